Context: an optimization exercise on an open-source flow, tuned for small area, a short achievable clock period and few clock cycles per item. The choices shown serve that exercise and are no tape-out recipe. Where RTL was checked, it was by simulation tests only, not by an equivalence proof against the original. Runs are listed by start time; runs that overlapped did not see each other's results, and the first one shown may already differ from the original design. Not every run is shown, and edits may drop behaviour that the tests do not exercise. The RTL of runs 2, 4, 5, 16, 17, 21, 29 and 30 was laid out without a check of its function. No activity file was given, so power comes from the tool's default toggle rates.

[flow/config.mk]
export PLATFORM = sky130hd
export DESIGN_NAME = signed_int32_divider
export DESIGN_NICKNAME = signed_int32_divider
export VERILOG_FILES = /design/flow/design.v
export SDC_FILE = /design/flow/constraint.sdc
export NUM_CORES = 4
export LEC_CHECK = 0
export CAP_MARGIN = 20
export CORE_MARGIN = 2
export CORE_UTILIZATION = 40
export SLEW_MARGIN = 20
[flow/constraint.sdc]
create_clock -name core_clock -period 4.4 [get_ports {i_clk}]
set_input_delay 0.8800 -clock core_clock [delete_from_list [all_inputs] [get_ports {i_clk}]]
set_output_delay 0.8800 -clock core_clock [all_outputs]
set_load 0.01 [all_outputs]
[flow/design.v]
module signed_int32_divider (
    input  logic        i_clk,
    input  logic        i_rst_n,
    input  logic        i_req_valid,
    output logic        o_req_ready,
    input  logic [31:0] i_req_numerator,
    input  logic [31:0] i_req_denominator,
    output logic        o_rsp_valid,
    input  logic        i_rsp_ready,
    output logic [31:0] o_rsp_quotient,
    output logic [1:0]  o_rsp_status
);
    localparam logic [1:0] ST_OK   = 2'd0;
    localparam logic [1:0] ST_OVF  = 2'd1;
    localparam logic [1:0] ST_DIV0 = 2'd2;
    logic        r_idle;    
    logic        r_setup;   
    logic        r_iter;    
    logic        r_done;    
    logic [31:0] r_rem;     
    logic [31:0] r_den;     
    logic [31:0] r_quot;    
    logic [4:0]  r_cnt;     
    logic        r_neg;     
    logic [1:0]  r_status;
    logic        take;
    logic [31:0] n_abs;
    logic [31:0] d_abs;
    assign take  = r_idle & i_req_valid;
    assign n_abs = i_req_numerator[31]   ? (~i_req_numerator + 32'd1)   : i_req_numerator;
    assign d_abs = i_req_denominator[31] ? (~i_req_denominator + 32'd1) : i_req_denominator;
    function automatic logic [5:0] clz32(input logic [31:0] x);
        clz32 = 6'd32;
        for (int i = 0; i < 32; i++) begin
            if (x[i]) clz32 = 31 - i;
        end
    endfunction
    logic [5:0]  clz_n;
    logic [5:0]  clz_d;
    logic [6:0]  kdiff;     
    logic        k_neg;
    logic [4:0]  k;
    logic [31:0] d_al;
    logic        s_div0;
    logic        s_ovf;
    assign clz_n  = clz32(r_rem);
    assign clz_d  = clz32(r_den);
    assign kdiff  = {1'b0, clz_d} - {1'b0, clz_n};
    assign k_neg  = kdiff[6];
    assign k      = kdiff[4:0];
    assign d_al   = r_den << k;
    assign s_div0 = (r_den == 32'd0);
    assign s_ovf  = (r_rem == 32'h8000_0000) & (r_den == 32'd1) & ~r_neg;
    logic [32:0] diff;
    logic        ge;
    logic        last;
    logic [31:0] q_next;
    logic [31:0] q_neg;
    assign diff   = {1'b0, r_rem} - {1'b0, r_den};
    assign ge     = ~diff[32];
    assign last   = (r_cnt == 5'd0);
    assign q_next = {r_quot[30:0], ge};
    assign q_neg  = ~q_next + 32'd1;
    always_ff @(posedge i_clk) begin
        if (!i_rst_n) begin
            r_idle  <= 1'b1;
            r_setup <= 1'b0;
            r_iter  <= 1'b0;
            r_done  <= 1'b0;
        end else begin
            if (take) begin
                r_idle  <= 1'b0;
                r_setup <= 1'b1;
            end
            if (r_setup) begin
                r_setup <= 1'b0;
                if (s_div0 | s_ovf | k_neg) r_done <= 1'b1;
                else                        r_iter <= 1'b1;
            end
            if (r_iter & last) begin
                r_iter <= 1'b0;
                r_done <= 1'b1;
            end
            if (r_done & i_rsp_ready) begin
                r_done <= 1'b0;
                r_idle <= 1'b1;
            end
        end
    end
    always_ff @(posedge i_clk) begin
        if (take) begin
            r_rem <= n_abs;
            r_den <= d_abs;
            r_neg <= i_req_numerator[31] ^ i_req_denominator[31];
        end else if (r_setup) begin
            r_den    <= d_al;
            r_cnt    <= k;
            r_quot   <= s_ovf ? 32'h7FFF_FFFF : 32'd0;
            r_status <= s_div0 ? ST_DIV0 : (s_ovf ? ST_OVF : ST_OK);
        end else if (r_iter) begin
            if (ge) r_rem <= diff[31:0];
            r_den  <= r_den >> 1;
            r_cnt  <= r_cnt - 5'd1;
            r_quot <= (last & r_neg) ? q_neg : q_next;
        end
    end
    assign o_req_ready    = r_idle;
    assign o_rsp_valid    = r_done;
    assign o_rsp_quotient = r_quot;
    assign o_rsp_status   = r_status;
endmodule
[flow/run.sh]
#!/bin/bash
# synth_recipe.tcl (not shown) runs the flow's synth.tcl, then flattens the netlist and writes it again
# the make line also repeats each setting of config.mk as NAME=value (left out here)
make -C /OpenROAD-flow-scripts/flow DESIGN_CONFIG=/design/flow/config.mk WORK_HOME=/design/flow/orfs CLKGATE_MAP_FILE= SYNTH_SCRIPT=/design/flow/synth_recipe.tcl finish
==> results.py, run 1 <==
metrics = {
    "logic_synthesis": {
        "synth_xor_area_share_pct": 10.3,
        "syn_area_mm2": 0.0103,
        "synth_nets": 1322,
        "synthMuxAreaShare_pct": 6.76,
        "synth_compound_area_share_pct": 24.0,
        "ys_async_sr_fraction_pct": 0,
        "synth_comb_area_leader": "compound AO/OA/AOI/OAI gates",
        "synth_area_leaders": "edfxtp_1 30%, a21oi_1 5.5%, xor2_1 5.2%",
        "seq_area_frac_synth_pct": 31.2,
        "yosysWarningCount": 1,
        "synth-simple-area-share_pct": 18.0,
        "synth_top_area_share_pct": 30.4,
        "synth_seq_cells": 108,
        "yosysUniqueCellTypes": 67,
        "post-synth-top-count-cell": "nand2_1",
        "synth_adder_area_share_pct": 5.50,
        "syn_inst": 1210,
        "avgSynthCellArea_um2": 8.49,
        "synth_flop_cell": "edfxtp_1",
        "synthTopCellsByCount": "128 x nand2_1, 113 x a21oi_1, 104 x edfxtp_1, 98 x nor2_1, 97 x o21ai_0",
        "synth_edf_count": 104,
        "synth_top_cell_by_area": "edfxtp_1",
    },
    "worst_setup_path": {
        "crit_path_end": "r_den[30]",
        "startpoint": "r_den[1]",
        "endpoint_kind": "flip-flop",
        "rr_startpoint": "r_den[1]",
        "criticalPathCategory": "reg2reg",
        "worstPathCellList": "nor2b_2 > o21ai_1 > a21oi_1 > o21ai_1 > a21oi_2 > o2111ai_2 > a311oi_2 > o2111ai_1 > a221o_1 > ha_2 > inv_2 > fa_2 > buf_6 > mux4_2 > mux2i_2 > mux2i_2 > o211ai_1 > o211a_1 > a21oi_2",
        "cp_slowest_stage_delay_ns": 0.54,
        "reg2reg_depth": 19,
        "cp-start-kind": "flip-flop",
        "crit_slowest_cell": "fa_2",
        "ff2ff_setup_slack_ns": -0.14,
        "critPathBufInv": 2,
        "cp_max_fo": 6,
        "timing.rr.end": "r_den[30]",
        "cp.arrival_ns": 4.67,
        "cpLargestDelayFamily": "compound AO/OA/AOI/OAI gates",
        "critPathRequiredTime_ns": 4.53,
        "worst-path-stages": 19,
    },
    "sta": {
        "period_minus_slack_ns": 4.54,
        "slew_headroom_pct": 30.9,
        "timing.final.max_slew_violations": 0,
        "tightest_slew_ns": 1.03,
        "whs_ns": 0.550,
        "hold_violations": 0,
        "setup_viol": 24,
        "setup_tns_ns": -1.78,
        "rsz0062_at_grt": "true",
        "finalCritPeriodShare_pct": 103,
        "skew_ns": 0.0123,
        "setup_ws_ns": -0.143,
        "clock.fmax_ghz": 0.220,
    },
    "placement": {
        "place_area_mm2": 0.0124,
        "port_buffers": 103,
        "place_hpwl_um": 25200,
        "place_congestion": 0.936,
    },
    "drt": {
        "viasPerCell": 5.83,
        "drtIter0Drc": 835,
        "drtAntennaViolNets": 0,
        "detail_route.first_pass.iterations": 6,
        "wire_per_inst_um": 19.2,
        "drc": 0,
        "totalWireLength_um": 33200,
        "dr_total_vias": 10100,
    },
    "clock_tree": {
        "insertion_delay_ns": 0.38,
        "cts-root-buf": "clkbuf_16",
        "path_clk_slew_ns": 0.08,
        "postCtsHoldBufs": 0,
        "clock_tree.buffer_depth": 2,
        "cts_tree": "built",
        "cts_inserted_buffers": 9,
        "h-tree-depth": 3,
        "clock-sinks": 108,
    },
    "hold_path": {
        "min_path_type": "reg2reg",
        "whs_path_depth": 2,
    },
    "outcome": {
        "failed_checks": "setup timing",
        "status": "complete, but fails checks",
    },
    "layout": {
        "utilization_pct": 52.6,
        "drive_above_1_share_pct": 17.3,
        "fillers": 2357,
        "area_delta_synth_final_pct": 28.8,
        "n_antenna_cell": 0,
        "final_nets": 1507,
        "fin_area_mm2": 0.0132,
    },
    "global_route": {
        "grt_pass1_wl_um": 52300,
        "grt_util_all_layers_pct": 24.7,
        "overflow": 0,
        "antenna_found_initial": 0,
        "grt_pass1_vias": 9724,
        "grt_max_degree": 59,
    },
    "floorplan": {
        "die_area_mm2": 0.0270,
        "initial_core_util_pct": 40.8,
        "fp.dieH_um": 164,
        "io-pin-count": 104,
        "placementRows": 58,
        "die_x_um": 164,
        "core_area_mm2": 0.0252,
    },
    "power": {
        "powerDensity_mw_per_mm2": 787,
        "power_w": 0.0104,
        "leakagePower_nw": 4.90,
        "peakVddDrop_mv": 0.436,
    },
    "flow_run": {
        "maxCapViolCount": 0,
    },
}
==> cell type report <==
cell class,instances,area (um^2),area share [%]
Inverter,59,221,1.67
Sequential cell,108,3200,24.2
Clock buffer,9,225,1.70
Tap cell,330,413,3.12
Multi-Input combinational cell,985,6960,52.6
Timing Repair Buffer,232,2110,15.9
Clock inverter,7,103,0.775
==> worst register-to-register path, stage by stage, from the launching register on <==
cell and delay [ns]:
edfxtp_1 0.43, nor2b_2 0.16, o21ai_1 0.07, a21oi_1 0.13
o21ai_1 0.09, a21oi_2 0.20, o2111ai_2 0.14, a311oi_2 0.39
o2111ai_1 0.16, a221o_1 0.32, ha_2 0.19, inv_2 0.06
fa_2 0.54, buf_6 0.19, mux4_2 0.46, mux2i_2 0.21
mux2i_2 0.15, o211ai_1 0.20, o211a_1 0.18, a21oi_2 0.03
==> worst min path at each step <==
| stage | start | end | slack (ns) |
|---|---|---|---|
| after floorplan | r_iter | r_iter | 0.51 |
| after global placement | r_done | r_idle | 0.54 |
| after detailed placement | r_done | r_idle | 0.54 |
| after CTS | r_idle | r_idle | 0.56 |
| after global routing | r_idle | r_idle | 0.59 |
| final | r_idle | r_idle | 0.55 |
==> flip-flops by register name, indices dropped and copies added (netlist names) <==
signal    count
r_cnt         5
r_den        32
r_done        1
r_idle        1
r_iter        1
r_neg         1
r_quot       32
r_rem        32
r_setup       1
r_status      2
==> routing by layer <==
metal | global-route usage (%) | wire length, um
met1 | 31.6 | 14300
met2 | 42.7 | 16400
met3 | 2.63 | 1460
met4 | 9.85 | 1110
met5 | 0 | 0
==> power by group <==
group          switching (W)  leakage (nW)  internal (W)
sequential          0.000291          1.03       0.00150
clock               0.000451         0.160      0.000465
combinational        0.00409          3.72       0.00362
==> cells in the final DEF, fill, tap and decap left out, types with 8 or more instances in the layout <==
cell             Yosys  layout
nand2b_1            15      15
o41ai_1             10      10
clkbuf_16            0       9
xor2_1              61      60
and3_1               9       9
a21oi_1            113     108
o21ai_0             97      70
buf_4                0     113
edfxtp_1           104     104
o21ai_1              5      25
nand2_1            128     123
inv_1               58      56
or4_1               10      10
nand3_1             26      24
ha_1                42      41
nor2_1              98      95
mux2i_1             30      16
nor2b_1             12      11
mux4_2              17      17
xnor2_1             60      58
a21o_1               8       8
o21a_1              12      12
mux2i_2              0      12
nor4_1              14      14
or3_1               17      17
buf_6                0       9
o22ai_1             10      10
clkdlybuf4s50_1      0     101
a211oi_1            19      15
o211ai_1            22      22
nor3_1              25      25
o31ai_1             31      30
==> logic make-up after synthesis <==
| family | after synthesis |
|---|---|
| AOI/OAI and AO/OA | 389 |
| and+or+nand+nor | 383 |
| xor gates and xnor gates | 121 |
| muxes | 48 |
| adders and majority gates | 44 |
| DFF | 108 |
| buffers and inverters | 117 |
==> what timing repair did <==
action | in CTS | in global routing
gates cloned | 0 | 0
endpoints found under the setup margin | 26 | 34
resized for setup | 42 | 60
setup buffers | 18 | 10
pin swaps | 14 | 32
==> metrics by stage <==
stage          worst slack (ns)  cells
3_3_place_gp             -0.157   1686
3_5_place_dp             -0.218   1686
2_1_floorplan            0.0459   1210
4_1_cts                 -0.0458   1720
5_1_grt                  -0.326   1730
6_report                 -0.143   1730
Testbench counts, summed over its fixed seeds: cycles 21,063, items 2,400.
==> run 2, diff against run 1 <==
==> flow/design.v (replaced) <==
module signed_int32_divider (
    input  logic        i_clk,
    input  logic        i_rst_n,
    input  logic        i_req_valid,
    output logic        o_req_ready,
    input  logic [31:0] i_req_numerator,
    input  logic [31:0] i_req_denominator,
    output logic        o_rsp_valid,
    input  logic        i_rsp_ready,
    output logic [31:0] o_rsp_quotient,
    output logic [1:0]  o_rsp_status
);
    localparam logic [1:0] ST_OK   = 2'd0;
    localparam logic [1:0] ST_OVF  = 2'd1;
    localparam logic [1:0] ST_DIV0 = 2'd2;
    logic        r_idle;    
    logic        r_setup;   
    logic        r_iter;    
    logic        r_done;    
    logic [31:0] r_rem;     
    logic [31:0] r_den;     
    logic        r_cin;     
    logic [31:0] r_quot;    
    logic [4:0]  r_cnt;     
    logic        r_neg;     
    logic [1:0]  r_status;
    logic [5:0]  r_cn;      
    logic [5:0]  r_cd;      
    logic        r_pn;      
    logic        r_pd;      
    function automatic logic [5:0] clz32(input logic [31:0] x);
        clz32 = 6'd32;
        for (int i = 0; i < 32; i++) begin
            if (x[i]) clz32 = 31 - i;
        end
    endfunction
    function automatic logic negpow2(input logic [31:0] x);
        negpow2 = x[31] & ~|(~x[31:1] & x[30:0]);
    endfunction
    logic        take;
    logic        nneg;
    logic        dneg;
    logic [31:0] n_abs;
    logic [31:0] n_mag1;    
    logic [31:0] d_mag1;
    assign take   = r_idle & i_req_valid;
    assign nneg   = i_req_numerator[31];
    assign dneg   = i_req_denominator[31];
    assign n_abs  = nneg ? (~i_req_numerator + 32'd1) : i_req_numerator;
    assign n_mag1 = i_req_numerator ^ {32{nneg}};
    assign d_mag1 = i_req_denominator ^ {32{dneg}};
    logic [6:0]  kdiff;
    logic        k_neg;
    logic [4:0]  k;
    logic [31:0] d_al;
    assign kdiff = {1'b0, r_cd} - {1'b0, r_cn} + {6'd0, r_pn} - {6'd0, r_pd};
    assign k_neg = kdiff[6];
    assign k     = kdiff[4:0];
    always_comb begin
        d_al = r_den;
        for (int s = 0; s < 5; s++) begin
            if (k[s]) d_al = (d_al << (1 << s)) | ({32{r_cin}} >> (32 - (1 << s)));
        end
    end
    logic [32:0] sum;
    logic        ge;
    logic        last;
    assign sum  = {1'b0, r_rem} + {1'b0, r_den} + {32'd0, r_cin};
    assign ge   = sum[32];
    assign last = (r_cnt == 5'd0);
    always_ff @(posedge i_clk) begin
        if (!i_rst_n) begin
            r_idle  <= 1'b1;
            r_setup <= 1'b0;
            r_iter  <= 1'b0;
            r_done  <= 1'b0;
        end else begin
            if (take) begin
                r_idle  <= 1'b0;
                r_setup <= 1'b1;
            end
            if (r_setup) begin
                r_setup <= 1'b0;
                if ((r_status != ST_OK) | k_neg) r_done <= 1'b1;
                else                             r_iter <= 1'b1;
            end
            if (r_iter & last) begin
                r_iter <= 1'b0;
                r_done <= 1'b1;
            end
            if (r_done & i_rsp_ready) begin
                r_done <= 1'b0;
                r_idle <= 1'b1;
            end
        end
    end
    always_ff @(posedge i_clk) begin
        if (take) begin
            r_rem    <= n_abs;
            r_den    <= dneg ? i_req_denominator : ~i_req_denominator;
            r_cin    <= ~dneg;
            r_neg    <= nneg ^ dneg;
            r_cn     <= clz32(n_mag1);
            r_cd     <= clz32(d_mag1);
            r_pn     <= negpow2(i_req_numerator);
            r_pd     <= negpow2(i_req_denominator);
            if (i_req_denominator == 32'd0)
                r_status <= ST_DIV0;
            else if (i_req_numerator == 32'h8000_0000 && i_req_denominator == 32'hFFFF_FFFF)
                r_status <= ST_OVF;
            else
                r_status <= ST_OK;
        end else if (r_setup) begin
            r_den  <= d_al;
            r_cnt  <= k;
            r_quot <= (r_status == ST_OVF) ? 32'h7FFF_FFFF : 32'd0;
        end else if (r_iter) begin
            if (ge) r_rem <= sum[31:0];
            r_den  <= {1'b1, r_den[31:1]};
            r_cnt  <= r_cnt - 5'd1;
            r_quot <= {r_quot[30:0], ge};
        end
    end
    assign o_req_ready    = r_idle;
    assign o_rsp_valid    = r_done;
    assign o_rsp_quotient = r_neg ? (~r_quot + 32'd1) : r_quot;
    assign o_rsp_status   = r_status;
endmodule
==> run 2 against run 1 <==
Net effect:
- now clean on timing, DRC and antenna
- worst hold slack got worse by 0.031 ns
- area after synthesis increased by 16%
- flip-flop and latch count increased by 15
- combinational power decreased by 63%
- cell count increased by 12%
- fmax increased by 6.8%
- register-to-register slack improved by 0.39 ns
- synthesized cell count increased by 23%
- critical path type is now reg2out
- largest power group unchanged
- highest routed layer unchanged
==> results.py, run 2 <==
metrics = {
    "global_route": {
        "grt_pass1_vias": 10600,
        "overflow": 0,
        "grt_max_degree": 64,
        "antenna_found_initial": 0,
        "grt_pass1_wl_um": 57600,
        "grt_util_all_layers_pct": 23.4,
    },
    "layout": {
        "final_common_cell": "nand2_1",
        "area_delta_synth_final_pct": 17.6,
        "drive_above_1_share_pct": 8.11,
        "final_cell_mix": "165 x nand2_1, 136 x o21ai_0, 128 x nor2_1",
        "largest_registers": "r_den x32, r_quot x32, r_rem x32",
        "regArea_mm2": 0.00365,
        "n_antenna_cell": 0,
        "multi_input_area_mm2": 0.00758,
        "final_nets": 1667,
        "fillers": 2920,
    },
    "sta": {
        "timing.final.max_slew_violations": 0,
        "slew_headroom_pct": 30.5,
        "finalCritPeriodShare_pct": 96.7,
        "setup_tns_ns": 0,
        "setup_ws_ns": 0.147,
        "skew_ns": 0.0111,
        "hold_violations": 0,
        "clock.fmax_ghz": 0.235,
        "tightest_slew_ns": 1.04,
        "setup_viol": 0,
        "rsz0062_at_grt": "false",
        "period_minus_slack_ns": 4.25,
    },
    "drt": {
        "drtAntennaViolNets": 0,
        "dr_total_vias": 11200,
        "drtIter0Drc": 1174,
        "viasPerCell": 5.78,
        "drc": 0,
        "wire_per_inst_um": 18.6,
        "detail_route.first_pass.iterations": 5,
        "totalWireLength_um": 36100,
    },
    "clock_tree": {
        "cts_inserted_buffers": 17,
        "cts_tree": "built",
        "clock-sinks": 123,
        "path_clk_slew_ns": 0.06,
        "clock_tree.buffer_depth": 2,
        "h-tree-depth": 4,
        "insertion_delay_ns": 0.43,
        "postCtsHoldBufs": 0,
        "cts-root-buf": "clkbuf_16",
    },
    "logic_synthesis": {
        "yosysWarningCount": 1,
        "synth_edf_count": 119,
        "ys_async_sr_fraction_pct": 0,
        "synth_top_cell_by_area": "edfxtp_1",
        "avgSynthCellArea_um2": 8.05,
        "synthTopCellsByCount": "166 x nand2_1, 139 x o21ai_0, 129 x nor2_1, 119 x edfxtp_1, 117 x a21oi_1",
        "synth_seq_cells": 123,
        "synth_area_leaders": "edfxtp_1 30%, o21ai_0 5.8%, xnor2_1 5.8%",
        "synth_nets": 1609,
        "syn_area_mm2": 0.0119,
        "post-synth-top-count-cell": "nand2_1",
        "synth_top_area_share_pct": 29.9,
        "yosysUniqueCellTypes": 73,
        "seq_area_frac_synth_pct": 30.6,
        "syn_inst": 1483,
        "synth_flop_cell": "edfxtp_1",
    },
    "worst_setup_path": {
        "crit_slowest_cell": "or4_4",
        "ff2ff_setup_slack_ns": 0.25,
        "cp_max_fo": 4,
        "cpLargestDelayFamily": "simple AND/OR/NAND/NOR gates",
        "cp_slowest_stage_delay_ns": 0.48,
        "reg2reg_depth": 17,
        "timing.rr.end": "r_rem[0]",
        "endpoint_kind": "output pin",
        "critPathRequiredTime_ns": 3.52,
        "criticalPathCategory": "reg2out",
        "worstPathCellList": "nor4_4 > nand3_2 > or3_4 > or3_4 > nand2b_4 > or4_4 > o21ai_1 > xnor2_1 > clkdlybuf4s15_1",
        "worst-path-stages": 9,
        "cp-start-kind": "flip-flop",
        "startpoint": "r_quot[6]",
        "crit_top_cell": "or3_4",
        "cp.arrival_ns": 3.37,
        "rr_startpoint": "r_den[0]",
        "critPathBufInv": 1,
    },
    "floorplan": {
        "die_x_um": 177,
        "fp.dieH_um": 177,
        "placementRows": 63,
        "io-pin-count": 104,
        "initial_core_util_pct": 40.5,
        "core_area_mm2": 0.0295,
        "die_area_mm2": 0.0312,
    },
    "power": {
        "peakVddDrop_mv": 0.341,
        "leakagePower_nw": 5.39,
        "powerDensity_mw_per_mm2": 418,
    },
    "hold_path": {
        "min_path_type": "reg2reg",
        "hold_start": "r_idle",
        "whs_path_depth": 2,
        "hold_end": "r_idle",
    },
    "placement": {
        "place_congestion": 0.982,
        "port_buffers": 103,
        "place_ws_ns": 0.147,
        "place_hpwl_um": 27400,
    },
    "flow_run": {
        "maxCapViolCount": 0,
    },
    "outcome": {
        "status": "finished clean",
    },
}
-- run 2: changes by cell type after synthesis, moves of 19 or more --
cell	change
o21ai_0	+42
nand2_1	+38
clkbuf_1	+36
inv_1	+31
nor2_1	+31
a21o_1	+21
xnor2_1	+19
-- run 2: logic make-up after synthesis --
group	share of synthesized area (%)
AO/OA/AOI/OAI	24.4
AND/OR/NAND/NOR	18.1
flip-flops	30.6
adder cells (fa/ha/maj)	6.39
XOR/XNOR	9.32
buffers and inverters	6.43
multiplexers	4.78
-- run 2: metal layers --
| metal | wire (um) | track usage (%) |
|---|---|---|
| met5 | 0 | 0 |
| met4 | 1010 | 7.99 |
| met3 | 2200 | 3.82 |
| met2 | 16400 | 37.8 |
| met1 | 16500 | 31.9 |
-- run 2: worst max path at each step --
stage,end,slack [ns]
CTS,o_rsp_quotient[29],0.006
global route,o_rsp_quotient[26],0.007
finish,o_rsp_quotient[30],0.15
floorplan,r_rem[0],0.30
global placement,r_cn[0],0.23
detailed placement,r_cn[0],0.15
-- run 2: power breakdown --
group / internal (W) / total (W) / switching [W]
registers: 0.00152 / 0.00168 / 0.000161
logic: 0.00119 / 0.00283 / 0.00164
clock network: 0.000784 / 0.00136 / 0.000580
total: 0.00350 / 0.00587 / 0.00238
-- run 2: metrics by stage --
stage	hold slack (ns)	instances	total power (W)	utilization (%)	instance area, um^2
final	0.519	1944	0.00587	47.6	14000
after global routing	0.558	1944	0.00625	47.6	14000
after floorplan	0.520	1483	0.00361	-	11900
after detailed placement	0.506	1907	0.00447	45.4	13400
after CTS	0.522	1942	0.00586	47.4	14000
after global placement	0.504	1907	0.00446	45.4	13400
-- run 2: layout make-up --
cell class	instances	share of cell area, %
well taps	390	3.48
clock inverters	15	0.998
inverters	93	2.49
multi-input cells	1158	54.0
clock buffers	17	3.03
repair buffers	148	10.0
flip-flops and latches	123	26.0
-- run 2: worst reg2reg max path, stage by stage, from the launching register on --
cell	delay [ns]
edfxtp_1	0.46
inv_2	0.13
fa_1	0.20
inv_1	0.06
fa_1	0.40
a21o_1	0.19
a21oi_2	0.17
o21bai_1	0.08
a21oi_1	0.21
o21bai_1	0.12
a221o_1	0.38
o31a_1	0.37
a31o_1	0.29
o2bb2ai_1	0.19
a21oi_1	0.17
o2bb2ai_1	0.08
a21o_1	0.21
buf_12	0.18
-- run 2: repair_timing --
action / in CTS / in global routing
setup buffers: 3 / 2
pin swaps: 1 / 2
setup endpoints to repair: 5 / 39
gates resized for setup: 7 / 18
==> run 3, diff against run 2 <==
--- a/flow/design.v
+++ b/flow/design.v
@@ -26,11 +26,29 @@
     logic [1:0]  r_status;
-    logic [5:0]  r_cn;      
-    logic [5:0]  r_cd;      
-    logic        r_pn;      
-    logic        r_pd;      
     function automatic logic [5:0] clz32(input logic [31:0] x);
-        clz32 = 6'd32;
-        for (int i = 0; i < 32; i++) begin
-            if (x[i]) clz32 = 31 - i;
+        logic [15:0] z1;
+        logic [15:0] c1;
+        logic [7:0]  z2;
+        logic [15:0] c2;
+        logic [3:0]  z3;
+        logic [11:0] c3;
+        logic [1:0]  z4;
+        logic [7:0]  c4;
+        for (int i = 0; i < 16; i++) begin
+            z1[i] = ~(x[2*i+1] | x[2*i]);
+            c1[i] = ~x[2*i+1];
         end
+        for (int i = 0; i < 8; i++) begin
+            z2[i]       = z1[2*i+1] & z1[2*i];
+            c2[2*i +: 2] = z1[2*i+1] ? {1'b1, c1[2*i]} : {1'b0, c1[2*i+1]};
+        end
+        for (int i = 0; i < 4; i++) begin
+            z3[i]        = z2[2*i+1] & z2[2*i];
+            c3[3*i +: 3] = z2[2*i+1] ? {1'b1, c2[4*i +: 2]} : {1'b0, c2[4*i+2 +: 2]};
+        end
+        for (int i = 0; i < 2; i++) begin
+            z4[i]        = z3[2*i+1] & z3[2*i];
+            c4[4*i +: 4] = z3[2*i+1] ? {1'b1, c3[6*i +: 3]} : {1'b0, c3[6*i+3 +: 3]};
+        end
+        if (z4[1] & z4[0]) clz32 = 6'd32;
+        else               clz32 = z4[1] ? {2'b01, c4[3:0]} : {2'b00, c4[7:4]};
     endfunction
@@ -45,2 +63,6 @@
     logic [31:0] d_mag1;
+    logic        s_div0;
+    logic        s_ovf;
+    logic [6:0]  kdiff;
+    logic        k_neg;
     assign take   = r_idle & i_req_valid;
@@ -51,9 +73,10 @@
     assign d_mag1 = i_req_denominator ^ {32{dneg}};
-    logic [6:0]  kdiff;
-    logic        k_neg;
+    assign s_div0 = (i_req_denominator == 32'd0);
+    assign s_ovf  = (i_req_numerator == 32'h8000_0000) & (i_req_denominator == 32'hFFFF_FFFF);
+    assign kdiff  = {1'b0, clz32(d_mag1)} - {1'b0, clz32(n_mag1)}
+                  + {6'd0, negpow2(i_req_numerator)} - {6'd0, negpow2(i_req_denominator)};
+    assign k_neg  = kdiff[6];
     logic [4:0]  k;
     logic [31:0] d_al;
-    assign kdiff = {1'b0, r_cd} - {1'b0, r_cn} + {6'd0, r_pn} - {6'd0, r_pd};
-    assign k_neg = kdiff[6];
-    assign k     = kdiff[4:0];
+    assign k = r_cnt;
     always_comb begin
@@ -79,3 +102,4 @@
                 r_idle  <= 1'b0;
-                r_setup <= 1'b1;
+                if (s_div0 | s_ovf | k_neg) r_done  <= 1'b1;
+                else                        r_setup <= 1'b1;
             end
@@ -83,4 +107,3 @@
                 r_setup <= 1'b0;
-                if ((r_status != ST_OK) | k_neg) r_done <= 1'b1;
-                else                             r_iter <= 1'b1;
+                r_iter  <= 1'b1;
             end
@@ -102,16 +125,7 @@
             r_neg    <= nneg ^ dneg;
-            r_cn     <= clz32(n_mag1);
-            r_cd     <= clz32(d_mag1);
-            r_pn     <= negpow2(i_req_numerator);
-            r_pd     <= negpow2(i_req_denominator);
-            if (i_req_denominator == 32'd0)
-                r_status <= ST_DIV0;
-            else if (i_req_numerator == 32'h8000_0000 && i_req_denominator == 32'hFFFF_FFFF)
-                r_status <= ST_OVF;
-            else
-                r_status <= ST_OK;
+            r_cnt    <= kdiff[4:0];
+            r_quot   <= s_ovf ? 32'h7FFF_FFFF : 32'd0;
+            r_status <= s_div0 ? ST_DIV0 : (s_ovf ? ST_OVF : ST_OK);
         end else if (r_setup) begin
             r_den  <= d_al;
-            r_cnt  <= k;
-            r_quot <= (r_status == ST_OVF) ? 32'h7FFF_FFFF : 32'd0;
         end else if (r_iter) begin
==> run 3 against run 2 <==
Net effect:
- still clean
- cell count grew 4.7%
- clock power shrank 37%
- sequential share of layout area shrank 4.8 points
- worst hold slack gained 0.028 ns
- final area grew 8.5%
- area after synthesis shrank 0.51%
- power shrank 3.0%
- largest cell class unchanged
- largest power group unchanged
==> results.py, run 3 <==
metrics = {
    "placement": {
        "port_buffers": 103,
        "place_area_mm2": 0.0144,
        "place_congestion": 0.957,
        "place_hpwl_um": 29600,
        "placed_cells": 2006,
    },
    "layout": {
        "largest_registers": "r_den x32, r_quot x32, r_rem x32",
        "n_antenna_cell": 0,
        "final_common_cell": "buf_4",
        "final_cell_mix": "193 x buf_4, 191 x nand2_1, 126 x o21ai_0",
        "area_delta_synth_final_pct": 28.4,
        "fin_area_mm2": 0.0152,
        "final_nets": 1767,
        "drive_above_1_share_pct": 21.7,
        "finalNonFillerCells": 2035,
    },
    "logic_synthesis": {
        "seq_area_frac_synth_pct": 27.2,
        "synth_edf_count": 105,
        "syn_inst": 1432,
        "synth_nets": 1558,
        "yosysUniqueCellTypes": 83,
        "avgSynthCellArea_um2": 8.29,
        "ys_async_sr_fraction_pct": 0,
        "synthTopCellsByCount": "194 x nand2_1, 132 x o21ai_0, 108 x a21oi_1, 106 x nor2_1, 105 x edfxtp_1",
        "post-synth-top-count-cell": "nand2_1",
        "syn_area_mm2": 0.0119,
        "yosysWarningCount": 1,
        "synth_top_area_share_pct": 26.6,
        "synth_seq_cells": 109,
        "synth_top_cell_by_area": "edfxtp_1",
        "synth_area_leaders": "edfxtp_1 27%, nand2_1 6.1%, xnor2_1 5.8%",
        "synth_flop_cell": "edfxtp_1",
    },
    "global_route": {
        "antenna_found_initial": 0,
        "busiest_layer": "met2",
        "overflow": 0,
        "grt_max_degree": 85,
        "grt_pass1_wl_um": 60600,
        "grt.met1_usage_pct": 35.4,
        "grt_pass1_vias": 11000,
        "grt_util_all_layers_pct": 24.7,
        "grt_use_met2_pct": 38.6,
        "grt_use_met3_pct": 2.37,
    },
    "clock_tree": {
        "cts_inserted_buffers": 9,
        "clock_tree.buffer_depth": 2,
        "path_clk_slew_ns": 0.07,
        "h-tree-depth": 3,
        "postCtsHoldBufs": 0,
        "cts_tree": "built",
        "clock-sinks": 109,
        "cts-root-buf": "clkbuf_16",
        "insertion_delay_ns": 0.37,
    },
    "floorplan": {
        "die_x_um": 176,
        "io-pin-count": 104,
        "die_area_mm2": 0.0311,
        "initial_core_util_pct": 40.4,
        "placementRows": 63,
        "core_area_mm2": 0.0294,
        "fp.dieH_um": 176,
    },
    "sta": {
        "hold_violations": 0,
        "setup_viol": 0,
        "timing.final.max_slew_violations": 0,
        "skew_ns": 0.0130,
        "finalCritPeriodShare_pct": 95.7,
        "tightest_slew_ns": 1.00,
        "slew_headroom_pct": 33.2,
        "clock.fmax_ghz": 0.237,
        "period_minus_slack_ns": 4.21,
        "whs_ns": 0.547,
    },
    "drt": {
        "drtIter0Drc": 1119,
        "viasPerCell": 5.85,
        "drtAntennaViolNets": 0,
        "totalWireLength_um": 38700,
        "dr_total_vias": 11900,
        "drc": 0,
        "detail_route.first_pass.iterations": 5,
        "wire_per_inst_um": 19.0,
    },
    "power": {
        "switching_share_pct": 41.9,
        "p_comb_share_pct": 55.0,
        "p_sw_w": 0.00239,
        "p_int_w": 0.00331,
        "peakVddDrop_mv": 0.266,
        "powerDensity_mw_per_mm2": 374,
        "leakagePower_nw": 6.20,
        "pwr-share-clk_pct": 15.0,
        "seq_power_share_pct": 29.9,
    },
    "hold_path": {
        "min_path_type": "reg2reg",
        "hold_start": "r_idle",
        "hold_end": "r_idle",
        "whs_path_depth": 2,
    },
    "worst_setup_path": {
        "cp-start-kind": "primary input",
        "reg2reg_depth": 11,
        "cp.arrival_ns": 4.46,
        "critPathRequiredTime_ns": 4.65,
        "cp_max_fo": 3,
        "criticalPathCategory": "in2reg",
        "rr_startpoint": "r_cin",
        "ff2ff_setup_slack_ns": 0.63,
        "timing.rr.end": "r_rem[30]",
        "endpoint_kind": "flip-flop",
    },
    "outcome": {
        "status": "finished clean",
    },
    "flow_run": {
        "maxCapViolCount": 0,
    },
}
## run 3: cell types whose count changed in the layout (fill, tap and decap cells not counted), moves of 9 or more
cell             previous run  this run
a211oi_1                   23         5
a21o_1                     29        16
a21oi_1                   117       103
a22oi_1                    10         1
buf_4                      41       193
clkdlybuf4s50_1            93        62
dlymetal6s2s_1              4        28
edfxtp_1                  119       105
inv_1                      88        47
mux4_2                      9        29
nand2_1                   165       191
nand3_1                    34        25
nor2_1                    128       103
o21ai_0                   136       126
## run 3: how the worst max path moves through the flow
stage / cells past startpoint / endpoint / startpoint / slack [ns]
final: 17 / r_done / i_req_numerator[25] / 0.19
after global routing: 19 / r_done / i_req_numerator[10] / -0.006
after CTS: 18 / r_done / i_req_denominator[1] / 0.004
after detailed placement: 19 / r_done / i_req_numerator[14] / -0.53
after global placement: 19 / r_setup / i_req_numerator[14] / -0.42
after floorplan: 19 / r_setup / i_req_numerator[15] / 0.006
## run 3: cells by family after synthesis
| logic type | after synthesis | synth area share, % |
|---|---|---|
| flip-flops | 109 | 27.2 |
| XOR/XNOR | 119 | 8.78 |
| buffers and inverters | 157 | 5.30 |
| adder cells (fa/ha/maj) | 58 | 6.43 |
| AND/OR/NAND/NOR | 483 | 19.5 |
| AO/OA/AOI/OAI | 428 | 23.0 |
| multiplexers | 78 | 9.76 |
## run 3: metal layers
layer / routed length, um / vias up
met5: 0 / -
met4: 1430 / 0
met3: 2440 / 77
met2: 17200 / 482
met1: 17600 / 5633
li1: - / 5709
## run 3: power groups by stage
stage / clock [W] / combinational, W / sequential, W
after floorplan: 0 / 0.00219 / 0.00159
after global placement: 0 / 0.00298 / 0.00173
after detailed placement: 0 / 0.00301 / 0.00174
after CTS: 0.000864 / 0.00306 / 0.00171
after global routing: 0.000903 / 0.00345 / 0.00173
final: 0.000857 / 0.00314 / 0.00171
## run 3: through the flow
step / TNS, ns / setup WS [ns] / total power (W) / util [%]
6_report: 0 / 0.187 / 0.00570 / 51.8
5_1_grt: -0.00610 / -0.00610 / 0.00608 / 51.8
4_1_cts: 0 / 0.00380 / 0.00564 / 50.6
3_5_place_dp: -1.89 / -0.528 / 0.00474 / 49.0
3_3_place_gp: -1.53 / -0.417 / 0.00471 / 49.0
2_1_floorplan: 0 / 0.00600 / 0.00377 / -
## run 3: area by class of cell
type                    count  area (um^2)
flip-flops and latches    109         3230
fillers                  2754        14200
inverters                  52          195
clock buffers               9          225
clock inverters             6         72.6
multi-input cells        1166         8410
repair buffers            303         2610
well taps                 390          488
## run 3: repair_timing
item	in CTS	in global routing
endpoints found under the setup margin	2	3
setup buffers	5	8
resized for setup	41	87
pin swaps	22	39
## run 3: critical path, stage by stage
cell and delay (ns):
clkdlybuf4s50_1 0.42, or4_4 0.55, o22a_1 0.19, nand2b_4 0.15, a21oi_2 0.14, a31oi_2 0.07
fa_2 0.38, inv_2 0.07, fa_2 0.46, ha_4 0.18, a21o_1 0.15, a21oi_2 0.13
o21bai_1 0.09, a21oi_1 0.15, xnor2_1 0.10, o31ai_1 0.24, a21oi_1 0.11
Testbench counts for the RTL of run 3, summed over its fixed seeds: cycles 19,860, items 2,400.
==> run 4, diff against run 3 <==
==> flow/design.v: back to that of run 2 <==
--- a/flow/config.mk
+++ b/flow/config.mk
@@ -10,2 +10,3 @@
 export CORE_UTILIZATION = 40
+export SETUP_SLACK_MARGIN = 0.5
 export SLEW_MARGIN = 20
==> run 4 against run 3 <==
Net effect:
- clock power is 59% higher
- worst setup slack got worse by 0.081 ns
- clock-buffer cell count increased by 8
- power up 5.2%
- still clean
- via count decreased by 3.8%
- critical path type is now reg2out
==> results.py, run 4 <==
metrics = {
    "outcome": {
        "status": "finished clean",
    },
    "worst_setup_path": {
        "cpLargestDelayFamily": "simple AND/OR/NAND/NOR gates",
        "ff2ff_setup_slack_ns": 0.67,
        "cp_slowest_stage_delay_ns": 0.56,
        "startpoint": "r_quot[6]",
        "critPathRequiredTime_ns": 3.52,
        "reg2reg_depth": 15,
        "rr_startpoint": "r_cn[0]",
        "timing.rr.end": "r_den[29]",
        "cp_max_fo": 4,
        "crit_top_cell": "or3_4",
        "endpoint_kind": "output pin",
        "crit_slowest_cell": "or4_4",
        "worstPathCellList": "nor4_4 > nand3_2 > or3_4 > or3_4 > nand2b_4 > or4_4 > o41ai_4 > xnor2_1 > buf_2",
        "criticalPathCategory": "reg2out",
        "cp.arrival_ns": 3.41,
        "cp-start-kind": "flip-flop",
        "critPathBufInv": 1,
    },
    "global_route": {
        "grt_pass1_wl_um": 57300,
        "antenna_found_initial": 1,
        "grt_max_degree": 66,
        "overflow": 0,
        "grt_pass1_vias": 10600,
        "grt_util_all_layers_pct": 23.5,
    },
    "hold_path": {
        "hold_start": "r_done",
        "hold_end": "r_idle",
        "min_path_type": "reg2reg",
        "whs_path_depth": 2,
    },
    "logic_synthesis": {
        "synth-simple-area-share_pct": 18.1,
        "synth_area_leaders": "edfxtp_1 30%, o21ai_0 5.8%, xnor2_1 5.8%",
        "avgSynthCellArea_um2": 8.05,
        "synth_flop_cell": "edfxtp_1",
        "synth_edf_count": 119,
        "synthMuxAreaShare_pct": 4.78,
        "syn_area_mm2": 0.0119,
        "synthTopCellsByCount": "166 x nand2_1, 139 x o21ai_0, 129 x nor2_1, 119 x edfxtp_1, 117 x a21oi_1",
        "yosysUniqueCellTypes": 73,
        "synth_comb_area_leader": "compound AO/OA/AOI/OAI gates",
        "synth_top_area_share_pct": 29.9,
        "seq_area_frac_synth_pct": 30.6,
        "synth_nets": 1609,
        "synth_seq_cells": 123,
        "syn_inst": 1483,
        "ys_async_sr_fraction_pct": 0,
        "synth_xor_area_share_pct": 9.32,
        "synth_adder_area_share_pct": 6.39,
        "post-synth-top-count-cell": "nand2_1",
        "yosysWarningCount": 1,
        "synth_compound_area_share_pct": 24.4,
        "synth_top_cell_by_area": "edfxtp_1",
    },
    "drt": {
        "drtAntennaViolNets": 0,
        "detail_route.first_pass.iterations": 6,
        "drtIter0Drc": 998,
        "wl_met3_um": 2380,
        "totalWireLength_um": 37100,
        "viasPerCell": 5.83,
        "dr_total_vias": 11500,
        "highest_layer": "met4",
        "m1WireLength_um": 16500,
        "wl_met2_um": 16900,
        "drc": 0,
        "wire_per_inst_um": 18.9,
    },
    "layout": {
        "final_nets": 1686,
        "drive_above_1_share_pct": 10.4,
        "final_cell_mix": "163 x nand2_1, 136 x o21ai_0, 128 x nor2_1",
        "area_delta_synth_final_pct": 19.9,
        "final_common_cell": "nand2_1",
        "utilization_pct": 48.6,
        "largest_registers": "r_den x32, r_quot x32, r_rem x32",
    },
    "floorplan": {
        "fp.dieH_um": 177,
        "placementRows": 63,
        "core_area_mm2": 0.0295,
        "initial_core_util_pct": 40.5,
        "io-pin-count": 104,
        "die_x_um": 177,
        "die_area_mm2": 0.0312,
    },
    "flow_run": {
        "maxCapViolCount": 0,
    },
    "sta": {
        "period_minus_slack_ns": 4.29,
        "tightest_slew_ns": 1.18,
        "setup_tns_ns": 0,
        "slew_headroom_pct": 21.3,
        "finalCritPeriodShare_pct": 97.6,
        "whs_ns": 0.522,
        "skew_ns": 0.0120,
        "hold_violations": 0,
        "timing.final.max_slew_violations": 0,
        "rsz0062_at_grt": "true",
        "setup_viol": 0,
        "clock.fmax_ghz": 0.233,
        "setup_ws_ns": 0.106,
    },
    "clock_tree": {
        "clock_tree.buffer_depth": 2,
        "clock-sinks": 123,
        "cts_tree": "built",
        "postCtsHoldBufs": 0,
        "cts-root-buf": "clkbuf_16",
        "h-tree-depth": 4,
        "insertion_delay_ns": 0.43,
        "cts_inserted_buffers": 17,
        "path_clk_slew_ns": 0.06,
    },
    "placement": {
        "place_hpwl_um": 27100,
        "port_buffers": 103,
        "place_congestion": 0.939,
        "place_ws_ns": 0.154,
    },
    "power": {
        "powerDensity_mw_per_mm2": 419,
        "peakVddDrop_mv": 0.299,
        "leakagePower_nw": 5.51,
    },
}
## run 4: cell count changes after synthesis, moves of 8 or more
| cell | delta |
|---|---|
| a211oi_1 | +17 |
| a21o_1 | +13 |
| a21oi_1 | +9 |
| a22oi_1 | +8 |
| buf_2 | -13 |
| clkbuf_1 | +14 |
| edfxtp_1 | +14 |
| inv_1 | +40 |
| mux4_2 | -20 |
| nand2_1 | -28 |
| nor2_1 | +23 |
## run 4: report_power, final
group	switching [W]	leakage [nW]	internal, W	total, W
logic	0.00169	4.07	0.00126	0.00295
registers	0.000163	1.17	0.00152	0.00168
clock network	0.000575	0.271	0.000784	0.00136
## run 4: worst max-delay path by stage
stage | slack, ns | endpoint | cells past startpoint
finish | 0.11 | o_rsp_quotient[26] | 9
global route | 0.004 | o_rsp_quotient[26] | 9
CTS | 0.14 | o_rsp_quotient[26] | 9
detailed placement | 0.15 | r_rem[30] | 10
global placement | 0.17 | r_rem[30] | 10
floorplan | 0.57 | r_rem[0] | 16
## run 4: final cells by class
type                            count  area, um^2
Clock inverter                     15         141
Sequential cell                   123        3650
Multi-Input combinational cell   1161        7760
Timing Repair Buffer              164        1500
Clock buffer                       17         425
Fill cell                        2896       15200
Inverter                           93         349
Antenna cell                        1        2.50
Tap cell                          390         488
## run 4: kinds of logic after synthesis
kind of cell / Yosys count
AOI/OAI and AO/OA: 462
xor gates and xnor gates: 127
adders and majority gates: 58
buffers and inverters: 202
DFF: 123
muxes: 45
and+or+nand+nor: 466
## run 4: worst reg2reg max path: stages (launching register included)
cell	delay [ns]
edfxtp_1	0.32
inv_1	0.07
fa_1	0.44
fa_1	0.55
ha_4	0.16
inv_1	0.05
fa_1	0.49
clkinv_1	0.07
buf_4	0.29
nand2_1	0.12
o21a_1	0.14
mux2i_1	0.31
nand2_1	0.11
o311ai_0	0.15
o21ai_0	0.15
o21ai_0	0.17
## run 4: timing repair
item | 4_1_cts | 5_1_grt
cloned | 3 | 1
setup endpoints to repair | 64 | 71
gates resized for setup | 38 | 29
setup buffers | 7 | 11
pin swaps | 12 | 12
## run 4: layer usage
| metal | track usage (%) | vias up |
|---|---|---|
| li1 | - | 5555 |
| met1 | 31.6 | 5387 |
| met2 | 37.4 | 438 |
| met3 | 3.84 | 74 |
| met4 | 9.92 | 0 |
| met5 | 0 | - |
## run 4: stage by stage
step | power [W] | std cells | instance area (um^2)
global placement | 0.00443 | 1909 | 13400
floorplan | 0.00361 | 1483 | 11900
detailed placement | 0.00446 | 1909 | 13400
global route | 0.00637 | 1963 | 14300
finish | 0.00600 | 1964 | 14300
CTS | 0.00588 | 1951 | 14100
==> run 5, diff against run 4 <==
--- a/flow/config.mk
+++ b/flow/config.mk
@@ -10,3 +10,3 @@
 export CORE_UTILIZATION = 40
-export SETUP_SLACK_MARGIN = 0.5
+export SETUP_SLACK_MARGIN = 1.0
 export SLEW_MARGIN = 20
==> run 5 against run 4 <==
Net effect:
- still clean
- area after synthesis unchanged
- sequential power about the same
- wire length up 12%
- utilization up 6.2 points
- worst hold slack worse by 0.0016 ns
- cell count up 2.7%
- worst setup slack better by 0.072 ns
- clock skew down 0.0016 ns
- largest cell class unchanged
==> results.py, run 5 <==
metrics = {
    "outcome": {
        "status": "finished clean",
    },
    "worst_setup_path": {
        "cp_max_fo": 5,
        "rr_startpoint": "r_cin",
        "ff2ff_setup_slack_ns": 0.68,
        "timing.rr.end": "r_rem[14]",
        "cp-start-kind": "flip-flop",
        "endpoint_kind": "output pin",
        "cp.arrival_ns": 3.34,
        "startpoint": "r_quot[3]",
        "crit_path_end": "o_rsp_quotient[26]",
        "criticalPathCategory": "reg2out",
        "critPathRequiredTime_ns": 3.52,
        "reg2reg_depth": 16,
    },
    "logic_synthesis": {
        "post-synth-top-count-cell": "nand2_1",
        "yosysUniqueCellTypes": 73,
        "synth_flop_cell": "edfxtp_1",
        "synth_nets": 1609,
        "synthMuxAreaShare_pct": 4.78,
        "synth_xor_area_share_pct": 9.32,
        "synth_top_area_share_pct": 29.9,
        "synth_adder_area_share_pct": 6.39,
        "synth_edf_count": 119,
        "synth_comb_area_leader": "compound AO/OA/AOI/OAI gates",
        "synth_top_cell_by_area": "edfxtp_1",
        "synth_compound_area_share_pct": 24.4,
        "ys_async_sr_fraction_pct": 0,
        "avgSynthCellArea_um2": 8.05,
        "synth_seq_cells": 123,
        "syn_area_mm2": 0.0119,
        "synth-simple-area-share_pct": 18.1,
        "seq_area_frac_synth_pct": 30.6,
        "synthTopCellsByCount": "166 x nand2_1, 139 x o21ai_0, 129 x nor2_1, 119 x edfxtp_1, 117 x a21oi_1",
        "synth_area_leaders": "edfxtp_1 30%, o21ai_0 5.8%, xnor2_1 5.8%",
        "yosysWarningCount": 1,
        "syn_inst": 1483,
    },
    "power": {
        "leakagePower_nw": 6.21,
        "peakVddDrop_mv": 0.306,
        "p_int_w": 0.00442,
        "powerDensity_mw_per_mm2": 467,
        "seq_power_share_pct": 22.5,
        "p_comb_share_pct": 56.9,
        "p_sw_w": 0.00312,
        "switching_share_pct": 41.4,
        "pwr-share-clk_pct": 20.6,
    },
    "clock_tree": {
        "insertion_delay_ns": 0.43,
        "cts_tree": "built",
        "clock-sinks": 123,
        "clock_tree.buffer_depth": 2,
        "path_clk_slew_ns": 0.06,
        "postCtsHoldBufs": 0,
        "cts-root-buf": "clkbuf_16",
        "cts_inserted_buffers": 17,
        "h-tree-depth": 4,
    },
    "layout": {
        "area_delta_synth_final_pct": 35.2,
        "fillers": 2566,
        "finalNonFillerCells": 2018,
        "multi_input_area_mm2": 0.00881,
        "largest_registers": "r_den x32, r_quot x32, r_rem x32",
        "final_common_cell": "nand2_1",
        "drive_above_1_share_pct": 23.8,
        "regArea_mm2": 0.00365,
        "n_antenna_cell": 0,
        "final_nets": 1741,
        "final_cell_mix": "142 x nand2_1, 119 x edfxtp_1, 111 x nor2_1",
    },
    "drt": {
        "viasPerCell": 5.99,
        "drtIter0Drc": 1252,
        "dr_total_vias": 12100,
        "wire_per_inst_um": 20.6,
        "detail_route.first_pass.iterations": 5,
        "totalWireLength_um": 41600,
        "drc": 0,
        "drtAntennaViolNets": 0,
    },
    "global_route": {
        "grt_pass1_vias": 11000,
        "grt_util_all_layers_pct": 24.8,
        "antenna_found_initial": 0,
        "grt_pass1_wl_um": 61100,
        "grt_max_degree": 65,
        "overflow": 0,
    },
    "placement": {
        "port_buffers": 103,
        "place_congestion": 0.954,
        "placed_cells": 1892,
        "place_hpwl_um": 27200,
    },
    "hold_path": {
        "min_path_type": "reg2reg",
        "hold_start": "r_idle",
    },
    "sta": {
        "clock.fmax_ghz": 0.237,
        "slew_headroom_pct": 32.1,
        "period_minus_slack_ns": 4.22,
        "hold_violations": 0,
        "setup_viol": 0,
        "finalCritPeriodShare_pct": 95.9,
        "skew_ns": 0.0104,
        "setup_tns_ns": 0,
        "rsz0062_at_grt": "true",
        "tightest_slew_ns": 1.02,
        "timing.final.max_slew_violations": 0,
    },
    "flow_run": {
        "maxCapViolCount": 0,
    },
    "floorplan": {
        "initial_core_util_pct": 40.5,
        "die_area_mm2": 0.0312,
        "core_area_mm2": 0.0295,
        "die_x_um": 177,
        "placementRows": 63,
        "fp.dieH_um": 177,
        "io-pin-count": 104,
    },
}
run 5: cell counts after synthesis:
No cell type changed its count.
run 5: critical path: stages, from the launching register on:
cell and delay, ns:
edfxtp_1 0.49, nor4_4 0.34, nand3_2 0.13, or3_4 0.36
or3_4 0.34, nand2b_4 0.15, or4_4 0.46, buf_6 0.14
o41ai_4 0.21, xnor2_1 0.15, buf_2 0.15
run 5: worst min-delay path by stage:
stage                     endpoint  slack [ns]  cells after the start
after floorplan             r_idle        0.52                      2
after global placement      r_idle        0.51                      2
after detailed placement    r_idle        0.51                      2
after CTS                   r_idle        0.53                      2
after global routing        r_idle        0.57                      2
final                       r_idle        0.52                      2
run 5: timing repair:
| action | 4_1_cts | 5_1_grt |
|---|---|---|
| setup buffers | 43 | 39 |
| cloned | 9 | 2 |
| pin swaps | 49 | 78 |
| resized for setup | 194 | 204 |
| setup endpoints to repair | 101 | 104 |
run 5: cell families (layout without fill, tap and decap cells):
logic type / count (synthesis) / in the layout
simple gates: 466 / 466
mux: 45 / 45
xor+xnor: 127 / 127
compound gates: 462 / 465
buf+inv: 202 / 344
flops: 123 / 123
fa+ha+maj: 58 / 58
run 5: through the flow:
step / setup slack, ns / hold WS, ns / power, W / instance area [um^2] / util, %
after floorplan: 0.795 / 0.520 / 0.00363 / 12000 / -
after global placement: 0.211 / 0.505 / 0.00440 / 13300 / 45.2
after detailed placement: 0.166 / 0.514 / 0.00441 / 13300 / 45.2
after CTS: 0.0902 / 0.528 / 0.00662 / 15000 / 50.8
after global routing: 0.0504 / 0.565 / 0.00788 / 16100 / 54.8
final: 0.178 / 0.520 / 0.00754 / 16100 / 54.8
run 5: power by group through the flow:
stage                     registers, W  clock network (W)  logic, W
after floorplan                0.00162                  0   0.00201
after global placement         0.00171                  0   0.00269
after detailed placement       0.00171                  0   0.00270
after CTS                      0.00168            0.00156   0.00338
after global routing           0.00171            0.00162   0.00456
final                          0.00170            0.00155   0.00429
run 5: cell type report:
cell class              count  share of cell area [%]
clock buffers              17                    2.64
clock inverters            15                    1.33
inverters                  93                    2.27
multi-input cells        1161                    54.6
flip-flops and latches    123                    22.6
well taps                 390                    3.02
repair buffers            217                    13.3
repair inverters            2                   0.202
run 5: per-layer routing:
layer | track usage, % | wire, um | up-vias
li1 | - | - | 5673
met1 | 33.8 | 17500 | 5693
met2 | 40.0 | 19400 | 604
met3 | 3.67 | 3270 | 115
met4 | 8.85 | 1440 | 0
met5 | 0 | 0 | -
==> run 6, diff against run 5 <==
==> flow/design.v (replaced) <==
module signed_int32_divider (
    input  logic        i_clk,
    input  logic        i_rst_n,
    input  logic        i_req_valid,
    output logic        o_req_ready,
    input  logic [31:0] i_req_numerator,
    input  logic [31:0] i_req_denominator,
    output logic        o_rsp_valid,
    input  logic        i_rsp_ready,
    output logic [31:0] o_rsp_quotient,
    output logic [1:0]  o_rsp_status
);
    localparam logic [1:0] ST_OK   = 2'd0;
    localparam logic [1:0] ST_OVF  = 2'd1;
    localparam logic [1:0] ST_DIV0 = 2'd2;
    logic        r_idle;    
    logic        r_setup;   
    logic        r_iter;    
    logic        r_done;    
    logic [31:0] r_rem;     
    logic [31:0] r_den;     
    logic        r_cin;     
    logic [31:0] r_quot;    
    logic [4:0]  r_cnt;     
    logic        r_neg;     
    logic [1:0]  r_status;
    logic [4:0]  r_cn;      
    logic [4:0]  r_cd;      
    function automatic logic [4:0] clz32(input logic [31:0] x);
        logic [15:0] z1;
        logic [15:0] c1;
        logic [7:0]  z2;
        logic [15:0] c2;
        logic [3:0]  z3;
        logic [11:0] c3;
        logic [1:0]  z4;
        logic [7:0]  c4;
        for (int i = 0; i < 16; i++) begin
            z1[i] = ~(x[2*i+1] | x[2*i]);
            c1[i] = ~x[2*i+1];
        end
        for (int i = 0; i < 8; i++) begin
            z2[i]        = z1[2*i+1] & z1[2*i];
            c2[2*i +: 2] = z1[2*i+1] ? {1'b1, c1[2*i]} : {1'b0, c1[2*i+1]};
        end
        for (int i = 0; i < 4; i++) begin
            z3[i]        = z2[2*i+1] & z2[2*i];
            c3[3*i +: 3] = z2[2*i+1] ? {1'b1, c2[4*i +: 2]} : {1'b0, c2[4*i+2 +: 2]};
        end
        for (int i = 0; i < 2; i++) begin
            z4[i]        = z3[2*i+1] & z3[2*i];
            c4[4*i +: 4] = z3[2*i+1] ? {1'b1, c3[6*i +: 3]} : {1'b0, c3[6*i+3 +: 3]};
        end
        if (z4[1]) clz32 = z4[0] ? 5'd0 : {1'b1, c4[3:0]};
        else       clz32 = {1'b0, c4[7:4]};
    endfunction
    function automatic logic negpow2(input logic [31:0] x);
        negpow2 = x[31] & ~|(~x[31:1] & x[30:0]);
    endfunction
    logic        take;
    logic        nneg;
    logic        dneg;
    logic [31:0] n_abs;
    logic [31:0] d_sub;     
    logic        s_div0;
    logic        s_ovf;
    assign take   = r_idle & i_req_valid;
    assign nneg   = i_req_numerator[31];
    assign dneg   = i_req_denominator[31];
    assign n_abs  = nneg ? (~i_req_numerator + 32'd1) : i_req_numerator;
    assign d_sub  = i_req_denominator ^ {32{~dneg}};
    assign s_div0 = (i_req_denominator == 32'd0);
    assign s_ovf  = (i_req_numerator == 32'h8000_0000) & (i_req_denominator == 32'hFFFF_FFFF);
    logic [4:0]  k;
    logic [31:0] d_al;
    logic [32:0] sum;
    logic        ge;
    logic        last;
    assign k = r_cd - r_cn;
    always_comb begin
        d_al = r_den;
        for (int s = 0; s < 5; s++) begin
            if (k[s]) d_al = (d_al << (1 << s)) | ({32{r_cin}} >> (32 - (1 << s)));
        end
    end
    logic [33:0] sum_x;
    assign sum_x = {1'b0, r_rem, 1'b1} + {1'b0, r_den, r_cin};
    assign sum   = sum_x[33:1];
    assign ge    = sum[32];
    assign last = (r_cnt == 5'd0);
    always_ff @(posedge i_clk) begin
        if (!i_rst_n) begin
            r_idle  <= 1'b1;
            r_setup <= 1'b0;
            r_iter  <= 1'b0;
            r_done  <= 1'b0;
        end else begin
            if (take) begin
                r_idle <= 1'b0;
                if (s_div0 | s_ovf) r_done  <= 1'b1;
                else                r_setup <= 1'b1;
            end
            if (r_setup) begin
                r_setup <= 1'b0;
                if (ge) r_iter <= 1'b1;
                else    r_done <= 1'b1;
            end
            if (r_iter & last) begin
                r_iter <= 1'b0;
                r_done <= 1'b1;
            end
            if (r_done & i_rsp_ready) begin
                r_done <= 1'b0;
                r_idle <= 1'b1;
            end
        end
    end
    always_ff @(posedge i_clk) begin
        if (r_idle) begin
            r_cin    <= ~dneg;
            r_neg    <= nneg ^ dneg;
            r_status <= s_div0 ? ST_DIV0 : (s_ovf ? ST_OVF : ST_OK);
        end
    end
    always_ff @(posedge i_clk) begin
        if (r_idle) begin
            r_rem <= n_abs;
        end else if ((r_iter | (r_setup & r_neg)) & ge) begin
            r_rem <= sum[31:0];
        end
    end
    always_ff @(posedge i_clk) begin
        if (r_idle) begin
            r_quot <= s_ovf ? 32'h7FFF_FFFF : 32'd0;
        end else if (r_setup) begin
            r_quot <= {32{r_neg & ge}};
        end else if (r_iter) begin
            r_quot <= {r_quot[30:0], ge ^ r_neg};
        end
    end
    always_ff @(posedge i_clk) begin
        if (r_idle)       r_den <= d_sub;
        else if (r_setup) r_den <= d_al;
        else              r_den <= {1'b1, r_den[31:1]};
        if (r_setup) r_cnt <= k;
        else         r_cnt <= r_cnt - 5'd1;
        r_cn <= clz32(i_req_numerator ^ {32{nneg}}) - {4'd0, negpow2(i_req_numerator)};
        r_cd <= clz32(~d_sub) - {4'd0, negpow2(i_req_denominator)};
    end
    assign o_req_ready    = r_idle;
    assign o_rsp_valid    = r_done;
    assign o_rsp_quotient = r_quot;
    assign o_rsp_status   = r_status;
endmodule
--- a/flow/config.mk
+++ b/flow/config.mk
@@ -10,3 +10,2 @@
 export CORE_UTILIZATION = 40
-export SETUP_SLACK_MARGIN = 1.0
 export SLEW_MARGIN = 20
==> run 6 against run 5 <==
Net effect:
- die area decreased by 7.4%
- worst setup slack improved by 0.43 ns
- power decreased by 12%
- flip-flop and latch count decreased by 4
- clock skew increased by 0.0033 ns
- first-iteration DRC count decreased by 15%
- largest power group unchanged
- register-to-register slack got worse by 0.08 ns
- via count decreased by 14%
- global-route usage decreased by 1.7 points
- largest cell class unchanged
- clock-buffer cell count unchanged
- synthesized cell count decreased by 9.2%
- utilization decreased by 6.9 points
==> results.py, run 6 <==
metrics = {
    "worst_setup_path": {
        "endpoint_kind": "flip-flop",
        "worstPathCellList": "ha_1 > a211oi_1 > o211ai_1 > a32oi_1 > o22ai_1 > o221ai_1 > o21ai_0 > o21ai_0 > buf_4 > nand2b_1 > ha_1 > nand2_1 > o21ai_4 > a21o_1",
        "cp-start-kind": "flip-flop",
        "criticalPathCategory": "reg2reg",
        "crit_slowest_cell": "a32oi_1",
        "cpLargestDelayFamily": "compound AO/OA/AOI/OAI gates",
        "cp.arrival_ns": 3.97,
        "reg2reg_depth": 14,
        "cp_max_fo": 31,
        "worst-path-stages": 14,
        "critPathBufInv": 1,
        "cp_slowest_stage_delay_ns": 0.53,
        "critPathRequiredTime_ns": 4.58,
    },
    "layout": {
        "largest_registers": "r_den x32, r_quot x32, r_rem x32",
        "final_cell_mix": "137 x nand2_1, 123 x nor2_1, 111 x a21oi_1",
        "drive_above_1_share_pct": 9.28,
        "fillers": 2651,
        "n_antenna_cell": 0,
        "area_delta_synth_final_pct": 17.2,
        "final_nets": 1517,
        "final_common_cell": "nand2_1",
    },
    "clock_tree": {
        "clock_tree.buffer_depth": 2,
        "cts-root-buf": "clkbuf_16",
        "cts_inserted_buffers": 17,
        "path_clk_slew_ns": 0.07,
        "postCtsHoldBufs": 0,
        "cts_tree": "built",
        "insertion_delay_ns": 0.43,
        "cts_setup_buffers": 0,
        "clock-sinks": 119,
        "cts-resized-gates": 0,
        "h-tree-depth": 4,
    },
    "sta": {
        "hold_violations": 0,
        "setup_ws_ns": 0.604,
        "clock.fmax_ghz": 0.263,
        "period_minus_slack_ns": 3.80,
        "tightest_slew_ns": 0.932,
        "timing.final.max_slew_violations": 0,
        "rsz0062_at_grt": "false",
        "slew_headroom_pct": 37.6,
        "setup_viol": 0,
        "setup_tns_ns": 0,
        "finalCritPeriodShare_pct": 86.3,
        "skew_ns": 0.0137,
    },
    "floorplan": {
        "io-pin-count": 104,
        "core_area_mm2": 0.0270,
        "die_x_um": 170,
        "die_area_mm2": 0.0289,
        "fp.dieH_um": 170,
        "initial_core_util_pct": 40.8,
        "placementRows": 60,
    },
    "logic_synthesis": {
        "synth_top_area_share_pct": 19.0,
        "ys_async_sr_fraction_pct": 0,
        "synth_edf_count": 70,
        "syn_area_mm2": 0.0110,
        "synth_top_cell_by_area": "edfxtp_1",
        "synth_area_leaders": "edfxtp_1 19%, dfxtp_1 8.9%, mux2i_1 5.6%",
        "seq_area_frac_synth_pct": 27.9,
        "synth_nets": 1466,
        "synth_xor_area_share_pct": 7.30,
        "yosysUniqueCellTypes": 80,
        "synth_compound_area_share_pct": 23.9,
        "avgSynthCellArea_um2": 8.19,
        "synth_flop_cell": "edfxtp_1",
        "synth_comb_area_leader": "compound AO/OA/AOI/OAI gates",
        "yosysWarningCount": 1,
        "synthTopCellsByCount": "137 x nand2_1, 124 x nor2_1, 112 x a21oi_1, 98 x o21ai_0, 78 x clkbuf_1",
        "synth_seq_cells": 119,
        "synth-simple-area-share_pct": 18.3,
        "synth_adder_area_share_pct": 5.92,
        "post-synth-top-count-cell": "nand2_1",
        "synthMuxAreaShare_pct": 10.9,
        "syn_inst": 1347,
    },
    "hold_path": {
        "whs_path_depth": 1,
        "min_path_type": "reg2reg",
    },
    "drt": {
        "drc": 0,
        "totalWireLength_um": 33600,
        "dr_total_vias": 10400,
        "detail_route.first_pass.iterations": 5,
        "wire_per_inst_um": 19.2,
        "drtAntennaViolNets": 0,
        "viasPerCell": 5.95,
        "drtIter0Drc": 1064,
    },
    "power": {
        "leakagePower_nw": 5.19,
        "p_int_w": 0.00377,
        "pwr-share-clk_pct": 21.1,
        "seq_power_share_pct": 26.4,
        "p_sw_w": 0.00285,
        "p_comb_share_pct": 52.5,
        "powerDensity_mw_per_mm2": 512,
        "peakVddDrop_mv": 0.335,
        "switching_share_pct": 43.0,
    },
    "placement": {
        "place_hpwl_um": 25700,
        "place_ws_ns": 0.367,
        "port_buffers": 103,
        "place_congestion": 0.920,
    },
    "global_route": {
        "grt_max_degree": 52,
        "overflow": 0,
        "antenna_found_initial": 0,
        "grt_pass1_wl_um": 52800,
        "grt_pass1_vias": 9620,
        "grt_util_all_layers_pct": 23.1,
    },
    "flow_run": {
        "maxCapViolCount": 0,
    },
    "outcome": {
        "status": "finished clean",
    },
}
## run 6: cell types whose count changed in the layout (fill, tap and decap cells not counted), moves of 21 or more
cell	before	now
a21oi_2	21	0
buf_4	72	35
mux2i_1	23	62
inv_1	83	48
clkdlybuf4s50_1	73	101
o21ai_1	24	2
dfxtp_1	3	47
buf_6	22	0
edfxtp_1	119	70
## run 6: final cells by class
| class | instances | area [um^2] | area share, % |
|---|---|---|---|
| tap | 341 | 427 | 3.30 |
| multi-input combinational | 1070 | 7350 | 56.8 |
| timing repair buffer | 139 | 1300 | 10.0 |
| clock inverter | 15 | 154 | 1.19 |
| clock buffer | 17 | 425 | 3.29 |
| sequential | 119 | 3090 | 23.9 |
| inverter | 51 | 191 | 1.48 |
## run 6: per-stage QoR
| step | hold WS [ns] | instance area (um^2) | std cells | total power, W | util [%] |
|---|---|---|---|---|---|
| 6_report | 0.474 | 12900 | 1752 | 0.00662 | 47.9 |
| 3_3_place_gp | 0.457 | 12300 | 1719 | 0.00516 | 45.7 |
| 4_1_cts | 0.477 | 12900 | 1752 | 0.00660 | 47.9 |
| 3_5_place_dp | 0.463 | 12400 | 1720 | 0.00518 | 45.7 |
| 5_1_grt | 0.491 | 12900 | 1752 | 0.00705 | 47.9 |
| 2_1_floorplan | 0.435 | 11000 | 1347 | 0.00422 | - |
## run 6: cell families after synthesis
logic type | count (synthesis)
xor gates and xnor gates | 92
buffers and inverters | 158
muxes | 92
AOI/OAI and AO/OA | 411
adders and majority gates | 51
and+or+nand+nor | 424
DFF | 119
## run 6: final timing paths
kind	startpoint	to	slack, ns
worst max-delay path	r_den[0]	r_quot[23]	0.60
worst min-delay path	r_cnt[0]	r_cnt[0]	0.47
worst max register to register	r_den[0]	r_quot[23]	0.60
worst min register to register	r_cnt[0]	r_cnt[0]	0.47
## run 6: layer usage
layer  up-vias  track usage [%]  share of wire, %
met3        42             3.53               5.9
met2       366             36.4                45
met5         -                0                 0
met4         0             6.17               1.9
li1       5066                -                 -
met1      4958             32.9                47
## run 6: power groups by stage
| stage | combinational (W) | sequential, W | clock [W] |
|---|---|---|---|
| global placement | 0.00339 | 0.00177 | 0 |
| finish | 0.00348 | 0.00175 | 0.00140 |
| detailed placement | 0.00341 | 0.00177 | 0 |
| floorplan | 0.00252 | 0.00170 | 0 |
| global route | 0.00381 | 0.00177 | 0.00146 |
| CTS | 0.00344 | 0.00174 | 0.00142 |
Testbench counts for the RTL of run 6, summed over its fixed seeds: cycles 20,871, items 2,400.
==> run 7, diff against run 6 <==
--- a/flow/design.v
+++ b/flow/design.v
@@ -23,2 +23,3 @@
     logic [31:0] r_quot;    
+    logic        r_zero;    
     logic [4:0]  r_cnt;     
@@ -27,2 +28,3 @@
     logic [4:0]  r_cn;      
+    logic        r_pn;      
     logic [4:0]  r_cd;      
@@ -78,3 +80,3 @@
     logic        last;
-    assign k = r_cd - r_cn;
+    assign k = r_cd - r_cn + {4'd0, r_pn};
     always_comb begin
@@ -133,5 +135,3 @@
         if (r_idle) begin
-            r_quot <= s_ovf ? 32'h7FFF_FFFF : 32'd0;
-        end else if (r_setup) begin
-            r_quot <= {32{r_neg & ge}};
+            r_quot <= {nneg ^ dneg, {31{(nneg ^ dneg) | s_ovf}}};
         end else if (r_iter) begin
@@ -139,2 +139,6 @@
         end
+    end
+    always_ff @(posedge i_clk) begin
+        if (r_idle)       r_zero <= s_div0;
+        else if (r_setup) r_zero <= ~ge;
     end
@@ -146,4 +150,5 @@
         else         r_cnt <= r_cnt - 5'd1;
-        r_cn <= clz32(i_req_numerator ^ {32{nneg}}) - {4'd0, negpow2(i_req_numerator)};
-        r_cd <= clz32(~d_sub) - {4'd0, negpow2(i_req_denominator)};
+        r_cn <= clz32(i_req_numerator ^ {32{nneg}});
+        r_pn <= negpow2(i_req_numerator);
+        r_cd <= clz32(~d_sub);
     end
@@ -151,3 +156,3 @@
     assign o_rsp_valid    = r_done;
-    assign o_rsp_quotient = r_quot;
+    assign o_rsp_quotient = r_quot & {32{~r_zero}};
     assign o_rsp_status   = r_status;
==> run 7 against run 6 <==
Net effect:
- still clean
- clock-buffer cell count is the same
- wire length grew 2.4%
- critical path depth is the same
- worst hold slack improved by 0.065 ns
- clock power about the same
- power about the same
- final area decreased by 0.84%
- synthesized cell count grew 3.6%
- cell count increased by 3.0%
- sequential share of layout area is 0.58 points higher
==> results.py, run 7 <==
metrics = {
    "sta": {
        "clock.fmax_ghz": 0.275,
        "setup_viol": 0,
        "skew_ns": 0.0141,
        "hold_violations": 0,
        "slew_headroom_pct": 25.4,
        "timing.final.max_slew_violations": 0,
        "tightest_slew_ns": 1.11,
        "finalCritPeriodShare_pct": 82.7,
        "period_minus_slack_ns": 3.64,
        "rsz0062_at_grt": "false",
        "setup_tns_ns": 0,
    },
    "logic_synthesis": {
        "synth_nets": 1513,
        "yosysWarningCount": 1,
        "synth_flop_cell": "edfxtp_1",
        "synth_adder_area_share_pct": 5.75,
        "post-synth-top-count-cell": "nand2_1",
        "synth_area_leaders": "edfxtp_1 20%, dfxtp_1 9.2%, o21ai_0 6.0%",
        "synth_xor_area_share_pct": 7.45,
        "synth_comb_area_leader": "compound AO/OA/AOI/OAI gates",
        "yosysUniqueCellTypes": 79,
        "ys_async_sr_fraction_pct": 0,
        "syn_area_mm2": 0.0109,
        "synth-simple-area-share_pct": 19.7,
        "avgSynthCellArea_um2": 7.83,
        "synth_edf_count": 71,
        "synthTopCellsByCount": "161 x nand2_1, 137 x nor2_1, 132 x o21ai_0, 114 x a21oi_1, 81 x clkbuf_1",
        "seq_area_frac_synth_pct": 28.7,
        "synth_compound_area_share_pct": 23.6,
        "synthMuxAreaShare_pct": 8.87,
        "syn_inst": 1396,
        "synth_top_cell_by_area": "edfxtp_1",
        "synth_seq_cells": 121,
        "synth_top_area_share_pct": 19.5,
    },
    "power": {
        "p_sw_w": 0.00288,
        "powerDensity_mw_per_mm2": 516,
        "peakVddDrop_mv": 0.296,
        "switching_share_pct": 43.6,
        "seq_power_share_pct": 25.9,
        "p_int_w": 0.00374,
        "p_comb_share_pct": 53.2,
        "pwr-share-clk_pct": 20.8,
        "leakagePower_nw": 5.13,
    },
    "global_route": {
        "grt_max_degree": 78,
        "antenna_found_initial": 0,
        "grt_pass1_vias": 9986,
        "grt_pass1_wl_um": 54500,
        "grt_util_all_layers_pct": 24.1,
        "overflow": 0,
    },
    "drt": {
        "dr_total_vias": 10500,
        "drtAntennaViolNets": 0,
        "drtIter0Drc": 869,
        "viasPerCell": 5.82,
        "drc": 0,
        "totalWireLength_um": 34500,
        "wire_per_inst_um": 19.1,
        "detail_route.first_pass.iterations": 5,
    },
    "clock_tree": {
        "path_clk_slew_ns": 0.07,
        "cts-root-buf": "clkbuf_16",
        "clock_tree.buffer_depth": 2,
        "h-tree-depth": 4,
        "clock-sinks": 121,
        "insertion_delay_ns": 0.44,
        "cts_setup_buffers": 0,
        "cts_inserted_buffers": 17,
        "cts-resized-gates": 0,
        "postCtsHoldBufs": 0,
        "cts_tree": "built",
    },
    "worst_setup_path": {
        "critPathRequiredTime_ns": 4.55,
        "ff2ff_setup_slack_ns": 0.76,
        "cp.arrival_ns": 3.79,
        "criticalPathCategory": "reg2reg",
        "cp_max_fo": 17,
        "endpoint_kind": "flip-flop",
        "cp-start-kind": "flip-flop",
    },
    "outcome": {
        "status": "finished clean",
    },
    "layout": {
        "drive_above_1_share_pct": 7.65,
        "n_antenna_cell": 0,
        "area_delta_synth_final_pct": 17.4,
        "final_nets": 1568,
        "fillers": 2627,
        "multi_input_area_mm2": 0.00717,
        "largest_registers": "r_den x32, r_quot x32, r_rem x32",
        "utilization_pct": 47.7,
        "regArea_mm2": 0.00314,
        "final_common_cell": "nand2_1",
        "final_cell_mix": "161 x nand2_1, 137 x nor2_1, 132 x o21ai_0",
    },
    "placement": {
        "port_buffers": 103,
        "place_congestion": 0.897,
        "place_hpwl_um": 26200,
    },
    "hold_path": {
        "min_path_type": "reg2reg",
    },
    "floorplan": {
        "fp.dieH_um": 169,
        "core_area_mm2": 0.0269,
        "die_x_um": 169,
        "placementRows": 60,
        "initial_core_util_pct": 40.7,
        "die_area_mm2": 0.0287,
        "io-pin-count": 104,
    },
    "flow_run": {
        "maxCapViolCount": 0,
    },
}
==> run 7: worst max-delay path, stage by stage (launching register included) <==
cell	delay [ns]
dfxtp_1	0.40
inv_1	0.07
ha_1	0.27
inv_1	0.04
ha_2	0.17
fa_1	0.76
inv_1	0.20
buf_4	0.27
and3_1	0.17
a211oi_1	0.26
nor3_1	0.07
o21ai_0	0.19
o21ai_0	0.12
a211oi_1	0.26
a21oi_1	0.07
==> run 7: power groups by stage <==
stage                     combinational [W]  sequential [W]  clock [W]
after detailed placement            0.00345         0.00175          0
after global routing                0.00389         0.00174    0.00144
after floorplan                     0.00252         0.00164          0
final                               0.00352         0.00172    0.00138
after global placement              0.00344         0.00175          0
after CTS                           0.00348         0.00173    0.00140
==> run 7: area by class of cell <==
class,instances,share of cell area (%)
Timing Repair Buffer,134,9.83
Tap cell,341,3.33
Inverter,70,2.05
Sequential cell,121,24.5
Clock inverter,15,1.13
Multi-Input combinational cell,1107,55.9
Clock buffer,17,3.32
==> run 7: stage by stage <==
stage               total power (W)  instance area (um^2)  setup WS [ns]  std cells  hold WS (ns)
global route                0.00707                 12800          0.547       1805         0.571
floorplan                   0.00415                 10900           1.06       1396         0.509
finish                      0.00662                 12800          0.761       1805         0.539
CTS                         0.00660                 12800          0.782       1804         0.543
global placement            0.00519                 12200          0.696       1772         0.521
detailed placement          0.00520                 12200          0.534       1772         0.532
==> run 7: layer usage <==
layer / vias up / GRT usage [%] / part of all wire, %
met5: - / 0 / 0
met4: 0 / 6.65 / 2.0
met3: 44 / 3.17 / 6.4
met2: 355 / 40.5 / 47
met1: 4964 / 32.8 / 45
li1: 5145 / - / -
==> run 7: cell families after synthesis <==
family / count (synthesis)
adder cells (fa/ha/maj): 49
buffers and inverters: 168
multiplexers: 82
flip-flops: 121
AO/OA/AOI/OAI: 416
XOR/XNOR: 93
AND/OR/NAND/NOR: 467
==> run 7: path summary, 6_finish.rpt <==
path	from	to	depth (start not counted)
max	r_cd[0]	r_den[30]	14
min	r_done	r_idle	2
max reg2reg	r_cd[0]	r_den[30]	14
min reg2reg	r_done	r_idle	2
Testbench counts for the RTL of run 7, summed over its fixed seeds: cycles 20,933, items 2,400.
==> run 8, diff against run 7 <==
--- a/flow/design.v
+++ b/flow/design.v
@@ -27,6 +27,4 @@
     logic [1:0]  r_status;
-    logic [4:0]  r_cn;      
     logic        r_pn;      
-    logic [4:0]  r_cd;      
-    function automatic logic [4:0] clz32(input logic [31:0] x);
+    function automatic logic [5:0] clz32(input logic [31:0] x);
         logic [15:0] z1;
@@ -55,4 +53,4 @@
         end
-        if (z4[1]) clz32 = z4[0] ? 5'd0 : {1'b1, c4[3:0]};
-        else       clz32 = {1'b0, c4[7:4]};
+        if (z4[1]) clz32 = z4[0] ? 6'd32 : {2'b01, c4[3:0]};
+        else       clz32 = {2'b00, c4[7:4]};
     endfunction
@@ -68,2 +66,4 @@
     logic        s_ovf;
+    logic [6:0]  kk;
+    logic        k_neg;
     assign take   = r_idle & i_req_valid;
@@ -75,2 +75,4 @@
     assign s_ovf  = (i_req_numerator == 32'h8000_0000) & (i_req_denominator == 32'hFFFF_FFFF);
+    assign kk    = {1'b0, clz32(~d_sub)} - {1'b0, clz32(i_req_numerator ^ {32{nneg}})};
+    assign k_neg = kk[6] & ~negpow2(i_req_numerator);
     logic [4:0]  k;
@@ -80,3 +82,3 @@
     logic        last;
-    assign k = r_cd - r_cn + {4'd0, r_pn};
+    assign k = r_cnt + {4'd0, r_pn};
     always_comb begin
@@ -91,3 +93,3 @@
     assign ge    = sum[32];
-    assign last = (r_cnt == 5'd0);
+    assign last  = (r_cnt == 5'd0);
     always_ff @(posedge i_clk) begin
@@ -101,4 +103,4 @@
                 r_idle <= 1'b0;
-                if (s_div0 | s_ovf) r_done  <= 1'b1;
-                else                r_setup <= 1'b1;
+                if (s_div0 | s_ovf | k_neg) r_done  <= 1'b1;
+                else                        r_setup <= 1'b1;
             end
@@ -123,2 +125,3 @@
             r_neg    <= nneg ^ dneg;
+            r_pn     <= negpow2(i_req_numerator);
             r_status <= s_div0 ? ST_DIV0 : (s_ovf ? ST_OVF : ST_OK);
@@ -141,3 +144,3 @@
     always_ff @(posedge i_clk) begin
-        if (r_idle)       r_zero <= s_div0;
+        if (r_idle)       r_zero <= s_div0 | k_neg;
         else if (r_setup) r_zero <= ~ge;
@@ -148,7 +151,5 @@
         else              r_den <= {1'b1, r_den[31:1]};
-        if (r_setup) r_cnt <= k;
-        else         r_cnt <= r_cnt - 5'd1;
-        r_cn <= clz32(i_req_numerator ^ {32{nneg}});
-        r_pn <= negpow2(i_req_numerator);
-        r_cd <= clz32(~d_sub);
+        if (r_idle)       r_cnt <= kk[4:0];
+        else if (r_setup) r_cnt <= k;
+        else              r_cnt <= r_cnt - 5'd1;
     end
==> run 8 against run 7 <==
Net effect:
- register-to-register slack improved by 0.14 ns
- wire length fell by 0.81%
- critical endpoint is now r_done
- clock-buffer cell count fell by 8
- flip-flop and latch count fell by 10
- largest cell class unchanged
- utilization rose by 1.8 points
- critical path depth rose by 4
- highest routed layer unchanged
- die area fell by 2.6%
- still clean on timing, DRC and antenna
- combinational power rose by 2%
- power fell by 7.8%
==> results.py, run 8 <==
metrics = {
    "clock_tree": {
        "path_clk_slew_ns": 0.09,
        "cts_inserted_buffers": 9,
        "cts-root-buf": "clkbuf_16",
        "postCtsHoldBufs": 0,
        "cts_tree": "built",
        "insertion_delay_ns": 0.38,
        "cts-resized-gates": 0,
        "h-tree-depth": 3,
        "clock-sinks": 111,
        "clock_tree.buffer_depth": 2,
        "cts_setup_buffers": 0,
    },
    "sta": {
        "finalCritPeriodShare_pct": 93.6,
        "clock.fmax_ghz": 0.243,
        "rsz0062_at_grt": "false",
        "hold_violations": 0,
        "whs_ns": 0.579,
        "tightest_slew_ns": 0.781,
        "skew_ns": 0.0106,
        "timing.final.max_slew_violations": 0,
        "period_minus_slack_ns": 4.12,
        "slew_headroom_pct": 47.9,
        "setup_tns_ns": 0,
        "setup_viol": 0,
    },
    "hold_path": {
        "min_path_type": "reg2reg",
        "whs_path_depth": 2,
    },
    "power": {
        "p_sw_w": 0.00279,
        "peakVddDrop_mv": 0.247,
        "switching_share_pct": 45.7,
        "p_comb_share_pct": 58.7,
        "powerDensity_mw_per_mm2": 473,
        "seq_power_share_pct": 27.2,
        "pwr-share-clk_pct": 14.1,
        "leakagePower_nw": 5.22,
        "p_int_w": 0.00331,
        "power_w": 0.00610,
    },
    "drt": {
        "drc": 0,
        "drtAntennaViolNets": 0,
        "detail_route.first_pass.iterations": 6,
        "dr_total_vias": 10600,
        "wire_per_inst_um": 18.6,
        "viasPerCell": 5.76,
        "totalWireLength_um": 34200,
        "drtIter0Drc": 718,
    },
    "flow_run": {
        "maxCapViolCount": 0,
    },
    "placement": {
        "place_congestion": 0.951,
        "port_buffers": 103,
        "place_hpwl_um": 26800,
        "placed_cells": 1821,
    },
    "global_route": {
        "busiest_layer": "met2",
        "grt_pass1_vias": 9960,
        "grt_use_met3_pct": 2.19,
        "grt_util_all_layers_pct": 24.1,
        "grt_use_met2_pct": 41.2,
        "grt.met1_usage_pct": 32.3,
        "grt_max_degree": 57,
        "overflow": 0,
        "grt_pass1_wl_um": 53700,
        "antenna_found_initial": 0,
    },
    "logic_synthesis": {
        "ys_async_sr_fraction_pct": 0,
        "synth_seq_cells": 111,
        "synthTopCellsByCount": "174 x nand2_1, 142 x o21ai_0, 121 x nor2_1, 107 x a21oi_1, 85 x clkbuf_1",
        "yosysWarningCount": 1,
        "synth_nets": 1493,
        "seq_area_frac_synth_pct": 27.7,
        "synth_top_area_share_pct": 20.3,
        "synth_area_leaders": "edfxtp_1 20%, dfxtp_1 7.3%, o21ai_0 6.7%",
        "avgSynthCellArea_um2": 7.73,
        "syn_area_mm2": 0.0106,
        "synth_top_cell_by_area": "edfxtp_1",
        "post-synth-top-count-cell": "nand2_1",
        "synth_edf_count": 72,
        "syn_inst": 1376,
        "synth_flop_cell": "edfxtp_1",
        "yosysUniqueCellTypes": 77,
    },
    "layout": {
        "finalNonFillerCells": 1838,
        "area_delta_synth_final_pct": 21.3,
        "largest_registers": "r_den x32, r_quot x32, r_rem x32",
        "drive_above_1_share_pct": 11.4,
        "final_common_cell": "nand2_1",
        "n_antenna_cell": 0,
        "utilization_pct": 49.5,
        "fillers": 2622,
        "final_nets": 1615,
        "final_cell_mix": "174 x nand2_1, 142 x o21ai_0, 119 x nor2_1",
    },
    "worst_setup_path": {
        "crit_slowest_cell": "fa_1",
        "cp-start-kind": "primary input",
        "cp_max_fo": 5,
        "critPathRequiredTime_ns": 4.66,
        "reg2reg_depth": 10,
        "cpLargestDelayFamily": "compound AO/OA/AOI/OAI gates",
        "endpoint_kind": "flip-flop",
        "criticalPathCategory": "in2reg",
        "worst-path-stages": 18,
        "cp_slowest_stage_delay_ns": 0.43,
        "critPathBufInv": 1,
        "worstPathCellList": "clkdlybuf4s50_1 > or2_2 > nor4_1 > a41oi_2 > a21oi_1 > and3b_1 > o21ai_0 > a21oi_1 > o211a_1 > fa_1 > nor2b_1 > o21ai_0 > a21oi_1 > o21ai_0 > a31oi_1 > nand2b_1 > nand3_1 > a31oi_1",
        "cp.arrival_ns": 4.38,
    },
    "floorplan": {
        "die_x_um": 167,
        "io-pin-count": 104,
        "fp.dieH_um": 167,
        "placementRows": 59,
        "die_area_mm2": 0.0279,
        "initial_core_util_pct": 40.8,
        "core_area_mm2": 0.0261,
    },
    "outcome": {
        "status": "finished clean",
    },
}
-- run 8: layout make-up --
| class | instances | area, um^2 | share of cell area, % |
|---|---|---|---|
| Multi-Input combinational cell | 1095 | 7100 | 55.0 |
| Tap cell | 335 | 419 | 3.25 |
| Clock inverter | 7 | 75.1 | 0.582 |
| Sequential cell | 111 | 2950 | 22.8 |
| Clock buffer | 9 | 225 | 1.75 |
| Timing Repair Buffer | 214 | 1880 | 14.6 |
| Inverter | 67 | 251 | 1.95 |
-- run 8: through the flow --
| stage | worst slack [ns] | area [um^2] |
|---|---|---|
| 2_1_floorplan | 0.507 | 10600 |
| 3_3_place_gp | -0.0924 | 12600 |
| 3_5_place_dp | -0.124 | 12600 |
| 4_1_cts | 0.265 | 12900 |
| 5_1_grt | 0.00843 | 12900 |
| 6_report | 0.283 | 12900 |
-- run 8: logic make-up after synthesis --
family,count (synthesis),share of synthesized area [%]
AOI/OAI and AO/OA,410,24.0
xor gates and xnor gates,98,8.07
adders and majority gates,49,5.91
buffers and inverters,170,6.12
DFF,111,27.7
muxes,64,7.29
and+or+nand+nor,474,21.0
-- run 8: worst reg2reg max path: cells and delay by family, from the launching register on --
family / cells / cell delay (ns)
simple gates: 2 / 0.32
fa+ha+maj: 1 / 0.44
compound gates: 6 / 1.72
flops: 1 / 0.54
buf+inv: 1 / 0.24
-- run 8: worst paths after layout --
check | from | end | slack (ns)
worst min register to register | r_done | r_idle | 0.58
worst max-delay path | i_req_numerator[6] | r_done | 0.28
worst min-delay path | r_done | r_idle | 0.58
worst max register to register | r_cin | r_rem[31] | 0.90
-- run 8: layer usage --
metal,share of wire (%),vias to the layer above
met5,0,-
li1,-,5232
met4,2.5,0
met2,48,308
met3,4.7,47
met1,45,5009
-- run 8: power groups by stage --
stage | logic (W) | clock network (W) | registers, W
finish | 0.00358 | 0.000862 | 0.00166
global placement | 0.00349 | 0 | 0.00168
floorplan | 0.00258 | 0 | 0.00153
CTS | 0.00353 | 0.000871 | 0.00166
global route | 0.00395 | 0.000902 | 0.00168
detailed placement | 0.00351 | 0 | 0.00169
Testbench counts for the RTL of run 8, summed over its fixed seeds: cycles 19,964, items 2,400.
==> run 9, diff against run 8 <==
--- a/flow/design.v
+++ b/flow/design.v
@@ -27,4 +27,6 @@
     logic [1:0]  r_status;
+    logic [4:0]  r_cn;      
     logic        r_pn;      
-    function automatic logic [5:0] clz32(input logic [31:0] x);
+    logic [4:0]  r_cd;      
+    function automatic logic [4:0] clz32(input logic [31:0] x);
         logic [15:0] z1;
@@ -53,4 +55,4 @@
         end
-        if (z4[1]) clz32 = z4[0] ? 6'd32 : {2'b01, c4[3:0]};
-        else       clz32 = {2'b00, c4[7:4]};
+        if (z4[1]) clz32 = z4[0] ? 5'd0 : {1'b1, c4[3:0]};
+        else       clz32 = {1'b0, c4[7:4]};
     endfunction
@@ -66,4 +68,2 @@
     logic        s_ovf;
-    logic [6:0]  kk;
-    logic        k_neg;
     assign take   = r_idle & i_req_valid;
@@ -75,4 +75,2 @@
     assign s_ovf  = (i_req_numerator == 32'h8000_0000) & (i_req_denominator == 32'hFFFF_FFFF);
-    assign kk    = {1'b0, clz32(~d_sub)} - {1'b0, clz32(i_req_numerator ^ {32{nneg}})};
-    assign k_neg = kk[6] & ~negpow2(i_req_numerator);
     logic [4:0]  k;
@@ -82,3 +80,3 @@
     logic        last;
-    assign k = r_cnt + {4'd0, r_pn};
+    assign k = r_cd - r_cn + {4'd0, r_pn};
     always_comb begin
@@ -93,3 +91,3 @@
     assign ge    = sum[32];
-    assign last  = (r_cnt == 5'd0);
+    assign last = (r_cnt == 5'd0);
     always_ff @(posedge i_clk) begin
@@ -103,4 +101,4 @@
                 r_idle <= 1'b0;
-                if (s_div0 | s_ovf | k_neg) r_done  <= 1'b1;
-                else                        r_setup <= 1'b1;
+                if (s_div0 | s_ovf) r_done  <= 1'b1;
+                else                r_setup <= 1'b1;
             end
@@ -125,3 +123,2 @@
             r_neg    <= nneg ^ dneg;
-            r_pn     <= negpow2(i_req_numerator);
             r_status <= s_div0 ? ST_DIV0 : (s_ovf ? ST_OVF : ST_OK);
@@ -144,3 +141,3 @@
     always_ff @(posedge i_clk) begin
-        if (r_idle)       r_zero <= s_div0 | k_neg;
+        if (r_idle)       r_zero <= s_div0;
         else if (r_setup) r_zero <= ~ge;
@@ -151,5 +148,7 @@
         else              r_den <= {1'b1, r_den[31:1]};
-        if (r_idle)       r_cnt <= kk[4:0];
-        else if (r_setup) r_cnt <= k;
-        else              r_cnt <= r_cnt - 5'd1;
+        if (r_setup) r_cnt <= k;
+        else         r_cnt <= r_cnt - 5'd1;
+        r_cn <= clz32(i_req_numerator ^ {32{nneg}});
+        r_pn <= negpow2(i_req_numerator);
+        r_cd <= clz32(~d_sub);
     end
--- a/flow/config.mk
+++ b/flow/config.mk
@@ -10,2 +10,5 @@
 export CORE_UTILIZATION = 40
+export CTS_BUF_LIST = sky130_fd_sc_hd__clkbuf_8
+export CTS_CLUSTER_DIAMETER = 100
+export CTS_CLUSTER_SIZE = 40
 export SLEW_MARGIN = 20
==> run 9 against run 8 <==
Net effect:
- via count decreased by 1.0%
- wire length increased by 1.2%
- largest power group unchanged
- clock power increased by 17%
- critical path depth decreased by 5
- critical path type is now reg2reg
- critical endpoint is now r_den[30]
- register-to-register slack got worse by 0.16 ns
- sequential share of layout area increased by 2.0 points
- clock-buffer cell count increased by 8
- largest cell class unchanged
- sequential power increased by 4%
- non-clock buffer count decreased by 80
- clock skew increased by 0.00098 ns
==> results.py, run 9 <==
metrics = {
    "clock_tree": {
        "h-tree-depth": 4,
        "cts_tree": "built",
        "cts-root-buf": "clkbuf_8",
        "insertion_delay_ns": 0.48,
        "clock_tree.buffer_depth": 2,
        "cts-resized-gates": 0,
        "path_clk_slew_ns": 0.09,
        "cts_inserted_buffers": 17,
        "cts_setup_buffers": 0,
        "postCtsHoldBufs": 0,
        "clock-sinks": 121,
    },
    "global_route": {
        "grt_pass1_vias": 9952,
        "grt_pass1_wl_um": 54200,
        "overflow": 0,
        "antenna_found_initial": 0,
        "grt_max_degree": 78,
        "grt_util_all_layers_pct": 24.1,
    },
    "layout": {
        "final_common_cell": "nand2_1",
        "n_antenna_cell": 0,
        "largest_registers": "r_den x32, r_quot x32, r_rem x32",
        "fin_area_mm2": 0.0126,
        "final_nets": 1568,
        "final_cell_mix": "161 x nand2_1, 137 x nor2_1, 132 x o21ai_0",
        "drive_above_1_share_pct": 7.65,
        "area_delta_synth_final_pct": 15.6,
        "finalNonFillerCells": 1805,
    },
    "power": {
        "peakVddDrop_mv": 0.218,
        "p_comb_share_pct": 56.4,
        "p_int_w": 0.00340,
        "pwr-share-clk_pct": 16.1,
        "leakagePower_nw": 5.04,
        "p_sw_w": 0.00285,
        "switching_share_pct": 45.5,
        "seq_power_share_pct": 27.5,
        "powerDensity_mw_per_mm2": 494,
    },
    "worst_setup_path": {
        "cp.arrival_ns": 3.85,
        "cp_slowest_stage_delay_ns": 0.76,
        "worst-path-stages": 13,
        "cp_max_fo": 8,
        "critPathBufInv": 3,
        "timing.rr.end": "r_den[30]",
        "cpLargestDelayFamily": "adder cells",
        "crit_slowest_cell": "fa_1",
        "cp-start-kind": "flip-flop",
        "criticalPathCategory": "reg2reg",
        "worstPathCellList": "inv_1 > ha_1 > inv_1 > ha_2 > fa_1 > buf_4 > mux4_2 > nand2_1 > o21ai_0 > o21ai_0 > o21ai_0 > a211oi_1 > a21oi_1",
        "ff2ff_setup_slack_ns": 0.74,
        "endpoint_kind": "flip-flop",
        "critPathRequiredTime_ns": 4.59,
        "reg2reg_depth": 13,
        "crit_top_cell": "o21ai_0",
        "rr_startpoint": "r_cd[0]",
    },
    "logic_synthesis": {
        "synth_seq_cells": 121,
        "ys_async_sr_fraction_pct": 0,
        "synth_edf_count": 71,
        "syn_area_mm2": 0.0109,
        "synth_nets": 1513,
        "synth_top_cell_by_area": "edfxtp_1",
        "synth_area_leaders": "edfxtp_1 20%, dfxtp_1 9.2%, o21ai_0 6.0%",
        "post-synth-top-count-cell": "nand2_1",
        "yosysUniqueCellTypes": 79,
        "synth_flop_cell": "edfxtp_1",
        "syn_inst": 1396,
        "synth_top_area_share_pct": 19.5,
        "seq_area_frac_synth_pct": 28.7,
        "synthTopCellsByCount": "161 x nand2_1, 137 x nor2_1, 132 x o21ai_0, 114 x a21oi_1, 81 x clkbuf_1",
        "yosysWarningCount": 1,
        "avgSynthCellArea_um2": 7.83,
    },
    "sta": {
        "clock.fmax_ghz": 0.273,
        "timing.final.max_slew_violations": 0,
        "finalCritPeriodShare_pct": 83.1,
        "tightest_slew_ns": 1.18,
        "whs_ns": 0.542,
        "skew_ns": 0.0115,
        "setup_tns_ns": 0,
        "period_minus_slack_ns": 3.66,
        "hold_violations": 0,
        "slew_headroom_pct": 21.0,
        "rsz0062_at_grt": "false",
        "setup_viol": 0,
        "setup_ws_ns": 0.743,
    },
    "outcome": {
        "status": "finished clean",
    },
    "drt": {
        "drtAntennaViolNets": 0,
        "dr_total_vias": 10500,
        "viasPerCell": 5.81,
        "highest_layer": "met4",
        "m1WireLength_um": 15900,
        "wl_met2_um": 15900,
        "drtIter0Drc": 847,
        "totalWireLength_um": 34600,
        "drc": 0,
        "wl_met3_um": 1840,
        "detail_route.first_pass.iterations": 6,
        "wire_per_inst_um": 19.2,
    },
    "floorplan": {
        "io-pin-count": 104,
        "die_x_um": 169,
        "initial_core_util_pct": 40.7,
        "die_area_mm2": 0.0287,
        "core_area_mm2": 0.0269,
        "fp.dieH_um": 169,
        "placementRows": 60,
    },
    "placement": {
        "place_area_mm2": 0.0122,
        "placed_cells": 1772,
        "place_congestion": 0.897,
        "port_buffers": 103,
        "place_ws_ns": 0.534,
        "place_hpwl_um": 26200,
    },
    "hold_path": {
        "min_path_type": "reg2reg",
        "hold_end": "r_idle",
        "whs_path_depth": 2,
        "hold_start": "r_done",
    },
    "flow_run": {
        "maxCapViolCount": 0,
    },
}
-- run 9: worst reg2reg max path, stage by stage, from the launching register on --
cell	delay (ns)
dfxtp_1	0.42
inv_1	0.07
ha_1	0.27
inv_1	0.04
ha_2	0.17
fa_1	0.76
buf_4	0.27
mux4_2	0.32
nand2_1	0.08
o21ai_0	0.15
o21ai_0	0.33
o21ai_0	0.17
a211oi_1	0.26
a21oi_1	0.07
-- run 9: worst max-delay path by stage --
stage	startpoint	endpoint	slack [ns]
floorplan	r_cd[0]	r_den[30]	1.06
detailed placement	i_req_numerator[6]	r_quot[13]	0.53
global route	r_den[0]	r_rem[29]	0.55
finish	r_cd[0]	r_den[30]	0.74
global placement	i_req_numerator[6]	r_quot[24]	0.70
CTS	r_cd[0]	r_den[30]	0.78
-- run 9: logic make-up after synthesis --
family          share of synthesized area, %
simple gates                            19.7
compound gates                          23.6
buf+inv                                 5.97
flops                                   28.7
xor+xnor                                7.45
mux                                     8.87
fa+ha+maj                               5.75
-- run 9: stage by stage --
step                power [W]  utilization, %
global route          0.00669            47.0
detailed placement    0.00520            45.6
finish                0.00625            47.0
global placement      0.00519            45.6
floorplan             0.00415               -
CTS                   0.00622            47.0
-- run 9: power by group through the flow --
stage | clock, W | sequential, W | combinational (W)
after global routing | 0.00106 | 0.00174 | 0.00389
final | 0.00101 | 0.00172 | 0.00353
after floorplan | 0 | 0.00164 | 0.00252
after detailed placement | 0 | 0.00175 | 0.00345
after global placement | 0 | 0.00175 | 0.00344
after CTS | 0.00102 | 0.00173 | 0.00348
-- run 9: area by class of cell --
| cell class | instances | area, um^2 |
|---|---|---|
| clock buffer | 17 | 234 |
| clock inverter | 15 | 145 |
| multi-input combinational | 1107 | 7170 |
| sequential | 121 | 3140 |
| inverter | 70 | 263 |
| tap | 341 | 427 |
| timing repair buffer | 134 | 1260 |
| fill | 2661 | 14200 |
-- run 9: layer usage --
layer,global-route usage [%],up-vias
met5,0,-
met4,7.66,0
met3,3.52,49
met2,39.9,329
met1,32.4,4957
li1,-,5150
Testbench counts for the RTL of run 9, summed over its fixed seeds: cycles 20,933, items 2,400.
==> run 10, diff against run 9 <==
--- a/flow/config.mk
+++ b/flow/config.mk
@@ -10,5 +10,3 @@
 export CORE_UTILIZATION = 40
-export CTS_BUF_LIST = sky130_fd_sc_hd__clkbuf_8
-export CTS_CLUSTER_DIAMETER = 100
-export CTS_CLUSTER_SIZE = 40
+export SETUP_SLACK_MARGIN = 0.6
 export SLEW_MARGIN = 20
==> run 10 against run 9 <==
Net effect:
- critical endpoint unchanged
- critical path depth is 1 lower
- fmax rose by 2.0%
- first-iteration DRC count down 7.0%
- combinational power barely moved
==> results.py, run 10 <==
metrics = {
    "outcome": {
        "status": "finished clean",
    },
    "logic_synthesis": {
        "post-synth-top-count-cell": "nand2_1",
        "synth_top_area_share_pct": 19.5,
        "synth_nets": 1513,
        "syn_area_mm2": 0.0109,
        "synth_edf_count": 71,
        "synth_top_cell_by_area": "edfxtp_1",
        "syn_inst": 1396,
        "yosysUniqueCellTypes": 79,
        "yosysWarningCount": 1,
        "synthTopCellsByCount": "161 x nand2_1, 137 x nor2_1, 132 x o21ai_0, 114 x a21oi_1, 81 x clkbuf_1",
        "avgSynthCellArea_um2": 7.83,
        "synth_seq_cells": 121,
        "seq_area_frac_synth_pct": 28.7,
        "synth_area_leaders": "edfxtp_1 20%, dfxtp_1 9.2%, o21ai_0 6.0%",
        "ys_async_sr_fraction_pct": 0,
        "synth_flop_cell": "edfxtp_1",
    },
    "global_route": {
        "grt.met1_usage_pct": 32.8,
        "grt_max_degree": 78,
        "antenna_found_initial": 0,
        "grt_pass1_wl_um": 54500,
        "grt_util_all_layers_pct": 24.1,
        "busiest_layer": "met2",
        "grt_pass1_vias": 9986,
        "overflow": 0,
        "grt_use_met2_pct": 40.5,
        "grt_use_met3_pct": 3.17,
    },
    "clock_tree": {
        "insertion_delay_ns": 0.44,
        "postCtsHoldBufs": 0,
        "h-tree-depth": 4,
        "clock_tree.buffer_depth": 2,
        "cts_tree": "built",
        "path_clk_slew_ns": 0.07,
        "cts-root-buf": "clkbuf_16",
        "cts_inserted_buffers": 17,
        "clock-sinks": 121,
    },
    "worst_setup_path": {
        "cp_max_fo": 21,
        "cp.arrival_ns": 3.73,
        "cp-start-kind": "flip-flop",
        "ff2ff_setup_slack_ns": 0.81,
        "rr_startpoint": "r_cd[0]",
        "timing.rr.end": "r_den[30]",
        "endpoint_kind": "flip-flop",
        "critPathRequiredTime_ns": 4.55,
        "reg2reg_depth": 12,
        "criticalPathCategory": "reg2reg",
    },
    "placement": {
        "place_congestion": 0.897,
        "place_hpwl_um": 26200,
        "port_buffers": 103,
        "placed_cells": 1772,
    },
    "sta": {
        "slew_headroom_pct": 25.8,
        "rsz0062_at_grt": "false",
        "setup_viol": 0,
        "setup_tns_ns": 0,
        "skew_ns": 0.0121,
        "timing.final.max_slew_violations": 0,
        "hold_violations": 0,
        "finalCritPeriodShare_pct": 81.5,
        "clock.fmax_ghz": 0.279,
        "period_minus_slack_ns": 3.59,
        "tightest_slew_ns": 1.10,
    },
    "layout": {
        "n_antenna_cell": 0,
        "fillers": 2626,
        "largest_registers": "r_den x32, r_quot x32, r_rem x32",
        "final_nets": 1568,
        "finalNonFillerCells": 1805,
        "utilization_pct": 47.8,
        "area_delta_synth_final_pct": 17.4,
        "drive_above_1_share_pct": 7.79,
        "final_cell_mix": "161 x nand2_1, 137 x nor2_1, 132 x o21ai_0",
        "final_common_cell": "nand2_1",
    },
    "power": {
        "leakagePower_nw": 5.13,
        "peakVddDrop_mv": 0.298,
        "powerDensity_mw_per_mm2": 516,
    },
    "hold_path": {
        "hold_end": "r_idle",
        "whs_path_depth": 2,
        "hold_start": "r_done",
        "min_path_type": "reg2reg",
    },
    "drt": {
        "dr_total_vias": 10500,
        "drc": 0,
        "drtIter0Drc": 788,
        "detail_route.first_pass.iterations": 5,
        "viasPerCell": 5.84,
        "drtAntennaViolNets": 0,
        "wire_per_inst_um": 19.1,
        "totalWireLength_um": 34500,
    },
    "floorplan": {
        "die_x_um": 169,
        "io-pin-count": 104,
        "placementRows": 60,
        "fp.dieH_um": 169,
        "die_area_mm2": 0.0287,
        "initial_core_util_pct": 40.7,
        "core_area_mm2": 0.0269,
    },
    "flow_run": {
        "maxCapViolCount": 0,
    },
}
run 10: cell counts after synthesis:
No cell type changed its count.
run 10: critical path, stage by stage, from the launching register on:
cell and delay (ns):
dfxtp_1 0.40, inv_1 0.07, ha_1 0.27, inv_1 0.04, ha_2 0.69, buf_4 0.43
mux2_2 0.39, a211oi_1 0.29, nor3_1 0.07, o21ai_0 0.19, o21ai_0 0.12, a211oi_1 0.25
a21oi_1 0.07
run 10: repair_timing:
item	CTS	global route
hold endpoints to repair	0	0
setup endpoints to repair	0	2
setup buffers	0	0
resized for setup	0	2
run 10: metal layers:
layer  part of all wire, %  wire (um)
met2                    47      16200
met1                    44      15200
met3                   6.7       2320
met4                   2.0        702
met5                     0          0
run 10: cells by family after synthesis:
group           share of synthesized area, %
simple gates                            19.7
xor+xnor                                7.45
mux                                     8.87
compound gates                          23.6
buf+inv                                 5.97
fa+ha+maj                               5.75
flops                                   28.7
run 10: worst max-delay path by stage:
stage               slack [ns]          to                from
floorplan                 1.06   r_den[30]             r_cd[0]
finish                    0.81   r_den[30]             r_cd[0]
global placement          0.70  r_quot[24]  i_req_numerator[6]
CTS                       0.78   r_den[30]             r_cd[0]
detailed placement        0.53  r_quot[13]  i_req_numerator[6]
global route              0.63   r_den[30]             r_cd[0]
run 10: layout make-up:
type,instances,area [um^2],area share (%)
multi-input combinational,1107,7180,55.9
sequential,121,3140,24.4
timing repair buffer,134,1260,9.83
tap,341,427,3.32
clock buffer,17,425,3.31
inverter,70,263,2.05
clock inverter,15,145,1.13
run 10: report_power, final:
group	total, W	switching, W	internal, W
Combinational	0.00353	0.00206	0.00147
Clock	0.00138	0.000628	0.000751
Sequential	0.00171	0.000201	0.00151
run 10: stage by stage:
step	cell area [um^2]	hold slack [ns]	setup WS, ns	power [W]
after detailed placement	12200	0.532	0.534	0.00520
after global placement	12200	0.521	0.696	0.00519
after floorplan	10900	0.509	1.06	0.00415
after global routing	12800	0.571	0.630	0.00708
final	12800	0.538	0.814	0.00663
after CTS	12800	0.543	0.782	0.00660
==> run 11, diff against run 10 <==
--- a/flow/design.v
+++ b/flow/design.v
@@ -30,3 +30,3 @@
     logic [4:0]  r_cd;      
-    function automatic logic [4:0] clz32(input logic [31:0] x);
+    function automatic logic [5:0] clz32(input logic [31:0] x);
         logic [15:0] z1;
@@ -55,4 +55,11 @@
         end
-        if (z4[1]) clz32 = z4[0] ? 5'd0 : {1'b1, c4[3:0]};
-        else       clz32 = {1'b0, c4[7:4]};
+        if (z4[1]) clz32 = z4[0] ? 6'd32 : {2'b01, c4[3:0]};
+        else       clz32 = {2'b00, c4[7:4]};
+    endfunction
+    function automatic logic gt4(input logic [3:0] x, input logic [3:0] z);
+        logic [3:0] g;
+        logic [3:0] e;
+        g   = x & ~z;
+        e   = ~(x ^ z);
+        gt4 = (g[3] | (e[3] & g[2])) | ((e[3] & e[2]) & (g[1] | (e[1] & g[0])));
     endfunction
@@ -68,2 +75,6 @@
     logic        s_ovf;
+    logic [5:0]  cn;
+    logic [5:0]  cd;
+    logic        pn;
+    logic        k_neg;
     assign take   = r_idle & i_req_valid;
@@ -75,2 +86,6 @@
     assign s_ovf  = (i_req_numerator == 32'h8000_0000) & (i_req_denominator == 32'hFFFF_FFFF);
+    assign cn     = clz32(i_req_numerator ^ {32{nneg}});
+    assign cd     = clz32(~d_sub);
+    assign pn     = negpow2(i_req_numerator);
+    assign k_neg  = gt4(cn[5:2], cd[5:2]) & ~pn;
     logic [4:0]  k;
@@ -101,3 +116,3 @@
                 r_idle <= 1'b0;
-                if (s_div0 | s_ovf) r_done  <= 1'b1;
+                if (s_div0 | k_neg) r_done  <= 1'b1;
                 else                r_setup <= 1'b1;
@@ -106,4 +121,4 @@
                 r_setup <= 1'b0;
-                if (ge) r_iter <= 1'b1;
-                else    r_done <= 1'b1;
+                if (ge & ~r_status[0]) r_iter <= 1'b1;
+                else                   r_done <= 1'b1;
             end
@@ -134,4 +149,4 @@
     always_ff @(posedge i_clk) begin
-        if (r_idle) begin
-            r_quot <= {nneg ^ dneg, {31{(nneg ^ dneg) | s_ovf}}};
+        if (r_setup) begin
+            r_quot <= {r_neg, {31{r_neg | r_status[0]}}};
         end else if (r_iter) begin
@@ -141,3 +156,3 @@
     always_ff @(posedge i_clk) begin
-        if (r_idle)       r_zero <= s_div0;
+        if (r_idle)       r_zero <= s_div0 | k_neg;
         else if (r_setup) r_zero <= ~ge;
@@ -150,5 +165,5 @@
         else         r_cnt <= r_cnt - 5'd1;
-        r_cn <= clz32(i_req_numerator ^ {32{nneg}});
-        r_pn <= negpow2(i_req_numerator);
-        r_cd <= clz32(~d_sub);
+        r_cn <= cn[4:0];
+        r_pn <= pn;
+        r_cd <= cd[4:0];
     end
--- a/flow/config.mk
+++ b/flow/config.mk
@@ -10,3 +10,2 @@
 export CORE_UTILIZATION = 40
-export SETUP_SLACK_MARGIN = 0.6
 export SLEW_MARGIN = 20
==> run 11 against run 10 <==
Net effect:
- combinational power fell by about 10%
- area after synthesis increased by 2.9%
- largest cell class unchanged
- largest power group unchanged
- final area grew 4.0%
- still clean on timing, DRC and antenna
==> results.py, run 11 <==
metrics = {
    "layout": {
        "finalNonFillerCells": 1878,
        "final_cell_mix": "161 x nand2_1, 138 x o21ai_0, 132 x nor2_1",
        "drive_above_1_share_pct": 10.2,
        "area_delta_synth_final_pct": 18.7,
        "final_common_cell": "nand2_1",
        "n_antenna_cell": 0,
        "fin_area_mm2": 0.0134,
        "final_nets": 1607,
        "largest_registers": "r_den x32, r_quot x32, r_rem x32",
    },
    "sta": {
        "skew_ns": 0.0160,
        "finalCritPeriodShare_pct": 90.1,
        "hold_violations": 0,
        "clock.fmax_ghz": 0.252,
        "slew_headroom_pct": 34.6,
        "period_minus_slack_ns": 3.97,
        "whs_ns": 0.565,
        "tightest_slew_ns": 0.981,
        "timing.final.max_slew_violations": 0,
        "rsz0062_at_grt": "false",
        "setup_tns_ns": 0,
        "setup_viol": 0,
    },
    "worst_setup_path": {
        "criticalPathCategory": "in2reg",
        "critPathRequiredTime_ns": 4.56,
        "cp-start-kind": "primary input",
        "cp_max_fo": 5,
        "endpoint_kind": "flip-flop",
        "cp.arrival_ns": 4.13,
    },
    "logic_synthesis": {
        "yosysUniqueCellTypes": 88,
        "synth_area_leaders": "edfxtp_1 19%, dfxtp_1 8.9%, o21ai_0 6.2%",
        "synth_edf_count": 71,
        "seq_area_frac_synth_pct": 27.8,
        "syn_area_mm2": 0.0113,
        "synth_flop_cell": "edfxtp_1",
        "synth_seq_cells": 121,
        "synthTopCellsByCount": "161 x nand2_1, 139 x o21ai_0, 132 x nor2_1, 110 x a21oi_1, 71 x edfxtp_1",
        "ys_async_sr_fraction_pct": 0,
        "synth_nets": 1530,
        "post-synth-top-count-cell": "nand2_1",
        "avgSynthCellArea_um2": 7.98,
        "yosysWarningCount": 1,
        "syn_inst": 1410,
        "synth_top_cell_by_area": "edfxtp_1",
        "synth_top_area_share_pct": 19.0,
    },
    "floorplan": {
        "core_area_mm2": 0.0277,
        "placementRows": 61,
        "die_area_mm2": 0.0295,
        "fp.dieH_um": 172,
        "die_x_um": 172,
        "initial_core_util_pct": 40.6,
        "io-pin-count": 104,
    },
    "power": {
        "leakagePower_nw": 5.27,
        "p_int_w": 0.00364,
        "powerDensity_mw_per_mm2": 465,
        "seq_power_share_pct": 26.7,
        "p_comb_share_pct": 51.1,
        "peakVddDrop_mv": 0.290,
        "switching_share_pct": 41.4,
        "pwr-share-clk_pct": 22.2,
        "p_sw_w": 0.00257,
    },
    "flow_run": {
        "maxCapViolCount": 0,
    },
    "clock_tree": {
        "clock_tree.buffer_depth": 2,
        "cts_setup_buffers": 0,
        "postCtsHoldBufs": 0,
        "cts-resized-gates": 0,
        "cts_inserted_buffers": 17,
        "path_clk_slew_ns": 0.05,
        "clock-sinks": 121,
        "cts-root-buf": "clkbuf_16",
        "cts_tree": "built",
        "insertion_delay_ns": 0.43,
        "h-tree-depth": 4,
    },
    "placement": {
        "placed_cells": 1846,
        "place_hpwl_um": 25900,
        "place_area_mm2": 0.0128,
        "port_buffers": 103,
        "place_congestion": 0.951,
    },
    "global_route": {
        "grt_max_degree": 77,
        "grt_util_all_layers_pct": 23.0,
        "grt_pass1_wl_um": 52800,
        "overflow": 0,
        "grt_pass1_vias": 9762,
        "antenna_found_initial": 0,
    },
    "drt": {
        "drtIter0Drc": 891,
        "wire_per_inst_um": 18.0,
        "drc": 0,
        "viasPerCell": 5.72,
        "dr_total_vias": 10700,
        "drtAntennaViolNets": 0,
        "detail_route.first_pass.iterations": 5,
        "totalWireLength_um": 33900,
    },
    "hold_path": {
        "min_path_type": "reg2reg",
    },
    "outcome": {
        "status": "finished clean",
    },
}
-- run 11: changes by cell type in the layout (fill, tap and decap cells not counted), sizes merged, moves of 6 or more --
| cell | before | now |
|---|---|---|
| buf | 33 | 61 |
| a21o | 29 | 17 |
| nand4 | 12 | 22 |
| inv | 80 | 65 |
| clkbuf | 17 | 26 |
| o211ai | 11 | 18 |
| o22ai | 10 | 4 |
-- run 11: metal layers --
metal | GRT usage [%] | share of wire, % | vias up
met3 | 3.64 | 6.5 | 67
met2 | 35.7 | 44 | 408
met1 | 31.5 | 46 | 5002
met4 | 9.69 | 3.6 | 0
met5 | 0 | 0 | -
li1 | - | - | 5267
-- run 11: stage by stage --
stage	worst slack [ns]	util, %	power, W
6_report	0.435	48.2	0.00620
5_1_grt	0.268	48.2	0.00661
2_1_floorplan	0.389	-	0.00388
3_5_place_dp	0.00124	46.1	0.00478
3_3_place_gp	0.0793	46.1	0.00476
4_1_cts	0.445	48.2	0.00618
-- run 11: worst paths after layout --
kind	to	depth (start not counted)	startpoint	slack, ns
worst min-delay path	r_idle	2	r_done	0.57
worst max register to register	r_den[23]	13	r_cd[0]	0.84
worst max-delay path	r_zero	12	i_req_numerator[30]	0.43
worst min register to register	r_idle	2	r_done	0.57
-- run 11: kinds of logic after synthesis --
group	count (synthesis)	synth area share (%)
and+or+nand+nor	484	20.6
AOI/OAI and AO/OA	399	22.5
buffers and inverters	170	6.27
DFF	121	27.8
xor gates and xnor gates	94	7.45
muxes	90	9.49
adders and majority gates	52	5.92
-- run 11: area by class of cell --
type / count / area, um^2
Clock buffer: 26 / 553
Clock inverter: 6 / 31.3
Fill cell: 2800 / 14400
Inverter: 66 / 248
Multi-Input combinational cell: 1119 / 7440
Sequential cell: 121 / 3140
Tap cell: 378 / 473
Timing Repair Buffer: 162 / 1480
-- run 11: power groups by stage --
stage | Sequential (W) | Combinational [W] | Clock, W
detailed placement | 0.00168 | 0.00310 | 0
global placement | 0.00168 | 0.00309 | 0
global route | 0.00168 | 0.00349 | 0.00144
finish | 0.00166 | 0.00317 | 0.00138
floorplan | 0.00157 | 0.00231 | 0
CTS | 0.00166 | 0.00312 | 0.00140
-- run 11: critical path: stages --
cell	delay, ns
clkdlybuf4s50_1	0.49
inv_1	0.05
ha_1	0.34
or4b_4	0.49
o22ai_4	0.20
nand4_4	0.16
nor4b_1	0.37
ha_1	0.30
and3_1	0.18
a41oi_2	0.21
o21bai_2	0.15
mux2_2	0.30
Testbench counts for the RTL of run 11, summed over its fixed seeds: cycles 20,036, items 2,400.
==> run 12, diff against run 11 <==
==> flow/design.v: back to that of run 7 <==
--- a/flow/config.mk
+++ b/flow/config.mk
@@ -10,2 +10,3 @@
 export CORE_UTILIZATION = 40
+export SETUP_SLACK_MARGIN = 1.0
 export SLEW_MARGIN = 20
==> run 12 against run 11 <==
Net effect:
- still clean
- die area fell by 2.8%
- utilization increased by 0.091 points
- via count down 1.9%
- cell count decreased by 3.8%
- first-iteration DRC count is 7.9% lower
- critical path type is now reg2reg
- critical endpoint is now r_den[23]
- largest power group unchanged
==> results.py, run 12 <==
metrics = {
    "placement": {
        "place_hpwl_um": 26200,
        "port_buffers": 103,
        "place_congestion": 0.897,
    },
    "logic_synthesis": {
        "synth_xor_area_share_pct": 7.45,
        "synth_area_leaders": "edfxtp_1 20%, dfxtp_1 9.2%, o21ai_0 6.0%",
        "synth_top_cell_by_area": "edfxtp_1",
        "syn_area_mm2": 0.0109,
        "synth-simple-area-share_pct": 19.7,
        "post-synth-top-count-cell": "nand2_1",
        "ys_async_sr_fraction_pct": 0,
        "synth_adder_area_share_pct": 5.75,
        "synth_nets": 1513,
        "synth_compound_area_share_pct": 23.6,
        "synth_seq_cells": 121,
        "synth_flop_cell": "edfxtp_1",
        "synth_edf_count": 71,
        "avgSynthCellArea_um2": 7.83,
        "synthTopCellsByCount": "161 x nand2_1, 137 x nor2_1, 132 x o21ai_0, 114 x a21oi_1, 81 x clkbuf_1",
        "synthMuxAreaShare_pct": 8.87,
        "yosysWarningCount": 1,
        "seq_area_frac_synth_pct": 28.7,
        "synth_comb_area_leader": "compound AO/OA/AOI/OAI gates",
        "yosysUniqueCellTypes": 79,
        "synth_top_area_share_pct": 19.5,
        "syn_inst": 1396,
    },
    "drt": {
        "viasPerCell": 5.84,
        "drtIter0Drc": 821,
        "dr_total_vias": 10500,
        "totalWireLength_um": 34700,
        "drc": 0,
        "drtAntennaViolNets": 0,
        "detail_route.first_pass.iterations": 6,
        "wire_per_inst_um": 19.2,
    },
    "hold_path": {
        "hold_start": "r_done",
        "whs_path_depth": 2,
        "min_path_type": "reg2reg",
        "hold_end": "r_idle",
    },
    "sta": {
        "timing.final.max_slew_violations": 0,
        "setup_viol": 0,
        "tightest_slew_ns": 1.08,
        "rsz0062_at_grt": "true",
        "clock.fmax_ghz": 0.303,
        "hold_violations": 0,
        "slew_headroom_pct": 27.8,
        "finalCritPeriodShare_pct": 75.0,
        "whs_ns": 0.539,
        "period_minus_slack_ns": 3.30,
        "skew_ns": 0.0132,
        "setup_tns_ns": 0,
    },
    "floorplan": {
        "placementRows": 60,
        "initial_core_util_pct": 40.7,
        "core_area_mm2": 0.0269,
        "io-pin-count": 104,
        "fp.dieH_um": 169,
        "die_area_mm2": 0.0287,
        "die_x_um": 169,
    },
    "layout": {
        "final_common_cell": "nand2_1",
        "fillers": 2609,
        "drive_above_1_share_pct": 9.14,
        "final_cell_mix": "161 x nand2_1, 134 x nor2_1, 128 x o21ai_0",
        "largest_registers": "r_den x32, r_quot x32, r_rem x32",
        "final_nets": 1570,
        "n_antenna_cell": 0,
        "utilization_pct": 48.3,
        "area_delta_synth_final_pct": 18.7,
    },
    "clock_tree": {
        "clock-sinks": 121,
        "postCtsHoldBufs": 0,
        "cts-root-buf": "clkbuf_16",
        "cts_tree": "built",
        "h-tree-depth": 4,
        "insertion_delay_ns": 0.44,
        "path_clk_slew_ns": 0.06,
        "cts_inserted_buffers": 17,
        "clock_tree.buffer_depth": 2,
    },
    "worst_setup_path": {
        "cp_max_fo": 13,
        "timing.rr.end": "r_den[23]",
        "reg2reg_depth": 13,
        "endpoint_kind": "flip-flop",
        "cp-start-kind": "flip-flop",
        "criticalPathCategory": "reg2reg",
        "cp.arrival_ns": 3.66,
        "rr_startpoint": "r_cd[0]",
        "ff2ff_setup_slack_ns": 1.10,
        "critPathRequiredTime_ns": 4.76,
    },
    "power": {
        "leakagePower_nw": 5.17,
        "powerDensity_mw_per_mm2": 517,
        "power_w": 0.00672,
        "peakVddDrop_mv": 0.298,
    },
    "global_route": {
        "grt_pass1_vias": 9987,
        "antenna_found_initial": 0,
        "overflow": 0,
        "grt_pass1_wl_um": 54600,
        "grt_util_all_layers_pct": 24.2,
        "grt_max_degree": 78,
    },
    "outcome": {
        "status": "finished clean",
    },
    "flow_run": {
        "maxCapViolCount": 0,
    },
}
==> run 12: where the power goes <==
group / internal, W / leakage [nW] / switching [W]
clock network: 0.000751 / 0.273 / 0.000629
logic: 0.00152 / 3.75 / 0.00210
registers: 0.00151 / 1.15 / 0.000203
total: 0.00378 / 5.17 / 0.00293
==> run 12: through the flow <==
| stage | cell area (um^2) | cells | setup WS, ns |
|---|---|---|---|
| after floorplan | 10900 | 1396 | 1.06 |
| after global placement | 12200 | 1772 | 0.696 |
| after detailed placement | 12200 | 1772 | 0.534 |
| after CTS | 12900 | 1806 | 1.00 |
| after global routing | 13000 | 1807 | 0.997 |
| final | 13000 | 1807 | 1.10 |
==> run 12: worst max-delay path by stage <==
stage               depth (start not counted)    endpoint                from
floorplan                                  14   r_den[30]             r_cd[0]
global placement                            9  r_quot[24]  i_req_numerator[6]
CTS                                         9   r_rem[12]            r_rem[0]
finish                                     13   r_den[23]             r_cd[0]
global route                               12   r_den[27]             r_cd[0]
detailed placement                          9  r_quot[13]  i_req_numerator[6]
==> run 12: routing by layer <==
metal	share of wire, %	vias up	global-route usage, %	wire length (um)
met5	0	-	0	0
met4	1.8	0	6.09	637
met3	6.0	40	3.64	2070
met2	47	366	40.5	16500
met1	45	4985	32.8	15600
li1	-	5154	-	-
==> run 12: cell type report <==
class | count | area (um^2) | share of cell area (%)
clock buffer | 17 | 425 | 3.28
clock inverter | 15 | 145 | 1.12
inverter | 70 | 263 | 2.02
multi-input combinational | 1107 | 7280 | 56.1
sequential | 121 | 3140 | 24.2
tap | 341 | 427 | 3.29
timing repair buffer | 136 | 1300 | 10.0
==> run 12: kinds of logic after synthesis <==
group	count (synthesis)
AO/OA/AOI/OAI	416
XOR/XNOR	93
AND/OR/NAND/NOR	467
adder cells (fa/ha/maj)	49
buffers and inverters	168
multiplexers	82
flip-flops	121
==> run 12: timing repair <==
| action | in CTS | in global routing |
|---|---|---|
| endpoints found under the setup margin | 22 | 88 |
| setup buffers | 2 | 0 |
| gates cloned | 0 | 0 |
| resized for setup | 6 | 29 |
| pin swaps | 2 | 3 |
==> run 12: critical path, stage by stage (launching register included) <==
cell	delay [ns]
dfxtp_1	0.41
inv_1	0.07
ha_1	0.27
inv_1	0.06
ha_4	0.16
fa_2	0.43
a21o_1	0.20
a21oi_2	0.22
xor2_2	0.33
buf_6	0.21
mux4_2	0.50
nor2_1	0.12
a21oi_1	0.08
o21ai_1	0.17
Testbench counts for the RTL of run 12, summed over its fixed seeds: cycles 20,933, items 2,400.
==> run 13, diff against run 12 <==
--- a/flow/config.mk
+++ b/flow/config.mk
@@ -10,3 +10,3 @@
 export CORE_UTILIZATION = 40
-export SETUP_SLACK_MARGIN = 1.0
+export SETUP_SLACK_MARGIN = 1.3
 export SLEW_MARGIN = 20
==> run 13 against run 12 <==
Net effect:
- worst hold slack better by 0.041 ns
- still clean
- clock power is 6% higher
- utilization rose by 1.8 points
- area after synthesis is the same
- register-to-register slack better by 0.22 ns
==> results.py, run 13 <==
metrics = {
    "worst_setup_path": {
        "cp_max_fo": 6,
        "cp-start-kind": "flip-flop",
        "critPathRequiredTime_ns": 4.75,
        "cp.arrival_ns": 3.42,
        "criticalPathCategory": "reg2reg",
        "endpoint_kind": "flip-flop",
    },
    "layout": {
        "final_common_cell": "nand2_1",
        "drive_above_1_share_pct": 13.0,
        "final_cell_mix": "161 x nand2_1, 134 x nor2_1, 119 x o21ai_0",
        "regArea_mm2": 0.00314,
        "multi_input_area_mm2": 0.00755,
        "largest_registers": "r_den x32, r_quot x32, r_rem x32",
        "n_antenna_cell": 0,
        "fillers": 2605,
        "finalNonFillerCells": 1822,
        "fin_area_mm2": 0.0135,
        "utilization_pct": 50.1,
        "area_delta_synth_final_pct": 23.1,
        "final_nets": 1585,
    },
    "logic_synthesis": {
        "synth_top_cell_by_area": "edfxtp_1",
        "synth_area_leaders": "edfxtp_1 20%, dfxtp_1 9.2%, o21ai_0 6.0%",
        "synth_compound_area_share_pct": 23.6,
        "yosysUniqueCellTypes": 79,
        "synth_nets": 1513,
        "synthMuxAreaShare_pct": 8.87,
        "synth_comb_area_leader": "compound AO/OA/AOI/OAI gates",
        "yosysWarningCount": 1,
        "synthTopCellsByCount": "161 x nand2_1, 137 x nor2_1, 132 x o21ai_0, 114 x a21oi_1, 81 x clkbuf_1",
        "synth_seq_cells": 121,
        "synth_edf_count": 71,
        "synth_xor_area_share_pct": 7.45,
        "synth_flop_cell": "edfxtp_1",
        "ys_async_sr_fraction_pct": 0,
        "synth-simple-area-share_pct": 19.7,
        "synth_adder_area_share_pct": 5.75,
        "seq_area_frac_synth_pct": 28.7,
        "synth_top_area_share_pct": 19.5,
        "post-synth-top-count-cell": "nand2_1",
        "avgSynthCellArea_um2": 7.83,
        "syn_area_mm2": 0.0109,
        "syn_inst": 1396,
    },
    "floorplan": {
        "io-pin-count": 104,
        "initial_core_util_pct": 40.7,
        "placementRows": 60,
        "core_area_mm2": 0.0269,
        "fp.dieH_um": 169,
        "die_area_mm2": 0.0287,
        "die_x_um": 169,
    },
    "power": {
        "power_w": 0.00719,
        "powerDensity_mw_per_mm2": 534,
        "leakagePower_nw": 5.33,
        "peakVddDrop_mv": 0.379,
    },
    "drt": {
        "wire_per_inst_um": 19.4,
        "drc": 0,
        "dr_total_vias": 10700,
        "viasPerCell": 5.89,
        "detail_route.first_pass.iterations": 8,
        "drtIter0Drc": 975,
        "drtAntennaViolNets": 0,
        "totalWireLength_um": 35300,
    },
    "placement": {
        "place_area_mm2": 0.0122,
        "place_congestion": 0.905,
        "placed_cells": 1769,
        "port_buffers": 103,
        "place_hpwl_um": 25400,
    },
    "hold_path": {
        "min_path_type": "reg2reg",
    },
    "clock_tree": {
        "path_clk_slew_ns": 0.06,
        "clock-sinks": 121,
        "cts_tree": "built",
        "clock_tree.buffer_depth": 2,
        "h-tree-depth": 4,
        "postCtsHoldBufs": 0,
        "cts_inserted_buffers": 17,
        "insertion_delay_ns": 0.43,
        "cts-root-buf": "clkbuf_16",
    },
    "sta": {
        "setup_viol": 0,
        "finalCritPeriodShare_pct": 69.9,
        "tightest_slew_ns": 1.11,
        "period_minus_slack_ns": 3.07,
        "slew_headroom_pct": 25.7,
        "setup_tns_ns": 0,
        "rsz0062_at_grt": "true",
        "clock.fmax_ghz": 0.325,
        "skew_ns": 0.00919,
        "timing.final.max_slew_violations": 0,
        "hold_violations": 0,
    },
    "global_route": {
        "grt_pass1_wl_um": 54500,
        "grt_util_all_layers_pct": 24.1,
        "grt_max_degree": 85,
        "antenna_found_initial": 0,
        "overflow": 0,
        "grt_pass1_vias": 10000,
    },
    "flow_run": {
        "maxCapViolCount": 0,
    },
    "outcome": {
        "status": "finished clean",
    },
}
[run 13: cell counts after synthesis]
No cell type changed its count.
[run 13: path summary, 6_finish.rpt]
kind / start / to / slack, ns / depth (start not counted)
max: r_cd[0] / r_den[23] / 1.33 / 13
min: r_den[11] / r_den[10] / 0.58 / 2
max reg2reg: r_cd[0] / r_den[23] / 1.33 / 13
min reg2reg: r_den[11] / r_den[10] / 0.58 / 2
[run 13: cell families after synthesis]
logic type | after synthesis
buffers and inverters | 168
AO/OA/AOI/OAI | 416
flip-flops | 121
multiplexers | 82
adder cells (fa/ha/maj) | 49
XOR/XNOR | 93
AND/OR/NAND/NOR | 467
[run 13: routing by layer]
layer  track usage [%]  vias up  wire (um)
li1                  -     5174          -
met1              33.5     5032      15500
met2              38.8      456      16200
met3              3.33       68       2690
met4              7.17        0        930
met5                 0        -          0
[run 13: where the power goes]
group          total, W  switching [W]  internal, W
Sequential      0.00172       0.000207      0.00152
Combinational   0.00400        0.00226      0.00174
Clock           0.00146       0.000604     0.000858
[run 13: area by class of cell]
type                       count  share of cell area, %
clock buffer                  17                   3.16
inverter                      70                   1.99
sequential                   121                   23.3
clock inverter                15                   1.35
multi-input combinational   1107                   56.1
tap                          341                   3.17
timing repair buffer         151                   10.9
[run 13: repair_timing]
| item | CTS | global route |
|---|---|---|
| resized for setup | 55 | 73 |
| setup buffers | 6 | 13 |
| endpoints found under the setup margin | 111 | 105 |
| gates cloned | 0 | 1 |
| pin swaps | 3 | 17 |
[run 13: worst max-delay path, stage by stage, from the launching register on]
cell and delay, ns:
dfxtp_2 0.34, inv_4 0.05, ha_4 0.25, inv_2 0.04
ha_4 0.15, fa_2 0.64, clkbuf_16 0.20, mux2_2 0.34
nor2_1 0.08, a21oi_1 0.06, mux4_2 0.50, nor2_1 0.10
a21oi_1 0.05, o21ai_0 0.18
[run 13: per-stage QoR]
step | setup WS (ns) | hold slack [ns]
floorplan | 1.32 | 0.509
global placement | 0.655 | 0.535
detailed placement | 0.540 | 0.548
CTS | 1.25 | 0.581
global route | 1.21 | 0.619
finish | 1.33 | 0.580
==> run 14, diff against run 13 <==
--- a/flow/config.mk
+++ b/flow/config.mk
@@ -10,3 +10,3 @@
 export CORE_UTILIZATION = 40
-export SETUP_SLACK_MARGIN = 1.3
+export SETUP_SLACK_MARGIN = 1.6
 export SLEW_MARGIN = 20
==> run 14 against run 13 <==
Net effect:
- final area increased by 7.6%
- sequential share of layout area shrank 1.6 points
- largest cell class unchanged
- highest routed layer unchanged
- global-route usage grew 1.2 points
- critical endpoint is now r_den[14]
- fmax increased by 0.21%
- still clean on timing, DRC and antenna
==> results.py, run 14 <==
metrics = {
    "drt": {
        "drc": 0,
        "drtAntennaViolNets": 0,
        "totalWireLength_um": 37500,
        "dr_total_vias": 11100,
        "wire_per_inst_um": 20.0,
        "detail_route.first_pass.iterations": 5,
        "drtIter0Drc": 904,
        "viasPerCell": 5.95,
    },
    "clock_tree": {
        "clock-sinks": 121,
        "cts-root-buf": "clkbuf_16",
        "cts_inserted_buffers": 17,
        "h-tree-depth": 4,
        "postCtsHoldBufs": 0,
        "clock_tree.buffer_depth": 2,
        "insertion_delay_ns": 0.43,
        "cts_tree": "built",
        "path_clk_slew_ns": 0.06,
    },
    "global_route": {
        "busiest_layer": "met2",
        "grt.met1_usage_pct": 33.5,
        "grt_util_all_layers_pct": 25.3,
        "grt_use_met3_pct": 4.41,
        "grt_max_degree": 116,
        "overflow": 0,
        "antenna_found_initial": 0,
        "grt_pass1_vias": 10500,
        "grt_use_met2_pct": 41.7,
        "grt_pass1_wl_um": 56900,
    },
    "power": {
        "p_int_w": 0.00439,
        "pwr-share-clk_pct": 17.8,
        "p_comb_share_pct": 59.8,
        "leakagePower_nw": 5.70,
        "p_sw_w": 0.00337,
        "powerDensity_mw_per_mm2": 536,
        "switching_share_pct": 43.5,
        "peakVddDrop_mv": 0.310,
        "seq_power_share_pct": 22.4,
    },
    "layout": {
        "final_cell_mix": "154 x nand2_1, 126 x nor2_1, 106 x o21ai_0",
        "drive_above_1_share_pct": 22.2,
        "largest_registers": "r_den x32, r_quot x32, r_rem x32",
        "utilization_pct": 53.9,
        "final_common_cell": "nand2_1",
        "area_delta_synth_final_pct": 32.4,
        "n_antenna_cell": 0,
        "final_nets": 1632,
    },
    "logic_synthesis": {
        "avgSynthCellArea_um2": 7.83,
        "seq_area_frac_synth_pct": 28.7,
        "syn_area_mm2": 0.0109,
        "post-synth-top-count-cell": "nand2_1",
        "synth_seq_cells": 121,
        "synth_nets": 1513,
        "synth_top_area_share_pct": 19.5,
        "yosysUniqueCellTypes": 79,
        "synthTopCellsByCount": "161 x nand2_1, 137 x nor2_1, 132 x o21ai_0, 114 x a21oi_1, 81 x clkbuf_1",
        "synth_top_cell_by_area": "edfxtp_1",
        "synth_edf_count": 71,
        "syn_inst": 1396,
        "synth_area_leaders": "edfxtp_1 20%, dfxtp_1 9.2%, o21ai_0 6.0%",
        "ys_async_sr_fraction_pct": 0,
        "yosysWarningCount": 1,
        "synth_flop_cell": "edfxtp_1",
    },
    "worst_setup_path": {
        "reg2reg_depth": 13,
        "critPathBufInv": 4,
        "cp_max_fo": 17,
        "timing.rr.end": "r_den[14]",
        "cp-start-kind": "flip-flop",
        "cp_slowest_stage_delay_ns": 0.67,
        "crit_slowest_cell": "fa_2",
        "cpLargestDelayFamily": "adder cells",
        "criticalPathCategory": "reg2reg",
        "worstPathCellList": "inv_2 > ha_4 > inv_2 > ha_4 > fa_2 > inv_4 > buf_12 > mux2i_1 > mux2i_2 > nand2_1 > o21ai_2 > o211a_1 > o31ai_1",
        "rr_startpoint": "r_cd[0]",
        "critPathRequiredTime_ns": 4.71,
        "ff2ff_setup_slack_ns": 1.33,
        "endpoint_kind": "flip-flop",
        "cp.arrival_ns": 3.37,
    },
    "placement": {
        "port_buffers": 103,
        "place_hpwl_um": 25800,
        "place_congestion": 0.923,
    },
    "floorplan": {
        "die_x_um": 169,
        "die_area_mm2": 0.0287,
        "core_area_mm2": 0.0269,
        "fp.dieH_um": 169,
        "placementRows": 60,
        "io-pin-count": 104,
        "initial_core_util_pct": 40.7,
    },
    "sta": {
        "period_minus_slack_ns": 3.07,
        "setup_tns_ns": 0,
        "finalCritPeriodShare_pct": 69.7,
        "timing.final.max_slew_violations": 0,
        "clock.fmax_ghz": 0.326,
        "slew_headroom_pct": 48.4,
        "rsz0062_at_grt": "true",
        "hold_violations": 0,
        "tightest_slew_ns": 0.773,
        "setup_viol": 0,
        "skew_ns": 0.0118,
    },
    "flow_run": {
        "maxCapViolCount": 0,
    },
    "outcome": {
        "status": "finished clean",
    },
    "hold_path": {
        "hold_start": "r_done",
        "whs_path_depth": 2,
        "hold_end": "r_idle",
        "min_path_type": "reg2reg",
    },
}
run 14: final cells by class:
type	instances	area (um^2)
clock buffers	17	425
repair buffers	195	1870
flip-flops and latches	121	3150
inverters	70	267
clock inverters	15	143
multi-input cells	1110	8200
well taps	341	427
fillers	2533	12400
run 14: worst max path at each step:
stage,startpoint,end,slack (ns),cells after the start
floorplan,i_req_numerator[6],r_rem[19],1.37,8
global placement,i_req_numerator[6],r_quot[24],0.65,9
detailed placement,i_req_numerator[6],r_quot[6],0.48,9
CTS,r_cd[0],r_den[23],1.39,13
global route,r_cd[0],r_den[30],1.23,13
finish,r_cd[0],r_den[14],1.33,13
run 14: kinds of logic (layout without fill, tap and decap cells):
group	count (synthesis)	after routing	share of synthesized area (%)
flip-flops	121	121	28.7
AND/OR/NAND/NOR	467	467	19.7
buffers and inverters	168	297	5.97
multiplexers	82	82	8.87
AO/OA/AOI/OAI	416	419	23.6
adder cells (fa/ha/maj)	49	49	5.75
XOR/XNOR	93	93	7.45
run 14: worst reg2reg max path: cells and delay by family, from the launching register on:
family / cells / cell delay [ns]
buf+inv: 4 / 0.35
flops: 1 / 0.36
mux: 2 / 0.46
fa+ha+maj: 3 / 1.07
compound gates: 3 / 0.62
simple gates: 1 / 0.10
run 14: layer usage:
layer  wire, um  part of all wire (%)
met1      15900                    42
met2      17700                    47
met3       2750                   7.4
met4       1090                   2.9
met5          0                     0
run 14: repair_timing:
action,CTS,global route
pin swaps,36,57
resized for setup,185,134
endpoints found under the setup margin,153,123
setup buffers,39,23
gates cloned,4,3
run 14: power by group through the flow:
stage               Combinational (W)  Sequential (W)  Clock, W
floorplan                     0.00254         0.00164         0
global placement              0.00341         0.00175         0
detailed placement            0.00342         0.00175         0
CTS                           0.00404         0.00172   0.00139
global route                  0.00501         0.00176   0.00144
finish                        0.00464         0.00174   0.00138
run 14: through the flow:
| step | hold WS (ns) | setup slack (ns) | total power, W | std cells | area, um^2 |
|---|---|---|---|---|---|
| 3_5_place_dp | 0.527 | 0.480 | 0.00518 | 1768 | 12200 |
| 5_1_grt | 0.575 | 1.23 | 0.00821 | 1869 | 14500 |
| 4_1_cts | 0.551 | 1.39 | 0.00715 | 1843 | 13700 |
| 2_1_floorplan | 0.509 | 1.37 | 0.00418 | 1396 | 11000 |
| 6_report | 0.543 | 1.33 | 0.00776 | 1869 | 14500 |
| 3_3_place_gp | 0.530 | 0.651 | 0.00516 | 1768 | 12200 |
==> run 15, diff against run 14 <==
==> flow/design.v: back to that of run 11 <==
--- a/flow/config.mk
+++ b/flow/config.mk
@@ -10,3 +10,3 @@
 export CORE_UTILIZATION = 40
-export SETUP_SLACK_MARGIN = 1.6
+export SETUP_SLACK_MARGIN = 1.3
 export SLEW_MARGIN = 20
==> run 15 against run 14 <==
Net effect:
- via count decreased by 1.6%
- global-route usage is 1.3 points lower
- fmax shrank 5.7%
- clock power is 11% lower
- clock-buffer cell count is 4 higher
- highest routed layer unchanged
- clock skew up 0.0076 ns
- still clean
- combinational power fell by about 20%
- critical path depth fell by 3
- critical endpoint is now r_zero
- critical path type is now in2reg
- final area shrank 1.2%
- sequential power down 5%
- area after synthesis increased by 2.9%
- cell count rose by 2.6%
==> results.py, run 15 <==
metrics = {
    "placement": {
        "place_ws_ns": 0.100,
        "port_buffers": 103,
        "place_hpwl_um": 26300,
        "place_congestion": 0.933,
    },
    "outcome": {
        "status": "finished clean",
    },
    "logic_synthesis": {
        "seq_area_frac_synth_pct": 27.8,
        "synth_seq_cells": 121,
        "synth_nets": 1530,
        "synth_area_leaders": "edfxtp_1 19%, dfxtp_1 8.9%, o21ai_0 6.2%",
        "synth_flop_cell": "edfxtp_1",
        "yosysWarningCount": 1,
        "synth_top_area_share_pct": 19.0,
        "synthTopCellsByCount": "161 x nand2_1, 139 x o21ai_0, 132 x nor2_1, 110 x a21oi_1, 71 x edfxtp_1",
        "syn_area_mm2": 0.0113,
        "syn_inst": 1410,
        "ys_async_sr_fraction_pct": 0,
        "yosysUniqueCellTypes": 88,
        "post-synth-top-count-cell": "nand2_1",
        "synth_edf_count": 71,
        "synth_top_cell_by_area": "edfxtp_1",
        "avgSynthCellArea_um2": 7.98,
    },
    "power": {
        "leakagePower_nw": 5.66,
        "p_comb_share_pct": 56.3,
        "switching_share_pct": 42.3,
        "powerDensity_mw_per_mm2": 461,
        "power_w": 0.00659,
        "p_sw_w": 0.00279,
        "pwr-share-clk_pct": 18.7,
        "seq_power_share_pct": 25.0,
        "p_int_w": 0.00381,
        "peakVddDrop_mv": 0.347,
    },
    "worst_setup_path": {
        "worstPathCellList": "dlygate4sd2_1 > or4b_4 > o22ai_4 > nand4_4 > nor4b_4 > ha_1 > a21o_1 > a41oi_2 > o21bai_4 > mux2_4",
        "ff2ff_setup_slack_ns": 1.33,
        "cp_max_fo": 3,
        "cp-start-kind": "primary input",
        "cpLargestDelayFamily": "simple AND/OR/NAND/NOR gates",
        "critPathRequiredTime_ns": 4.57,
        "cp_slowest_stage_delay_ns": 0.55,
        "rr_startpoint": "r_cd[0]",
        "crit_path_end": "r_zero",
        "cp.arrival_ns": 3.43,
        "endpoint_kind": "flip-flop",
        "worst-path-stages": 10,
        "reg2reg_depth": 15,
        "timing.rr.end": "r_den[26]",
        "critPathBufInv": 1,
        "crit_slowest_cell": "or4b_4",
        "criticalPathCategory": "in2reg",
        "startpoint": "i_req_numerator[28]",
    },
    "layout": {
        "drive_above_1_share_pct": 19.2,
        "final_common_cell": "nand2_1",
        "utilization_pct": 51.6,
        "fillers": 2644,
        "multi_input_area_mm2": 0.00805,
        "n_antenna_cell": 0,
        "largest_registers": "r_den x32, r_quot x32, r_rem x32",
        "final_nets": 1646,
        "regArea_mm2": 0.00314,
        "area_delta_synth_final_pct": 27.2,
        "final_cell_mix": "155 x nand2_1, 124 x o21ai_0, 122 x nor2_1",
    },
    "global_route": {
        "grt_util_all_layers_pct": 24.0,
        "antenna_found_initial": 0,
        "grt_pass1_wl_um": 55100,
        "overflow": 0,
        "grt_max_degree": 74,
        "grt_pass1_vias": 10100,
    },
    "clock_tree": {
        "path_clk_slew_ns": 0.06,
        "clock_tree.buffer_depth": 2,
        "h-tree-depth": 4,
        "clock-sinks": 121,
        "cts_inserted_buffers": 17,
        "postCtsHoldBufs": 0,
        "insertion_delay_ns": 0.43,
        "cts_tree": "built",
        "cts-root-buf": "clkbuf_16",
    },
    "sta": {
        "setup_ws_ns": 1.15,
        "finalCritPeriodShare_pct": 74.0,
        "setup_tns_ns": 0,
        "rsz0062_at_grt": "true",
        "skew_ns": 0.0194,
        "period_minus_slack_ns": 3.25,
        "clock.fmax_ghz": 0.307,
        "setup_viol": 0,
        "tightest_slew_ns": 0.718,
        "timing.final.max_slew_violations": 0,
        "hold_violations": 0,
        "slew_headroom_pct": 51.6,
    },
    "drt": {
        "drtIter0Drc": 984,
        "drc": 0,
        "viasPerCell": 5.71,
        "dr_total_vias": 10900,
        "totalWireLength_um": 36000,
        "wire_per_inst_um": 18.8,
        "detail_route.first_pass.iterations": 5,
        "drtAntennaViolNets": 0,
    },
    "floorplan": {
        "placementRows": 61,
        "die_x_um": 172,
        "fp.dieH_um": 172,
        "die_area_mm2": 0.0295,
        "core_area_mm2": 0.0277,
        "io-pin-count": 104,
        "initial_core_util_pct": 40.6,
    },
    "hold_path": {
        "min_path_type": "reg2reg",
        "hold_start": "r_done",
    },
    "flow_run": {
        "maxCapViolCount": 0,
    },
}
run 15: changes by cell type after synthesis, sizes merged, moves of 5 or more:
cell | previous run | this run
xor2 | 26 | 31
o211ai | 11 | 18
nand2b | 18 | 23
a21o | 29 | 17
a211o | 6 | 1
nand4 | 12 | 22
clkbuf | 82 | 73
buf | 16 | 31
o22ai | 10 | 4
inv | 69 | 64
run 15: tightest hold or removal path, delay by kind of cell, from the launching register on:
family | cells | cell delay (ns)
simple gates | 2 | 0.18
flops | 1 | 0.33
run 15: what timing repair did:
item	in CTS	in global routing
pin swaps	34	25
setup endpoints to repair	74	73
setup buffers	28	17
gates cloned	0	2
gates resized for setup	137	105
run 15: metal layers:
metal	wire [um]	vias up	global-route usage (%)	share of wire (%)
met5	0	-	0	0
met4	643	0	6.23	1.8
met3	2000	48	3.13	5.5
met2	16900	370	39.3	47
met1	16500	5177	33.4	46
li1	-	5348	-	-
run 15: cell families after synthesis:
group / Yosys count / share of synthesized area (%)
XOR/XNOR: 94 / 7.45
AO/OA/AOI/OAI: 399 / 22.5
multiplexers: 90 / 9.49
flip-flops: 121 / 27.8
adder cells (fa/ha/maj): 52 / 5.92
buffers and inverters: 170 / 6.27
AND/OR/NAND/NOR: 484 / 20.6
run 15: final cells by class:
cell class	instances	share of cell area [%]
multi-input cells	1119	56.3
clock buffers	21	3.08
inverters	66	1.77
well taps	378	3.31
repair buffers	201	13.1
clock inverters	11	0.533
flip-flops and latches	121	22.0
run 15: stage by stage:
| step | hold slack [ns] | std cells | cell area (um^2) |
|---|---|---|---|
| finish | 0.562 | 1917 | 14300 |
| CTS | 0.561 | 1898 | 13800 |
| detailed placement | 0.538 | 1838 | 12800 |
| floorplan | 0.510 | 1410 | 11300 |
| global route | 0.581 | 1917 | 14300 |
| global placement | 0.542 | 1838 | 12800 |
run 15: how the worst min path moves through the flow:
stage	end	depth (start not counted)
floorplan	r_den[26]	2
global placement	r_idle	2
detailed placement	r_idle	2
CTS	r_idle	2
global route	r_cnt[0]	2
finish	r_idle	2
run 15: power by group through the flow:
stage	registers (W)	clock network, W	logic [W]
floorplan	0.00157	0	0.00232
global placement	0.00167	0	0.00309
detailed placement	0.00167	0	0.00310
CTS	0.00165	0.00125	0.00324
global route	0.00167	0.00131	0.00404
finish	0.00165	0.00123	0.00371
Testbench counts for the RTL of run 15, summed over its fixed seeds: cycles 20,036, items 2,400.
==> run 16, diff against run 15 <==
--- a/flow/design.v
+++ b/flow/design.v
@@ -102,5 +102,26 @@
     end
-    logic [33:0] sum_x;
-    assign sum_x = {1'b0, r_rem, 1'b1} + {1'b0, r_den, r_cin};
-    assign sum   = sum_x[33:1];
+    always_comb begin
+        logic [32:0] g;
+        logic [32:0] p;
+        logic [32:0] gg;
+        logic [32:0] pp;
+        g[0] = r_cin;
+        p[0] = 1'b0;
+        for (int i = 0; i < 32; i++) begin
+            g[i+1] = r_rem[i] & r_den[i];
+            p[i+1] = r_rem[i] ^ r_den[i];
+        end
+        gg = g;
+        pp = p;
+        for (int s = 0; s < 6; s++) begin
+            for (int i = 0; i < 33; i++) begin
+                if ((i >> s) & 1) begin
+                    gg[i] = gg[i] | (pp[i] & gg[((i >> s) << s) - 1]);
+                    pp[i] = pp[i] & pp[((i >> s) << s) - 1];
+                end
+            end
+        end
+        for (int i = 0; i < 32; i++) sum[i] = p[i+1] ^ gg[i];
+        sum[32] = gg[32];
+    end
     assign ge    = sum[32];
==> run 16 against run 15 <==
Net effect:
- highest routed layer unchanged
- cell count down 8.6%
- largest power group unchanged
- worst hold slack got worse by 0.0029 ns
- first-iteration DRC count grew 2.0%
- worst setup slack worse by 0.066 ns
==> results.py, run 16 <==
metrics = {
    "global_route": {
        "grt_util_all_layers_pct": 26.5,
        "overflow": 0,
        "grt_pass1_vias": 10100,
        "grt_pass1_wl_um": 57900,
        "grt_max_degree": 61,
        "antenna_found_initial": 0,
    },
    "floorplan": {
        "die_area_mm2": 0.0281,
        "fp.dieH_um": 168,
        "io-pin-count": 104,
        "die_x_um": 168,
        "placementRows": 59,
        "initial_core_util_pct": 40.9,
        "core_area_mm2": 0.0261,
    },
    "layout": {
        "final_nets": 1527,
        "largest_registers": "r_den x32, r_quot x32, r_rem x32",
        "drive_above_1_share_pct": 27.5,
        "area_delta_synth_final_pct": 36.1,
        "final_common_cell": "nor2_1",
        "n_antenna_cell": 0,
        "final_cell_mix": "121 x nor2_1, 90 x buf_4, 89 x nand2_1",
    },
    "drt": {
        "viasPerCell": 6.03,
        "totalWireLength_um": 37700,
        "drc": 0,
        "drtAntennaViolNets": 0,
        "detail_route.first_pass.iterations": 16,
        "wire_per_inst_um": 21.5,
        "dr_total_vias": 10600,
        "drtIter0Drc": 1004,
    },
    "logic_synthesis": {
        "avgSynthCellArea_um2": 8.57,
        "synth_top_area_share_pct": 19.9,
        "synth_top_cell_by_area": "edfxtp_1",
        "yosysWarningCount": 1,
        "synth_nets": 1371,
        "synth_seq_cells": 121,
        "yosysUniqueCellTypes": 71,
        "seq_area_frac_synth_pct": 29.3,
        "synth_flop_cell": "edfxtp_1",
        "post-synth-top-count-cell": "nor2_1",
        "syn_area_mm2": 0.0107,
        "syn_inst": 1248,
        "ys_async_sr_fraction_pct": 0,
        "synth_area_leaders": "edfxtp_1 20%, dfxtp_1 9.4%, mux4_2 6.5%",
        "synth_edf_count": 71,
        "synthTopCellsByCount": "132 x nor2_1, 100 x o21ai_0, 98 x nand2_1, 76 x a21oi_1, 76 x inv_1",
    },
    "clock_tree": {
        "clock_tree.buffer_depth": 2,
        "insertion_delay_ns": 0.44,
        "h-tree-depth": 4,
        "cts_tree": "built",
        "postCtsHoldBufs": 0,
        "cts_inserted_buffers": 17,
        "cts-root-buf": "clkbuf_16",
        "path_clk_slew_ns": 0.07,
        "clock-sinks": 121,
    },
    "worst_setup_path": {
        "critPathRequiredTime_ns": 4.55,
        "cp-start-kind": "flip-flop",
        "endpoint_kind": "flip-flop",
        "cp_max_fo": 4,
        "criticalPathCategory": "reg2reg",
        "cp.arrival_ns": 3.47,
    },
    "placement": {
        "place_congestion": 0.930,
        "place_hpwl_um": 26100,
        "port_buffers": 103,
    },
    "sta": {
        "period_minus_slack_ns": 3.32,
        "hold_violations": 0,
        "setup_tns_ns": 0,
        "whs_ns": 0.559,
        "tightest_slew_ns": 1.15,
        "skew_ns": 0.0124,
        "clock.fmax_ghz": 0.301,
        "timing.final.max_slew_violations": 0,
        "finalCritPeriodShare_pct": 75.5,
        "setup_viol": 0,
        "rsz0062_at_grt": "true",
        "slew_headroom_pct": 23.1,
    },
    "outcome": {
        "status": "finished clean",
    },
    "power": {
        "peakVddDrop_mv": 0.482,
        "powerDensity_mw_per_mm2": 492,
        "leakagePower_nw": 5.77,
    },
    "hold_path": {
        "min_path_type": "reg2reg",
    },
    "flow_run": {
        "maxCapViolCount": 0,
    },
}
run 16: path summary, 6_finish.rpt:
kind / end / slack, ns / cells past startpoint / startpoint
setup / recovery: r_den[30] / 1.08 / 12 / r_cd[0]
hold / removal: r_den[9] / 0.56 / 2 / r_den[10]
setup reg to reg: r_den[30] / 1.08 / 12 / r_cd[0]
hold reg to reg: r_den[9] / 0.56 / 2 / r_den[10]
run 16: cells by family after synthesis:
kind of cell	share of synthesized area [%]
and+or+nand+nor	17.3
AOI/OAI and AO/OA	20.1
buffers and inverters	6.19
DFF	29.3
muxes	14.0
xor gates and xnor gates	6.22
adders and majority gates	6.92
run 16: per-layer routing:
layer  vias to the layer above  wire [um]  GRT usage, %
met5                         -          0             0
met4                         0       1310          9.30
met3                        88       2560          4.21
met2                       485      17700          43.1
met1                      5110      16200          35.9
li1                       4890          -             -
run 16: area by class of cell:
type / instances / area [um^2]
well taps: 335 / 419
flip-flops and latches: 121 / 3160
fillers: 2372 / 11600
multi-input cells: 959 / 7930
inverters: 77 / 295
clock buffers: 17 / 425
repair buffers: 228 / 2160
clock inverters: 15 / 168
run 16: through the flow:
| step | cells | worst slack [ns] | total power [W] | utilization, % | area, um^2 |
|---|---|---|---|---|---|
| final | 1752 | 1.08 | 0.00716 | 55.7 | 14600 |
| after global routing | 1752 | 0.990 | 0.00750 | 55.7 | 14600 |
| after CTS | 1739 | 1.13 | 0.00677 | 54.0 | 14100 |
| after detailed placement | 1641 | 0.345 | 0.00463 | 47.0 | 12300 |
| after global placement | 1641 | 0.392 | 0.00460 | 47.0 | 12300 |
| after floorplan | 1248 | 1.09 | 0.00376 | - | 10900 |
run 16: worst max-delay path, stage by stage (launching register included):
cell and delay, ns:
dfxtp_2 0.33, inv_2 0.05, ha_4 0.25, inv_2 0.04
ha_4 0.15, fa_2 0.61, buf_12 0.14, buf_16 0.12
mux4_2 0.33, mux4_2 0.48, mux2_4 0.28, a211oi_2 0.19
a21oi_1 0.06
run 16: repair_timing:
item                                    CTS  global route
resized for setup                       222           104
endpoints found under the setup margin   87            73
endpoints found under the hold margin     0             0
setup buffers                            63            13
cloned                                    3             0
pin swaps                                43            45
run 16: where the power goes:
group | internal [W] | switching [W] | total, W | leakage [nW]
sequential | 0.00148 | 0.000223 | 0.00170 | 1.11
combinational | 0.00194 | 0.00206 | 0.00400 | 4.36
clock | 0.000813 | 0.000649 | 0.00146 | 0.289
total | 0.00422 | 0.00294 | 0.00716 | 5.77
==> run 17, diff against run 16 <==
--- a/flow/design.v
+++ b/flow/design.v
@@ -27,6 +27,4 @@
     logic [1:0]  r_status;
-    logic [4:0]  r_cn;      
     logic        r_pn;      
-    logic [4:0]  r_cd;      
-    function automatic logic [5:0] clz32(input logic [31:0] x);
+    function automatic logic [4:0] clz32(input logic [31:0] x);
         logic [15:0] z1;
@@ -55,11 +53,4 @@
         end
-        if (z4[1]) clz32 = z4[0] ? 6'd32 : {2'b01, c4[3:0]};
-        else       clz32 = {2'b00, c4[7:4]};
-    endfunction
-    function automatic logic gt4(input logic [3:0] x, input logic [3:0] z);
-        logic [3:0] g;
-        logic [3:0] e;
-        g   = x & ~z;
-        e   = ~(x ^ z);
-        gt4 = (g[3] | (e[3] & g[2])) | ((e[3] & e[2]) & (g[1] | (e[1] & g[0])));
+        if (z4[1]) clz32 = z4[0] ? 5'd0 : {1'b1, c4[3:0]};
+        else       clz32 = {1'b0, c4[7:4]};
     endfunction
@@ -75,6 +66,2 @@
     logic        s_ovf;
-    logic [5:0]  cn;
-    logic [5:0]  cd;
-    logic        pn;
-    logic        k_neg;
     assign take   = r_idle & i_req_valid;
@@ -86,6 +73,2 @@
     assign s_ovf  = (i_req_numerator == 32'h8000_0000) & (i_req_denominator == 32'hFFFF_FFFF);
-    assign cn     = clz32(i_req_numerator ^ {32{nneg}});
-    assign cd     = clz32(~d_sub);
-    assign pn     = negpow2(i_req_numerator);
-    assign k_neg  = gt4(cn[5:2], cd[5:2]) & ~pn;
     logic [4:0]  k;
@@ -95,3 +78,3 @@
     logic        last;
-    assign k = r_cd - r_cn + {4'd0, r_pn};
+    assign k = r_cnt + {4'd0, r_pn};
     always_comb begin
@@ -102,26 +85,5 @@
     end
-    always_comb begin
-        logic [32:0] g;
-        logic [32:0] p;
-        logic [32:0] gg;
-        logic [32:0] pp;
-        g[0] = r_cin;
-        p[0] = 1'b0;
-        for (int i = 0; i < 32; i++) begin
-            g[i+1] = r_rem[i] & r_den[i];
-            p[i+1] = r_rem[i] ^ r_den[i];
-        end
-        gg = g;
-        pp = p;
-        for (int s = 0; s < 6; s++) begin
-            for (int i = 0; i < 33; i++) begin
-                if ((i >> s) & 1) begin
-                    gg[i] = gg[i] | (pp[i] & gg[((i >> s) << s) - 1]);
-                    pp[i] = pp[i] & pp[((i >> s) << s) - 1];
-                end
-            end
-        end
-        for (int i = 0; i < 32; i++) sum[i] = p[i+1] ^ gg[i];
-        sum[32] = gg[32];
-    end
+    logic [33:0] sum_x;
+    assign sum_x = {1'b0, r_rem, 1'b1} + {1'b0, r_den, r_cin};
+    assign sum   = sum_x[33:1];
     assign ge    = sum[32];
@@ -137,3 +99,3 @@
                 r_idle <= 1'b0;
-                if (s_div0 | k_neg) r_done  <= 1'b1;
+                if (s_div0 | s_ovf) r_done  <= 1'b1;
                 else                r_setup <= 1'b1;
@@ -142,4 +104,4 @@
                 r_setup <= 1'b0;
-                if (ge & ~r_status[0]) r_iter <= 1'b1;
-                else                   r_done <= 1'b1;
+                if (ge) r_iter <= 1'b1;
+                else    r_done <= 1'b1;
             end
@@ -170,4 +132,4 @@
     always_ff @(posedge i_clk) begin
-        if (r_setup) begin
-            r_quot <= {r_neg, {31{r_neg | r_status[0]}}};
+        if (r_idle) begin
+            r_quot <= {nneg ^ dneg, {31{(nneg ^ dneg) | s_ovf}}};
         end else if (r_iter) begin
@@ -177,3 +139,3 @@
     always_ff @(posedge i_clk) begin
-        if (r_idle)       r_zero <= s_div0 | k_neg;
+        if (r_idle)       r_zero <= s_div0;
         else if (r_setup) r_zero <= ~ge;
@@ -184,7 +146,6 @@
         else              r_den <= {1'b1, r_den[31:1]};
-        if (r_setup) r_cnt <= k;
-        else         r_cnt <= r_cnt - 5'd1;
-        r_cn <= cn[4:0];
-        r_pn <= pn;
-        r_cd <= cd[4:0];
+        if (r_idle)       r_cnt <= clz32(~d_sub) - clz32(i_req_numerator ^ {32{nneg}});
+        else if (r_setup) r_cnt <= k;
+        else              r_cnt <= r_cnt - 5'd1;
+        r_pn <= negpow2(i_req_numerator);
     end
==> flow/flow/run.sh (new file) <==
#!/bin/bash
# The standard layout (standard.sh, all ORFS steps), except that the
# port buffers are plain sky130_fd_sc_hd__buf_1 cells instead of the
# flow's default choice. make's output goes to standard.log; ORFS keeps
# each step's log under orfs/logs/.
set -o pipefail
export BUFFER_PORTS_ARGS="-buffer_cell sky130_fd_sc_hd__buf_1"
bash standard.sh > standard.log 2>&1
==> flow/standard.sh (new file) <==
#!/bin/bash
# synth_recipe.tcl (not shown) runs the flow's synth.tcl, then flattens the netlist and writes it again
# the make line also repeats each setting of config.mk as NAME=value (left out here)
make -C /OpenROAD-flow-scripts/flow DESIGN_CONFIG=/design/flow/config.mk WORK_HOME=/design/flow/orfs CLKGATE_MAP_FILE= SYNTH_SCRIPT=/design/flow/synth_recipe.tcl "${@:-finish}"
removed: flow/run.sh
==> run 17 against run 16 <==
Net effect:
- still clean
- power is 16% lower
- final area is 14% lower
- area after synthesis is 1.8% lower
- synthesized cell count is 8.4% higher
- clock-buffer cell count is 6 lower
- utilization is 7.4 points lower
- die area is 1.7% lower
- largest cell class unchanged
==> results.py, run 17 <==
metrics = {
    "outcome": {
        "status": "finished clean",
    },
    "logic_synthesis": {
        "synthTopCellsByCount": "159 x nand2_1, 141 x o21ai_0, 129 x nor2_1, 97 x a21oi_1, 84 x clkbuf_1",
        "seq_area_frac_synth_pct": 27.9,
        "synth_adder_area_share_pct": 5.74,
        "synth_flop_cell": "edfxtp_1",
        "synthMuxAreaShare_pct": 6.86,
        "synth_comb_area_leader": "compound AO/OA/AOI/OAI gates",
        "synth-simple-area-share_pct": 19.8,
        "synth_xor_area_share_pct": 8.17,
        "yosysWarningCount": 1,
        "avgSynthCellArea_um2": 7.77,
        "synth_area_leaders": "edfxtp_1 20%, dfxtp_1 7.6%, o21ai_0 6.7%",
        "synth_seq_cells": 111,
        "yosysUniqueCellTypes": 77,
        "syn_area_mm2": 0.0105,
        "synth_top_cell_by_area": "edfxtp_1",
        "synth_edf_count": 71,
        "ys_async_sr_fraction_pct": 0,
        "synth_nets": 1468,
        "post-synth-top-count-cell": "nand2_1",
        "synth_top_area_share_pct": 20.3,
        "synth_compound_area_share_pct": 25.5,
        "syn_inst": 1353,
    },
    "global_route": {
        "busiest_layer": "met2",
        "grt_pass1_vias": 9510,
        "grt_util_all_layers_pct": 24.4,
        "grt.met1_usage_pct": 34.3,
        "grt_pass1_wl_um": 53600,
        "antenna_found_initial": 0,
        "overflow": 0,
        "grt_max_degree": 88,
        "grt_use_met3_pct": 3.19,
        "grt_use_met2_pct": 38.3,
    },
    "drt": {
        "dr_total_vias": 10500,
        "wire_per_inst_um": 20.0,
        "totalWireLength_um": 35400,
        "detail_route.first_pass.iterations": 6,
        "viasPerCell": 5.95,
        "drc": 0,
        "drtIter0Drc": 925,
        "drtAntennaViolNets": 0,
    },
    "clock_tree": {
        "cts-root-buf": "clkbuf_16",
        "clock_tree.buffer_depth": 2,
        "insertion_delay_ns": 0.37,
        "path_clk_slew_ns": 0.08,
        "cts_tree": "built",
        "clock-sinks": 111,
        "cts_inserted_buffers": 9,
        "h-tree-depth": 3,
        "postCtsHoldBufs": 0,
    },
    "sta": {
        "timing.final.max_slew_violations": 0,
        "hold_violations": 0,
        "finalCritPeriodShare_pct": 77.9,
        "setup_viol": 0,
        "clock.fmax_ghz": 0.292,
        "setup_ws_ns": 0.972,
        "setup_tns_ns": 0,
        "tightest_slew_ns": 1.12,
        "rsz0062_at_grt": "true",
        "period_minus_slack_ns": 3.43,
        "slew_headroom_pct": 25.1,
        "skew_ns": 0.0127,
    },
    "floorplan": {
        "die_area_mm2": 0.0276,
        "die_x_um": 166,
        "core_area_mm2": 0.0259,
        "io-pin-count": 104,
        "placementRows": 59,
        "initial_core_util_pct": 40.6,
        "fp.dieH_um": 166,
    },
    "worst_setup_path": {
        "criticalPathCategory": "in2reg",
        "critPathRequiredTime_ns": 4.66,
        "cp-start-kind": "primary input",
        "cp.arrival_ns": 3.69,
        "endpoint_kind": "flip-flop",
        "cp_max_fo": 8,
    },
    "power": {
        "peakVddDrop_mv": 0.218,
        "powerDensity_mw_per_mm2": 482,
        "power_w": 0.00604,
        "leakagePower_nw": 4.86,
    },
    "layout": {
        "area_delta_synth_final_pct": 19.3,
        "final_cell_mix": "156 x nand2_1, 132 x o21ai_0, 124 x nor2_1",
        "n_antenna_cell": 0,
        "final_nets": 1547,
        "final_common_cell": "nand2_1",
        "largest_registers": "r_den x32, r_quot x32, r_rem x32",
        "drive_above_1_share_pct": 16.8,
    },
    "placement": {
        "place_ws_ns": 0.247,
        "place_congestion": 0.913,
        "place_hpwl_um": 26000,
        "port_buffers": 103,
    },
    "flow_run": {
        "maxCapViolCount": 0,
    },
    "hold_path": {
        "min_path_type": "reg2reg",
    },
}
[run 17: per-layer routing]
layer	wire length [um]	vias to the layer above
li1	-	5105
met5	0	-
met4	1100	0
met1	16000	4963
met2	15800	407
met3	2510	64
[run 17: final cells by class]
cell class | count | area [um^2]
sequential | 111 | 2950
multi-input combinational | 1075 | 7490
tap | 335 | 419
timing repair buffer | 165 | 1090
clock inverter | 5 | 62.6
fill | 2548 | 13400
clock buffer | 11 | 244
inverter | 70 | 278
[run 17: logic make-up (layout without fill, tap and decap cells)]
family                   Yosys count  after routing
AO/OA/AOI/OAI                    423            423
XOR/XNOR                          98             98
flip-flops                       111            111
buffers and inverters            167            251
multiplexers                      61             61
AND/OR/NAND/NOR                  446            446
adder cells (fa/ha/maj)           47             47
[run 17: path summary, 6_finish.rpt]
kind,startpoint,end,slack (ns),cells after the start
min reg2reg,r_iter,r_iter,0.53,2
max reg2reg,r_rem[4],r_rem[25],1.34,11
min,r_iter,r_iter,0.53,2
max,i_req_numerator[23],r_cnt[4],0.97,14
[run 17: critical path, cell delays in order]
cell     delay [ns]
buf_2          0.15
or4_4          0.57
o32ai_4        0.14
inv_1          0.10
nor2_2         0.15
nand2_2        0.10
a21oi_4        0.16
a31oi_2        0.15
fa_2           0.40
a21o_1         0.17
a21oi_2        0.16
xor2_2         0.16
xnor2_1        0.09
a221o_1        0.30
[run 17: power by group]
| group | switching [W] | internal, W |
|---|---|---|
| Sequential | 0.000290 | 0.00141 |
| Clock | 0.000423 | 0.000468 |
| Combinational | 0.00202 | 0.00143 |
[run 17: timing repair]
| item | 4_1_cts | 5_1_grt |
|---|---|---|
| endpoints found under the setup margin | 85 | 89 |
| gates cloned | 4 | 3 |
| setup buffers | 18 | 13 |
| gates resized for setup | 97 | 50 |
| pin swaps | 31 | 34 |
[run 17: metrics by stage]
step	cell area (um^2)	hold slack, ns	util, %	cells
6_report	12500	0.533	48.4	1772
5_1_grt	12500	0.554	48.4	1772
4_1_cts	12200	0.496	46.9	1756
3_5_place_dp	11300	0.486	43.5	1718
3_3_place_gp	11300	0.477	43.5	1718
2_1_floorplan	10700	0.455	-	1353
==> run 18, diff against run 17 <==
--- a/flow/design.v
+++ b/flow/design.v
@@ -27,3 +27,5 @@
     logic [1:0]  r_status;
+    logic [4:0]  r_cn;      
     logic        r_pn;      
+    logic [4:0]  r_cd;      
     function automatic logic [4:0] clz32(input logic [31:0] x);
@@ -78,3 +80,3 @@
     logic        last;
-    assign k = r_cnt + {4'd0, r_pn};
+    assign k = r_cd - r_cn + {4'd0, r_pn};
     always_comb begin
@@ -146,6 +148,7 @@
         else              r_den <= {1'b1, r_den[31:1]};
-        if (r_idle)       r_cnt <= clz32(~d_sub) - clz32(i_req_numerator ^ {32{nneg}});
-        else if (r_setup) r_cnt <= k;
-        else              r_cnt <= r_cnt - 5'd1;
+        if (r_setup) r_cnt <= k;
+        else         r_cnt <= r_cnt - 5'd1;
+        r_cn <= clz32(i_req_numerator ^ {32{nneg}});
         r_pn <= negpow2(i_req_numerator);
+        r_cd <= clz32(~d_sub);
     end
--- a/flow/config.mk
+++ b/flow/config.mk
@@ -10,2 +10,5 @@
 export CORE_UTILIZATION = 40
+export CTS_BUF_LIST = sky130_fd_sc_hd__clkbuf_8
+export CTS_CLUSTER_DIAMETER = 100
+export CTS_CLUSTER_SIZE = 40
 export SETUP_SLACK_MARGIN = 1.3
==> run 18 against run 17 <==
Net effect:
- utilization is 1.5 points lower
- flip-flop and latch count is 10 higher
- synthesized cell count is 3.2% higher
- sequential power is 2% higher
- final area is 0.41% higher
- fmax is 7.9% higher
- clock skew is 0.0090 ns higher
- critical endpoint is now r_den[20]
- largest cell class unchanged
- largest power group unchanged
==> results.py, run 18 <==
metrics = {
    "clock_tree": {
        "cts_tree": "built",
        "clock_tree.buffer_depth": 2,
        "insertion_delay_ns": 0.47,
        "h-tree-depth": 4,
        "path_clk_slew_ns": 0.10,
        "postCtsHoldBufs": 0,
        "clock-sinks": 121,
        "cts-root-buf": "clkbuf_8",
        "cts_inserted_buffers": 17,
    },
    "worst_setup_path": {
        "endpoint_kind": "flip-flop",
        "rr_startpoint": "r_cd[0]",
        "cp-start-kind": "flip-flop",
        "cpLargestDelayFamily": "multiplexers",
        "ff2ff_setup_slack_ns": 1.22,
        "criticalPathCategory": "reg2reg",
        "worstPathCellList": "inv_2 > ha_4 > inv_2 > ha_4 > fa_2 > buf_4 > clkbuf_16 > nor2_1 > mux2i_1 > o21ai_2 > mux4_2 > mux2i_2 > o21ai_1",
        "critPathBufInv": 4,
        "startpoint": "r_cd[0]",
        "cp_max_fo": 5,
        "crit_slowest_cell": "fa_2",
        "cp.arrival_ns": 3.49,
        "cp_slowest_stage_delay_ns": 0.51,
        "critPathRequiredTime_ns": 4.71,
    },
    "floorplan": {
        "placementRows": 60,
        "core_area_mm2": 0.0269,
        "die_x_um": 169,
        "fp.dieH_um": 169,
        "io-pin-count": 104,
        "initial_core_util_pct": 40.7,
        "die_area_mm2": 0.0287,
    },
    "layout": {
        "final_cell_mix": "160 x nand2_1, 135 x nor2_1, 115 x o21ai_0",
        "area_delta_synth_final_pct": 15.1,
        "drive_above_1_share_pct": 13.0,
        "largest_registers": "r_den x32, r_quot x32, r_rem x32",
        "finalNonFillerCells": 1822,
        "final_nets": 1585,
        "n_antenna_cell": 0,
        "final_common_cell": "nand2_1",
        "fillers": 2726,
    },
    "logic_synthesis": {
        "synth_nets": 1513,
        "synth_edf_count": 71,
        "synthMuxAreaShare_pct": 8.87,
        "synth_flop_cell": "edfxtp_1",
        "synth_compound_area_share_pct": 23.6,
        "syn_area_mm2": 0.0109,
        "synth_area_leaders": "edfxtp_1 20%, dfxtp_1 9.2%, o21ai_0 6.0%",
        "seq_area_frac_synth_pct": 28.7,
        "synth-simple-area-share_pct": 19.7,
        "synth_seq_cells": 121,
        "syn_inst": 1396,
        "ys_async_sr_fraction_pct": 0,
        "synth_top_area_share_pct": 19.5,
        "synth_top_cell_by_area": "edfxtp_1",
        "post-synth-top-count-cell": "nand2_1",
        "synthTopCellsByCount": "161 x nand2_1, 137 x nor2_1, 132 x o21ai_0, 114 x a21oi_1, 81 x clkbuf_1",
        "yosysWarningCount": 1,
        "synth_xor_area_share_pct": 7.45,
        "avgSynthCellArea_um2": 7.83,
        "synth_comb_area_leader": "compound AO/OA/AOI/OAI gates",
        "yosysUniqueCellTypes": 79,
        "synth_adder_area_share_pct": 5.75,
    },
    "sta": {
        "hold_violations": 0,
        "period_minus_slack_ns": 3.18,
        "rsz0062_at_grt": "true",
        "finalCritPeriodShare_pct": 72.2,
        "skew_ns": 0.0218,
        "slew_headroom_pct": 26.3,
        "setup_viol": 0,
        "timing.final.max_slew_violations": 0,
        "setup_tns_ns": 0,
        "clock.fmax_ghz": 0.315,
        "whs_ns": 0.524,
        "setup_ws_ns": 1.22,
        "tightest_slew_ns": 1.10,
    },
    "placement": {
        "place_hpwl_um": 25500,
        "place_ws_ns": 0.618,
        "port_buffers": 103,
        "place_congestion": 0.929,
        "placed_cells": 1765,
    },
    "global_route": {
        "grt_pass1_wl_um": 54000,
        "antenna_found_initial": 0,
        "grt_util_all_layers_pct": 23.9,
        "grt_pass1_vias": 9948,
        "overflow": 0,
        "grt_max_degree": 93,
    },
    "drt": {
        "drc": 0,
        "dr_total_vias": 10600,
        "wire_per_inst_um": 19.0,
        "drtAntennaViolNets": 0,
        "totalWireLength_um": 34600,
        "viasPerCell": 5.83,
        "drtIter0Drc": 997,
        "detail_route.first_pass.iterations": 6,
    },
    "hold_path": {
        "hold_start": "r_done",
        "min_path_type": "reg2reg",
    },
    "power": {
        "leakagePower_nw": 4.92,
        "powerDensity_mw_per_mm2": 521,
        "peakVddDrop_mv": 0.253,
    },
    "outcome": {
        "status": "finished clean",
    },
    "flow_run": {
        "maxCapViolCount": 0,
    },
}
run 18: area by class of cell:
class                   instances  area (um^2)  share of cell area (%)
repair buffers                151          865                    6.87
clock inverters                15          148                    1.17
multi-input cells            1107         7500                    59.6
flip-flops and latches        121         3140                    25.0
inverters                      70          269                    2.14
clock buffers                  17          234                    1.86
well taps                     341          427                    3.39
run 18: tightest hold or removal path, cell delays in order, from the launching register on:
cell	delay, ns
dfxtp_1	0.34
nand2_1	0.09
nand3_1	0.07
run 18: cell families after synthesis:
group	count (synthesis)
AO/OA/AOI/OAI	416
multiplexers	82
buffers and inverters	168
XOR/XNOR	93
flip-flops	121
AND/OR/NAND/NOR	467
adder cells (fa/ha/maj)	49
run 18: path summary, 6_finish.rpt:
path                to  cells past startpoint
min             r_idle                      2
min reg2reg     r_idle                      2
max          r_den[20]                     13
max reg2reg  r_den[20]                     13
run 18: layer usage:
layer,wire (um),share of wire [%],global-route usage (%)
met1,15400,45,33.5
met2,15800,46,38.1
met3,2410,7.0,3.29
met4,977,2.8,7.47
met5,0,0,0
run 18: stage by stage:
step / power [W] / utilization (%) / cell area [um^2]
after floorplan: 0.00416 / - / 10900
after global placement: 0.00501 / 43.0 / 11600
after detailed placement: 0.00502 / 43.0 / 11600
after CTS: 0.00628 / 45.6 / 12300
after global routing: 0.00700 / 46.8 / 12600
final: 0.00655 / 46.8 / 12600
run 18: where the power goes:
part | leakage, nW | total, W | switching, W | internal (W)
Combinational | 3.58 | 0.00381 | 0.00222 | 0.00159
Clock | 0.187 | 0.00100 | 0.000579 | 0.000422
Sequential | 1.15 | 0.00174 | 0.000231 | 0.00151
run 18: repair_timing:
| action | in CTS | in global routing |
|---|---|---|
| setup buffers | 14 | 8 |
| pin swaps | 8 | 17 |
| gates resized for setup | 51 | 59 |
| setup endpoints to repair | 99 | 100 |
| cloned | 1 | 1 |
Testbench counts for the RTL of run 18, summed over its fixed seeds: cycles 20,933, items 2,400.
==> run 19, diff against run 18 <==
--- a/flow/config.mk
+++ b/flow/config.mk
@@ -10,6 +10,3 @@
 export CORE_UTILIZATION = 40
-export CTS_BUF_LIST = sky130_fd_sc_hd__clkbuf_8
-export CTS_CLUSTER_DIAMETER = 100
-export CTS_CLUSTER_SIZE = 40
-export SETUP_SLACK_MARGIN = 1.3
+export SETUP_SLACK_MARGIN = 1.2
 export SLEW_MARGIN = 20
==> run 19 against run 18 <==
Net effect:
- utilization down 0.14 points
- register-to-register slack hardly changed
- fmax is essentially flat
- non-clock buffer count is 10 lower
- global-route usage is 0.29 points lower
- still clean
- worst setup slack about the same
- sequential power about the same
==> results.py, run 19 <==
metrics = {
    "outcome": {
        "status": "finished clean",
    },
    "logic_synthesis": {
        "ys_async_sr_fraction_pct": 0,
        "syn_inst": 1396,
        "seq_area_frac_synth_pct": 28.7,
        "post-synth-top-count-cell": "nand2_1",
        "synth_flop_cell": "edfxtp_1",
        "synth_edf_count": 71,
        "synth_top_cell_by_area": "edfxtp_1",
        "synthTopCellsByCount": "161 x nand2_1, 137 x nor2_1, 132 x o21ai_0, 114 x a21oi_1, 81 x clkbuf_1",
        "avgSynthCellArea_um2": 7.83,
        "yosysUniqueCellTypes": 79,
        "syn_area_mm2": 0.0109,
        "yosysWarningCount": 1,
        "synth_seq_cells": 121,
        "synth_top_area_share_pct": 19.5,
        "synth_nets": 1513,
        "synth_area_leaders": "edfxtp_1 20%, dfxtp_1 9.2%, o21ai_0 6.0%",
    },
    "layout": {
        "finalNonFillerCells": 1812,
        "final_nets": 1575,
        "drive_above_1_share_pct": 10.2,
        "n_antenna_cell": 0,
        "fin_area_mm2": 0.0125,
        "area_delta_synth_final_pct": 14.7,
        "largest_registers": "r_den x32, r_quot x32, r_rem x32",
        "final_common_cell": "nand2_1",
        "final_cell_mix": "161 x nand2_1, 135 x nor2_1, 127 x o21ai_0",
    },
    "worst_setup_path": {
        "worstPathCellList": "inv_1 > ha_1 > inv_1 > ha_4 > fa_2 > clkinvlp_4 > buf_4 > and3_1 > a211oi_1 > nor3_1 > o21ai_0 > o21ai_0 > a211oi_1 > a21oi_1",
        "cp_slowest_stage_delay_ns": 0.62,
        "critPathBufInv": 4,
        "cp.arrival_ns": 3.32,
        "rr_startpoint": "r_cd[0]",
        "reg2reg_depth": 14,
        "cp_max_fo": 14,
        "endpoint_kind": "flip-flop",
        "cp-start-kind": "flip-flop",
        "critPathRequiredTime_ns": 4.54,
        "crit_slowest_cell": "fa_2",
        "timing.rr.end": "r_den[30]",
        "ff2ff_setup_slack_ns": 1.22,
        "cpLargestDelayFamily": "adder cells",
        "criticalPathCategory": "reg2reg",
    },
    "placement": {
        "placed_cells": 1764,
        "place_congestion": 0.929,
        "place_hpwl_um": 25600,
        "place_ws_ns": 0.656,
        "place_area_mm2": 0.0116,
        "port_buffers": 103,
    },
    "global_route": {
        "antenna_found_initial": 0,
        "grt_util_all_layers_pct": 23.6,
        "grt_max_degree": 73,
        "grt_pass1_vias": 9929,
        "overflow": 0,
        "grt_pass1_wl_um": 53400,
    },
    "clock_tree": {
        "clock_tree.buffer_depth": 2,
        "insertion_delay_ns": 0.42,
        "cts_tree": "built",
        "clock-sinks": 121,
        "cts-root-buf": "clkbuf_16",
        "h-tree-depth": 4,
        "postCtsHoldBufs": 0,
        "path_clk_slew_ns": 0.06,
        "cts_inserted_buffers": 17,
    },
    "floorplan": {
        "core_area_mm2": 0.0269,
        "placementRows": 60,
        "die_x_um": 169,
        "fp.dieH_um": 169,
        "die_area_mm2": 0.0287,
        "io-pin-count": 104,
        "initial_core_util_pct": 40.7,
    },
    "sta": {
        "slew_headroom_pct": 28.7,
        "hold_violations": 0,
        "skew_ns": 0.0103,
        "setup_ws_ns": 1.22,
        "tightest_slew_ns": 1.07,
        "timing.final.max_slew_violations": 0,
        "clock.fmax_ghz": 0.315,
        "whs_ns": 0.533,
        "setup_tns_ns": 0,
        "period_minus_slack_ns": 3.18,
        "finalCritPeriodShare_pct": 72.2,
        "rsz0062_at_grt": "true",
        "setup_viol": 0,
    },
    "drt": {
        "totalWireLength_um": 34200,
        "drtIter0Drc": 812,
        "drtAntennaViolNets": 0,
        "detail_route.first_pass.iterations": 6,
        "dr_total_vias": 10500,
        "drc": 0,
        "viasPerCell": 5.81,
        "wire_per_inst_um": 18.9,
    },
    "hold_path": {
        "hold_end": "r_idle",
        "min_path_type": "reg2reg",
        "whs_path_depth": 2,
        "hold_start": "r_done",
    },
    "power": {
        "leakagePower_nw": 4.95,
        "powerDensity_mw_per_mm2": 547,
        "peakVddDrop_mv": 0.328,
    },
    "flow_run": {
        "maxCapViolCount": 0,
    },
}
[run 19: cells by family (layout without fill, tap and decap cells)]
group | Yosys count | count (layout) | share of synthesized area [%]
AO/OA/AOI/OAI | 416 | 416 | 23.6
XOR/XNOR | 93 | 93 | 7.45
adder cells (fa/ha/maj) | 49 | 49 | 5.75
buffers and inverters | 168 | 243 | 5.97
flip-flops | 121 | 121 | 28.7
multiplexers | 82 | 82 | 8.87
AND/OR/NAND/NOR | 467 | 467 | 19.7
[run 19: where the power goes]
part           leakage, nW  switching (W)  internal, W
clock network        0.295       0.000559     0.000954
registers             1.15       0.000205      0.00151
logic                 3.51        0.00216      0.00147
total                 4.95        0.00292      0.00394
[run 19: how the worst max path moves through the flow]
| stage | start | to | slack, ns | cells past startpoint |
|---|---|---|---|---|
| after detailed placement | i_req_numerator[6] | r_quot[0] | 0.66 | 9 |
| final | r_cd[0] | r_den[30] | 1.22 | 14 |
| after global routing | r_cd[0] | r_den[23] | 1.04 | 13 |
| after CTS | r_cin | r_rem[29] | 1.18 | 10 |
| after global placement | i_req_numerator[6] | r_quot[5] | 0.65 | 9 |
| after floorplan | r_rem[0] | r_rem[0] | 1.26 | 8 |
[run 19: through the flow]
stage	total power, W	util (%)
CTS	0.00663	45.7
finish	0.00686	46.7
floorplan	0.00416	-
global route	0.00731	46.7
detailed placement	0.00504	43.0
global placement	0.00503	43.0
[run 19: metal layers]
metal | track usage [%] | routed length, um
met5 | 0 | 0
met4 | 9.29 | 1050
met3 | 2.52 | 1820
met2 | 38.0 | 15700
met1 | 32.4 | 15600
[run 19: worst reg2reg max path: stages, from the launching register on]
cell and delay (ns):
dfxtp_1 0.30, inv_1 0.04, ha_1 0.25, inv_1 0.06
ha_4 0.16, fa_2 0.63, clkinvlp_4 0.20, buf_4 0.25
and3_1 0.17, a211oi_1 0.23, nor3_1 0.08, o21ai_0 0.15
o21ai_0 0.09, a211oi_1 0.23, a21oi_1 0.06
[run 19: final cells by class]
type,count,area (um^2)
Clock buffer,19,433
Clock inverter,13,191
Fill cell,2690,14300
Inverter,70,268
Multi-Input combinational cell,1107,7340
Sequential cell,121,3140
Tap cell,341,427
Timing Repair Buffer,141,744
[run 19: what timing repair did]
item | CTS | global route
setup endpoints to repair | 96 | 102
endpoints found under the hold margin | 0 | 0
cloned | 0 | 1
resized for setup | 14 | 36
pin swaps | 2 | 2
setup buffers | 4 | 10
==> run 20, diff against run 19 <==
--- a/flow/config.mk
+++ b/flow/config.mk
@@ -10,3 +10,3 @@
 export CORE_UTILIZATION = 40
-export SETUP_SLACK_MARGIN = 1.2
+export SETUP_SLACK_MARGIN = 1.45
 export SLEW_MARGIN = 20
==> run 20 against run 19 <==
Net effect:
- worst hold slack lost 0.019 ns
- utilization grew 2.7 points
- synthesized cell count is the same
- largest power group unchanged
- highest routed layer unchanged
- still clean
- final area grew 5.7%
- register-to-register slack gained 0.16 ns
- sequential power is essentially flat
- largest cell class unchanged
==> results.py, run 20 <==
metrics = {
    "outcome": {
        "status": "finished clean",
    },
    "global_route": {
        "antenna_found_initial": 0,
        "overflow": 0,
        "grt_max_degree": 79,
        "grt_util_all_layers_pct": 23.8,
        "grt_pass1_vias": 10100,
        "grt_pass1_wl_um": 54500,
    },
    "drt": {
        "detail_route.first_pass.iterations": 6,
        "wire_per_inst_um": 19.0,
        "totalWireLength_um": 34800,
        "drc": 0,
        "drtAntennaViolNets": 0,
        "viasPerCell": 5.85,
        "drtIter0Drc": 941,
        "dr_total_vias": 10700,
    },
    "sta": {
        "tightest_slew_ns": 1.24,
        "whs_ns": 0.514,
        "rsz0062_at_grt": "true",
        "clock.fmax_ghz": 0.331,
        "setup_ws_ns": 1.38,
        "slew_headroom_pct": 17.0,
        "hold_violations": 0,
        "timing.final.max_slew_violations": 0,
        "setup_viol": 0,
        "setup_tns_ns": 0,
        "finalCritPeriodShare_pct": 68.6,
        "period_minus_slack_ns": 3.02,
        "skew_ns": 0.0103,
    },
    "worst_setup_path": {
        "worstPathCellList": "inv_2 > ha_4 > inv_2 > ha_4 > fa_2 > buf_12 > buf_4 > mux2i_4 > mux2i_4 > mux4_2 > nor2_2 > a21oi_1 > o21ai_1",
        "cpLargestDelayFamily": "adder cells",
        "crit_slowest_cell": "fa_2",
        "cp_max_fo": 7,
        "critPathRequiredTime_ns": 4.74,
        "cp-start-kind": "flip-flop",
        "cp.arrival_ns": 3.36,
        "endpoint_kind": "flip-flop",
        "criticalPathCategory": "reg2reg",
        "cp_slowest_stage_delay_ns": 0.65,
        "critPathBufInv": 4,
    },
    "floorplan": {
        "die_area_mm2": 0.0287,
        "initial_core_util_pct": 40.7,
        "fp.dieH_um": 169,
        "die_x_um": 169,
        "core_area_mm2": 0.0269,
        "io-pin-count": 104,
        "placementRows": 60,
    },
    "power": {
        "leakagePower_nw": 5.14,
        "seq_power_share_pct": 24.2,
        "pwr-share-clk_pct": 18.9,
        "peakVddDrop_mv": 0.360,
        "powerDensity_mw_per_mm2": 546,
        "p_comb_share_pct": 56.8,
        "p_int_w": 0.00407,
        "p_sw_w": 0.00316,
        "switching_share_pct": 43.7,
    },
    "layout": {
        "drive_above_1_share_pct": 16.7,
        "final_cell_mix": "156 x nand2_1, 130 x nor2_1, 106 x o21ai_0",
        "finalNonFillerCells": 1835,
        "fin_area_mm2": 0.0133,
        "final_common_cell": "nand2_1",
        "final_nets": 1598,
        "multi_input_area_mm2": 0.00782,
        "area_delta_synth_final_pct": 21.3,
        "fillers": 2583,
        "n_antenna_cell": 0,
        "largest_registers": "r_den x32, r_quot x32, r_rem x32",
        "regArea_mm2": 0.00314,
    },
    "logic_synthesis": {
        "syn_area_mm2": 0.0109,
        "avgSynthCellArea_um2": 7.83,
        "yosysUniqueCellTypes": 79,
        "seq_area_frac_synth_pct": 28.7,
        "synthTopCellsByCount": "161 x nand2_1, 137 x nor2_1, 132 x o21ai_0, 114 x a21oi_1, 81 x clkbuf_1",
        "synth_edf_count": 71,
        "yosysWarningCount": 1,
        "synth_nets": 1513,
        "syn_inst": 1396,
        "synth_top_cell_by_area": "edfxtp_1",
        "synth_area_leaders": "edfxtp_1 20%, dfxtp_1 9.2%, o21ai_0 6.0%",
        "ys_async_sr_fraction_pct": 0,
        "post-synth-top-count-cell": "nand2_1",
        "synth_top_area_share_pct": 19.5,
        "synth_seq_cells": 121,
        "synth_flop_cell": "edfxtp_1",
    },
    "placement": {
        "place_area_mm2": 0.0116,
        "placed_cells": 1765,
        "place_congestion": 0.921,
        "place_ws_ns": 0.831,
        "port_buffers": 103,
        "place_hpwl_um": 25200,
    },
    "clock_tree": {
        "cts_tree": "built",
        "insertion_delay_ns": 0.42,
        "cts-root-buf": "clkbuf_16",
        "cts_inserted_buffers": 17,
        "path_clk_slew_ns": 0.06,
        "h-tree-depth": 4,
        "postCtsHoldBufs": 0,
        "clock-sinks": 121,
        "clock_tree.buffer_depth": 2,
    },
    "flow_run": {
        "maxCapViolCount": 0,
    },
    "hold_path": {
        "min_path_type": "reg2reg",
    },
}
-- run 20: cell type report --
class | instances | area share (%)
sequential | 121 | 23.7
clock inverter | 15 | 1.08
tap | 341 | 3.22
clock buffer | 17 | 3.21
inverter | 70 | 2.04
multi-input combinational | 1107 | 59.0
timing repair buffer | 164 | 7.76
-- run 20: power by group through the flow --
stage          Clock [W]  Combinational [W]  Sequential, W
2_1_floorplan          0            0.00253        0.00164
3_3_place_gp           0            0.00325        0.00175
3_5_place_dp           0            0.00325        0.00175
4_1_cts          0.00139            0.00357        0.00174
5_1_grt          0.00143            0.00445        0.00178
6_report         0.00137            0.00411        0.00175
-- run 20: logic make-up after synthesis --
kind of cell | synth area share [%]
AND/OR/NAND/NOR | 19.7
AO/OA/AOI/OAI | 23.6
buffers and inverters | 5.97
flip-flops | 28.7
XOR/XNOR | 7.45
multiplexers | 8.87
adder cells (fa/ha/maj) | 5.75
-- run 20: metrics by stage --
step,utilization (%),total power [W]
floorplan,-,0.00416
global placement,43.0,0.00500
detailed placement,43.0,0.00501
CTS,46.8,0.00669
global route,49.3,0.00766
finish,49.3,0.00723
-- run 20: layer usage --
layer  global-route usage (%)  wire (um)
met2                     38.5      16200
met3                     2.89       1930
met1                     33.3      15700
met5                        0          0
met4                     7.28        957
-- run 20: final timing paths --
path | start | end | slack [ns] | cells past startpoint
min reg2reg | r_done | r_idle | 0.51 | 2
min | r_done | r_idle | 0.51 | 2
max | r_cd[0] | r_den[23] | 1.38 | 13
max reg2reg | r_cd[0] | r_den[23] | 1.38 | 13
-- run 20: worst reg2reg max path: stages (launching register included) --
cell and delay, ns:
dfxtp_2 0.32, inv_2 0.04, ha_4 0.25, inv_2 0.04, ha_4 0.16, fa_2 0.65, buf_12 0.15, buf_4 0.12
mux2i_4 0.28, mux2i_4 0.14, mux4_2 0.49, nor2_2 0.10, a21oi_1 0.06, o21ai_1 0.16
-- run 20: repair_timing --
item | in CTS | in global routing
pin swaps | 7 | 44
gates cloned | 1 | 2
setup endpoints to repair | 106 | 108
gates resized for setup | 63 | 139
setup buffers | 17 | 18
==> run 21, diff against run 20 <==
--- a/flow/design.v
+++ b/flow/design.v
@@ -30,3 +30,3 @@
     logic [4:0]  r_cd;      
-    function automatic logic [4:0] clz32(input logic [31:0] x);
+    function automatic logic [5:0] clz32(input logic [31:0] x);
         logic [15:0] z1;
@@ -55,4 +55,11 @@
         end
-        if (z4[1]) clz32 = z4[0] ? 5'd0 : {1'b1, c4[3:0]};
-        else       clz32 = {1'b0, c4[7:4]};
+        if (z4[1]) clz32 = z4[0] ? 6'd32 : {2'b01, c4[3:0]};
+        else       clz32 = {2'b00, c4[7:4]};
+    endfunction
+    function automatic logic gt4(input logic [3:0] x, input logic [3:0] z);
+        logic [3:0] g;
+        logic [3:0] e;
+        g   = x & ~z;
+        e   = ~(x ^ z);
+        gt4 = (g[3] | (e[3] & g[2])) | ((e[3] & e[2]) & (g[1] | (e[1] & g[0])));
     endfunction
@@ -68,2 +75,6 @@
     logic        s_ovf;
+    logic [5:0]  cn;
+    logic [5:0]  cd;
+    logic        pn;
+    logic        k_neg;
     assign take   = r_idle & i_req_valid;
@@ -75,2 +86,6 @@
     assign s_ovf  = (i_req_numerator == 32'h8000_0000) & (i_req_denominator == 32'hFFFF_FFFF);
+    assign cn     = clz32(i_req_numerator ^ {32{nneg}});
+    assign cd     = clz32(~d_sub);
+    assign pn     = negpow2(i_req_numerator);
+    assign k_neg  = gt4(cn[5:2], cd[5:2]) & ~pn;
     logic [4:0]  k;
@@ -101,4 +116,4 @@
                 r_idle <= 1'b0;
-                if (s_div0 | s_ovf) r_done  <= 1'b1;
-                else                r_setup <= 1'b1;
+                if (s_div0 | s_ovf | k_neg) r_done  <= 1'b1;
+                else                        r_setup <= 1'b1;
             end
@@ -141,3 +156,3 @@
     always_ff @(posedge i_clk) begin
-        if (r_idle)       r_zero <= s_div0;
+        if (r_idle)       r_zero <= s_div0 | k_neg;
         else if (r_setup) r_zero <= ~ge;
@@ -150,5 +165,5 @@
         else         r_cnt <= r_cnt - 5'd1;
-        r_cn <= clz32(i_req_numerator ^ {32{nneg}});
-        r_pn <= negpow2(i_req_numerator);
-        r_cd <= clz32(~d_sub);
+        r_cn <= cn[4:0];
+        r_pn <= pn;
+        r_cd <= cd[4:0];
     end
--- a/flow/config.mk
+++ b/flow/config.mk
@@ -10,3 +10,3 @@
 export CORE_UTILIZATION = 40
-export SETUP_SLACK_MARGIN = 1.45
+export SETUP_SLACK_MARGIN = 1.3
 export SLEW_MARGIN = 20
==> run 21 against run 20 <==
Net effect:
- worst hold slack better by 0.043 ns
- via count is 0.62% higher
- fmax is 8.4% lower
- critical path depth fell by 2
- area after synthesis shrank 1.5%
- synthesized cell count down 1.9%
- clock-buffer cell count grew 1
- first-iteration DRC count grew 6.2%
- critical path type is now in2reg
- highest routed layer unchanged
==> results.py, run 21 <==
metrics = {
    "global_route": {
        "antenna_found_initial": 0,
        "grt_pass1_vias": 9896,
        "overflow": 0,
        "grt_pass1_wl_um": 54000,
        "grt_util_all_layers_pct": 24.1,
        "grt_max_degree": 70,
    },
    "sta": {
        "finalCritPeriodShare_pct": 74.9,
        "setup_tns_ns": 0,
        "skew_ns": 0.0175,
        "slew_headroom_pct": 35.2,
        "hold_violations": 0,
        "clock.fmax_ghz": 0.303,
        "tightest_slew_ns": 0.972,
        "setup_ws_ns": 1.10,
        "rsz0062_at_grt": "true",
        "setup_viol": 0,
        "timing.final.max_slew_violations": 0,
        "period_minus_slack_ns": 3.30,
    },
    "floorplan": {
        "initial_core_util_pct": 40.3,
        "placementRows": 60,
        "die_x_um": 168,
        "io-pin-count": 104,
        "die_area_mm2": 0.0283,
        "fp.dieH_um": 168,
        "core_area_mm2": 0.0267,
    },
    "drt": {
        "drtIter0Drc": 999,
        "viasPerCell": 5.81,
        "dr_total_vias": 10800,
        "drc": 0,
        "drtAntennaViolNets": 0,
        "detail_route.first_pass.iterations": 5,
        "wire_per_inst_um": 19.2,
        "totalWireLength_um": 35600,
    },
    "clock_tree": {
        "cts-root-buf": "clkbuf_16",
        "clock_tree.buffer_depth": 2,
        "cts_inserted_buffers": 17,
        "path_clk_slew_ns": 0.06,
        "clock-sinks": 121,
        "cts_tree": "built",
        "insertion_delay_ns": 0.43,
        "h-tree-depth": 4,
    },
    "placement": {
        "place_hpwl_um": 25600,
        "placed_cells": 1766,
        "place_congestion": 0.962,
        "place_ws_ns": 0.237,
        "port_buffers": 103,
    },
    "logic_synthesis": {
        "ys_async_sr_fraction_pct": 0,
        "synth_area_leaders": "edfxtp_1 20%, dfxtp_1 9.3%, a21oi_1 6.1%",
        "seq_area_frac_synth_pct": 29.1,
        "syn_area_mm2": 0.0108,
        "avgSynthCellArea_um2": 7.86,
        "synth_edf_count": 71,
        "synth-simple-area-share_pct": 19.7,
        "synth_compound_area_share_pct": 22.2,
        "post-synth-top-count-cell": "nand2_1",
        "synth_comb_area_leader": "compound AO/OA/AOI/OAI gates",
        "yosysUniqueCellTypes": 74,
        "synth_flop_cell": "edfxtp_1",
        "synthMuxAreaShare_pct": 8.55,
        "synth_xor_area_share_pct": 8.13,
        "synthTopCellsByCount": "145 x nand2_1, 133 x nor2_1, 132 x a21oi_1, 132 x o21ai_0, 72 x xnor2_1",
        "synth_seq_cells": 121,
        "synth_nets": 1490,
        "synth_top_cell_by_area": "edfxtp_1",
        "yosysWarningCount": 1,
        "syn_inst": 1370,
        "synth_top_area_share_pct": 19.8,
        "synth_adder_area_share_pct": 6.18,
    },
    "flow_run": {
        "maxCapViolCount": 0,
    },
    "hold_path": {
        "min_path_type": "reg2reg",
    },
    "layout": {
        "largest_registers": "r_den x32, r_quot x32, r_rem x32",
        "final_cell_mix": "136 x nand2_1, 125 x o21ai_0, 121 x nor2_1",
        "finalNonFillerCells": 1857,
        "area_delta_synth_final_pct": 28.1,
        "final_nets": 1623,
        "fillers": 2526,
        "n_antenna_cell": 0,
        "drive_above_1_share_pct": 22.1,
        "final_common_cell": "nand2_1",
    },
    "power": {
        "power_w": 0.00692,
        "leakagePower_nw": 5.42,
        "peakVddDrop_mv": 0.247,
        "powerDensity_mw_per_mm2": 502,
    },
    "worst_setup_path": {
        "cp_max_fo": 3,
        "cp.arrival_ns": 3.61,
        "cp-start-kind": "primary input",
        "criticalPathCategory": "in2reg",
        "critPathRequiredTime_ns": 4.71,
        "endpoint_kind": "flip-flop",
    },
    "outcome": {
        "status": "finished clean",
    },
}
## run 21: layer usage
metal | vias to the layer above | GRT usage (%) | share of wire (%) | routed length (um)
met4 | 0 | 8.77 | 3.4 | 1200
met5 | - | 0 | 0 | 0
met2 | 417 | 38.7 | 46 | 16300
met3 | 70 | 3.46 | 5.9 | 2110
met1 | 5109 | 33.1 | 45 | 16000
li1 | 5201 | - | - | -
## run 21: timing repair
action	in CTS	in global routing
gates cloned	3	5
setup endpoints to repair	104	104
setup buffers	23	27
pin swaps	24	34
resized for setup	90	126
hold buffers	0	0
## run 21: cell families (layout without fill, tap and decap cells)
family                     Yosys count  after routing
DFF                                121            121
adders and majority gates           52             52
xor gates and xnor gates           100            100
AOI/OAI and AO/OA                  399            399
buffers and inverters              169            315
muxes                               78             78
and+or+nand+nor                    451            451
## run 21: final cells by class
cell class                 count  area (um^2)  area share, %
clock buffer                  18          439           3.18
clock inverter                14          211           1.53
inverter                      72          282           2.04
multi-input combinational   1080         7790           56.5
sequential                   121         3150           22.8
tap                          341          427           3.09
timing repair buffer         211         1500           10.9
## run 21: path summary, 6_finish.rpt
check	slack, ns	start	cells past startpoint	endpoint
max	1.10	i_req_numerator[10]	11	r_done
min	0.56	r_done	2	r_idle
max reg2reg	1.34	r_cd[0]	16	r_den[11]
min reg2reg	0.56	r_done	2	r_idle
## run 21: power by group
part           internal, W  switching (W)
registers          0.00150       0.000228
logic              0.00159        0.00204
clock network     0.000980       0.000586
## run 21: critical path, stage by stage
cell     delay [ns]
buf_6          0.09
or4_4          0.53
o22ai_4        0.16
nand2_2        0.11
nor4_4         0.38
ha_4           0.26
and3_4         0.14
a311o_1        0.39
a21oi_4        0.26
a21oi_2        0.09
o41a_1         0.31
## run 21: through the flow
stage               instance area (um^2)  hold slack (ns)  util (%)
CTS                                13000            0.557      48.5
detailed placement                 11700            0.519      43.8
global route                       13800            0.575      51.6
global placement                   11700            0.515      43.8
floorplan                          10900            0.500         -
finish                             13800            0.558      51.6
==> run 22, diff against run 21 <==
--- a/flow/design.v
+++ b/flow/design.v
@@ -30,3 +30,3 @@
     logic [4:0]  r_cd;      
-    function automatic logic [5:0] clz32(input logic [31:0] x);
+    function automatic logic [4:0] clz32(input logic [31:0] x);
         logic [15:0] z1;
@@ -55,11 +55,4 @@
         end
-        if (z4[1]) clz32 = z4[0] ? 6'd32 : {2'b01, c4[3:0]};
-        else       clz32 = {2'b00, c4[7:4]};
-    endfunction
-    function automatic logic gt4(input logic [3:0] x, input logic [3:0] z);
-        logic [3:0] g;
-        logic [3:0] e;
-        g   = x & ~z;
-        e   = ~(x ^ z);
-        gt4 = (g[3] | (e[3] & g[2])) | ((e[3] & e[2]) & (g[1] | (e[1] & g[0])));
+        if (z4[1]) clz32 = z4[0] ? 5'd0 : {1'b1, c4[3:0]};
+        else       clz32 = {1'b0, c4[7:4]};
     endfunction
@@ -75,6 +68,2 @@
     logic        s_ovf;
-    logic [5:0]  cn;
-    logic [5:0]  cd;
-    logic        pn;
-    logic        k_neg;
     assign take   = r_idle & i_req_valid;
@@ -86,6 +75,2 @@
     assign s_ovf  = (i_req_numerator == 32'h8000_0000) & (i_req_denominator == 32'hFFFF_FFFF);
-    assign cn     = clz32(i_req_numerator ^ {32{nneg}});
-    assign cd     = clz32(~d_sub);
-    assign pn     = negpow2(i_req_numerator);
-    assign k_neg  = gt4(cn[5:2], cd[5:2]) & ~pn;
     logic [4:0]  k;
@@ -116,4 +101,4 @@
                 r_idle <= 1'b0;
-                if (s_div0 | s_ovf | k_neg) r_done  <= 1'b1;
-                else                        r_setup <= 1'b1;
+                if (s_div0 | s_ovf) r_done  <= 1'b1;
+                else                r_setup <= 1'b1;
             end
@@ -156,3 +141,3 @@
     always_ff @(posedge i_clk) begin
-        if (r_idle)       r_zero <= s_div0 | k_neg;
+        if (r_idle)       r_zero <= s_div0;
         else if (r_setup) r_zero <= ~ge;
@@ -165,5 +150,5 @@
         else         r_cnt <= r_cnt - 5'd1;
-        r_cn <= cn[4:0];
-        r_pn <= pn;
-        r_cd <= cd[4:0];
+        r_cn <= clz32(i_req_numerator ^ {32{nneg}});
+        r_pn <= negpow2(i_req_numerator);
+        r_cd <= clz32(~d_sub);
     end
--- a/flow/config.mk
+++ b/flow/config.mk
@@ -9,3 +9,3 @@
 export CORE_MARGIN = 2
-export CORE_UTILIZATION = 40
+export CORE_UTILIZATION = 70
 export SETUP_SLACK_MARGIN = 1.3
==> run 22 against run 21 <==
Net effect:
- still clean on timing, DRC and antenna
- global-route usage rose by 17 points
- cell count fell by 10%
- utilization rose by 29 points
- clock power fell by 5%
- clock-buffer cell count fell by 1
- via count rose by 3.9%
- worst hold slack got worse by 0.045 ns
- wire length fell by 3.6%
- die area fell by 41%
- critical path type is now reg2reg
- critical endpoint is now r_den[8]
- highest routed layer unchanged
==> results.py, run 22 <==
metrics = {
    "clock_tree": {
        "h-tree-depth": 4,
        "clock-sinks": 121,
        "insertion_delay_ns": 0.43,
        "cts_tree": "built",
        "path_clk_slew_ns": 0.06,
        "clock_tree.buffer_depth": 2,
        "postCtsHoldBufs": 0,
        "cts_inserted_buffers": 17,
        "cts-root-buf": "clkbuf_16",
    },
    "sta": {
        "setup_viol": 0,
        "period_minus_slack_ns": 3.12,
        "clock.fmax_ghz": 0.320,
        "skew_ns": 0.0115,
        "slew_headroom_pct": 29.3,
        "tightest_slew_ns": 1.06,
        "rsz0062_at_grt": "true",
        "hold_violations": 0,
        "finalCritPeriodShare_pct": 71.0,
        "timing.final.max_slew_violations": 0,
        "setup_tns_ns": 0,
    },
    "logic_synthesis": {
        "synth_xor_area_share_pct": 7.45,
        "synth_flop_cell": "edfxtp_1",
        "synth_area_leaders": "edfxtp_1 20%, dfxtp_1 9.2%, o21ai_0 6.0%",
        "yosysUniqueCellTypes": 79,
        "avgSynthCellArea_um2": 7.83,
        "synth_top_cell_by_area": "edfxtp_1",
        "synth_nets": 1513,
        "syn_area_mm2": 0.0109,
        "synth_comb_area_leader": "compound AO/OA/AOI/OAI gates",
        "synthMuxAreaShare_pct": 8.87,
        "synth_edf_count": 71,
        "synth_adder_area_share_pct": 5.75,
        "yosysWarningCount": 1,
        "post-synth-top-count-cell": "nand2_1",
        "synth-simple-area-share_pct": 19.7,
        "ys_async_sr_fraction_pct": 0,
        "synthTopCellsByCount": "161 x nand2_1, 137 x nor2_1, 132 x o21ai_0, 114 x a21oi_1, 81 x clkbuf_1",
        "synth_compound_area_share_pct": 23.6,
        "syn_inst": 1396,
        "seq_area_frac_synth_pct": 28.7,
        "synth_seq_cells": 121,
        "synth_top_area_share_pct": 19.5,
    },
    "layout": {
        "area_delta_synth_final_pct": 12.6,
        "finalNonFillerCells": 1671,
        "utilization_pct": 80.6,
        "n_antenna_cell": 0,
        "final_cell_mix": "161 x nand2_1, 135 x nor2_1, 123 x o21ai_0",
        "largest_registers": "r_den x32, r_quot x32, r_rem x32",
        "final_common_cell": "nand2_1",
        "drive_above_1_share_pct": 9.66,
        "final_nets": 1564,
    },
    "hold_path": {
        "whs_path_depth": 2,
        "hold_end": "r_idle",
        "hold_start": "r_done",
        "min_path_type": "reg2reg",
    },
    "global_route": {
        "overflow": 0,
        "grt_pass1_wl_um": 53100,
        "grt_util_all_layers_pct": 41.0,
        "grt_max_degree": 66,
        "grt_pass1_vias": 9974,
        "antenna_found_initial": 1,
    },
    "drt": {
        "drc": 0,
        "drtAntennaViolNets": 0,
        "wire_per_inst_um": 20.5,
        "detail_route.first_pass.iterations": 10,
        "viasPerCell": 6.71,
        "drtIter0Drc": 1656,
        "totalWireLength_um": 34300,
        "dr_total_vias": 11200,
    },
    "floorplan": {
        "initial_core_util_pct": 71.6,
        "die_x_um": 129,
        "io-pin-count": 104,
        "placementRows": 45,
        "die_area_mm2": 0.0166,
        "fp.dieH_um": 129,
        "core_area_mm2": 0.0153,
    },
    "placement": {
        "placed_cells": 1629,
        "place_congestion": 1.01,
        "port_buffers": 103,
        "place_hpwl_um": 24200,
    },
    "power": {
        "leakagePower_nw": 4.90,
        "pwr-share-clk_pct": 21.6,
        "p_sw_w": 0.00303,
        "switching_share_pct": 43.7,
        "seq_power_share_pct": 25.3,
        "p_comb_share_pct": 53.2,
        "powerDensity_mw_per_mm2": 563,
        "p_int_w": 0.00390,
        "peakVddDrop_mv": 0.406,
        "power_w": 0.00693,
    },
    "worst_setup_path": {
        "timing.rr.end": "r_den[8]",
        "cp.arrival_ns": 3.41,
        "cp_max_fo": 22,
        "crit_top_cell": "a21oi_1",
        "ff2ff_setup_slack_ns": 1.28,
        "cp-start-kind": "flip-flop",
        "endpoint_kind": "flip-flop",
        "crit_slowest_cell": "fa_2",
        "critPathRequiredTime_ns": 4.69,
        "worstPathCellList": "inv_1 > ha_1 > inv_1 > ha_4 > fa_2 > xor2_1 > buf_6 > nor3_1 > a21oi_1 > mux2i_1 > a21oi_1 > nor2_1 > a21oi_1 > o21ai_0",
        "rr_startpoint": "r_cd[0]",
        "cp_slowest_stage_delay_ns": 0.39,
        "criticalPathCategory": "reg2reg",
        "reg2reg_depth": 14,
    },
    "flow_run": {
        "maxCapViolCount": 0,
    },
    "outcome": {
        "status": "finished clean",
    },
}
## run 22: worst max-delay path by stage
stage	start	end	slack, ns	depth (start not counted)
after floorplan	r_cd[0]	r_den[30]	1.32	14
after global placement	r_cin	r_rem[29]	0.86	10
after global routing	r_cd[0]	r_den[8]	1.21	14
final	r_cd[0]	r_den[8]	1.28	14
after CTS	r_den[9]	r_rem[29]	1.29	9
after detailed placement	r_cin	r_rem[29]	0.68	10
## run 22: worst max-delay path, delay by kind of cell, from the launching register on
kind / cells / cell delay (ns)
multiplexers: 1 / 0.19
AO/OA/AOI/OAI: 4 / 0.84
buffers and inverters: 3 / 0.38
adder cells (fa/ha/maj): 3 / 0.82
AND/OR/NAND/NOR: 2 / 0.19
XOR/XNOR: 1 / 0.26
flip-flops: 1 / 0.30
## run 22: layer usage
layer / global-route usage [%] / part of all wire [%] / vias to the layer above
met5: 0 / 0 / -
met4: 19.6 / 5.1 / 0
met3: 8.02 / 12 / 162
met1: 57.7 / 40 / 5084
li1: - / - / 5137
met2: 60.9 / 43 / 835
## run 22: logic make-up after synthesis
| logic type | count (synthesis) |
|---|---|
| buf+inv | 168 |
| xor+xnor | 93 |
| simple gates | 467 |
| fa+ha+maj | 49 |
| compound gates | 416 |
| mux | 82 |
| flops | 121 |
## run 22: per-stage QoR
| step | hold WS [ns] | instance area, um^2 | setup slack, ns |
|---|---|---|---|
| 2_1_floorplan | 0.509 | 10900 | 1.32 |
| 3_3_place_gp | 0.502 | 11400 | 0.864 |
| 3_5_place_dp | 0.514 | 11400 | 0.685 |
| 4_1_cts | 0.521 | 12100 | 1.29 |
| 5_1_grt | 0.583 | 12300 | 1.21 |
| 6_report | 0.513 | 12300 | 1.28 |
## run 22: final cells by class
cell class,count,area (um^2)
clock buffer,17,425
clock inverter,15,200
fill,1065,2950
inverter,70,265
multi-input combinational,1107,7360
sequential,121,3140
tap,211,264
timing repair buffer,130,648
## run 22: power groups by stage
| stage | clock network, W | logic, W | registers, W |
|---|---|---|---|
| after global placement | 0 | 0.00319 | 0.00175 |
| after detailed placement | 0 | 0.00324 | 0.00176 |
| after floorplan | 0 | 0.00252 | 0.00164 |
| after global routing | 0.00154 | 0.00395 | 0.00177 |
| final | 0.00149 | 0.00368 | 0.00175 |
| after CTS | 0.00149 | 0.00336 | 0.00174 |
## run 22: timing repair
item / CTS / global route
endpoints found under the setup margin: 70 / 101
pin swaps: 2 / 8
setup buffers: 3 / 7
gates resized for setup: 23 / 42
Testbench counts for the RTL of run 22, summed over its fixed seeds: cycles 20,933, items 2,400.
==> run 23, diff against run 22 <==
--- a/flow/config.mk
+++ b/flow/config.mk
@@ -7,6 +7,6 @@
 export LEC_CHECK = 0
-export CAP_MARGIN = 20
+export CAP_MARGIN = 0
 export CORE_MARGIN = 2
-export CORE_UTILIZATION = 70
+export CORE_UTILIZATION = 55
 export SETUP_SLACK_MARGIN = 1.3
-export SLEW_MARGIN = 20
+export SLEW_MARGIN = 0
==> run 23 against run 22 <==
Net effect:
- cell count increased by 3.7%
- clock skew increased by 0.0030 ns
- via count shrank 4.7%
- sequential power about the same
- worst hold slack better by 0.0030 ns
- clock power is essentially flat
- first-iteration DRC count down 38%
- critical endpoint is now r_rem[29]
- largest cell class unchanged
- largest power group unchanged
- highest routed layer unchanged
==> results.py, run 23 <==
metrics = {
    "logic_synthesis": {
        "synth_flop_cell": "edfxtp_1",
        "syn_area_mm2": 0.0109,
        "synth_top_cell_by_area": "edfxtp_1",
        "yosysUniqueCellTypes": 79,
        "post-synth-top-count-cell": "nand2_1",
        "synth_top_area_share_pct": 19.5,
        "avgSynthCellArea_um2": 7.83,
        "yosysWarningCount": 1,
        "seq_area_frac_synth_pct": 28.7,
        "synth_edf_count": 71,
        "synthTopCellsByCount": "161 x nand2_1, 137 x nor2_1, 132 x o21ai_0, 114 x a21oi_1, 81 x clkbuf_1",
        "ys_async_sr_fraction_pct": 0,
        "synth_nets": 1513,
        "synth_area_leaders": "edfxtp_1 20%, dfxtp_1 9.2%, o21ai_0 6.0%",
        "syn_inst": 1396,
        "synth_seq_cells": 121,
    },
    "power": {
        "p_comb_share_pct": 52.7,
        "leakagePower_nw": 4.95,
        "seq_power_share_pct": 25.5,
        "pwr-share-clk_pct": 21.8,
        "switching_share_pct": 42.8,
        "peakVddDrop_mv": 0.365,
        "p_sw_w": 0.00296,
        "p_int_w": 0.00395,
        "powerDensity_mw_per_mm2": 552,
    },
    "clock_tree": {
        "cts-root-buf": "clkbuf_16",
        "postCtsHoldBufs": 0,
        "cts_tree": "built",
        "clock-sinks": 121,
        "insertion_delay_ns": 0.43,
        "clock_tree.buffer_depth": 2,
        "cts_inserted_buffers": 17,
        "h-tree-depth": 4,
        "path_clk_slew_ns": 0.06,
    },
    "floorplan": {
        "placementRows": 51,
        "io-pin-count": 104,
        "initial_core_util_pct": 56.2,
        "core_area_mm2": 0.0195,
        "die_x_um": 145,
        "fp.dieH_um": 145,
        "die_area_mm2": 0.0210,
    },
    "sta": {
        "slew_headroom_pct": 28.4,
        "rsz0062_at_grt": "true",
        "skew_ns": 0.0146,
        "tightest_slew_ns": 1.07,
        "clock.fmax_ghz": 0.325,
        "setup_viol": 0,
        "setup_tns_ns": 0,
        "period_minus_slack_ns": 3.08,
        "finalCritPeriodShare_pct": 69.9,
        "whs_ns": 0.516,
        "timing.final.max_slew_violations": 0,
        "setup_ws_ns": 1.32,
        "hold_violations": 0,
    },
    "global_route": {
        "grt_use_met3_pct": 4.18,
        "grt_max_degree": 76,
        "busiest_layer": "met1",
        "grt_pass1_wl_um": 53500,
        "grt_util_all_layers_pct": 31.9,
        "antenna_found_initial": 0,
        "grt_pass1_vias": 9648,
        "grt.met1_usage_pct": 48.1,
        "overflow": 0,
        "grt_use_met2_pct": 47.5,
    },
    "flow_run": {
        "maxCapViolCount": 0,
    },
    "placement": {
        "place_congestion": 0.918,
        "placed_cells": 1686,
        "place_area_mm2": 0.0115,
        "place_hpwl_um": 25400,
        "port_buffers": 103,
        "place_ws_ns": 0.866,
    },
    "drt": {
        "drtIter0Drc": 1023,
        "dr_total_vias": 10700,
        "drtAntennaViolNets": 0,
        "totalWireLength_um": 34000,
        "drc": 0,
        "viasPerCell": 6.17,
        "wire_per_inst_um": 19.6,
        "detail_route.first_pass.iterations": 5,
    },
    "layout": {
        "largest_registers": "r_den x32, r_quot x32, r_rem x32",
        "final_nets": 1572,
        "fin_area_mm2": 0.0125,
        "fillers": 1735,
        "drive_above_1_share_pct": 10.3,
        "final_cell_mix": "161 x nand2_1, 134 x nor2_1, 124 x o21ai_0",
        "area_delta_synth_final_pct": 14.5,
        "final_common_cell": "nand2_1",
        "finalNonFillerCells": 1733,
        "n_antenna_cell": 0,
    },
    "worst_setup_path": {
        "crit_top_cell": "or4_4",
        "endpoint_kind": "flip-flop",
        "cp.arrival_ns": 3.20,
        "criticalPathCategory": "in2reg",
        "worstPathCellList": "buf_1 > or4_4 > or4_4 > nor3_4 > nand2_2 > o31ai_2 > xor2_1 > a221oi_1",
        "cp-start-kind": "primary input",
        "ff2ff_setup_slack_ns": 1.36,
        "cp_max_fo": 9,
        "crit_slowest_cell": "or4_4",
        "cp_slowest_stage_delay_ns": 0.58,
        "critPathRequiredTime_ns": 4.52,
    },
    "hold_path": {
        "min_path_type": "reg2reg",
    },
    "outcome": {
        "status": "finished clean",
    },
}
## run 23: cell counts after synthesis
No cell type changed its count.
## run 23: path summary, 6_finish.rpt
kind                       from         to  cells past startpoint
max          i_req_numerator[6]  r_rem[29]                      8
max reg2reg             r_cd[0]  r_den[12]                     14
min                      r_done     r_idle                      2
min reg2reg              r_done     r_idle                      2
## run 23: layout make-up
cell class | count | area [um^2] | share of cell area, %
Sequential cell | 121 | 3140 | 25.1
Clock inverter | 14 | 195 | 1.56
Inverter | 70 | 265 | 2.12
Timing Repair Buffer | 138 | 767 | 6.13
Multi-Input combinational cell | 1107 | 7380 | 59.0
Clock buffer | 18 | 429 | 3.43
Tap cell | 265 | 332 | 2.65
## run 23: power by group through the flow
stage                     clock, W  combinational (W)  sequential [W]
after floorplan                  0            0.00252         0.00164
after global routing       0.00158            0.00400         0.00179
after CTS                  0.00152            0.00338         0.00175
after detailed placement         0            0.00327         0.00177
after global placement           0            0.00326         0.00176
final                      0.00151            0.00364         0.00176
## run 23: metrics by stage
stage	total power [W]	utilization [%]
6_report	0.00691	64.3
5_1_grt	0.00736	64.3
4_1_cts	0.00665	62.7
3_5_place_dp	0.00504	58.9
3_3_place_gp	0.00502	58.9
2_1_floorplan	0.00416	-
## run 23: worst max-delay path: cells and delay by family
| kind | cells | cell delay (ns) |
|---|---|---|
| AND/OR/NAND/NOR | 4 | 1.43 |
| AO/OA/AOI/OAI | 2 | 0.37 |
| XOR/XNOR | 1 | 0.34 |
| buffers and inverters | 1 | 0.18 |
## run 23: kinds of logic after synthesis
kind of cell	synth area share [%]
compound gates	23.6
simple gates	19.7
xor+xnor	7.45
fa+ha+maj	5.75
flops	28.7
buf+inv	5.97
mux	8.87
## run 23: timing repair
| action | 4_1_cts | 5_1_grt |
|---|---|---|
| pin swaps | 3 | 11 |
| gates cloned | 0 | 1 |
| gates resized for setup | 19 | 45 |
| endpoints found under the setup margin | 63 | 95 |
| setup buffers | 4 | 10 |
## run 23: routing by layer
layer,wire [um],vias to the layer above,part of all wire [%]
li1,-,5160,-
met1,16200,4989,48
met2,14700,498,43
met3,2370,48,7.0
met4,774,0,2.3
met5,0,-,0
==> run 24, diff against run 23 <==
--- a/flow/config.mk
+++ b/flow/config.mk
@@ -7,3 +7,3 @@
 export LEC_CHECK = 0
-export CAP_MARGIN = 0
+export CAP_MARGIN = 20
 export CORE_MARGIN = 2
@@ -11,2 +11,2 @@
 export SETUP_SLACK_MARGIN = 1.3
-export SLEW_MARGIN = 0
+export SLEW_MARGIN = 20
==> run 24 against run 23 <==
Net effect:
- highest routed layer unchanged
- synthesized cell count unchanged
- critical path type unchanged
- register-to-register slack barely moved
- largest cell class unchanged
- sequential share of layout area down 0.055 points
- clock power hardly changed
==> results.py, run 24 <==
metrics = {
    "layout": {
        "n_antenna_cell": 0,
        "final_cell_mix": "161 x nand2_1, 134 x nor2_1, 124 x o21ai_0",
        "finalNonFillerCells": 1734,
        "final_common_cell": "nand2_1",
        "fillers": 1732,
        "largest_registers": "r_den x32, r_quot x32, r_rem x32",
        "final_nets": 1573,
        "drive_above_1_share_pct": 10.3,
        "area_delta_synth_final_pct": 14.7,
    },
    "power": {
        "leakagePower_nw": 4.96,
        "peakVddDrop_mv": 0.366,
        "powerDensity_mw_per_mm2": 552,
    },
    "worst_setup_path": {
        "critPathBufInv": 1,
        "endpoint_kind": "flip-flop",
        "timing.rr.end": "r_den[12]",
        "crit_top_cell": "or4_4",
        "worstPathCellList": "buf_1 > or4_4 > or4_4 > nor3_4 > nand2_2 > o31ai_2 > xor2_1 > a221oi_1",
        "criticalPathCategory": "in2reg",
        "critPathRequiredTime_ns": 4.52,
        "cp_max_fo": 9,
        "cp-start-kind": "primary input",
        "reg2reg_depth": 14,
        "cp_slowest_stage_delay_ns": 0.58,
        "rr_startpoint": "r_cd[0]",
        "cp.arrival_ns": 3.20,
        "ff2ff_setup_slack_ns": 1.35,
        "crit_slowest_cell": "or4_4",
        "cpLargestDelayFamily": "simple AND/OR/NAND/NOR gates",
    },
    "logic_synthesis": {
        "synth_top_area_share_pct": 19.5,
        "synth_seq_cells": 121,
        "seq_area_frac_synth_pct": 28.7,
        "avgSynthCellArea_um2": 7.83,
        "synth_flop_cell": "edfxtp_1",
        "synth_edf_count": 71,
        "yosysUniqueCellTypes": 79,
        "syn_area_mm2": 0.0109,
        "synth_nets": 1513,
        "synth_top_cell_by_area": "edfxtp_1",
        "ys_async_sr_fraction_pct": 0,
        "synthTopCellsByCount": "161 x nand2_1, 137 x nor2_1, 132 x o21ai_0, 114 x a21oi_1, 81 x clkbuf_1",
        "yosysWarningCount": 1,
        "synth_area_leaders": "edfxtp_1 20%, dfxtp_1 9.2%, o21ai_0 6.0%",
        "post-synth-top-count-cell": "nand2_1",
        "syn_inst": 1396,
    },
    "sta": {
        "clock.fmax_ghz": 0.326,
        "skew_ns": 0.0162,
        "setup_tns_ns": 0,
        "rsz0062_at_grt": "true",
        "timing.final.max_slew_violations": 0,
        "hold_violations": 0,
        "period_minus_slack_ns": 3.07,
        "setup_viol": 0,
        "finalCritPeriodShare_pct": 69.8,
        "tightest_slew_ns": 0.830,
        "slew_headroom_pct": 44.7,
    },
    "placement": {
        "placed_cells": 1686,
        "place_hpwl_um": 25400,
        "port_buffers": 103,
        "place_congestion": 0.918,
    },
    "drt": {
        "drc": 0,
        "drtIter0Drc": 995,
        "totalWireLength_um": 34000,
        "drtAntennaViolNets": 0,
        "detail_route.first_pass.iterations": 5,
        "wire_per_inst_um": 19.6,
        "viasPerCell": 6.14,
        "dr_total_vias": 10700,
    },
    "global_route": {
        "grt_pass1_vias": 9648,
        "grt_pass1_wl_um": 53500,
        "grt_util_all_layers_pct": 31.9,
        "grt_max_degree": 76,
        "overflow": 0,
        "antenna_found_initial": 0,
    },
    "clock_tree": {
        "path_clk_slew_ns": 0.06,
        "clock_tree.buffer_depth": 2,
        "cts_inserted_buffers": 17,
        "h-tree-depth": 4,
        "cts_tree": "built",
        "postCtsHoldBufs": 0,
        "clock-sinks": 121,
        "insertion_delay_ns": 0.43,
        "cts-root-buf": "clkbuf_16",
    },
    "hold_path": {
        "min_path_type": "reg2reg",
        "hold_start": "r_done",
        "hold_end": "r_idle",
        "whs_path_depth": 2,
    },
    "floorplan": {
        "initial_core_util_pct": 56.2,
        "die_x_um": 145,
        "fp.dieH_um": 145,
        "core_area_mm2": 0.0195,
        "io-pin-count": 104,
        "placementRows": 51,
        "die_area_mm2": 0.0210,
    },
    "flow_run": {
        "maxCapViolCount": 0,
    },
    "outcome": {
        "status": "finished clean",
    },
}
-- run 24: changes by cell type in the layout (fill, tap and decap cells not counted) --
cell and change:
buf_16 +1
-- run 24: per-stage QoR --
stage               area (um^2)  utilization (%)  worst slack [ns]  power [W]  hold WS (ns)
finish                    12500             64.4              1.33    0.00693         0.520
floorplan                 10900                -              1.32    0.00416         0.509
detailed placement        11500             58.9             0.866    0.00504         0.506
global route              12500             64.4              1.23    0.00738         0.566
global placement          11500             58.9             0.950    0.00502         0.512
CTS                       12200             62.7              1.23    0.00665         0.516
-- run 24: cell families (layout without fill, tap and decap cells) --
family,after synthesis,after routing,share of synthesized area [%]
flip-flops,121,121,28.7
multiplexers,82,82,8.87
adder cells (fa/ha/maj),49,49,5.75
buffers and inverters,168,241,5.97
AND/OR/NAND/NOR,467,467,19.7
AO/OA/AOI/OAI,416,416,23.6
XOR/XNOR,93,93,7.45
-- run 24: cell type report --
class                      count  area, um^2  share of cell area (%)
clock buffer                  18         429                    3.42
tap                          265         332                    2.64
inverter                      70         265                    2.12
timing repair buffer         139         795                    6.34
clock inverter                14         195                    1.56
multi-input combinational   1107        7380                    58.9
sequential                   121        3140                    25.0
-- run 24: worst min-delay path, stage by stage (launching register included) --
cell and delay (ns):
dfxtp_1 0.32, nand2_1 0.09, nand3_1 0.07
-- run 24: repair_timing --
| item | CTS | global route |
|---|---|---|
| pin swaps | 3 | 11 |
| hold endpoints to repair | 0 | 0 |
| resized for setup | 19 | 45 |
| setup buffers | 4 | 10 |
| endpoints found under the setup margin | 63 | 95 |
| gates cloned | 0 | 1 |
-- run 24: power by group --
group	switching, W	internal [W]	total (W)
logic	0.00218	0.00150	0.00368
clock network	0.000557	0.000951	0.00151
registers	0.000227	0.00152	0.00174
-- run 24: worst max-delay path by stage --
stage / start / cells past startpoint / endpoint
global route: r_cd[0] / 14 / r_den[12]
floorplan: r_cd[0] / 14 / r_den[30]
finish: i_req_numerator[6] / 8 / r_rem[29]
CTS: r_cin / 11 / r_rem[29]
global placement: r_cd[0] / 11 / r_den[30]
detailed placement: r_cin / 11 / r_rem[29]
-- run 24: metal layers --
layer  track usage (%)  part of all wire [%]
met5                 0                     0
met4              9.46                   2.2
met3              4.18                   7.6
met2              47.5                    43
met1              48.1                    47
==> run 25, diff against run 24 <==
--- a/flow/design.v
+++ b/flow/design.v
@@ -28,3 +28,2 @@
     logic [4:0]  r_cn;      
-    logic        r_pn;      
     logic [4:0]  r_cd;      
@@ -58,5 +57,2 @@
     endfunction
-    function automatic logic negpow2(input logic [31:0] x);
-        negpow2 = x[31] & ~|(~x[31:1] & x[30:0]);
-    endfunction
     logic        take;
@@ -80,3 +76,3 @@
     logic        last;
-    assign k = r_cd - r_cn + {4'd0, r_pn};
+    assign k = r_cd - r_cn;
     always_comb begin
@@ -106,4 +102,4 @@
                 r_setup <= 1'b0;
-                if (ge) r_iter <= 1'b1;
-                else    r_done <= 1'b1;
+                if (ge & ~(r_cin & &k)) r_iter <= 1'b1;
+                else                    r_done <= 1'b1;
             end
@@ -151,3 +147,2 @@
         r_cn <= clz32(i_req_numerator ^ {32{nneg}});
-        r_pn <= negpow2(i_req_numerator);
         r_cd <= clz32(~d_sub);
==> run 25 against run 24 <==
Net effect:
- combinational power decreased by 14%
- non-clock buffer count decreased by 8
- area after synthesis decreased by 1.2%
- worst hold slack got worse by 0.038 ns
- cell count decreased by 3.1%
- sequential share of layout area increased by 0.58 points
- critical path depth decreased by 1
- critical path type unchanged
==> results.py, run 25 <==
metrics = {
    "outcome": {
        "status": "finished clean",
    },
    "power": {
        "powerDensity_mw_per_mm2": 512,
        "peakVddDrop_mv": 0.361,
        "leakagePower_nw": 4.70,
        "power_w": 0.00624,
    },
    "logic_synthesis": {
        "yosysWarningCount": 1,
        "avgSynthCellArea_um2": 7.99,
        "yosysUniqueCellTypes": 84,
        "ys_async_sr_fraction_pct": 0,
        "synth_top_area_share_pct": 19.7,
        "synthTopCellsByCount": "147 x nor2_1, 127 x nand2_1, 112 x a21oi_1, 104 x o21ai_0, 72 x clkbuf_1",
        "synth_area_leaders": "edfxtp_1 20%, dfxtp_1 9.1%, a21oi_1 5.2%",
        "synth_flop_cell": "edfxtp_1",
        "synth_nets": 1463,
        "synth_seq_cells": 120,
        "synth_top_cell_by_area": "edfxtp_1",
        "post-synth-top-count-cell": "nor2_1",
        "syn_inst": 1351,
        "seq_area_frac_synth_pct": 28.8,
        "syn_area_mm2": 0.0108,
        "synth_edf_count": 71,
    },
    "worst_setup_path": {
        "cp_max_fo": 5,
        "critPathRequiredTime_ns": 4.76,
        "cp-start-kind": "primary input",
        "endpoint_kind": "flip-flop",
        "criticalPathCategory": "in2reg",
        "cp.arrival_ns": 3.43,
    },
    "drt": {
        "viasPerCell": 6.21,
        "wire_per_inst_um": 19.0,
        "detail_route.first_pass.iterations": 5,
        "drc": 0,
        "dr_total_vias": 10400,
        "drtAntennaViolNets": 0,
        "totalWireLength_um": 31900,
        "drtIter0Drc": 1062,
    },
    "layout": {
        "final_cell_mix": "145 x nor2_1, 126 x nand2_1, 109 x a21oi_1",
        "final_common_cell": "nor2_1",
        "area_delta_synth_final_pct": 12.8,
        "drive_above_1_share_pct": 10.4,
        "final_nets": 1514,
        "largest_registers": "r_den x32, r_quot x32, r_rem x32",
    },
    "hold_path": {
        "min_path_type": "reg2reg",
    },
    "floorplan": {
        "die_x_um": 144,
        "placementRows": 51,
        "die_area_mm2": 0.0208,
        "fp.dieH_um": 144,
        "core_area_mm2": 0.0193,
        "initial_core_util_pct": 55.8,
        "io-pin-count": 104,
    },
    "flow_run": {
        "maxCapViolCount": 0,
    },
    "sta": {
        "whs_ns": 0.482,
        "timing.final.max_slew_violations": 0,
        "period_minus_slack_ns": 3.07,
        "hold_violations": 0,
        "finalCritPeriodShare_pct": 69.8,
        "setup_tns_ns": 0,
        "tightest_slew_ns": 1.08,
        "skew_ns": 0.0131,
        "clock.fmax_ghz": 0.326,
        "slew_headroom_pct": 27.1,
        "rsz0062_at_grt": "true",
        "setup_viol": 0,
    },
    "clock_tree": {
        "insertion_delay_ns": 0.43,
        "clock_tree.buffer_depth": 2,
        "cts-root-buf": "clkbuf_16",
        "postCtsHoldBufs": 0,
        "h-tree-depth": 4,
        "cts_inserted_buffers": 17,
        "cts_tree": "built",
        "clock-sinks": 120,
        "path_clk_slew_ns": 0.06,
    },
    "global_route": {
        "grt_pass1_wl_um": 48900,
        "antenna_found_initial": 0,
        "grt_pass1_vias": 9262,
        "grt_util_all_layers_pct": 30.1,
        "overflow": 0,
        "grt_max_degree": 70,
    },
    "placement": {
        "place_congestion": 0.944,
        "place_hpwl_um": 23000,
        "port_buffers": 103,
    },
}
## run 25: cell types whose count changed in the layout (fill, tap and decap cells not counted), sizes merged, moves of 8 or more
cell	before	now
a21o	29	16
mux2i	62	43
o211ai	11	20
xor2	26	44
o21bai	3	11
nor2	137	147
buf	136	128
xnor2	67	42
nor2b	16	24
a31oi	9	19
o21ai	140	109
a311o	1	10
nand2	162	127
## run 25: final timing paths
check,slack [ns],end,startpoint,depth (start not counted)
setup reg to reg,1.37,r_den[30],r_cn[0],10
hold / removal,0.48,r_cnt[0],r_cnt[0],1
setup / recovery,1.33,r_done,i_req_denominator[4],7
hold reg to reg,0.48,r_cnt[0],r_cnt[0],1
## run 25: where the power goes
group	internal [W]	total, W	switching (W)
Sequential	0.00149	0.00170	0.000216
Combinational	0.00130	0.00318	0.00188
Clock	0.000791	0.00136	0.000568
## run 25: worst max-delay path: stages
cell and delay, ns:
buf_1 0.12, or4_1 0.60, or4_1 0.49, nor4_1 0.83
or2_2 0.26, a31oi_1 0.09, o2bb2ai_1 0.16
## run 25: metal layers
layer,global-route usage [%],vias to the layer above,wire (um)
li1,-,5059,-
met1,41.9,4952,14400
met2,47.7,375,14600
met3,4.37,61,2020
met4,11.0,0,922
met5,0,-,0
## run 25: final cells by class
| class | instances | area [um^2] |
|---|---|---|
| Antenna cell | 1 | 2.50 |
| Clock buffer | 18 | 429 |
| Clock inverter | 14 | 143 |
| Fill cell | 1760 | 7160 |
| Inverter | 70 | 268 |
| Multi-Input combinational cell | 1062 | 7210 |
| Sequential cell | 120 | 3120 |
| Tap cell | 265 | 332 |
| Timing Repair Buffer | 131 | 674 |
## run 25: cell families (layout without fill, tap and decap cells)
| kind of cell | after synthesis | count (layout) | share of synthesized area (%) |
|---|---|---|---|
| other | 0 | 1 | 0 |
| muxes | 65 | 65 | 7.85 |
| adders and majority gates | 44 | 44 | 5.24 |
| xor gates and xnor gates | 86 | 86 | 6.98 |
| AOI/OAI and AO/OA | 425 | 425 | 25.7 |
| buffers and inverters | 170 | 233 | 6.13 |
| DFF | 120 | 120 | 28.8 |
| and+or+nand+nor | 441 | 442 | 19.3 |
## run 25: per-stage QoR
step           utilization [%]  std cells  cell area (um^2)  setup slack (ns)
3_3_place_gp              58.2       1632             11300             0.834
4_1_cts                   61.8       1671             12000              1.31
3_5_place_dp              58.2       1632             11300             0.811
5_1_grt                   63.0       1680             12200              1.25
2_1_floorplan                -       1351             10800              1.32
6_report                  63.0       1681             12200              1.33
## run 25: what timing repair did
item / CTS / global route
endpoints found under the setup margin: 65 / 95
resized for setup: 18 / 23
setup buffers: 7 / 7
gates cloned: 0 / 2
pin swaps: 5 / 7
Testbench counts for the RTL of run 25, summed over its fixed seeds: cycles 20,848, items 2,400.
==> run 26, diff against run 25 <==
--- a/flow/config.mk
+++ b/flow/config.mk
@@ -10,3 +10,3 @@
 export CORE_UTILIZATION = 55
-export SETUP_SLACK_MARGIN = 1.3
+export SETUP_SLACK_MARGIN = 1.4
 export SLEW_MARGIN = 20
==> run 26 against run 25 <==
Net effect:
- non-clock buffer count grew 30
- fmax grew 3.9%
- area after synthesis stayed put
- wire length rose by 3.1%
- utilization is 2.7 points higher
- first-iteration DRC count decreased by 16%
- via count up 1.9%
- clock power about the same
- sequential share of layout area down 1.0 points
- worst setup slack improved by 0.11 ns
- combinational power increased by 9.4%
- power up 4.9%
- critical endpoint is now r_den[20]
- largest power group unchanged
==> results.py, run 26 <==
metrics = {
    "worst_setup_path": {
        "cp.arrival_ns": 3.25,
        "cp-start-kind": "flip-flop",
        "crit_slowest_cell": "fa_2",
        "rr_startpoint": "r_cd[0]",
        "crit_top_cell": "inv_2",
        "startpoint": "r_cd[0]",
        "criticalPathCategory": "reg2reg",
        "cp_max_fo": 4,
        "endpoint_kind": "flip-flop",
        "cp_slowest_stage_delay_ns": 0.68,
        "critPathRequiredTime_ns": 4.70,
        "worstPathCellList": "inv_2 > ha_4 > inv_2 > fa_2 > buf_12 > buf_4 > mux4_2 > nand2_1 > o21ai_1 > a21oi_1 > nor2_1 > o311ai_2 > o21ai_0",
    },
    "clock_tree": {
        "h-tree-depth": 4,
        "path_clk_slew_ns": 0.06,
        "clock_tree.buffer_depth": 2,
        "postCtsHoldBufs": 0,
        "clock-sinks": 120,
        "insertion_delay_ns": 0.43,
        "cts-root-buf": "clkbuf_16",
        "cts_tree": "built",
        "cts_inserted_buffers": 17,
    },
    "logic_synthesis": {
        "synth_top_area_share_pct": 19.7,
        "syn_area_mm2": 0.0108,
        "avgSynthCellArea_um2": 7.99,
        "synth_top_cell_by_area": "edfxtp_1",
        "seq_area_frac_synth_pct": 28.8,
        "synth_seq_cells": 120,
        "ys_async_sr_fraction_pct": 0,
        "synth_nets": 1463,
        "yosysWarningCount": 1,
        "syn_inst": 1351,
        "synth_flop_cell": "edfxtp_1",
        "synthTopCellsByCount": "147 x nor2_1, 127 x nand2_1, 112 x a21oi_1, 104 x o21ai_0, 72 x clkbuf_1",
        "post-synth-top-count-cell": "nor2_1",
        "synth_edf_count": 71,
        "synth_area_leaders": "edfxtp_1 20%, dfxtp_1 9.1%, a21oi_1 5.2%",
        "yosysUniqueCellTypes": 84,
    },
    "drt": {
        "detail_route.first_pass.iterations": 8,
        "drtIter0Drc": 896,
        "drc": 0,
        "viasPerCell": 6.22,
        "dr_total_vias": 10600,
        "totalWireLength_um": 32900,
        "wire_per_inst_um": 19.2,
        "drtAntennaViolNets": 0,
    },
    "sta": {
        "tightest_slew_ns": 0.960,
        "slew_headroom_pct": 36.0,
        "setup_tns_ns": 0,
        "hold_violations": 0,
        "rsz0062_at_grt": "true",
        "finalCritPeriodShare_pct": 67.2,
        "timing.final.max_slew_violations": 0,
        "skew_ns": 0.0105,
        "clock.fmax_ghz": 0.338,
        "setup_viol": 0,
        "period_minus_slack_ns": 2.96,
    },
    "global_route": {
        "antenna_found_initial": 0,
        "overflow": 0,
        "grt_pass1_vias": 9186,
        "grt_max_degree": 69,
        "grt_pass1_wl_um": 49400,
        "grt_util_all_layers_pct": 30.5,
    },
    "power": {
        "powerDensity_mw_per_mm2": 516,
        "peakVddDrop_mv": 0.389,
        "leakagePower_nw": 4.92,
    },
    "layout": {
        "n_antenna_cell": 0,
        "multi_input_area_mm2": 0.00737,
        "final_common_cell": "nor2_1",
        "final_nets": 1544,
        "fillers": 1727,
        "largest_registers": "r_den x32, r_quot x32, r_rem x32",
        "area_delta_synth_final_pct": 17.7,
        "drive_above_1_share_pct": 14.3,
        "regArea_mm2": 0.00313,
        "final_cell_mix": "143 x nor2_1, 126 x nand2_1, 108 x a21oi_1",
        "fin_area_mm2": 0.0127,
    },
    "floorplan": {
        "core_area_mm2": 0.0193,
        "io-pin-count": 104,
        "fp.dieH_um": 144,
        "die_area_mm2": 0.0208,
        "die_x_um": 144,
        "placementRows": 51,
        "initial_core_util_pct": 55.8,
    },
    "placement": {
        "place_area_mm2": 0.0113,
        "place_congestion": 0.974,
        "port_buffers": 103,
        "place_hpwl_um": 23000,
    },
    "outcome": {
        "status": "finished clean",
    },
    "hold_path": {
        "hold_start": "r_cnt[0]",
        "min_path_type": "reg2reg",
    },
    "flow_run": {
        "maxCapViolCount": 0,
    },
}
[run 26: cell counts after synthesis]
No cell type changed its count.
[run 26: layer usage]
metal,GRT usage [%],vias to the layer above,wire [um]
met3,4.21,55,2240
li1,-,5131,-
met4,8.67,0,627
met2,48.7,451,15300
met1,43.2,5006,14700
met5,0,-,0
[run 26: area by class of cell]
class / count / share of cell area [%]
clock inverters: 15 / 1.15
inverters: 70 / 2.10
clock buffers: 17 / 3.35
repair buffers: 161 / 8.17
flip-flops and latches: 120 / 24.6
multi-input cells: 1062 / 58.0
well taps: 265 / 2.61
[run 26: report_power, final]
part / internal, W / switching [W]
registers: 0.00149 / 0.000221
clock network: 0.000787 / 0.000569
logic: 0.00149 / 0.00199
[run 26: cell families (layout without fill, tap and decap cells)]
family	count (synthesis)	after routing	share of synthesized area, %
and+or+nand+nor	441	442	19.3
AOI/OAI and AO/OA	425	425	25.7
buffers and inverters	170	263	6.13
DFF	120	120	28.8
xor gates and xnor gates	86	86	6.98
muxes	65	65	7.85
adders and majority gates	44	44	5.24
[run 26: what timing repair did]
action | CTS | global route
endpoints found under the setup margin | 68 | 104
setup buffers | 7 | 27
gates cloned | 1 | 6
gates resized for setup | 25 | 73
pin swaps | 6 | 25
[run 26: final timing paths]
kind | endpoint | slack [ns] | cells past startpoint
hold / removal | r_cnt[0] | 0.47 | 1
setup reg to reg | r_den[20] | 1.44 | 13
hold reg to reg | r_cnt[0] | 0.47 | 1
setup / recovery | r_den[20] | 1.44 | 13
[run 26: metrics by stage]
| stage | setup slack [ns] | util, % | instances | power [W] | hold slack [ns] |
|---|---|---|---|---|---|
| after global routing | 1.30 | 65.7 | 1710 | 0.00694 | 0.484 |
| final | 1.44 | 65.7 | 1710 | 0.00655 | 0.474 |
| after CTS | 1.38 | 62.4 | 1677 | 0.00611 | 0.475 |
| after detailed placement | 0.877 | 58.5 | 1637 | 0.00465 | 0.464 |
| after floorplan | 1.34 | - | 1351 | 0.00393 | 0.435 |
| after global placement | 0.898 | 58.5 | 1637 | 0.00464 | 0.452 |
[run 26: critical path, delay by kind of cell (launching register included)]
family / cells / cell delay [ns]
compound gates: 4 / 0.87
fa+ha+maj: 2 / 0.81
buf+inv: 4 / 0.36
flops: 1 / 0.32
mux: 1 / 0.29
simple gates: 2 / 0.17
==> run 27, diff against run 26 <==
--- a/flow/design.v
+++ b/flow/design.v
@@ -96,5 +96,4 @@
             if (take) begin
-                r_idle <= 1'b0;
-                if (s_div0 | s_ovf) r_done  <= 1'b1;
-                else                r_setup <= 1'b1;
+                r_idle  <= 1'b0;
+                r_setup <= 1'b1;
             end
@@ -102,4 +101,4 @@
                 r_setup <= 1'b0;
-                if (ge & ~(r_cin & &k)) r_iter <= 1'b1;
-                else                    r_done <= 1'b1;
+                if (ge & ~(r_cin & &k) & (r_status == ST_OK)) r_iter <= 1'b1;
+                else                                          r_done <= 1'b1;
             end
@@ -137,4 +136,3 @@
     always_ff @(posedge i_clk) begin
-        if (r_idle)       r_zero <= s_div0;
-        else if (r_setup) r_zero <= ~ge;
+        if (r_setup) r_zero <= ~ge | (r_status == ST_DIV0);
     end
--- a/flow/config.mk
+++ b/flow/config.mk
@@ -10,3 +10,3 @@
 export CORE_UTILIZATION = 55
-export SETUP_SLACK_MARGIN = 1.4
+export SETUP_SLACK_MARGIN = 1.3
 export SLEW_MARGIN = 20
==> run 27 against run 26 <==
Net effect:
- clock skew hardly changed
- worst setup slack got worse by 0.016 ns
- cell count fell by 2.6%
- worst hold slack better by 0.0034 ns
- critical path depth is 2 lower
- register-to-register slack got worse by 0.02 ns
- still clean on timing, DRC and antenna
- largest cell class unchanged
- via count down 4.0%
- utilization decreased by 2.9 points
- fmax fell by 0.54%
==> results.py, run 27 <==
metrics = {
    "global_route": {
        "overflow": 0,
        "antenna_found_initial": 0,
        "grt_util_all_layers_pct": 30.4,
        "grt_max_degree": 81,
        "grt_pass1_vias": 9101,
        "grt_pass1_wl_um": 48600,
    },
    "drt": {
        "detail_route.first_pass.iterations": 5,
        "totalWireLength_um": 31100,
        "dr_total_vias": 10200,
        "viasPerCell": 6.13,
        "wire_per_inst_um": 18.7,
        "drtIter0Drc": 905,
        "drtAntennaViolNets": 0,
        "drc": 0,
    },
    "logic_synthesis": {
        "synth_top_cell_by_area": "edfxtp_1",
        "synth_top_area_share_pct": 20.0,
        "post-synth-top-count-cell": "nand2_1",
        "yosysUniqueCellTypes": 89,
        "synth_seq_cells": 120,
        "synth_area_leaders": "edfxtp_1 20%, dfxtp_1 9.2%, xnor2_1 6.0%",
        "avgSynthCellArea_um2": 7.97,
        "yosysWarningCount": 1,
        "synth_nets": 1453,
        "ys_async_sr_fraction_pct": 0,
        "synth_flop_cell": "edfxtp_1",
        "syn_inst": 1341,
        "syn_area_mm2": 0.0107,
        "synthTopCellsByCount": "146 x nand2_1, 128 x nor2_1, 106 x a21oi_1, 84 x o21ai_1, 73 x xnor2_1",
        "seq_area_frac_synth_pct": 29.1,
        "synth_edf_count": 71,
    },
    "flow_run": {
        "maxCapViolCount": 0,
    },
    "sta": {
        "rsz0062_at_grt": "true",
        "period_minus_slack_ns": 2.97,
        "whs_ns": 0.477,
        "clock.fmax_ghz": 0.336,
        "setup_tns_ns": 0,
        "tightest_slew_ns": 0.963,
        "hold_violations": 0,
        "setup_viol": 0,
        "slew_headroom_pct": 35.8,
        "timing.final.max_slew_violations": 0,
        "skew_ns": 0.0107,
        "finalCritPeriodShare_pct": 67.6,
    },
    "clock_tree": {
        "clock-sinks": 120,
        "cts-root-buf": "clkbuf_16",
        "postCtsHoldBufs": 0,
        "cts_tree": "built",
        "insertion_delay_ns": 0.43,
        "cts_inserted_buffers": 17,
        "h-tree-depth": 4,
        "path_clk_slew_ns": 0.06,
        "clock_tree.buffer_depth": 2,
    },
    "worst_setup_path": {
        "critPathRequiredTime_ns": 4.70,
        "rr_startpoint": "r_cd[0]",
        "endpoint_kind": "flip-flop",
        "startpoint": "r_cd[0]",
        "cp_max_fo": 7,
        "cp.arrival_ns": 3.27,
        "criticalPathCategory": "reg2reg",
        "ff2ff_setup_slack_ns": 1.43,
        "reg2reg_depth": 11,
        "cp-start-kind": "flip-flop",
    },
    "floorplan": {
        "die_area_mm2": 0.0206,
        "io-pin-count": 104,
        "fp.dieH_um": 143,
        "die_x_um": 143,
        "core_area_mm2": 0.0189,
        "placementRows": 50,
        "initial_core_util_pct": 56.5,
    },
    "layout": {
        "final_cell_mix": "144 x nand2_1, 126 x nor2_1, 105 x a21oi_1",
        "regArea_mm2": 0.00312,
        "final_nets": 1505,
        "utilization_pct": 62.8,
        "drive_above_1_share_pct": 7.89,
        "multi_input_area_mm2": 0.00700,
        "fillers": 1773,
        "final_common_cell": "nand2_1",
        "n_antenna_cell": 0,
        "largest_registers": "r_den x32, r_quot x32, r_rem x32",
        "area_delta_synth_final_pct": 11.0,
    },
    "power": {
        "powerDensity_mw_per_mm2": 518,
        "leakagePower_nw": 4.63,
        "p_sw_w": 0.00256,
        "peakVddDrop_mv": 0.296,
        "pwr-share-clk_pct": 23.5,
        "switching_share_pct": 41.8,
        "seq_power_share_pct": 27.6,
        "p_int_w": 0.00357,
        "p_comb_share_pct": 49.0,
    },
    "hold_path": {
        "hold_start": "r_cnt[0]",
        "min_path_type": "reg2reg",
        "whs_path_depth": 1,
    },
    "placement": {
        "place_congestion": 0.966,
        "place_hpwl_um": 23500,
        "port_buffers": 103,
    },
    "outcome": {
        "status": "finished clean",
    },
}
-- run 27: cell types whose count changed after synthesis, sizes merged, moves of 15 or more --
cell    delta
nor2      -19
xor2      -24
clkbuf    -15
o21ai     +38
nand2     +19
xnor2     +31
-- run 27: through the flow --
stage	area, um^2	setup slack (ns)	std cells	total power (W)
3_3_place_gp	11200	1.13	1631	0.00457
4_1_cts	11800	1.31	1663	0.00606
2_1_floorplan	10700	1.39	1341	0.00389
5_1_grt	11900	1.25	1666	0.00651
3_5_place_dp	11200	0.993	1631	0.00459
6_report	11900	1.43	1666	0.00614
-- run 27: metal layers --
| metal | vias to the layer above | share of wire (%) | global-route usage, % |
|---|---|---|---|
| met4 | 0 | 3.2 | 12.2 |
| met2 | 403 | 44 | 46.3 |
| li1 | 5002 | - | - |
| met1 | 4757 | 46 | 43.3 |
| met5 | - | 0 | 0 |
| met3 | 58 | 6.5 | 4.70 |
-- run 27: power groups by stage --
stage / clock, W / combinational, W / sequential [W]
global route: 0.00150 / 0.00329 / 0.00172
global placement: 0 / 0.00287 / 0.00170
detailed placement: 0 / 0.00288 / 0.00171
CTS: 0.00145 / 0.00292 / 0.00169
floorplan: 0 / 0.00230 / 0.00159
finish: 0.00144 / 0.00301 / 0.00169
-- run 27: critical path, stage by stage, from the launching register on --
cell and delay [ns]:
dfxtp_1 0.29, inv_1 0.04, ha_2 0.16, inv_1 0.05, fa_1 0.55, a21o_1 0.22, a21oi_1 0.25, xor2_1 0.52
a21oi_1 0.20, a311o_1 0.36, o211ai_1 0.11, o21ai_1 0.08
-- run 27: path summary, 6_finish.rpt --
check / endpoint
min reg2reg: r_cnt[0]
min: r_cnt[0]
max reg2reg: r_den[1]
max: r_den[1]
-- run 27: kinds of logic (layout without fill, tap and decap cells) --
family,count (synthesis),after routing,synth area share (%)
adder cells (fa/ha/maj),44,44,5.29
buffers and inverters,160,225,6.20
AND/OR/NAND/NOR,427,427,18.6
XOR/XNOR,93,93,7.62
AO/OA/AOI/OAI,431,431,25.4
multiplexers,66,66,7.75
flip-flops,120,120,29.1
-- run 27: what timing repair did --
action | 4_1_cts | 5_1_grt
endpoints found under the setup margin | 32 | 88
setup buffers | 0 | 3
hold endpoints to repair | 0 | 0
pin swaps | 0 | 1
gates resized for setup | 5 | 11
-- run 27: cell type report --
type / count / area share (%)
inverter: 73 / 2.31
tap: 260 / 2.74
sequential: 120 / 26.3
timing repair buffer: 120 / 4.60
multi-input combinational: 1061 / 59.0
clock buffer: 18 / 3.62
clock inverter: 14 / 1.46
Testbench counts for the RTL of run 27, summed over its fixed seeds: cycles 21,002, items 2,400.
==> run 28, diff against run 27 <==
--- a/flow/config.mk
+++ b/flow/config.mk
@@ -10,3 +10,3 @@
 export CORE_UTILIZATION = 55
-export SETUP_SLACK_MARGIN = 1.3
+export SETUP_SLACK_MARGIN = 1.45
 export SLEW_MARGIN = 20
==> run 28 against run 27 <==
Net effect:
- flip-flop and latch count is the same
- area after synthesis is the same
- highest routed layer unchanged
- non-clock buffer count grew 15
- critical path type unchanged
- die area is the same
- critical endpoint is now r_den[0]
==> results.py, run 28 <==
metrics = {
    "outcome": {
        "status": "finished clean",
    },
    "sta": {
        "slew_headroom_pct": 35.4,
        "timing.final.max_slew_violations": 0,
        "whs_ns": 0.475,
        "period_minus_slack_ns": 2.94,
        "setup_viol": 0,
        "finalCritPeriodShare_pct": 66.7,
        "setup_tns_ns": 0,
        "hold_violations": 0,
        "clock.fmax_ghz": 0.340,
        "rsz0062_at_grt": "true",
        "skew_ns": 0.0109,
        "tightest_slew_ns": 0.966,
    },
    "power": {
        "powerDensity_mw_per_mm2": 518,
        "power_w": 0.00622,
        "peakVddDrop_mv": 0.323,
        "p_int_w": 0.00363,
        "leakagePower_nw": 4.73,
        "switching_share_pct": 41.7,
        "p_comb_share_pct": 49.8,
        "pwr-share-clk_pct": 23.1,
        "p_sw_w": 0.00260,
        "seq_power_share_pct": 27.1,
    },
    "placement": {
        "place_congestion": 0.938,
        "port_buffers": 103,
        "place_hpwl_um": 23800,
    },
    "drt": {
        "wire_per_inst_um": 19.0,
        "totalWireLength_um": 32000,
        "drtIter0Drc": 878,
        "viasPerCell": 6.15,
        "detail_route.first_pass.iterations": 6,
        "drc": 0,
        "dr_total_vias": 10300,
        "drtAntennaViolNets": 0,
    },
    "worst_setup_path": {
        "criticalPathCategory": "reg2reg",
        "crit_top_cell": "a21oi_1",
        "cp_max_fo": 29,
        "critPathRequiredTime_ns": 4.69,
        "crit_slowest_cell": "fa_2",
        "worstPathCellList": "ha_1 > inv_1 > fa_2 > xnor2_2 > buf_6 > nand2_1 > a21oi_2 > mux2i_2 > a211oi_1 > a21oi_1 > a21oi_1",
        "startpoint": "r_cn[0]",
        "endpoint_kind": "flip-flop",
        "cp_slowest_stage_delay_ns": 0.46,
        "cp-start-kind": "flip-flop",
        "cp.arrival_ns": 3.23,
        "rr_startpoint": "r_cn[0]",
    },
    "logic_synthesis": {
        "avgSynthCellArea_um2": 7.97,
        "synth_compound_area_share_pct": 25.4,
        "synth-simple-area-share_pct": 18.6,
        "synth_area_leaders": "edfxtp_1 20%, dfxtp_1 9.2%, xnor2_1 6.0%",
        "synth_comb_area_leader": "compound AO/OA/AOI/OAI gates",
        "post-synth-top-count-cell": "nand2_1",
        "yosysWarningCount": 1,
        "synth_top_cell_by_area": "edfxtp_1",
        "synthMuxAreaShare_pct": 7.75,
        "synth_nets": 1453,
        "synthTopCellsByCount": "146 x nand2_1, 128 x nor2_1, 106 x a21oi_1, 84 x o21ai_1, 73 x xnor2_1",
        "synth_seq_cells": 120,
        "seq_area_frac_synth_pct": 29.1,
        "syn_area_mm2": 0.0107,
        "synth_xor_area_share_pct": 7.62,
        "synth_adder_area_share_pct": 5.29,
        "synth_flop_cell": "edfxtp_1",
        "yosysUniqueCellTypes": 89,
        "ys_async_sr_fraction_pct": 0,
        "syn_inst": 1341,
        "synth_top_area_share_pct": 20.0,
        "synth_edf_count": 71,
    },
    "layout": {
        "area_delta_synth_final_pct": 12.6,
        "final_nets": 1521,
        "final_cell_mix": "143 x nand2_1, 126 x nor2_1, 103 x a21oi_1",
        "final_common_cell": "nand2_1",
        "largest_registers": "r_den x32, r_quot x32, r_rem x32",
        "n_antenna_cell": 0,
        "drive_above_1_share_pct": 9.70,
    },
    "floorplan": {
        "placementRows": 50,
        "initial_core_util_pct": 56.5,
        "die_area_mm2": 0.0206,
        "core_area_mm2": 0.0189,
        "io-pin-count": 104,
        "die_x_um": 143,
        "fp.dieH_um": 143,
    },
    "clock_tree": {
        "cts_tree": "built",
        "postCtsHoldBufs": 0,
        "clock_tree.buffer_depth": 2,
        "cts-root-buf": "clkbuf_16",
        "cts_inserted_buffers": 17,
        "insertion_delay_ns": 0.43,
        "path_clk_slew_ns": 0.06,
        "h-tree-depth": 4,
        "clock-sinks": 120,
    },
    "hold_path": {
        "min_path_type": "reg2reg",
        "hold_start": "r_cnt[0]",
    },
    "global_route": {
        "antenna_found_initial": 0,
        "grt_pass1_vias": 9067,
        "overflow": 0,
        "grt_util_all_layers_pct": 30.9,
        "grt_max_degree": 87,
        "grt_pass1_wl_um": 49200,
    },
    "flow_run": {
        "maxCapViolCount": 0,
    },
}
[run 28: final timing paths]
check / end / slack (ns) / cells past startpoint
max: r_den[0] / 1.46 / 11
min: r_cnt[0] / 0.48 / 1
max reg2reg: r_den[0] / 1.46 / 11
min reg2reg: r_cnt[0] / 0.48 / 1
[run 28: logic make-up after synthesis]
group | count (synthesis)
AO/OA/AOI/OAI | 431
AND/OR/NAND/NOR | 427
buffers and inverters | 160
flip-flops | 120
XOR/XNOR | 93
multiplexers | 66
adder cells (fa/ha/maj) | 44
[run 28: through the flow]
| stage | util, % | area (um^2) | cells | setup slack (ns) |
|---|---|---|---|---|
| after global placement | 59.0 | 11200 | 1632 | 1.09 |
| final | 63.7 | 12000 | 1682 | 1.46 |
| after global routing | 63.7 | 12000 | 1682 | 1.36 |
| after CTS | 62.6 | 11800 | 1667 | 1.41 |
| after floorplan | - | 10700 | 1341 | 1.51 |
| after detailed placement | 59.0 | 11200 | 1632 | 0.981 |
[run 28: critical path: cells and delay by family (launching register included)]
family	cells	cell delay [ns]
xor gates and xnor gates	1	0.19
buffers and inverters	2	0.34
muxes	1	0.36
adders and majority gates	2	0.64
and+or+nand+nor	1	0.16
AOI/OAI and AO/OA	4	0.78
DFF	1	0.33
[run 28: power by group through the flow]
stage | Sequential (W) | Clock (W) | Combinational (W)
2_1_floorplan | 0.00159 | 0 | 0.00230
3_3_place_gp | 0.00170 | 0 | 0.00289
3_5_place_dp | 0.00170 | 0 | 0.00289
4_1_cts | 0.00168 | 0.00146 | 0.00295
5_1_grt | 0.00171 | 0.00151 | 0.00339
6_report | 0.00169 | 0.00144 | 0.00310
[run 28: layer usage]
metal / share of wire (%) / global-route usage [%]
met5: 0 / 0
met4: 3.6 / 11.6
met3: 6.6 / 5.10
met2: 45 / 48.2
met1: 45 / 43.1
[run 28: layout make-up]
cell class,count,area [um^2]
Clock buffer,18,429
Timing Repair Buffer,135,647
Inverter,73,277
Sequential cell,120,3120
Tap cell,260,325
Clock inverter,14,175
Multi-Input combinational cell,1062,7050
Fill cell,1758,6870
[run 28: what timing repair did]
action / in CTS / in global routing
pin swaps: 1 / 10
endpoints found under the setup margin: 97 / 99
cloned: 0 / 1
setup buffers: 3 / 14
resized for setup: 10 / 23
==> run 29, diff against run 28 <==
--- a/flow/design.v
+++ b/flow/design.v
@@ -27,4 +27,2 @@
     logic [1:0]  r_status;
-    logic [4:0]  r_cn;      
-    logic [4:0]  r_cd;      
     function automatic logic [4:0] clz32(input logic [31:0] x);
@@ -76,3 +74,3 @@
     logic        last;
-    assign k = r_cd - r_cn;
+    assign k = r_cnt;
     always_comb begin
@@ -142,6 +140,4 @@
         else              r_den <= {1'b1, r_den[31:1]};
-        if (r_setup) r_cnt <= k;
-        else         r_cnt <= r_cnt - 5'd1;
-        r_cn <= clz32(i_req_numerator ^ {32{nneg}});
-        r_cd <= clz32(~d_sub);
+        if (r_idle)      r_cnt <= clz32(~d_sub) - clz32(i_req_numerator ^ {32{nneg}});
+        else if (r_iter) r_cnt <= r_cnt - 5'd1;
     end
--- a/flow/config.mk
+++ b/flow/config.mk
@@ -10,3 +10,3 @@
 export CORE_UTILIZATION = 55
-export SETUP_SLACK_MARGIN = 1.45
+export SETUP_SLACK_MARGIN = 1.3
 export SLEW_MARGIN = 20
==> run 29 against run 28 <==
Net effect:
- still clean on timing, DRC and antenna
- via count grew 1.4%
- synthesized cell count grew 0.22%
- worst hold slack gained 0.060 ns
- fmax shrank 12%
- register-to-register slack lost 0.02 ns
- critical endpoint is now r_cnt[4]
==> results.py, run 29 <==
metrics = {
    "outcome": {
        "status": "finished clean",
    },
    "global_route": {
        "overflow": 0,
        "grt_pass1_vias": 9205,
        "grt_util_all_layers_pct": 32.5,
        "antenna_found_initial": 0,
        "grt_max_degree": 71,
        "grt_pass1_wl_um": 51000,
    },
    "worst_setup_path": {
        "cp_slowest_stage_delay_ns": 0.54,
        "worstPathCellList": "buf_12 > or4_4 > o21ai_4 > nand2_2 > nor2_2 > buf_4 > buf_6 > a211oi_2 > o21ai_1 > nand3_2 > fa_2 > a21o_1 > a21oi_2 > xnor3_1 > o21ai_1",
        "rr_startpoint": "r_den[1]",
        "criticalPathCategory": "in2reg",
        "crit_path_end": "r_cnt[4]",
        "reg2reg_depth": 10,
        "startpoint": "i_req_numerator[13]",
        "crit_slowest_cell": "or4_4",
        "cp.arrival_ns": 3.54,
        "cp_max_fo": 6,
        "critPathRequiredTime_ns": 4.62,
        "crit_top_cell": "o21ai_1",
        "cp-start-kind": "primary input",
        "timing.rr.end": "r_rem[29]",
        "ff2ff_setup_slack_ns": 1.44,
        "endpoint_kind": "flip-flop",
    },
    "floorplan": {
        "core_area_mm2": 0.0188,
        "initial_core_util_pct": 56.3,
        "io-pin-count": 104,
        "placementRows": 50,
        "die_x_um": 143,
        "fp.dieH_um": 143,
        "die_area_mm2": 0.0204,
    },
    "logic_synthesis": {
        "synthTopCellsByCount": "172 x nand2_1, 120 x nor2_1, 92 x o21ai_0, 90 x a21oi_1, 76 x edfxtp_1",
        "yosysWarningCount": 1,
        "synth_compound_area_share_pct": 24.5,
        "ys_async_sr_fraction_pct": 0,
        "synth_edf_count": 76,
        "post-synth-top-count-cell": "nand2_1",
        "seq_area_frac_synth_pct": 28.0,
        "synth_top_cell_by_area": "edfxtp_1",
        "synth_top_area_share_pct": 21.6,
        "syn_inst": 1344,
        "synth_nets": 1457,
        "synth_flop_cell": "edfxtp_1",
        "yosysUniqueCellTypes": 78,
        "synth_seq_cells": 110,
        "syn_area_mm2": 0.0106,
        "synth_adder_area_share_pct": 5.47,
        "synth_area_leaders": "edfxtp_1 22%, dfxtp_1 6.4%, nand2_1 6.1%",
        "synthMuxAreaShare_pct": 8.74,
        "avgSynthCellArea_um2": 7.87,
        "synth_comb_area_leader": "compound AO/OA/AOI/OAI gates",
        "synth_xor_area_share_pct": 7.09,
        "synth-simple-area-share_pct": 20.0,
    },
    "flow_run": {
        "maxCapViolCount": 0,
    },
    "layout": {
        "n_antenna_cell": 0,
        "drive_above_1_share_pct": 13.4,
        "fillers": 1730,
        "regArea_mm2": 0.00297,
        "final_nets": 1522,
        "largest_registers": "r_den x32, r_quot x32, r_rem x32",
        "final_cell_mix": "169 x nand2_1, 115 x nor2_1, 86 x o21ai_0",
        "area_delta_synth_final_pct": 13.5,
        "multi_input_area_mm2": 0.00723,
        "fin_area_mm2": 0.0120,
        "final_common_cell": "nand2_1",
    },
    "drt": {
        "dr_total_vias": 10500,
        "detail_route.first_pass.iterations": 5,
        "wire_per_inst_um": 20.0,
        "viasPerCell": 6.37,
        "drtIter0Drc": 1117,
        "drtAntennaViolNets": 0,
        "drc": 0,
        "totalWireLength_um": 32900,
    },
    "clock_tree": {
        "path_clk_slew_ns": 0.08,
        "postCtsHoldBufs": 0,
        "h-tree-depth": 3,
        "clock-sinks": 110,
        "cts-root-buf": "clkbuf_16",
        "clock_tree.buffer_depth": 2,
        "cts_tree": "built",
        "insertion_delay_ns": 0.36,
        "cts_inserted_buffers": 9,
    },
    "placement": {
        "port_buffers": 103,
        "place_area_mm2": 0.0111,
        "place_hpwl_um": 24400,
        "place_congestion": 0.962,
    },
    "sta": {
        "hold_violations": 0,
        "rsz0062_at_grt": "true",
        "setup_viol": 0,
        "skew_ns": 0.0100,
        "finalCritPeriodShare_pct": 75.5,
        "clock.fmax_ghz": 0.301,
        "timing.final.max_slew_violations": 0,
        "tightest_slew_ns": 1.02,
        "period_minus_slack_ns": 3.32,
        "slew_headroom_pct": 31.9,
        "setup_tns_ns": 0,
    },
    "power": {
        "p_int_w": 0.00302,
        "seq_power_share_pct": 29.7,
        "p_comb_share_pct": 54.4,
        "pwr-share-clk_pct": 15.9,
        "peakVddDrop_mv": 0.205,
        "powerDensity_mw_per_mm2": 452,
        "leakagePower_nw": 4.67,
        "switching_share_pct": 44.3,
        "p_sw_w": 0.00240,
    },
    "hold_path": {
        "min_path_type": "reg2reg",
        "hold_start": "r_done",
    },
}
run 29: how the worst min path moves through the flow:
stage              to  slack [ns]  cells after the start
2_1_floorplan  r_zero        0.43                      0
3_3_place_gp   r_idle        0.54                      2
3_5_place_dp   r_idle        0.54                      2
4_1_cts        r_idle        0.54                      2
5_1_grt        r_idle        0.58                      2
6_report       r_idle        0.54                      2
run 29: layer usage:
metal	vias to the layer above	GRT usage [%]	wire, um
met5	-	0	0
met4	0	11.2	1140
met3	64	4.93	3010
met2	537	47.2	13800
met1	4876	49.0	15000
li1	5014	-	-
run 29: critical path, delay by kind of cell:
family	cells	cell delay [ns]
fa+ha+maj	1	0.40
compound gates	6	0.85
xor+xnor	1	0.22
simple gates	4	0.88
buf+inv	3	0.31
run 29: timing repair:
action,in CTS,in global routing
setup buffers,14,15
pin swaps,18,23
gates resized for setup,75,42
gates cloned,0,0
setup endpoints to repair,71,75
run 29: kinds of logic after synthesis:
logic type      count (synthesis)
compound gates                415
flops                         110
mux                            66
xor+xnor                       84
fa+ha+maj                      45
buf+inv                       170
simple gates                  454
run 29: layout make-up:
type	count	area share [%]
Inverter	70	2.20
Timing Repair Buffer	154	7.82
Tap cell	234	2.44
Sequential cell	110	24.8
Clock buffer	10	1.91
Multi-Input combinational cell	1064	60.2
Clock inverter	6	0.636
run 29: metrics by stage:
stage	std cells	hold slack, ns	worst slack [ns]	power, W	utilization, %
after CTS	1633	0.541	1.09	0.00529	62.4
after global placement	1603	0.540	0.523	0.00437	59.1
after detailed placement	1603	0.541	0.451	0.00438	59.1
after global routing	1648	0.579	0.904	0.00577	63.9
after floorplan	1344	0.432	0.861	0.00366	-
final	1648	0.535	1.08	0.00542	63.9
run 29: power groups by stage:
stage,clock (W),sequential [W],combinational (W)
after floorplan,0,0.00148,0.00218
after global placement,0,0.00162,0.00274
after detailed placement,0,0.00163,0.00275
after CTS,0.000874,0.00160,0.00282
after global routing,0.000904,0.00163,0.00324
final,0.000861,0.00161,0.00295
==> run 30, diff against run 29 <==
--- a/flow/design.v
+++ b/flow/design.v
@@ -27,2 +27,4 @@
     logic [1:0]  r_status;
+    logic [4:0]  r_cn;      
+    logic [4:0]  r_cd;      
     function automatic logic [4:0] clz32(input logic [31:0] x);
@@ -74,3 +76,3 @@
     logic        last;
-    assign k = r_cnt;
+    assign k = r_cd - r_cn;
     always_comb begin
@@ -81,5 +83,26 @@
     end
-    logic [33:0] sum_x;
-    assign sum_x = {1'b0, r_rem, 1'b1} + {1'b0, r_den, r_cin};
-    assign sum   = sum_x[33:1];
+    always_comb begin
+        logic [32:0] g;
+        logic [32:0] p;
+        logic [32:0] gg;
+        logic [32:0] pp;
+        g[0] = r_cin;
+        p[0] = 1'b0;
+        for (int i = 0; i < 32; i++) begin
+            g[i+1] = r_rem[i] & r_den[i];
+            p[i+1] = r_rem[i] ^ r_den[i];
+        end
+        gg = g;
+        pp = p;
+        for (int s = 0; s < 6; s++) begin
+            for (int i = 0; i < 33; i++) begin
+                if ((i >> s) & 1) begin
+                    gg[i] = gg[i] | (pp[i] & gg[((i >> s) << s) - 1]);
+                    pp[i] = pp[i] & pp[((i >> s) << s) - 1];
+                end
+            end
+        end
+        for (int i = 0; i < 32; i++) sum[i] = p[i+1] ^ gg[i];
+        sum[32] = gg[32];
+    end
     assign ge    = sum[32];
@@ -140,4 +163,6 @@
         else              r_den <= {1'b1, r_den[31:1]};
-        if (r_idle)      r_cnt <= clz32(~d_sub) - clz32(i_req_numerator ^ {32{nneg}});
-        else if (r_iter) r_cnt <= r_cnt - 5'd1;
+        if (r_setup) r_cnt <= k;
+        else         r_cnt <= r_cnt - 5'd1;
+        r_cn <= clz32(i_req_numerator ^ {32{nneg}});
+        r_cd <= clz32(~d_sub);
     end
==> run 30 against run 29 <==
Net effect:
- global-route usage is 3.5 points lower
- via count down 8.7%
- still clean on timing, DRC and antenna
- critical path type is now reg2reg
- worst hold slack got worse by 0.038 ns
- largest cell class unchanged
- clock power up 65%
- flip-flop and latch count rose by 10
- power up 7.6%
- die area fell by 4.0%
- register-to-register slack got worse by 0.27 ns
==> results.py, run 30 <==
metrics = {
    "outcome": {
        "status": "finished clean",
    },
    "drt": {
        "dr_total_vias": 9574,
        "viasPerCell": 6.05,
        "drtIter0Drc": 976,
        "drc": 0,
        "drtAntennaViolNets": 0,
        "detail_route.first_pass.iterations": 5,
        "wire_per_inst_um": 18.0,
        "totalWireLength_um": 28500,
    },
    "placement": {
        "place_congestion": 0.929,
        "place_ws_ns": 0.621,
        "placed_cells": 1528,
        "place_hpwl_um": 20600,
        "port_buffers": 103,
    },
    "worst_setup_path": {
        "endpoint_kind": "flip-flop",
        "ff2ff_setup_slack_ns": 1.17,
        "cp_max_fo": 4,
        "startpoint": "r_cin",
        "crit_path_end": "r_iter",
        "rr_startpoint": "r_cin",
        "reg2reg_depth": 14,
        "cp.arrival_ns": 3.59,
        "cp-start-kind": "flip-flop",
        "timing.rr.end": "r_iter",
        "criticalPathCategory": "reg2reg",
        "critPathRequiredTime_ns": 4.76,
    },
    "logic_synthesis": {
        "synth_top_area_share_pct": 21.0,
        "seq_area_frac_synth_pct": 30.7,
        "synth_top_cell_by_area": "edfxtp_1",
        "synth_flop_cell": "edfxtp_1",
        "synth_edf_count": 71,
        "synthTopCellsByCount": "142 x nand2_1, 138 x o21ai_0, 118 x nor2_1, 74 x a21oi_1, 71 x edfxtp_1",
        "syn_inst": 1259,
        "post-synth-top-count-cell": "nand2_1",
        "synth_seq_cells": 120,
        "ys_async_sr_fraction_pct": 0,
        "synth_area_leaders": "edfxtp_1 21%, dfxtp_1 9.7%, o21ai_0 6.8%",
        "avgSynthCellArea_um2": 8.05,
        "synth_nets": 1374,
        "yosysWarningCount": 1,
        "syn_area_mm2": 0.0101,
        "yosysUniqueCellTypes": 67,
    },
    "power": {
        "leakagePower_nw": 4.65,
        "peakVddDrop_mv": 0.371,
        "powerDensity_mw_per_mm2": 495,
        "power_w": 0.00583,
    },
    "clock_tree": {
        "clock_tree.buffer_depth": 2,
        "cts-root-buf": "clkbuf_16",
        "postCtsHoldBufs": 0,
        "path_clk_slew_ns": 0.05,
        "clock-sinks": 120,
        "insertion_delay_ns": 0.44,
        "h-tree-depth": 4,
        "cts_tree": "built",
        "cts_inserted_buffers": 17,
    },
    "layout": {
        "area_delta_synth_final_pct": 16.3,
        "drive_above_1_share_pct": 12.9,
        "final_cell_mix": "141 x nand2_1, 130 x o21ai_0, 118 x nor2_1",
        "final_common_cell": "nand2_1",
        "final_nets": 1456,
        "finalNonFillerCells": 1583,
        "utilization_pct": 65.4,
        "n_antenna_cell": 0,
        "largest_registers": "r_den x32, r_quot x32, r_rem x32",
    },
    "sta": {
        "rsz0062_at_grt": "true",
        "slew_headroom_pct": 35.6,
        "clock.fmax_ghz": 0.309,
        "timing.final.max_slew_violations": 0,
        "setup_viol": 0,
        "hold_violations": 0,
        "setup_ws_ns": 1.17,
        "finalCritPeriodShare_pct": 73.4,
        "skew_ns": 0.0107,
        "tightest_slew_ns": 0.966,
        "setup_tns_ns": 0,
        "period_minus_slack_ns": 3.23,
    },
    "global_route": {
        "grt_util_all_layers_pct": 29.0,
        "grt_max_degree": 69,
        "overflow": 0,
        "antenna_found_initial": 0,
        "grt_pass1_vias": 8719,
        "grt_pass1_wl_um": 45700,
    },
    "floorplan": {
        "fp.dieH_um": 140,
        "die_x_um": 140,
        "io-pin-count": 104,
        "core_area_mm2": 0.0180,
        "placementRows": 49,
        "initial_core_util_pct": 56.2,
        "die_area_mm2": 0.0195,
    },
    "flow_run": {
        "maxCapViolCount": 0,
    },
    "hold_path": {
        "min_path_type": "reg2reg",
    },
}
## run 30: changes by cell type in the layout (fill, tap and decap cells not counted), sizes merged, moves of 9 or more
cell,before,now
nand2,172,142
dfxtp,34,49
mux2i,35,47
mux4,20,10
o211ai,28,19
a21oi,90,74
nand2b,23,13
a22oi,2,12
xnor2,53,63
buf,151,141
## run 30: timing repair
action / CTS / global route
pin swaps: 13 / 21
resized for setup: 26 / 29
setup endpoints to repair: 59 / 96
gates cloned: 2 / 0
setup buffers: 11 / 10
## run 30: metrics by stage
stage,hold WS (ns),area (um^2)
3_5_place_dp,0.474,10800
2_1_floorplan,0.432,10300
5_1_grt,0.524,11800
4_1_cts,0.492,11600
6_report,0.497,11800
3_3_place_gp,0.457,10800
## run 30: layout make-up
class	instances	area, um^2
Fill cell	1582	6240
Multi-Input combinational cell	987	6770
Clock inverter	14	160
Timing Repair Buffer	143	733
Clock buffer	18	429
Inverter	72	273
Tap cell	229	287
Sequential cell	120	3140
## run 30: logic make-up (layout without fill, tap and decap cells)
logic type / after synthesis / after routing / synth area share, %
AND/OR/NAND/NOR: 421 / 421 / 19.5
AO/OA/AOI/OAI: 363 / 365 / 22.1
buffers and inverters: 154 / 247 / 5.79
flip-flops: 120 / 120 / 30.7
XOR/XNOR: 85 / 85 / 7.34
multiplexers: 69 / 69 / 8.19
adder cells (fa/ha/maj): 47 / 47 / 6.32
## run 30: power breakdown
group / switching [W] / internal (W)
clock: 0.000571 / 0.000845
combinational: 0.00155 / 0.00117
sequential: 0.000210 / 0.00148
total: 0.00233 / 0.00350
## run 30: per-layer routing
metal  part of all wire [%]  up-vias  global-route usage [%]
li1                       -     4729                       -
met4                    2.1        0                    8.47
met5                      0        -                       0
met1                     45     4496                    40.0
met2                     48      307                    47.5
met3                    5.5       42                    4.27
## run 30: worst min-delay path by stage
stage | startpoint | endpoint | slack [ns] | cells after the start
after floorplan | r_setup | r_zero | 0.43 | 0
after global placement | r_cnt[0] | r_cnt[0] | 0.46 | 1
after detailed placement | r_cnt[0] | r_cnt[0] | 0.47 | 1
after CTS | r_cnt[0] | r_cnt[0] | 0.49 | 1
after global routing | r_cnt[0] | r_cnt[0] | 0.52 | 1
final | r_cnt[0] | r_cnt[0] | 0.50 | 1
## run 30: critical path, cell delays in order (launching register included)
cell and delay [ns]:
edfxtp_1 0.38, inv_2 0.07, fa_2 0.34, nand2b_4 0.17
a21oi_4 0.19, o41ai_4 0.10, o31ai_2 0.24, o21a_2 0.20
a311o_1 0.18, nand3_1 0.09, nand2_2 0.09, fa_2 0.27
or4b_4 0.49, o21ba_4 0.21, nor3b_2 0.13

==> afterwards: timing with drivers on the ports <==
The results above use ideal ports. As a check the final layouts listed here were re-extracted and re-timed, cells and wires unchanged.
Step 1 (the two cells are an assumption about what drives the block):
set clk [get_ports {i_clk}]
set_driving_cell -lib_cell sky130_fd_sc_hd__clkbuf_16 $clk
set_driving_cell -lib_cell sky130_fd_sc_hd__buf_2 [delete_from_list [all_inputs] $clk]
Step 2, shift: input delay + t, output delay - t, t = (earliest + latest rising clock arrival at the registers) / 2. This alone moves slack from input paths to output paths.
Slacks: no drivers / after step 1 / after step 2; pairs: no drivers / after step 1.
| run | t, ns | setup slack, ns | hold slack, ns | worst data-port slew with drivers (ns) |
|---|---|---|---|---|
| run 1 | 0.418 | -0.143 / -0.143 / -0.143 | 0.550 / 0.550 / 0.550 | 0.06 |
| run 2 | 0.471 | 0.147 / 0.099 / 0.162 | 0.519 / 0.519 / 0.519 | 0.04 |
| run 3 | 0.410 | 0.187 / 0.216 / -0.194 | 0.547 / 0.547 / 0.547 | 0.04 |
| run 4 | 0.475 | 0.106 / 0.056 / 0.286 | 0.522 / 0.522 / 0.522 | 0.04 |
| run 5 | 0.475 | 0.178 / 0.128 / 0.600 | 0.520 / 0.520 / 0.520 | 0.04 |
| run 6 | 0.468 | 0.604 / 0.604 / 0.324 | 0.474 / 0.474 / 0.474 | 0.04 |
| run 7 | 0.481 | 0.761 / 0.761 / 0.563 | 0.539 / 0.539 / 0.539 | 0.06 |
| run 8 | 0.415 | 0.283 / 0.307 / -0.108 | 0.579 / 0.579 / 0.579 | 0.05 |
| run 9 | 0.516 | 0.743 / 0.743 / 0.567 | 0.542 / 0.542 / 0.542 | 0.06 |
| run 10 | 0.482 | 0.814 / 0.814 / 0.547 | 0.538 / 0.538 / 0.538 | 0.06 |
| run 11 | 0.471 | 0.435 / 0.465 / -0.006 | 0.565 / 0.565 / 0.565 | 0.05 |
| run 12 | 0.481 | 1.100 / 1.100 / 0.694 | 0.539 / 0.539 / 0.539 | 0.06 |
| run 13 | 0.476 | 1.325 / 1.325 / 0.915 | 0.580 / 0.580 / 0.580 | 0.06 |
| run 14 | 0.477 | 1.332 / 1.332 / 1.120 | 0.543 / 0.543 / 0.543 | 0.07 |
| run 15 | 0.475 | 1.146 / 1.155 / 0.680 | 0.562 / 0.562 / 0.562 | 0.05 |
| run 16 | 0.476 | 1.080 / 1.080 / 0.857 | 0.559 / 0.559 / 0.559 | 0.05 |
| run 17 | 0.406 | 0.972 / 0.987 / 0.581 | 0.533 / 0.533 / 0.533 | 0.06 |
| run 18 | 0.505 | 1.222 / 1.222 / 0.909 | 0.524 / 0.524 / 0.524 | 0.05 |
| run 19 | 0.462 | 1.222 / 1.222 / 0.968 | 0.533 / 0.533 / 0.533 | 0.05 |
| run 20 | 0.467 | 1.380 / 1.380 / 1.070 | 0.514 / 0.514 / 0.514 | 0.05 |
| run 21 | 0.474 | 1.103 / 1.114 / 0.640 | 0.558 / 0.558 / 0.558 | 0.05 |
| run 22 | 0.469 | 1.277 / 1.277 / 0.893 | 0.513 / 0.513 / 0.513 | 0.04 |
| run 23 | 0.472 | 1.325 / 1.353 / 0.881 | 0.516 / 0.516 / 0.516 | 0.05 |
| run 24 | 0.475 | 1.329 / 1.350 / 0.883 | 0.520 / 0.520 / 0.520 | 0.05 |
| run 25 | 0.475 | 1.329 / 1.357 / 0.882 | 0.482 / 0.482 / 0.482 | 0.04 |
| run 26 | 0.475 | 1.443 / 1.443 / 1.048 | 0.474 / 0.474 / 0.474 | 0.05 |
| run 27 | 0.471 | 1.427 / 1.427 / 1.209 | 0.477 / 0.477 / 0.477 | 0.04 |
| run 28 | 0.470 | 1.463 / 1.463 / 1.213 | 0.475 / 0.475 / 0.475 | 0.04 |
| run 29 | 0.400 | 1.079 / 1.076 / 0.676 | 0.535 / 0.535 / 0.535 | 0.07 |
| run 30 | 0.477 | 1.169 / 1.169 / 0.809 | 0.497 / 0.497 / 0.497 | 0.05 |
With both steps, setup timing fails in run 3, run 8 and run 11, where it was met with ideal ports. For run 15, which loses most, drivers alone change the setup slack by +0.009 ns; drivers and shift together by -0.466 ns.
